Context: an optimization exercise on an open-source flow, tuned for small area and few clock cycles. The choices shown serve that exercise and are no tape-out recipe. Function was checked by simulation only, so behaviour that the tests miss may differ from the original. The runs stand in the order in which they began. Some may have run side by side, so a run need not build on the results above it, and the first need not be the original design. Not every run is shown, and edits may drop behaviour that the tests do not exercise.

$ cat design/flow/config.mk
export PLATFORM = sky130hd
export DESIGN_NAME = lm96570_cfg_seq
export DESIGN_NICKNAME = lm96570_cfg_seq
export VERILOG_FILES = /design/flow/design.v
export SDC_FILE = /design/flow/constraint.sdc
export NUM_CORES = 4
export LEC_CHECK = 0
export CAP_MARGIN = 20
export CORE_MARGIN = 2
export CORE_UTILIZATION = 50
export SLEW_MARGIN = 20
$ cat design/flow/design.v
package lm96570_pkg;
  localparam int DATA_WIDTH = 70;
  localparam int NBIT_WIDTH = 8;
  localparam int DEPTH      = 16;
  localparam int ADDR_W     = 4;
  localparam logic [1:0] ERR_OK       = 2'b00;
  localparam logic [1:0] ERR_MISMATCH = 2'b01;
  localparam logic [1:0] ERR_TIMEOUT  = 2'b10;
  typedef enum logic [8:0] {
    S_IDLE    = 9'b000000001,
    S_LOAD    = 9'b000000010,
    S_ISSUE_W = 9'b000000100,
    S_WAIT_W  = 9'b000001000,
    S_ISSUE_R = 9'b000010000,
    S_WAIT_R  = 9'b000100000,
    S_CHECK   = 9'b001000000,
    S_NEXT    = 9'b010000000,
    S_FINISH  = 9'b100000000
  } seq_state_t;
  typedef struct packed {
    logic [NBIT_WIDTH-1:0] nbit;
    logic [DATA_WIDTH-1:0] data;
  } tbl_entry_t;
endpackage
import lm96570_pkg::*;
module lm96570_cfg_table
(
  input  logic                    CLK,
  input  logic                    we,
  input  logic [ADDR_W-1:0]       waddr,
  input  lm96570_pkg::tbl_entry_t wdata,
  input  logic [ADDR_W-1:0]       raddr,
  output lm96570_pkg::tbl_entry_t rdata
);
  logic [NBIT_WIDTH+DATA_WIDTH-1:0] mem [0:DEPTH-1];
  always_ff @(posedge CLK) begin
    if (we) mem[waddr] <= wdata;
    rdata <= mem[raddr];
  end
endmodule
import lm96570_pkg::*;
module lm96570_cfg_seq
#(
  parameter int RW_BIT      = 0,
  parameter int HDR_BITS    = 6,
  parameter int TIMEOUT_CYC = 1024
) (
  input  logic                  CLK,
  input  logic                  RESET,
  input  logic                  TBL_WE,
  input  logic [ADDR_W-1:0]     TBL_ADDR,
  input  logic [DATA_WIDTH-1:0] TBL_DATA,
  input  logic [NBIT_WIDTH-1:0] TBL_NBIT,
  input  logic                  GO,
  input  logic                  VERIFY_EN,
  input  logic [ADDR_W:0]       NUM_ENTRIES,
  output logic                  BUSY,
  output logic                  DONE,
  output logic [1:0]            ERR_CODE,
  output logic [ADDR_W-1:0]     ERR_IDX,
  output logic                  SPI_START,
  output logic [DATA_WIDTH-1:0] SPI_DATA,
  output logic [NBIT_WIDTH-1:0] SPI_NBIT,
  input  logic                  SPI_DONE,
  input  logic [DATA_WIDTH-1:0] SPI_RD_DATA
);
  localparam int TMR_W = $clog2(TIMEOUT_CYC) + 1;
  localparam logic [TMR_W-1:0] TMO_LIMIT   = TMR_W'(TIMEOUT_CYC);
  localparam logic [ADDR_W:0]  MAX_ENTRIES = DEPTH[ADDR_W:0];
  lm96570_pkg::seq_state_t state;
  logic [ADDR_W-1:0]     index;
  logic [ADDR_W-1:0]     rd_addr;
  logic [ADDR_W:0]       num_q;
  logic                  verify_q;
  logic [TMR_W-1:0]      timer;
  logic                  done_q;
  logic                  done_evt;
  logic [DATA_WIDTH-1:0] exp_data;
  logic [DATA_WIDTH-1:0] cmp_mask;
  lm96570_pkg::tbl_entry_t wr_entry;
  lm96570_pkg::tbl_entry_t rd_entry;
  assign wr_entry.nbit = TBL_NBIT;
  assign wr_entry.data = TBL_DATA;
  lm96570_cfg_table u_table (
    .CLK   (CLK),
    .we    (TBL_WE),
    .waddr (TBL_ADDR),
    .wdata (wr_entry),
    .raddr (rd_addr),
    .rdata (rd_entry)
  );
  always_comb begin
    rd_addr = index;
    if (state == S_IDLE)      rd_addr = '0;
    else if (state == S_NEXT) rd_addr = index + 1'b1;
  end
  assign done_evt = SPI_DONE & ~done_q;
  always_comb begin
    cmp_mask = '0;
    for (int i = 0; i < DATA_WIDTH; i++)
      cmp_mask[i] = (i < 32'(SPI_NBIT)) && (i >= HDR_BITS);
  end
  always_ff @(posedge CLK or posedge RESET) begin
    if (RESET) begin
      state         <= S_IDLE;
      index         <= '0;
      num_q         <= '0;
      verify_q      <= 1'b0;
      timer         <= '0;
      done_q        <= 1'b0;
      exp_data      <= '0;
      BUSY          <= 1'b0;
      DONE          <= 1'b0;
      ERR_CODE      <= ERR_OK;
      ERR_IDX       <= '0;
      SPI_START <= 1'b0;
      SPI_DATA  <= '0;
      SPI_NBIT  <= '0;
    end else begin
      done_q        <= SPI_DONE;
      DONE          <= 1'b0;
      SPI_START <= 1'b0;
      case (state)
        S_IDLE: begin
          if (GO) begin
            verify_q <= VERIFY_EN;
            num_q    <= (NUM_ENTRIES > MAX_ENTRIES) ? MAX_ENTRIES : NUM_ENTRIES;
            ERR_CODE <= ERR_OK;
            ERR_IDX  <= '0;
            index    <= '0;
            if (NUM_ENTRIES == '0) begin
              DONE  <= 1'b1;
              state <= S_FINISH;
            end else begin
              BUSY  <= 1'b1;
              state <= S_LOAD;
            end
          end
        end
        S_LOAD: begin
          SPI_DATA  <= rd_entry.data;
          SPI_NBIT  <= rd_entry.nbit;
          exp_data      <= rd_entry.data;
          SPI_START <= 1'b1;
          state         <= S_ISSUE_W;
        end
        S_ISSUE_W, S_ISSUE_R: begin
          timer <= '0;
          state <= (state == S_ISSUE_W) ? S_WAIT_W : S_WAIT_R;
        end
        S_WAIT_W, S_WAIT_R: begin
          if (done_evt) begin
            if (state == S_WAIT_R) begin
              state <= S_CHECK;
            end else if (verify_q) begin
              SPI_DATA[RW_BIT] <= 1'b1;
              SPI_START        <= 1'b1;
              state                <= S_ISSUE_R;
            end else begin
              state <= S_NEXT;
            end
          end else if (timer >= TMO_LIMIT) begin
            ERR_CODE <= ERR_TIMEOUT;
            ERR_IDX  <= index;
            BUSY     <= 1'b0;
            DONE     <= 1'b1;
            state    <= S_FINISH;
          end else begin
            timer <= timer + 1'b1;
          end
        end
        S_CHECK: begin
          if (((SPI_RD_DATA ^ exp_data) & cmp_mask) != '0) begin
            ERR_CODE <= ERR_MISMATCH;
            ERR_IDX  <= index;
            BUSY     <= 1'b0;
            DONE     <= 1'b1;
            state    <= S_FINISH;
          end else begin
            state <= S_NEXT;
          end
        end
        S_NEXT: begin
          index <= index + 1'b1;
          if (({1'b0, index} + 1'b1) == num_q) begin
            BUSY  <= 1'b0;
            DONE  <= 1'b1;
            state <= S_FINISH;
          end else begin
            state <= S_LOAD;
          end
        end
        S_FINISH: begin
          BUSY  <= 1'b0;
          state <= S_IDLE;
        end
        default: state <= S_IDLE;
      endcase
    end
  end
endmodule
$ cat design/flow/constraint.sdc
create_clock -name core_clock -period 5.0 [get_ports {CLK}]
set_input_delay 1.0000 -clock core_clock [delete_from_list [all_inputs] [get_ports {CLK}]]
set_output_delay 1.0000 -clock core_clock [all_outputs]
set_load 0.01 [all_outputs]
$ cat design/flow/run.sh
#!/bin/bash
# synth_recipe.tcl (not shown) runs the flow's synth.tcl, then flattens the netlist and writes it again
# the make line also repeats each setting of config.mk as NAME=value (left out here)
make -C /OpenROAD-flow-scripts/flow DESIGN_CONFIG=/design/flow/config.mk WORK_HOME=/design/flow/orfs CLKGATE_MAP_FILE= SYNTH_SCRIPT=/design/flow/synth_recipe.tcl finish
==> implementation parameters, run 1 <==
Parameter                              Value

Outcome
  Status ... complete, no violations

Routing
  Routed wire per std cell ... 24.5 um
  Total wire length after detailed routing ... ~160000 um
  Final ANT Viol Nets ... 0
  Vias per Instance ... 5.70
  Number of detailed-routing iterations run before antenna repair ... 5
  Starting DRT DRC Count ... roughly 4400
  # DRC ... 0
  Vias after detailed routing ... between 30000 and 40000

Floorplanning
  Starting density of the core ... around half
  Die area ... 0.115 mm2
  Area of the placeable core ... ~0.11 mm2
  # rows ... 123
  Die Width ... 340 um
  Total I/O pin count ... 250
  Height of the die ... 340 um

CTS
  Latest clock arrival within the worst-skew pair ... approximately 750 ps
  Number of buffers inserted for hold repair after clock tree synthesis ... 0
  CTS H-tree depth ... 4
  Cts repair resizes ... 0
  Clock Tree Buf Depth ... 3
  Setup Buffers After CTS ... 0
  CTS root buffer ... clkbuf_16
  CTS tree ... done
  Number of CTS-inserted buffers ... 150
  Total clock sinks ... approximately 1400
  Clock transition at the registers of the reported paths ... about 60 ps

Synth
  Total standard cell area after synthesis ... 0.0563 mm2
  Ys async rst share ... 8.17%
  Post-synth EDFFs ... about 1200
  Seq cells post-synth ... around 1400
  Count of yosys warnings during synthesis ... 2
  Sequential cell area fraction in the yosys report ... between 70 and 80%
  Number of instances in the synthesized netlist ... around 4500
  Netlist cell types ... a little under 70
  Mean instance size in the synthesized netlist ... approximately 12 um2
  Synth Net Count ... around 4700
  Main flop type after synthesis ... edfxtp_1

Layout
  Share of post-route cells with drive strength above 1 ... under 10%
  Fillers ... ~9100
  Final #Nets ... 4943
  Growth of design area from synthesis to finish ... 16.9%
  Layout Cell Area excl Fill ... ~0.066 mm2

Setup path
  Kind of start point of the critical path ... flip-flop
  Buffer and inverter count on the worst path ... 2
  Worst path top cell family by delay ... simple AND/OR/NAND/NOR gates
  Crit. End Element ... flip-flop
  WP data arrival ... between 4000 and 5000 ps
  CP max stage delay ... slightly below 800 ps
  Biggest fanout along the worst timing path ... between 70 and 80
  Cell-by-cell trace of the critical path ... or4_1 -> or3_4 -> a2bb2oi_1 -> o21ai_4 -> buf_12 -> buf_4 -> nand2_1 -> nand3_1 -> nand4_1 -> nor3_1
  Start-to-end type of the worst setup path ... flip-flop to flip-flop
  Worst Path Required ... approximately 5700 ps
  Slowest stage cell on the critical path ... o21ai_4

Global routing
  Number of antenna violations at the first check in global routing ... 12
  Wire length of the first global-routing pass ... roughly 230000 um
  Vias in the first global route ... around 35000
  Total GRT Usage ... 27.0%
  Grt ovf ... 0
  Maximum number of pins on one net before global-route repair ... around 110

Min path
  Path type of the worst min-delay path ... flip-flop to flip-flop

STA
  Max transition margin ... between 20% and 30%
  Crit share post-route ... 81.4%
  Number of endpoints failing setup at the final stage ... 0
  Setup repair after global routing missed its margin ... no
  Final-report hold violation count ... 0
  Final setup slack of the worst path ... around 930 ps
  Highest attainable clock frequency ... between 200 and 250 MHz
  Transition time of the tightest slew-check pin ... around 1100 ps
  Clock period minus final worst setup slack ... roughly 4100 ps
  Worst clock skew ... about 20 ps
  Number of max-slew violations in the final report ... 0

Placed design
  Count of buffers inserted at the top-level ports ... ~240
  Worst slack at placement ... 1000 ps
  Post-DP HPWL ... between 80000 and 90000 um
  Dpl cell area ... 0.0609 mm2
  Routability congestion estimate ... 0.846

Job
  Max-cap viol count ... 0
## synth_stat cells (all sizes together), types with 5 or more instances
master / count / area share (%)
inv: 16 / 0.11
o31ai: 5 / 0.067
nand3: 631 / 5.6
xnor2: 15 / 0.23
xor2: 63 / 0.98
nand4: 86 / 0.96
dfrtp: 117 / 5.2
nor2: 42 / 0.28
buf: 180 / 1.8
edfxtp: 1248 / 67
nand2: 1516 / 10
mux2i: 6 / 0.11
o21a: 6 / 0.080
or2: 5 / 0.056
nand2b: 15 / 0.17
clkbuf: 86 / 0.58
dfxtp: 78 / 2.8
a21oi: 182 / 1.6
nor4: 5 / 0.11
or3: 9 / 0.11
o21ai: 58 / 0.54
nor3: 99 / 0.91
## metrics by stage
step	TNS (ps)	utilization [%]	hold WS [ps]	instances
final	0	58.8	412	6406
after global routing	0	58.8	437	6404
after CTS	0	58.8	410	6403
after detailed placement	0	54.4	407	6124
after global placement	0	54.4	406	6124
after floorplan	-83010	-	398	4538
## worst paths after layout
check | start | endpoint | slack, ps | cells after the start
setup / recovery | state[3] | u_table.rdata[66] | 930 | 10
setup reg to reg | state[3] | u_table.rdata[66] | 930 | 10
min in group asynchronous | RESET | exp_data[2] | 760 | 2
hold / removal | u_table.rdata[24] | exp_data[24] | 410 | 2
max in group asynchronous | RESET | exp_data[55] | 3210 | 3
hold reg to reg | u_table.rdata[24] | exp_data[24] | 410 | 2
## cell families after synthesis
| logic type | synth area share (%) |
|---|---|
| xor gates and xnor gates | 1.21 |
| and+or+nand+nor | 18.6 |
| buffers and inverters | 2.47 |
| AOI/OAI and AO/OA | 2.84 |
| muxes | 0.187 |
| DFF | 74.6 |
| adders and majority gates | 0.0889 |
## cell usage in the layout (no fill, tap or decap), types with 5 or more instances in the layout
cell             netlist  layout
edfxtp_1            1248    1248
o31ai_1                5       5
dfxtp_1               78      78
inv_6                  0       8
o21a_1                 6       5
xnor2_1               15      15
xor2_1                63      63
nand2_1             1516    1516
nor3_1                96      92
o21ai_0               52      52
nand4_1               86      86
mux2i_1                6       6
clkdlybuf4s50_1        0     243
a21oi_1              181     180
dfrtp_1              117     117
nor2_4                 0      13
clkinv_2               0      15
bufinv_16              0      10
nor2_1                42      29
buf_12                 0      48
clkbuf_8               0      18
or3_1                  8       8
clkbuf_16              0     156
buf_4                 36      61
inv_1                 15      14
clkinv_1               0      18
nand2b_1              15      14
nor3_4                 0       6
nand3_1              631     631
clkbuf_1              85      52
## tightest hold or removal path, delay by kind of cell, from the launching register on
family / cells / cell delay (ps)
flops: 1 / 300
simple gates: 2 / 90
## flip-flops by register name (all words and copies together), names as in the netlist, 2 cells and up
signal / count
u_table.rdata: 78
u_table.mem: 1248
ERR_IDX: 4
SPI_NBIT: 8
num_q: 5
index: 4
state: 9
timer: 11
exp_data: 69
ERR_CODE: 2
## metal layers
metal | up-vias | wire [um] | GRT usage, %
met2 | 1521 | 69800 | 40.2
met3 | 184 | 15500 | 6.43
met5 | - | 79 | 0
met1 | 18169 | 69400 | 40.8
met4 | 12 | 2180 | 5.60
li1 | 16604 | - | -
## layout make-up
class,count,area (um2),share of cell area (%)
Multi-Input combinational cell,2812,13100,20.0
Clock inverter,53,548,0.832
Clock buffer,226,4350,6.60
Antenna cell,3,7.51,0.0114
Sequential cell,1444,42000,63.8
Tap cell,1500,1880,2.85
Timing Repair Buffer,352,3850,5.85
Inverter,16,67.6,0.103
Testbench counts, summed over its fixed seeds: cycles 60,526.
Power of run 1 is not shown: the default activity estimate is doubtful for this run.
==> run 2: changes to the inputs <==
==> design/flow/design.v (replaced) <==
package lm96570_pkg;
  localparam int DATA_WIDTH = 70;
  localparam int NBIT_WIDTH = 8;
  localparam int DEPTH      = 16;
  localparam int ADDR_W     = 4;
  localparam logic [1:0] ERR_OK       = 2'b00;
  localparam logic [1:0] ERR_MISMATCH = 2'b01;
  localparam logic [1:0] ERR_TIMEOUT  = 2'b10;
  typedef enum logic [8:0] {
    S_IDLE    = 9'b000000001,
    S_LOAD    = 9'b000000010,
    S_ISSUE_W = 9'b000000100,
    S_WAIT_W  = 9'b000001000,
    S_ISSUE_R = 9'b000010000,
    S_WAIT_R  = 9'b000100000,
    S_CHECK   = 9'b001000000,
    S_NEXT    = 9'b010000000,
    S_FINISH  = 9'b100000000
  } seq_state_t;
  typedef struct packed {
    logic [NBIT_WIDTH-1:0] nbit;
    logic [DATA_WIDTH-1:0] data;
  } tbl_entry_t;
endpackage
import lm96570_pkg::*;
module lm96570_cfg_table
(
  input  logic                    CLK,
  input  logic                    we,
  input  logic [ADDR_W-1:0]       waddr,
  input  lm96570_pkg::tbl_entry_t wdata,
  input  logic [ADDR_W-1:0]       raddr,
  output lm96570_pkg::tbl_entry_t rdata
);
  logic [NBIT_WIDTH+DATA_WIDTH-1:0] mem [0:DEPTH-1];
  always_ff @(posedge CLK) begin
    if (we) mem[waddr] <= wdata;
  end
  always_comb begin
    rdata = '0;
    for (int i = 0; i < DEPTH; i++)
      rdata = rdata | (mem[i] & {(NBIT_WIDTH+DATA_WIDTH){raddr == ADDR_W'(i)}});
  end
endmodule
import lm96570_pkg::*;
module lm96570_cfg_seq
#(
  parameter int RW_BIT   = 0,
  parameter int HDR_BITS = 6,
  parameter int TMR_W    = 10    
) (
  input  logic                  CLK,
  input  logic                  RESET,
  input  logic                  TBL_WE,
  input  logic [ADDR_W-1:0]     TBL_ADDR,
  input  logic [DATA_WIDTH-1:0] TBL_DATA,
  input  logic [NBIT_WIDTH-1:0] TBL_NBIT,
  input  logic                  GO,
  input  logic                  VERIFY_EN,
  input  logic [ADDR_W:0]       NUM_ENTRIES,
  output logic                  BUSY,
  output logic                  DONE,
  output logic [1:0]            ERR_CODE,
  output logic [ADDR_W-1:0]     ERR_IDX,
  output logic                  SPI_START,
  output logic [DATA_WIDTH-1:0] SPI_DATA,
  output logic [NBIT_WIDTH-1:0] SPI_NBIT,
  input  logic                  SPI_DONE,
  input  logic [DATA_WIDTH-1:0] SPI_RD_DATA
);
  logic              run;       
  logic              first;     
  logic              zero;      
  logic              fly;       
  logic              rdf;       
  logic              ver;       
  logic [ADDR_W-1:0] nx;        
  logic [ADDR_W-1:0] nend;      
  logic              done_q;
  logic [TMR_W-1:0]  timer;
  logic [1:0]        err_q;
  logic [ADDR_W-1:0] erri_q;
  lm96570_pkg::tbl_entry_t hold;
  lm96570_pkg::tbl_entry_t rd_entry;
  lm96570_pkg::tbl_entry_t wr_entry;
  assign wr_entry.nbit = TBL_NBIT;
  assign wr_entry.data = TBL_DATA;
  lm96570_cfg_table u_table (
    .CLK   (CLK),
    .we    (TBL_WE),
    .waddr (TBL_ADDR),
    .wdata (wr_entry),
    .raddr (nx),
    .rdata (rd_entry)
  );
  logic                  acc, ev, tmo, mism, lastent;
  logic                  adv, start_rd, start_wr, sel, end_now;
  logic                  mism_end, tmo_end;
  logic [DATA_WIDTH-1:0] cmp_mask;
  logic [ADDR_W-1:0]     cur;
  assign acc     = GO & ~run;
  assign ev      = fly & SPI_DONE & ~done_q;
  assign tmo     = fly & (&timer);
  assign lastent = (nx == nend);
  assign cur     = nx - 1'b1;
  always_comb begin
    cmp_mask = '0;
    for (int i = HDR_BITS; i < DATA_WIDTH; i++)
      cmp_mask[i] = (i < 32'(hold.nbit));
  end
  assign mism = rdf & (((SPI_RD_DATA ^ hold.data) & cmp_mask) != '0);
  assign adv      = ev & (rdf ? ~mism : ~ver);
  assign start_rd = ev & ~rdf & ver;
  assign start_wr = first | (adv & ~lastent);
  assign mism_end = ev & mism;
  assign tmo_end  = tmo & ~ev;
  assign end_now  = run & (zero | tmo_end | mism_end | (adv & lastent));
  assign sel      = first | (ev & (rdf | ~ver));
  assign SPI_START = start_wr | start_rd;
  assign DONE      = end_now;
  assign BUSY      = run & ~end_now;
  assign SPI_DATA[DATA_WIDTH-1:1] = sel ? rd_entry.data[DATA_WIDTH-1:1] : hold.data[DATA_WIDTH-1:1];
  assign SPI_DATA[RW_BIT]         = sel ? rd_entry.data[RW_BIT] : (hold.data[RW_BIT] | rdf | ev);
  assign SPI_NBIT                 = sel ? rd_entry.nbit : hold.nbit;
  assign ERR_CODE = run ? {tmo_end, mism_end} : err_q;
  assign ERR_IDX  = run ? ((tmo_end | mism_end) ? cur : '0) : erri_q;
  always_ff @(posedge CLK) begin
    done_q <= SPI_DONE;
    if (sel) hold <= rd_entry;
    if (SPI_START) timer <= '0;
    else           timer <= timer + 1'b1;
  end
  always_ff @(posedge CLK or posedge RESET) begin
    if (RESET) begin
      run    <= 1'b0;
      first  <= 1'b0;
      zero   <= 1'b0;
      fly    <= 1'b0;
      rdf    <= 1'b0;
      ver    <= 1'b0;
      nx     <= '0;
      nend   <= '0;
      err_q  <= ERR_OK;
      erri_q <= '0;
    end else begin
      first <= acc & (NUM_ENTRIES != '0);
      zero  <= acc & (NUM_ENTRIES == '0);
      if (acc) begin
        run  <= 1'b1;
        ver  <= VERIFY_EN;
        nx   <= '0;
        nend <= NUM_ENTRIES[ADDR_W] ? '0 : NUM_ENTRIES[ADDR_W-1:0];
      end
      if (end_now) begin
        run    <= 1'b0;
        err_q  <= ERR_CODE;
        erri_q <= ERR_IDX;
      end
      fly <= SPI_START | (fly & ~ev & ~end_now);
      if (start_wr) begin
        rdf <= 1'b0;
        nx  <= nx + 1'b1;
      end else if (start_rd) begin
        rdf <= 1'b1;
      end
    end
  end
endmodule
==> run 2 against run 1 <==
Worst hold slack better by 55 ps. Critical endpoint is now SPI_DATA[59]. Clock skew is 6.8 ps higher. Now fails the layout checks on setup timing. Setup slack worse by 960 ps. Critical path depth is 1 lower. Largest cell class unchanged. First-iteration DRC count is 0.84% higher. Clock-buffer cell count is 53 lower.
==> implementation parameters, run 2 <==
Parameter                              Value

Outcome
  Status ... complete, but fails checks
  Layout check failures ... setup timing

Routing
  Total wire length after detailed routing ... 163000 um (+3.8%)
  Starting DRT DRC Count ... 4420 (+0.84%)
  Vias per Instance ... 6.58 (+16%)
  Vias after detailed routing ... 31117 (-15%)
  # DRC ... 0 (unchanged)
  Routed wire per std cell ... 34.5 um (+41%)
  Final ANT Viol Nets ... 0 (unchanged)
  Number of detailed-routing iterations run before antenna repair ... 7 (+2)

Job
  Max-cap viol count ... 0 (unchanged)

Synth
  Netlist cell types ... 61 (-12%)
  Post-synthesis mux area share ... 1.06% (+0.88 points)
  Commonest cells in the netlist ... edfxtp_1, a22oi_1, a221oi_1, a22o_1, nor2_1
  Seq cells post-synth ... 1357 (-6.0%)
  Adder-Cell Fraction of Synth Area ... 0.149% (+0.060 points)
  Total standard cell area after synthesis ... 0.0505 mm2 (-10%)
  Synthesized-area fraction occupied by ao, oa, aoi and oai cells ... 11.3% (+8.5 points)
  Mean instance size in the synthesized netlist ... 17.9 um2 (+45%)
  Number of instances in the synthesized netlist ... 2814 (-38%)
  Main flop type after synthesis ... edfxtp_1
  Post-synthesis simple-gate area fraction ... 4.35% (-14 points)
  Combinational family with the most area after synthesis ... compound AO/OA/AOI/OAI gates
  Xor and xnor area share after synthesis ... 1.37% (+0.16 points)
  Synth Net Count ... 2983 (-37%)
  Cell types with the largest area share after synthesis ... edfxtp_1, a22oi_1, a221oi_1, a22o_1, xnor2_1
  Ys async rst share ... 1.47% (-6.7 points)
  Sequential cell area fraction in the yosys report ... 80.3% (+5.8 points)
  Area leader, netlist ... edfxtp_1
  Post-synth EDFFs ... 1326 (+6.3%)
  Top-count cell post-synth ... edfxtp_1
  Count of yosys warnings during synthesis ... 2 (unchanged)
  Fraction of synthesized cell area taken by the top area cell type ... 78.9% (+12 points)

Layout
  Multi-input combinational cell area ... 0.00969 mm2 (-26%)
  Regs by FF count ... u_table.mem: 1248 flops, hold: 78 flops, timer: 10 flops
  Share of post-route cells with drive strength above 1 ... 17.8% (+10 points)
  Register with the most flip-flops ... u_table.mem
  Leading cell types in the layout, fill and taps excluded ... edfxtp_1, a22oi_1, clkdlybuf4s50_1
  Final #Nets ... 3484 (-30%)
  Fillers ... 7152 (-21%)
  Growth of design area from synthesis to finish ... 22.0%
  Layout Cell Area excl Fill ... 0.0616 mm2 (-6.4%)
  Seq. cell area ... 0.0405 mm2 (-3.4%)
  Flip-flop count of the largest register, all copies and words added ... 1248 (unchanged)
  Commonest non-fill, non-tap cell in the layout ... edfxtp_1

Placed design
  Dpl cell area ... 0.0560 mm2 (-8.0%)
  Post-DP HPWL ... 87600 um (+1.5%)
  Routability congestion estimate ... 0.926 (+9.5%)
  Count of buffers inserted at the top-level ports ... 243 (unchanged)

STA
  Worst Hold Margin ... 467 ps (+54.6 ps)
  Final setup slack of the worst path ... -26.9 ps (-959 ps)
  Transition time of the tightest slew-check pin ... 1000 ps (-65.3 ps)
  Final-report hold violation count ... 0 (unchanged)
  Worst clock skew ... 26.9 ps (+6.79 ps)
  Max transition margin ... 33.0% (+4.2 points)
  Clock period minus final worst setup slack ... 5030 ps (+959 ps)
  Crit share post-route ... 101% (+19 points)
  Setup repair after global routing missed its margin ... yes
  Number of max-slew violations in the final report ... 0 (unchanged)
  Highest attainable clock frequency ... 199 MHz (-19%)
  Number of endpoints failing setup at the final stage ... 3 (+3)

Floorplanning
  Total I/O pin count ... 250 (unchanged)
  Die area ... 0.104 mm2 (-10%)
  Die Width ... 322 um (-5.3%)
  Area of the placeable core ... 0.100 mm2 (-11%)
  # rows ... 116 (-5.7%)
  Starting density of the core ... 50.4% (+0.13 points)
  Height of the die ... 322 um (-5.3%)

Setup path
  Kind of start point of the critical path ... flip-flop
  WP data arrival ... 4030 ps (-680 ps)
  FF-to-FF setup slack ... 1650 ps (+720 ps)
  Worst Path Required ... 4000 ps (-1650 ps)
  Start-to-end type of the worst setup path ... flip-flop to output pin
  Crit. End Element ... output pin
  Biggest fanout along the worst timing path ... 12 (-84%)

Global routing
  Total GRT Usage ... 31.0% (+4.0 points)
  Number of antenna violations at the first check in global routing ... 7 (-5)
  Wire length of the first global-routing pass ... 224000 um (-2.5%)
  Maximum number of pins on one net before global-route repair ... 79 (-27%)
  Grt ovf ... 0 (unchanged)
  Vias in the first global route ... 29899 (-13%)

CTS
  Number of CTS-inserted buffers ... 138 (-8.0%)
  Total clock sinks ... 1357 (-6.0%)
  Clock transition at the registers of the reported paths ... 60 ps (about the same)
  CTS tree ... done
  Clock Tree Buf Depth ... 3 (unchanged)
  Latest clock arrival within the worst-skew pair ... 750 ps (about the same)
  Number of buffers inserted for hold repair after clock tree synthesis ... 0 (unchanged)
  CTS H-tree depth ... 4 (unchanged)
  CTS root buffer ... clkbuf_16

Min path
  Path type of the worst min-delay path ... flip-flop to flip-flop
-- run 2: layout make-up --
cell class / instances / share of cell area (%)
Tap cell: 1298 / 2.64
Clock inverter: 76 / 1.22
Timing Repair Buffer: 520 / 8.41
Inverter: 17 / 0.112
Antenna cell: 5 / 0.0203
Clock buffer: 173 / 6.04
Multi-Input combinational cell: 1281 / 15.7
Sequential cell: 1357 / 65.8
-- run 2: metal layers --
metal,global-route usage [%],share of wire (%)
met3,7.55,12
met2,47.3,45
met4,9.73,3.1
met1,44.3,40
met5,0,0.12
-- run 2: final timing paths --
kind	start	end	depth (start not counted)
worst min register to register	timer[0]	timer[0]	1
worst max-delay path	nx[3]	SPI_DATA[59]	9
worst min-delay path	timer[0]	timer[0]	1
min in group asynchronous	RESET	err_q[1]	2
worst max register to register	hold[72]	nx[2]	12
max in group asynchronous	RESET	nx[1]	2
-- run 2: metrics by stage --
stage	setup TNS, ps	util, %	cells	worst slack, ps
final	-58.2	61.5	4727	-26.9
after global routing	-218	61.5	4724	-59.1
after CTS	-26.6	61.1	4697	-15.0
after detailed placement	-2410	56.0	4384	-370
after global placement	-2530	56.0	4384	-385
after floorplan	-78860	-	2814	-321
-- run 2: cell families after synthesis --
group / Yosys count
multiplexers: 48
XOR/XNOR: 79
AND/OR/NAND/NOR: 405
buffers and inverters: 192
AO/OA/AOI/OAI: 727
flip-flops: 1357
adder cells (fa/ha/maj): 6
-- run 2: worst max-delay path, cell delays in order, from the launching register on --
cell,delay (ps)
dfrtp_2,660
nor2b_4,410
and2_4,440
buf_4,320
a22o_1,160
a221oi_1,50
nand4_1,140
nor2_1,70
nor2_1,390
clkdlybuf4s50_1,640
-- run 2: what timing repair did --
item,CTS,global route
gates resized for setup,34,37
gates cloned,12,5
setup buffers,52,20
setup endpoints to repair,79,66
pin swaps,21,14
Testbench counts for the RTL of run 2, summed over its fixed seeds: cycles 50,498.
Power of run 2 is not shown: the default activity estimate is doubtful for this run.
==> run 3: changes to the inputs <==
--- a/design/flow/design.v
+++ b/design/flow/design.v
@@ -26,3 +26,8 @@
 module lm96570_cfg_table
-(
+#(
+  parameter int RINGS = 4,
+  parameter int M     = DEPTH / RINGS,
+  parameter int RW    = (RINGS > 1) ? $clog2(RINGS) : 1,
+  parameter int MW    = (M > 1) ? $clog2(M) : 1
+) (
   input  logic                    CLK,
@@ -31,14 +36,22 @@
   input  lm96570_pkg::tbl_entry_t wdata,
-  input  logic [ADDR_W-1:0]       raddr,
-  output lm96570_pkg::tbl_entry_t rdata
+  input  logic [RW-1:0]           rsel,
+  output lm96570_pkg::tbl_entry_t rdata,
+  output logic [MW-1:0]           rot
 );
-  logic [NBIT_WIDTH+DATA_WIDTH-1:0] mem [0:DEPTH-1];
+  localparam int EW = NBIT_WIDTH + DATA_WIDTH;
+  logic [EW-1:0] slot [0:DEPTH-1];    
+  logic [MW-1:0] wpos;                
+  logic [RW-1:0] wring;
+  always_ff @(posedge CLK) rot <= rot + 1'b1;
+  assign wring = (RINGS > 1) ? RW'(waddr % RINGS) : '0;
+  assign wpos  = MW'(waddr / RINGS) + rot + 1'b1;
   always_ff @(posedge CLK) begin
-    if (we) mem[waddr] <= wdata;
-  end
-  always_comb begin
-    rdata = '0;
-    for (int i = 0; i < DEPTH; i++)
-      rdata = rdata | (mem[i] & {(NBIT_WIDTH+DATA_WIDTH){raddr == ADDR_W'(i)}});
-  end
+    for (int r = 0; r < RINGS; r++)
+      for (int p = 0; p < M; p++)
+        if (we && wring == RW'(r) && wpos == MW'(p))
+          slot[r*M + p] <= (p % 2 == 1) ? ~wdata : wdata;
+        else
+          slot[r*M + p] <= ~slot[r*M + ((p + M - 1) % M)];
+  end
+  assign rdata = slot[rsel * M];
 endmodule
@@ -49,3 +62,4 @@
   parameter int HDR_BITS = 6,
-  parameter int TMR_W    = 10    
+  parameter int TMR_W    = 10,   
+  parameter int RINGS    = 4
 ) (
@@ -70,4 +84,7 @@
 );
+  localparam int M  = DEPTH / RINGS;
+  localparam int RW = (RINGS > 1) ? $clog2(RINGS) : 1;
+  localparam int MW = (M > 1) ? $clog2(M) : 1;
   logic              run;       
-  logic              first;     
+  logic              pw;        
   logic              zero;      
@@ -76,4 +93,7 @@
   logic              ver;       
+  logic [ADDR_W-1:0] cur;       
+  logic              lastf;     
+  logic [ADDR_W-1:0] nm1;       
   logic [ADDR_W-1:0] nx;        
-  logic [ADDR_W-1:0] nend;      
+  logic              nvalid;    
   logic              done_q;
@@ -82,8 +102,18 @@
   logic [ADDR_W-1:0] erri_q;
-  lm96570_pkg::tbl_entry_t hold;
-  lm96570_pkg::tbl_entry_t rd_entry;
+  lm96570_pkg::tbl_entry_t hold;      
+  lm96570_pkg::tbl_entry_t nxt;       
+  lm96570_pkg::tbl_entry_t tap;
   lm96570_pkg::tbl_entry_t wr_entry;
+  logic [MW-1:0]           rot;
+  logic                  acc, ev, tmo, mism, hit, cap, wkill;
+  logic                  adv, start_rd, start_wr, sel, end_now;
+  logic                  mism_end, tmo_end;
+  logic [ADDR_W-1:0]     nn, pre;
+  logic [MW-1:0]         pslot;
+  logic [DATA_WIDTH-1:0] cmp_mask;
   assign wr_entry.nbit = TBL_NBIT;
   assign wr_entry.data = TBL_DATA;
-  lm96570_cfg_table u_table (
+  assign nn  = (nx == nm1) ? '0 : nx + 1'b1;
+  assign pre = start_wr ? nn : nx;
+  lm96570_cfg_table #(.RINGS(RINGS)) u_table (
     .CLK   (CLK),
@@ -92,15 +122,13 @@
     .wdata (wr_entry),
-    .raddr (nx),
-    .rdata (rd_entry)
+    .rsel  (RW'(pre % RINGS)),
+    .rdata (tap),
+    .rot   (rot)
   );
-  logic                  acc, ev, tmo, mism, lastent;
-  logic                  adv, start_rd, start_wr, sel, end_now;
-  logic                  mism_end, tmo_end;
-  logic [DATA_WIDTH-1:0] cmp_mask;
-  logic [ADDR_W-1:0]     cur;
-  assign acc     = GO & ~run;
-  assign ev      = fly & SPI_DONE & ~done_q;
-  assign tmo     = fly & (&timer);
-  assign lastent = (nx == nend);
-  assign cur     = nx - 1'b1;
+  assign acc   = GO & ~run;
+  assign ev    = fly & SPI_DONE & ~done_q;
+  assign tmo   = fly & (&timer);
+  assign pslot = MW'(pre / RINGS) + rot;    
+  assign hit   = (pslot == '0);
+  assign cap   = hit & (start_wr | ~nvalid);
+  assign wkill = TBL_WE & (TBL_ADDR == pre);
   always_comb begin
@@ -113,7 +141,7 @@
   assign start_rd = ev & ~rdf & ver;
-  assign start_wr = first | (adv & ~lastent);
+  assign start_wr = nvalid & (pw | (adv & ~lastf));
   assign mism_end = ev & mism;
   assign tmo_end  = tmo & ~ev;
-  assign end_now  = run & (zero | tmo_end | mism_end | (adv & lastent));
-  assign sel      = first | (ev & (rdf | ~ver));
+  assign end_now  = run & (zero | tmo_end | mism_end | (adv & lastf));
+  assign sel      = nvalid & (pw | (ev & (rdf | ~ver)));
   assign SPI_START = start_wr | start_rd;
@@ -121,5 +149,5 @@
   assign BUSY      = run & ~end_now;
-  assign SPI_DATA[DATA_WIDTH-1:1] = sel ? rd_entry.data[DATA_WIDTH-1:1] : hold.data[DATA_WIDTH-1:1];
-  assign SPI_DATA[RW_BIT]         = sel ? rd_entry.data[RW_BIT] : (hold.data[RW_BIT] | rdf | ev);
-  assign SPI_NBIT                 = sel ? rd_entry.nbit : hold.nbit;
+  assign SPI_DATA[DATA_WIDTH-1:1] = sel ? nxt.data[DATA_WIDTH-1:1] : hold.data[DATA_WIDTH-1:1];
+  assign SPI_DATA[RW_BIT]         = sel ? nxt.data[RW_BIT] : (hold.data[RW_BIT] | rdf | ev);
+  assign SPI_NBIT                 = sel ? nxt.nbit : hold.nbit;
   assign ERR_CODE = run ? {tmo_end, mism_end} : err_q;
@@ -128,3 +156,4 @@
     done_q <= SPI_DONE;
-    if (sel) hold <= rd_entry;
+    if (sel) hold <= nxt;
+    if (cap) nxt <= tap;
     if (SPI_START) timer <= '0;
@@ -135,3 +164,3 @@
       run    <= 1'b0;
-      first  <= 1'b0;
+      pw     <= 1'b0;
       zero   <= 1'b0;
@@ -140,4 +169,7 @@
       ver    <= 1'b0;
+      cur    <= '0;
+      lastf  <= 1'b0;
+      nm1    <= '0;
       nx     <= '0;
-      nend   <= '0;
+      nvalid <= 1'b0;
       err_q  <= ERR_OK;
@@ -145,9 +177,20 @@
     end else begin
-      first <= acc & (NUM_ENTRIES != '0);
-      zero  <= acc & (NUM_ENTRIES == '0);
+      zero   <= acc & (NUM_ENTRIES == '0);
+      nvalid <= (nvalid & ~start_wr | cap) & ~wkill;
       if (acc) begin
-        run  <= 1'b1;
-        ver  <= VERIFY_EN;
-        nx   <= '0;
-        nend <= NUM_ENTRIES[ADDR_W] ? '0 : NUM_ENTRIES[ADDR_W-1:0];
+        run <= 1'b1;
+        ver <= VERIFY_EN;
+        nm1 <= NUM_ENTRIES[ADDR_W] ? '1 : NUM_ENTRIES[ADDR_W-1:0] - 1'b1;
+        if (NUM_ENTRIES != '0) pw <= 1'b1;
+      end
+      fly <= SPI_START | (fly & ~ev & ~end_now);
+      if (start_wr) begin
+        pw    <= 1'b0;
+        rdf   <= 1'b0;
+        cur   <= nx;
+        lastf <= (nx == nm1);
+        nx    <= nn;
+      end else begin
+        if (adv & ~lastf) pw <= 1'b1;
+        if (start_rd)     rdf <= 1'b1;
       end
@@ -157,9 +200,6 @@
         erri_q <= ERR_IDX;
-      end
-      fly <= SPI_START | (fly & ~ev & ~end_now);
-      if (start_wr) begin
-        rdf <= 1'b0;
-        nx  <= nx + 1'b1;
-      end else if (start_rd) begin
-        rdf <= 1'b1;
+        if (nx != '0) begin
+          nx     <= '0;
+          nvalid <= 1'b0;
+        end
       end
==> run 3 against run 2 <==
Now clean on timing, DRC and antenna. Synthesized cell count rose by 65%. Core utilization fell by 1.3 points. First-iteration DRC count down 48%. Worst hold slack got worse by 81 ps. Final area is 3.7% lower. Global-route usage shrank 5.1 points. Die area decreased by 1.3%. Wire length decreased by 18%. Critical path depth increased by 4. Sequential share of layout area fell by 14 points. Clock-buffer cell count is 61 higher.
==> implementation parameters, run 3 <==
Parameter                              Value

Outcome
  Status ... complete, no violations

Floorplanning
  Height of the die ... 320 um (-0.63%)
  Die Width ... 320 um (-0.63%)
  Total I/O pin count ... 250 (unchanged)
  Starting density of the core ... 50.6% (+0.16 points)
  Die area ... 0.102 mm2 (-1.3%)
  Area of the placeable core ... 0.0986 mm2 (-1.6%)
  # rows ... 115 (-0.86%)

STA
  Final setup TNS ... 0 ps (+58.2 ps)
  Crit share post-route ... 98.6% (-1.9 points)
  Highest attainable clock frequency ... 203 MHz (+1.9%)
  Setup repair after global routing missed its margin ... yes
  Max transition margin ... 26.8% (-6.1 points)
  Worst clock skew ... 23.0 ps (-3.88 ps)
  Number of endpoints failing setup at the final stage ... 0 (-3)
  Number of max-slew violations in the final report ... 0 (unchanged)
  Transition time of the tightest slew-check pin ... 1100 ps (+94.1 ps)
  Final-report hold violation count ... 0 (unchanged)
  Clock period minus final worst setup slack ... 4930 ps (-95.6 ps)

Layout
  Regs by FF count ... u_table.slot: 1248 flops, hold: 78 flops, nxt: 78 flops
  Share of post-route cells with drive strength above 1 ... 8.95% (-8.8 points)
  Leading cell types in the layout, fill and taps excluded ... dfxtp_1, mux2i_1, nor2_1
  Final #Nets ... 4933 (+42%)
  Flip-flop count of the largest register, all copies and words added ... 1248 (unchanged)
  Layout Cell Area excl Fill ... 0.0593 mm2 (-3.7%)
  Cell Count, Final, Fillers Out ... 6175 (+31%)
  Utilization after layout ... 60.2% (-1.3 points)
  Growth of design area from synthesis to finish ... 19.1%
  Commonest non-fill, non-tap cell in the layout ... dfxtp_1
  Register with the most flip-flops ... u_table.slot

CTS
  Total clock sinks ... 1443 (+6.3%)
  Latest clock arrival within the worst-skew pair ... 740 ps (about the same)
  CTS H-tree depth ... 4 (unchanged)
  CTS root buffer ... clkbuf_16
  Number of CTS-inserted buffers ... 146 (+5.8%)
  Clock Tree Buf Depth ... 3 (unchanged)
  Number of buffers inserted for hold repair after clock tree synthesis ... 0 (unchanged)
  CTS tree ... done
  Clock transition at the registers of the reported paths ... 60 ps (about the same)

Synth
  Area leader, netlist ... dfxtp_1
  Total standard cell area after synthesis ... 0.0498 mm2 (-1.3%)
  Top-count cell post-synth ... dfxtp_1
  Post-synth EDFFs ... 156 (-88%)
  Netlist cell types ... 74 (+21%)
  Synth Net Count ... 4803 (+61%)
  Commonest cells in the netlist ... dfxtp_1, mux2i_1, nor2_1, a21oi_1, clkbuf_1
  Ys async rst share ... 1.80% (+0.33 points)
  Cell types with the largest area share after synthesis ... dfxtp_1, mux2i_1, edfxtp_1, a21oi_1, nor2_1
  Mean instance size in the synthesized netlist ... 10.8 um2 (-40%)
  Number of instances in the synthesized netlist ... 4633 (+65%)
  Seq cells post-synth ... 1443 (+6.3%)
  Count of yosys warnings during synthesis ... 3 (+1)
  Main flop type after synthesis ... dfxtp_1
  Fraction of synthesized cell area taken by the top area cell type ... 50.7% (-28 points)
  Sequential cell area fraction in the yosys report ... 61.4% (-19 points)

Placed design
  Placed insts ... 5895 (+34%)
  Dpl cell area ... 0.0544 mm2 (-2.9%)
  Routability congestion estimate ... 0.839 (-9.4%)
  Post-DP HPWL ... 81000 um (-7.6%)
  Count of buffers inserted at the top-level ports ... 243 (unchanged)

Setup path
  Reg2Reg Launch Point ... hold[76]
  Biggest fanout along the worst timing path ... 8 (-4)
  FF-to-FF setup slack ... 190 ps (-1460 ps)
  Slowest stage cell on the critical path ... or4b_4
  Worst Path Required ... 4000 ps (about the same)
  Kind of start point of the critical path ... flip-flop
  Worst path depth ... 13 (+4)
  Crit. End Element ... output pin
  Worst path top cell family by delay ... simple AND/OR/NAND/NOR gates
  Cell-by-cell trace of the critical path ... or4b_4 -> buf_12 -> a311oi_4 -> o221ai_2 -> nor4_2 -> buf_4 -> buf_6 -> o2111a_2 -> o21a_4 -> a31oi_1 -> or2_4 -> nor2_2 -> buf_2
  Worst setup startpoint ... hold[76]
  WP data arrival ... 3930 ps (-100 ps)
  Reg-to-reg critical path endpoint ... nxt[54]
  Worst R2R Path Depth ... 18 (+6)
  Start-to-end type of the worst setup path ... flip-flop to output pin
  Worst setup endpoint ... BUSY
  CP max stage delay ... 580 ps (-80 ps)
  Buffer and inverter count on the worst path ... 4 (+2)

Global routing
  Grt ovf ... 0 (unchanged)
  Maximum number of pins on one net before global-route repair ... 119 (+51%)
  Number of antenna violations at the first check in global routing ... 16 (+9)
  Vias in the first global route ... 31388 (+5.0%)
  Total GRT Usage ... 26.0% (-5.1 points)
  Wire length of the first global-routing pass ... 200000 um (-11%)

Routing
  Routed wire per std cell ... 21.7 um (-37%)
  Starting DRT DRC Count ... 2284 (-48%)
  Total wire length after detailed routing ... 134000 um (-18%)
  Final ANT Viol Nets ... 0 (unchanged)
  Vias per Instance ... 5.30 (-19%)
  Vias after detailed routing ... 32731 (+5.2%)
  # DRC ... 0 (unchanged)
  Number of detailed-routing iterations run before antenna repair ... 5 (-2)

Min path
  Path type of the worst min-delay path ... flip-flop to flip-flop
  WHS Path Cells ... 1 (unchanged)

Job
  Max-cap viol count ... 0 (unchanged)
-- run 3: layout make-up --
cell class / instances / area, um2
Multi-Input combinational cell: 2740 / 17800
Tap cell: 1287 / 1610
Sequential cell: 1443 / 30600
Clock buffer: 234 / 4510
Clock inverter: 32 / 248
Antenna cell: 7 / 17.5
Timing Repair Buffer: 407 / 4490
Inverter: 25 / 98.8
Fill cell: 8158 / 39200
-- run 3: worst min path at each step --
stage	from	to	slack, ps
finish	u_table.slot[9][1]	u_table.slot[10][1]	390
global route	u_table.slot[11][69]	u_table.slot[8][69]	400
global placement	u_table.slot[15][44]	u_table.slot[12][44]	380
floorplan	u_table.slot[3][0]	u_table.slot[0][0]	380
CTS	u_table.slot[9][1]	u_table.slot[10][1]	390
detailed placement	u_table.slot[1][36]	u_table.slot[2][36]	390
-- run 3: worst reg2reg max path, cell delays in order (launching register included) --
cell      delay, ps
edfxtp_1        510
or4b_4          580
buf_12          170
a311oi_4        250
o221ai_2        180
nor4_2          160
buf_4           210
buf_6           110
o2111a_2        210
o21ai_2          90
o31a_1          400
or3_1           420
nand2_1         110
ha_1            170
xor2_1          200
a21oi_1          60
and3b_4         340
buf_12          180
buf_12          170
-- run 3: what timing repair did --
item,CTS,global route
setup buffers,4,2
endpoints found under the hold margin,0,0
setup endpoints to repair,48,85
gates resized for setup,49,19
pin swaps,9,10
cloned,0,1
-- run 3: routing by layer --
layer / vias up / global-route usage (%) / wire length [um]
met2: 901 / 38.6 / 56800
met3: 190 / 7.09 / 10300
li1: 15877 / - / -
met5: - / 0 / 95
met1: 15747 / 37.2 / 64300
met4: 16 / 6.86 / 2760
-- run 3: kinds of logic after synthesis --
kind of cell / count (synthesis) / synth area share, %
xor+xnor: 85 / 1.49
compound gates: 763 / 8.02
mux: 860 / 17.3
simple gates: 1023 / 8.14
buf+inv: 451 / 3.51
flops: 1443 / 61.4
fa+ha+maj: 8 / 0.196
-- run 3: per-stage QoR --
| step | hold WS [ps] | worst slack (ps) |
|---|---|---|
| 2_1_floorplan | 383 | 141 |
| 3_3_place_gp | 384 | -314 |
| 3_5_place_dp | 390 | -419 |
| 4_1_cts | 386 | 28.5 |
| 5_1_grt | 395 | -29.2 |
| 6_report | 386 | 68.8 |
Testbench counts for the RTL of run 3, summed over its fixed seeds: cycles 50,498.
Power of run 3 is not shown: the default activity estimate is doubtful for this run.
==> run 4: changes to the inputs <==
--- a/design/flow/config.mk
+++ b/design/flow/config.mk
@@ -10,2 +10,3 @@
 export CORE_UTILIZATION = 50
+export CTS_BUF_LIST = sky130_fd_sc_hd__clkbuf_4 sky130_fd_sc_hd__clkbuf_8
 export SLEW_MARGIN = 20
==> run 4 against run 3 <==
Now fails the layout checks on setup timing. Via count increased by 1.9%. Sequential cell count unchanged. Clock-buffer cell count increased by 132. Largest cell class unchanged. Non-clock buffer count increased by 16. Critical path depth increased by 9. Core utilization increased by 0.52 points. Wire length increased by 1.6%. Global-route usage increased by 0.19 points. Register-to-register slack got worse by 340 ps. Worst hold slack got worse by 6.6 ps.
==> implementation parameters, run 4 <==
Parameter                              Value

Routing
  Starting DRT DRC Count ... 2614 (+14%)
  Final ANT Viol Nets ... 0 (unchanged)
  Vias after detailed routing ... 33356 (+1.9%)
  Vias per Instance ... 5.27 (-0.65%)
  Total wire length after detailed routing ... 136000 um (+1.6%)
  Number of detailed-routing iterations run before antenna repair ... 5 (unchanged)
  # DRC ... 0 (unchanged)
  Routed wire per std cell ... 21.5 um (-0.94%)

Min path
  Path type of the worst min-delay path ... flip-flop to flip-flop
  Startpoint of the lowest-slack hold path ... u_table.slot[6][41]
  WHS Path Cells ... 1 (unchanged)
  End of the worst hold path ... u_table.slot[7][41]

Synth
  Post-synthesis mux area share ... 17.3% (unchanged)
  Area leader, netlist ... dfxtp_1
  Synth Net Count ... 4803 (unchanged)
  Ys async rst share ... 1.80% (unchanged)
  Synthesized-area fraction occupied by ao, oa, aoi and oai cells ... 8.02% (unchanged)
  Cell types with the largest area share after synthesis ... dfxtp_1, mux2i_1, edfxtp_1, a21oi_1, nor2_1
  Number of instances in the synthesized netlist ... 4633 (unchanged)
  Sequential cell area fraction in the yosys report ... 61.4% (unchanged)
  Netlist cell types ... 74 (unchanged)
  Adder-Cell Fraction of Synth Area ... 0.196% (unchanged)
  Count of yosys warnings during synthesis ... 3 (unchanged)
  Commonest cells in the netlist ... dfxtp_1, mux2i_1, nor2_1, a21oi_1, clkbuf_1
  Total standard cell area after synthesis ... 0.0498 mm2 (unchanged)
  Combinational family with the most area after synthesis ... multiplexers
  Xor and xnor area share after synthesis ... 1.49% (unchanged)
  Post-synth EDFFs ... 156 (unchanged)
  Seq cells post-synth ... 1443 (unchanged)
  Main flop type after synthesis ... dfxtp_1
  Top-count cell post-synth ... dfxtp_1
  Post-synthesis simple-gate area fraction ... 8.14% (unchanged)
  Fraction of synthesized cell area taken by the top area cell type ... 50.7% (unchanged)
  Mean instance size in the synthesized netlist ... 10.8 um2 (unchanged)

Setup path
  Cell-by-cell trace of the critical path ... buf_6 -> buf_4 -> buf_4 -> nand4bb_4 -> buf_6 -> o21ai_2 -> o2111ai_2 -> nor4_2 -> buf_4 -> a41oi_4 -> or2_4 -> o31a_1 -> buf_4 -> buf_4 -> or3_4 -> nand2_2 -> ha_4 -> xor2_2 -> a21oi_1 -> and3b_4 -> buf_12 -> clkbuf_16
  Worst Path Required ... 5580 ps (+1580 ps)
  Worst R2R Path Depth ... 22 (+4)
  Reg-to-reg critical path endpoint ... nxt[3]
  WP data arrival ... 5730 ps (+1800 ps)
  Slowest stage cell on the critical path ... edfxtp_1
  Buffer and inverter count on the worst path ... 9 (+5)
  Biggest fanout along the worst timing path ... 7 (-1)
  Kind of start point of the critical path ... flip-flop
  Start-to-end type of the worst setup path ... flip-flop to flip-flop
  FF-to-FF setup slack ... -150 ps (-340 ps)
  Reg2Reg Launch Point ... hold[76]
  Worst path depth ... 22 (+9)
  Worst setup startpoint ... hold[76]
  Crit. End Element ... flip-flop
  Most used cell, CP ... buf_4
  Worst path top cell family by delay ... simple AND/OR/NAND/NOR gates
  CP max stage delay ... 500 ps (-80 ps)

STA
  Transition time of the tightest slew-check pin ... 1100 ps (-1.09 ps)
  Number of max-slew violations in the final report ... 0 (unchanged)
  Worst clock skew ... 36.6 ps (+13.6 ps)
  Number of endpoints failing setup at the final stage ... 85 (+85)
  Final setup slack of the worst path ... -147 ps (-216 ps)
  Max transition margin ... 26.9% (+0.072 points)
  Final setup TNS ... -8870 ps (-8870 ps)
  Clock period minus final worst setup slack ... 5150 ps (+216 ps)
  Highest attainable clock frequency ... 194 MHz (-4.2%)
  Final-report hold violation count ... 0 (unchanged)
  Setup repair after global routing missed its margin ... yes
  Crit share post-route ... 103% (+4.3 points)

Global routing
  Total GRT Usage ... 26.2% (+0.19 points)
  Number of antenna violations at the first check in global routing ... 16 (unchanged)
  Grt ovf ... 0 (unchanged)
  Maximum number of pins on one net before global-route repair ... 119 (unchanged)
  Vias in the first global route ... 31952 (+1.8%)
  Wire length of the first global-routing pass ... 202000 um (+1.1%)

CTS
  CTS root buffer ... clkbuf_8
  Latest clock arrival within the worst-skew pair ... 890 ps (+150 ps)
  Number of CTS-inserted buffers ... 222 (+52%)
  Number of buffers inserted for hold repair after clock tree synthesis ... 0 (unchanged)
  Clock Tree Buf Depth ... 3 (unchanged)
  CTS H-tree depth ... 4 (unchanged)
  Total clock sinks ... 1443 (unchanged)
  Clock transition at the registers of the reported paths ... 70 ps (about the same)
  CTS tree ... done

Outcome
  Status ... complete, but fails checks
  Layout check failures ... setup timing

Layout
  Commonest non-fill, non-tap cell in the layout ... dfxtp_1
  Growth of design area from synthesis to finish ... 20.1%
  Layout Cell Area excl Fill ... 0.0599 mm2 (+0.87%)
  Flip-flop count of the largest register, all copies and words added ... 1248 (unchanged)
  Regs by FF count ... u_table.slot: 1248 flops, hold: 78 flops, nxt: 78 flops
  Register with the most flip-flops ... u_table.slot
  Final #Nets ... 5025 (+1.9%)
  Leading cell types in the layout, fill and taps excluded ... dfxtp_1, mux2i_1, nor2_1
  Share of post-route cells with drive strength above 1 ... 13.1% (+4.2 points)

Floorplanning
  Starting density of the core ... 50.6% (unchanged)
  Area of the placeable core ... 0.0986 mm2 (unchanged)
  Die area ... 0.102 mm2 (unchanged)
  # rows ... 115 (unchanged)
  Die Width ... 320 um (unchanged)
  Height of the die ... 320 um (unchanged)
  Total I/O pin count ... 250 (unchanged)

Job
  Max-cap viol count ... 0 (unchanged)

Placed design
  Count of buffers inserted at the top-level ports ... 243 (unchanged)
  Post-DP HPWL ... 81000 um (unchanged)
  Dpl cell area ... 0.0544 mm2 (unchanged)
  Routability congestion estimate ... 0.839 (unchanged)
[run 4: repair_timing]
item	in CTS	in global routing
pin swaps	16	14
resized for setup	60	40
setup endpoints to repair	44	87
setup buffers	8	5
gates cloned	1	9
[run 4: metal layers]
| metal | routed length [um] | track usage [%] |
|---|---|---|
| met1 | 65800 | 38.0 |
| met2 | 58900 | 39.1 |
| met3 | 9740 | 6.10 |
| met4 | 1870 | 6.62 |
| met5 | 149 | 0 |
[run 4: worst max path at each step]
| stage | endpoint | slack [ps] |
|---|---|---|
| CTS | ERR_IDX[1] | -160 |
| finish | nxt[3] | -150 |
| detailed placement | nxt[53] | -420 |
| global route | ERR_IDX[1] | -220 |
| floorplan | nxt[0] | 140 |
| global placement | nxt[41] | -310 |
[run 4: metrics by stage]
| stage | util [%] | hold slack, ps | setup slack (ps) | instances |
|---|---|---|---|---|
| 2_1_floorplan | - | 383 | 141 | 4633 |
| 4_1_cts | 60.3 | 383 | -163 | 6317 |
| 6_report | 60.7 | 379 | -147 | 6334 |
| 3_5_place_dp | 55.2 | 390 | -419 | 5895 |
| 3_3_place_gp | 55.2 | 384 | -314 | 5894 |
| 5_1_grt | 60.7 | 395 | -216 | 6332 |
[run 4: area by class of cell]
| cell class | instances | area [um2] |
|---|---|---|
| antenna | 3 | 7.51 |
| clock buffer | 366 | 4500 |
| clock inverter | 47 | 370 |
| fill | 8133 | 38700 |
| inverter | 25 | 98.8 |
| multi-input combinational | 2740 | 17900 |
| sequential | 1443 | 30600 |
| tap | 1287 | 1610 |
| timing repair buffer | 423 | 4800 |
[run 4: worst reg2reg max path, delay by kind of cell (launching register included)]
kind	cells	cell delay, ps
buf+inv	9	1560
xor+xnor	1	160
compound gates	5	790
fa+ha+maj	1	140
flops	1	500
simple gates	6	1710
[run 4: logic make-up after synthesis]
family | after synthesis
flops | 1443
simple gates | 1023
mux | 860
compound gates | 763
buf+inv | 451
xor+xnor | 85
fa+ha+maj | 8
Power of run 4 is not shown: the default activity estimate is doubtful for this run.
==> run 5: changes to the inputs <==
--- a/design/flow/design.v
+++ b/design/flow/design.v
@@ -108,6 +108,7 @@
   logic                  acc, ev, tmo, mism, hit, cap, wkill;
-  logic                  adv, start_rd, start_wr, sel, end_now;
+  logic                  adv, start_rd, start_wr, sw, sel, end_now;
   logic                  mism_end, tmo_end;
+  logic                  hit_nx, hit_nn;
   logic [ADDR_W-1:0]     nn, pre;
-  logic [MW-1:0]         pslot;
+  logic [MW-1:0]         slot_nx, slot_nn;
   logic [DATA_WIDTH-1:0] cmp_mask;
@@ -115,4 +116,8 @@
   assign wr_entry.data = TBL_DATA;
-  assign nn  = (nx == nm1) ? '0 : nx + 1'b1;
-  assign pre = start_wr ? nn : nx;
+  assign nn      = (nx == nm1) ? '0 : nx + 1'b1;
+  assign pre     = sw ? nn : nx;
+  assign slot_nx = MW'(nx / RINGS) + rot;
+  assign slot_nn = MW'(nn / RINGS) + rot;
+  assign hit_nx  = (slot_nx == '0);
+  assign hit_nn  = (slot_nn == '0);
   lm96570_cfg_table #(.RINGS(RINGS)) u_table (
@@ -129,6 +134,5 @@
   assign tmo   = fly & (&timer);
-  assign pslot = MW'(pre / RINGS) + rot;    
-  assign hit   = (pslot == '0);
-  assign cap   = hit & (start_wr | ~nvalid);
-  assign wkill = TBL_WE & (TBL_ADDR == pre);
+  assign hit   = sw ? hit_nn : hit_nx;
+  assign cap   = hit & (sw | ~nvalid);
+  assign wkill = TBL_WE & (sw ? (TBL_ADDR == nn) : (TBL_ADDR == nx));
   always_comb begin
@@ -141,3 +145,4 @@
   assign start_rd = ev & ~rdf & ver;
-  assign start_wr = nvalid & (pw | (adv & ~lastf));
+  assign sw       = nvalid & (pw | (ev & (rdf | ~ver) & ~lastf));
+  assign start_wr = sw & ~mism_end;
   assign mism_end = ev & mism;
@@ -178,3 +183,3 @@
       zero   <= acc & (NUM_ENTRIES == '0);
-      nvalid <= (nvalid & ~start_wr | cap) & ~wkill;
+      nvalid <= (nvalid & ~sw | cap) & ~wkill;
       if (acc) begin
@@ -186,3 +191,3 @@
       fly <= SPI_START | (fly & ~ev & ~end_now);
-      if (start_wr) begin
+      if (sw) begin
         pw    <= 1'b0;
==> design/flow/flow/run.sh (new file) <==
#!/bin/bash
# Layout flow: the standard ORFS flow (standard.sh, unchanged synthesis)
# with two changes: the port buffers use buf_2 instead of the default
# delay-buffer cell, and clock tree synthesis inserts no dummy loads and
# builds the tree from clkbuf_8/clkbuf_16. ORFS writes each step's log under
# orfs/logs/; the make output goes to standard.log.
set -euo pipefail
export BUFFER_PORTS_ARGS="-buffer_cell sky130_fd_sc_hd__buf_2"
export CTS_ARGS="-sink_clustering_enable -repair_clock_nets -dont_use_dummy_load -buf_list {sky130_fd_sc_hd__clkbuf_8 sky130_fd_sc_hd__clkbuf_16}"
bash standard.sh > standard.log 2>&1
==> design/flow/standard.sh (new file) <==
#!/bin/bash
# synth_recipe.tcl (not shown) runs the flow's synth.tcl, then flattens the netlist and writes it again
# the make line also repeats each setting of config.mk as NAME=value (left out here)
make -C /OpenROAD-flow-scripts/flow DESIGN_CONFIG=/design/flow/config.mk WORK_HOME=/design/flow/orfs CLKGATE_MAP_FILE= SYNTH_SCRIPT=/design/flow/synth_recipe.tcl "${@:-finish}"
--- a/design/flow/config.mk
+++ b/design/flow/config.mk
@@ -10,3 +10,2 @@
 export CORE_UTILIZATION = 50
-export CTS_BUF_LIST = sky130_fd_sc_hd__clkbuf_4 sky130_fd_sc_hd__clkbuf_8
 export SLEW_MARGIN = 20
removed: design/flow/run.sh
==> run 5 against run 4 <==
Now clean on timing, DRC and antenna. Core utilization is 4.0 points lower. Final cell count fell by 3.7%. Highest routed layer unchanged. Area after synthesis decreased by 0.35%. Global-route usage fell by 0.42 points. Clock skew rose by 7.8 ps. First-iteration DRC count is 2.5% lower. Die area fell by 0.34%. Sequential cell count is the same.
==> implementation parameters, run 5 <==
Parameter                              Value

CTS
  CTS tree ... done
  Number of buffers inserted for hold repair after clock tree synthesis ... 0 (unchanged)
  CTS root buffer ... clkbuf_16
  Number of CTS-inserted buffers ... 147 (-34%)
  CTS H-tree depth ... 4 (unchanged)
  Clock Tree Buf Depth ... 3 (unchanged)
  Latest clock arrival within the worst-skew pair ... 740 ps (-150 ps)
  Clock transition at the registers of the reported paths ... 60 ps (about the same)
  Total clock sinks ... 1443 (unchanged)

Synth
  Cell types with the largest area share after synthesis ... dfxtp_1, mux2i_1, edfxtp_1, a21oi_1, nor2_1
  Commonest cells in the netlist ... dfxtp_1, a21oi_1, nor2_1, mux2i_1, nand2_1
  Mean instance size in the synthesized netlist ... 10.4 um2 (-3.1%)
  Ys async rst share ... 1.80% (unchanged)
  Netlist cell types ... 74 (unchanged)
  Number of instances in the synthesized netlist ... 4765 (+2.8%)
  Area leader, netlist ... dfxtp_1
  Sequential cell area fraction in the yosys report ... 61.6% (+0.21 points)
  Synth Net Count ... 4936 (+2.8%)
  Seq cells post-synth ... 1443 (unchanged)
  Fraction of synthesized cell area taken by the top area cell type ... 50.8% (+0.18 points)
  Main flop type after synthesis ... dfxtp_1
  Total standard cell area after synthesis ... 0.0497 mm2 (-0.35%)
  Top-count cell post-synth ... dfxtp_1
  Post-synth EDFFs ... 156 (unchanged)
  Count of yosys warnings during synthesis ... 3 (unchanged)

Global routing
  Vias in the first global route ... 30750 (-3.8%)
  Total GRT Usage ... 25.7% (-0.42 points)
  Maximum number of pins on one net before global-route repair ... 137 (+15%)
  Number of antenna violations at the first check in global routing ... 26 (+10)
  Wire length of the first global-routing pass ... 197000 um (-2.4%)
  Grt ovf ... 0 (unchanged)

Routing
  Vias after detailed routing ... 33117 (-0.72%)
  Vias per Instance ... 5.43 (+3.1%)
  # DRC ... 0 (unchanged)
  Starting DRT DRC Count ... 2549 (-2.5%)
  Total wire length after detailed routing ... 134000 um (-2.0%)
  Final ANT Viol Nets ... 0 (unchanged)
  Number of detailed-routing iterations run before antenna repair ... 5 (unchanged)
  Routed wire per std cell ... 21.9 um (+1.7%)

STA
  Highest attainable clock frequency ... 206 MHz (+5.9%)
  Final setup TNS ... 0 ps (+8870 ps)
  Transition time of the tightest slew-check pin ... 963 ps (-134 ps)
  Number of endpoints failing setup at the final stage ... 0 (-100%)
  Final setup slack of the worst path ... 141 ps (+288 ps)
  Max transition margin ... 35.8% (+8.9 points)
  Number of max-slew violations in the final report ... 0 (unchanged)
  Final-report hold violation count ... 0 (unchanged)
  Clock period minus final worst setup slack ... 4860 ps (-288 ps)
  Worst clock skew ... 44.4 ps (+7.83 ps)
  Crit share post-route ... 97.2% (-5.8 points)

Layout
  Share of post-route cells with drive strength above 1 ... 11.4% (-1.7 points)
  Flip-flop count of the largest register, all copies and words added ... 1248 (unchanged)
  Commonest non-fill, non-tap cell in the layout ... dfxtp_1
  Seq. cell area ... 0.0306 mm2 (unchanged)
  Growth of design area from synthesis to finish ... 12.5%
  Leading cell types in the layout, fill and taps excluded ... dfxtp_1, a21oi_1, nor2_1
  Multi-input combinational cell area ... 0.0175 mm2 (-2.1%)
  Regs by FF count ... u_table.slot: 1248 flops, hold: 78 flops, nxt: 78 flops
  Final #Nets ... 4981 (-0.88%)
  Register with the most flip-flops ... u_table.slot
  Layout Cell Area excl Fill ... 0.0559 mm2 (-6.7%)
  Fillers ... 8532 (+4.9%)

Job
  Max-cap viol count ... 0 (unchanged)

Floorplanning
  Total I/O pin count ... 250 (unchanged)
  # rows ... 115 (unchanged)
  Die area ... 0.102 mm2 (-0.34%)
  Height of the die ... 319 um (-0.17%)
  Die Width ... 319 um (-0.17%)
  Starting density of the core ... 50.5% (-0.10 points)
  Area of the placeable core ... 0.0984 mm2 (-0.15%)

Placed design
  Count of buffers inserted at the top-level ports ... 243 (unchanged)
  Post-DP HPWL ... 77100 um (-4.8%)
  Routability congestion estimate ... 0.877 (+4.4%)
  Worst slack at placement ... 441 ps (+860 ps)
  Dpl cell area ... 0.0519 mm2 (-4.5%)

Outcome
  Status ... complete, no violations

Setup path
  Worst Path Required ... 4000 ps (-1580 ps)
  Kind of start point of the critical path ... flip-flop
  Biggest fanout along the worst timing path ... 13 (+6)
  Crit. End Element ... output pin
  Start-to-end type of the worst setup path ... flip-flop to output pin
  WP data arrival ... 3860 ps (-1870 ps)

Min path
  Path type of the worst min-delay path ... primary input to asynchronous set/reset pin
==> run 5: cell types whose count changed in the layout (fill, tap and decap cells not counted), sizes merged, moves of 13 or more <==
| cell | delta |
|---|---|
| clkinv | -29 |
| and2 | +77 |
| buf | +163 |
| a21oi | +13 |
| a211oi | +78 |
| inv | -19 |
| o21ai | -34 |
| mux2i | -233 |
| nand2 | +145 |
| clkdlybuf4s50 | -235 |
| xnor2 | +28 |
| a31oi | +79 |
| clkbuf | -227 |
| xor2 | -22 |
==> run 5: worst paths after layout <==
kind / from / to / slack (ps) / cells after the start
hold reg to reg: u_table.slot[13][68] / u_table.slot[14][68] / 380 / 1
setup reg to reg: rdf / nxt[43] / 1450 / 10
min in group core_clock: u_table.slot[13][68] / u_table.slot[14][68] / 380 / 1
max in group asynchronous: RESET / nm1[0] / 4400 / 3
hold / removal: RESET / rdf / 200 / 2
setup / recovery: hold[70] / ERR_IDX[0] / 140 / 10
==> run 5: routing by layer <==
metal  vias up  global-route usage (%)  wire length, um
met5         -                       0              144
met4        24                    7.55             3010
met3       191                    5.42             8660
met2       914                    38.4            57400
met1     15968                    37.4            64400
li1      16020                       -                -
==> run 5: critical path: stages (launching register included) <==
cell,delay (ps)
edfxtp_1,620
o211ai_1,600
a21oi_1,140
a211oi_1,220
o21ai_0,180
nor4_2,290
a41o_2,370
nor2_4,90
o21a_4,250
a22o_1,200
buf_2,140
==> run 5: final cells by class <==
type	instances	area share, %
Tap cell	1287	2.88
Sequential cell	1443	54.7
Antenna cell	6	0.0269
Multi-Input combinational cell	2860	31.4
Clock buffer	147	6.59
Timing Repair Buffer	343	4.30
Inverter	15	0.110
==> run 5: kinds of logic (layout without fill, tap and decap cells) <==
family | after synthesis | in the layout | share of synthesized area (%)
and+or+nand+nor | 1226 | 1226 | 10.2
adders and majority gates | 12 | 12 | 0.282
buffers and inverters | 462 | 505 | 3.57
AOI/OAI and AO/OA | 900 | 900 | 10.1
other | 0 | 6 | 0
muxes | 631 | 631 | 12.7
DFF | 1443 | 1443 | 61.6
xor gates and xnor gates | 91 | 91 | 1.60
==> run 5: what timing repair did <==
action / CTS / global route
setup endpoints to repair: 6 / 8
pin swaps: 0 / 2
setup buffers: 11 / 11
gates resized for setup: 3 / 5
==> run 5: through the flow <==
stage                     hold WS [ps]  utilization [%]  instances
final                              196             56.8       6101
after global routing               181             56.7       6097
after CTS                          377             56.6       6083
after detailed placement           388             52.8       5925
after global placement             384             52.8       5925
after floorplan                    383                -       4765
Testbench counts for the RTL of run 5, summed over its fixed seeds: cycles 50,498.
Power of run 5 is not shown: the default activity estimate is doubtful for this run.
==> run 6: changes to the inputs <==
==> design/flow/flow/run.sh (replaced) <==
#!/bin/bash
# Layout flow: the standard ORFS flow (standard.sh, unchanged synthesis)
# with two changes: the port buffers use buf_1 instead of the default
# delay-buffer cell, and clock tree synthesis inserts no dummy loads and
# builds the tree from clkbuf_8 (root: clkbuf_16) with sink clusters of up to
# 16 flops within 60 um. ORFS writes each step's log under orfs/logs/; the
# make output goes to standard.log.
set -euo pipefail
export BUFFER_PORTS_ARGS="-buffer_cell sky130_fd_sc_hd__buf_1"
export CTS_ARGS="-sink_clustering_enable -repair_clock_nets -dont_use_dummy_load -root_buf sky130_fd_sc_hd__clkbuf_16 -sink_clustering_size 16 -sink_clustering_max_diameter 60 -buf_list {sky130_fd_sc_hd__clkbuf_8}"
bash standard.sh > standard.log 2>&1
==> run 6 against run 5 <==
Maximum frequency decreased by 1.6%. Via count decreased by 0.42%. Sequential share of layout area increased by 2.3 points. Area after synthesis unchanged. Worst hold slack improved by 120 ps. Final area decreased by 4.0%. Setup slack got worse by 80 ps. Non-clock buffer count increased by 5. Die area unchanged. Critical path depth increased by 1.
==> implementation parameters, run 6 <==
Parameter                              Value

Outcome
  Status ... complete, no violations

Placed design
  Count of buffers inserted at the top-level ports ... 243 (unchanged)
  Post-DP HPWL ... 78700 um (+2.1%)
  Dpl cell area ... 0.0517 mm2 (-0.46%)
  Routability congestion estimate ... 0.881 (+0.55%)

Layout
  Leading cell types in the layout, fill and taps excluded ... dfxtp_1, a21oi_1, nor2_1
  Register with the most flip-flops ... u_table.slot
  Commonest non-fill, non-tap cell in the layout ... dfxtp_1
  Share of post-route cells with drive strength above 1 ... 5.71% (-5.7 points)
  Multi-input combinational cell area ... 0.0175 mm2 (about the same)
  Growth of design area from synthesis to finish ... 7.95%
  Final #Nets ... 4950 (-0.62%)
  Regs by FF count ... u_table.slot: 1248 flops, hold: 78 flops, nxt: 78 flops
  Flip-flop count of the largest register, all copies and words added ... 1248 (unchanged)
  Fillers ... 8732 (+2.3%)
  Seq. cell area ... 0.0306 mm2 (unchanged)
  Layout Cell Area excl Fill ... 0.0536 mm2 (-4.0%)

Synth
  Combinational family with the most area after synthesis ... multiplexers
  Top-count cell post-synth ... dfxtp_1
  Mean instance size in the synthesized netlist ... 10.4 um2 (unchanged)
  Total standard cell area after synthesis ... 0.0497 mm2 (unchanged)
  Main flop type after synthesis ... dfxtp_1
  Area leader, netlist ... dfxtp_1
  Post-synth EDFFs ... 156 (unchanged)
  Adder-Cell Fraction of Synth Area ... 0.282% (unchanged)
  Ys async rst share ... 1.80% (unchanged)
  Sequential cell area fraction in the yosys report ... 61.6% (unchanged)
  Commonest cells in the netlist ... dfxtp_1, a21oi_1, nor2_1, mux2i_1, nand2_1
  Cell types with the largest area share after synthesis ... dfxtp_1, mux2i_1, edfxtp_1, a21oi_1, nor2_1
  Count of yosys warnings during synthesis ... 3 (unchanged)
  Synthesized-area fraction occupied by ao, oa, aoi and oai cells ... 10.1% (unchanged)
  Post-synthesis mux area share ... 12.7% (unchanged)
  Seq cells post-synth ... 1443 (unchanged)
  Post-synthesis simple-gate area fraction ... 10.2% (unchanged)
  Netlist cell types ... 74 (unchanged)
  Number of instances in the synthesized netlist ... 4765 (unchanged)
  Fraction of synthesized cell area taken by the top area cell type ... 50.8% (unchanged)
  Xor and xnor area share after synthesis ... 1.60% (unchanged)
  Synth Net Count ... 4936 (unchanged)

Routing
  # DRC ... 0 (unchanged)
  Final ANT Viol Nets ... 0 (unchanged)
  Routed wire per std cell ... 21.9 um (about the same)
  Vias after detailed routing ... 32979 (-0.42%)
  Number of detailed-routing iterations run before antenna repair ... 5 (unchanged)
  Vias per Instance ... 5.43 (+0.12%)
  Total wire length after detailed routing ... 133000 um (-0.57%)
  Starting DRT DRC Count ... 2677 (+5.0%)

STA
  Transition time of the tightest slew-check pin ... 949 ps (-13.2 ps)
  Crit share post-route ... 98.8% (+1.6 points)
  Worst clock skew ... 75.6 ps (+31.2 ps)
  Clock period minus final worst setup slack ... 4940 ps (+80.5 ps)
  Number of endpoints failing setup at the final stage ... 0 (unchanged)
  Final-report hold violation count ... 0 (unchanged)
  Highest attainable clock frequency ... 202 MHz (-1.6%)
  Max transition margin ... 36.7% (+0.88 points)
  Number of max-slew violations in the final report ... 0 (unchanged)

CTS
  Clock Tree Buf Depth ... 3 (unchanged)
  Latest clock arrival within the worst-skew pair ... 670 ps (-70 ps)
  Number of CTS-inserted buffers ... 111 (-24%)
  CTS tree ... done
  CTS H-tree depth ... 3 (-1)
  Number of buffers inserted for hold repair after clock tree synthesis ... 0 (unchanged)
  Clock transition at the registers of the reported paths ... 100 ps (+40 ps)
  Total clock sinks ... 1443 (unchanged)
  CTS root buffer ... clkbuf_16

Setup path
  Kind of start point of the critical path ... flip-flop
  Worst Path Required ... 4000 ps (about the same)
  Biggest fanout along the worst timing path ... 8 (-5)
  WP data arrival ... 3940 ps (+80 ps)
  Crit. End Element ... output pin
  Worst R2R Path Depth ... 11 (+1)
  Start-to-end type of the worst setup path ... flip-flop to output pin

Global routing
  Vias in the first global route ... 30599 (-0.49%)
  Total GRT Usage ... 25.5% (-0.24 points)
  Number of antenna violations at the first check in global routing ... 18 (-31%)
  Wire length of the first global-routing pass ... 196000 um (-0.44%)
  Grt ovf ... 0 (unchanged)
  Maximum number of pins on one net before global-route repair ... 85 (-38%)

Floorplanning
  Starting density of the core ... 50.5% (unchanged)
  # rows ... 115 (unchanged)
  Area of the placeable core ... 0.0984 mm2 (unchanged)
  Die Width ... 319 um (unchanged)
  Total I/O pin count ... 250 (unchanged)
  Die area ... 0.102 mm2 (unchanged)
  Height of the die ... 319 um (unchanged)

Job
  Max-cap viol count ... 0 (unchanged)

Min path
  Path type of the worst min-delay path ... primary input to asynchronous set/reset pin
==> run 6: logic make-up (layout without fill, tap and decap cells) <==
group           Yosys count  count (layout)
other cells               0               4
mux                     631             631
buf+inv                 462             474
xor+xnor                 91              91
compound gates          900             900
simple gates           1226            1226
flops                  1443            1443
fa+ha+maj                12              12
==> run 6: layout make-up <==
class	count	area share, %
flip-flops and latches	1443	57.0
well taps	1287	3.00
repair buffers	348	4.10
inverters	15	0.114
multi-input cells	2860	32.7
diodes	4	0.0187
clock buffers	111	3.04
==> run 6: critical path, cell delays in order (launching register included) <==
cell       delay [ps]
edfxtp_1          510
buf_4             200
a211oi_1          530
a311oi_1          160
a2111oi_2         310
o2111ai_1         180
nor4_2            350
a41o_2            390
nor2_4             90
o21a_4            260
a22o_1            200
buf_1             130
==> run 6: final timing paths <==
| path | from | slack [ps] | to |
|---|---|---|---|
| max | hold[74] | 60 | ERR_IDX[0] |
| min | RESET | 310 | err_q[0] |
| max reg2reg | hold[74] | 1450 | timer[7] |
| min reg2reg | u_table.slot[5][50] | 330 | u_table.slot[6][50] |
| max in group asynchronous | RESET | 4190 | nvalid |
| min in group core_clock | u_table.slot[5][50] | 330 | u_table.slot[6][50] |
==> run 6: timing repair <==
action	4_1_cts	5_1_grt
setup endpoints to repair	4	8
endpoints found under the hold margin	0	0
pin swaps	0	2
gates resized for setup	2	7
setup buffers	3	25
==> run 6: per-stage QoR <==
stage / setup WS (ps) / utilization (%) / setup TNS (ps) / std cells / hold slack (ps)
floorplan: 226 / - / 0 / 4765 / 383
global placement: 387 / 52.5 / 0 / 5924 / 384
detailed placement: 431 / 52.5 / 0 / 5924 / 389
CTS: 36.0 / 54.2 / 0 / 6038 / 324
global route: -62.7 / 54.5 / -275 / 6064 / 297
finish: 60.8 / 54.5 / 0 / 6068 / 312
==> run 6: per-layer routing <==
layer  track usage (%)  wire, um
met4              5.85      2870
met5                 0       126
met3              4.93      9240
met1              37.5     63500
met2              38.7     57200
Power of run 6 is not shown: the default activity estimate is doubtful for this run.
==> run 7: changes to the inputs <==
--- a/design/flow/design.v
+++ b/design/flow/design.v
@@ -55,3 +55,7 @@
   end
-  assign rdata = slot[rsel * M];
+  always_comb begin
+    rdata = '0;
+    for (int r = 0; r < RINGS; r++)
+      rdata = rdata | (slot[r*M] & {EW{rsel == RW'(r)}});
+  end
 endmodule
@@ -117,3 +121,3 @@
   assign nn      = (nx == nm1) ? '0 : nx + 1'b1;
-  assign pre     = sw ? nn : nx;
+  assign pre     = nvalid ? nn : nx;
   assign slot_nx = MW'(nx / RINGS) + rot;
@@ -134,3 +138,3 @@
   assign tmo   = fly & (&timer);
-  assign hit   = sw ? hit_nn : hit_nx;
+  assign hit   = nvalid ? hit_nn : hit_nx;
   assign cap   = hit & (sw | ~nvalid);
==> run 7 against run 6 <==
First-iteration DRC count grew 21%. Synthesized cell count shrank 2.6%. Wire length grew 0.95%. Register-to-register slack lost 20 ps. Die area shrank 1.3%. Largest cell class unchanged. Critical path depth shrank 2. Core utilization is essentially flat. Via count shrank 1.4%.
==> implementation parameters, run 7 <==
Parameter                              Value

Outcome
  Status ... complete, no violations

Setup path
  Reg2Reg Launch Point ... nx[0]
  Start-to-end type of the worst setup path ... flip-flop to output pin
  Biggest fanout along the worst timing path ... 6 (-2)
  Slowest stage cell on the critical path ... or4b_1
  Worst setup startpoint ... hold[77]
  CP max stage delay ... 640 ps (+110 ps)
  Crit. End Element ... output pin
  Worst Path Required ... 4000 ps (about the same)
  Kind of start point of the critical path ... flip-flop
  Cell-by-cell trace of the critical path ... or4b_1 -> o21ai_1 -> or4b_1 -> a32o_1 -> nor4_4 -> o211ai_4 -> a21oi_1 -> o21a_1 -> buf_1
  WP data arrival ... 3930 ps (about the same)
  Most used cell, CP ... or4b_1

CTS
  Clock transition at the registers of the reported paths ... 100 ps (about the same)
  Latest clock arrival within the worst-skew pair ... 670 ps (about the same)
  CTS tree ... done
  CTS H-tree depth ... 3 (unchanged)
  Total clock sinks ... 1443 (unchanged)
  Number of buffers inserted for hold repair after clock tree synthesis ... 0 (unchanged)
  CTS root buffer ... clkbuf_16
  Clock Tree Buf Depth ... 3 (unchanged)
  Number of CTS-inserted buffers ... 113 (+1.8%)

Synth
  Count of yosys warnings during synthesis ... 3 (unchanged)
  Fraction of synthesized cell area taken by the top area cell type ... 51.5% (+0.65 points)
  Total standard cell area after synthesis ... 0.0490 mm2 (-1.3%)
  Area leader, netlist ... dfxtp_1
  Sequential cell area fraction in the yosys report ... 62.4% (+0.79 points)
  Number of instances in the synthesized netlist ... 4642 (-2.6%)
  Mean instance size in the synthesized netlist ... 10.6 um2 (+1.3%)
  Seq cells post-synth ... 1443 (unchanged)
  Top-count cell post-synth ... dfxtp_1
  Synth Net Count ... 4813 (-2.5%)
  Commonest cells in the netlist ... dfxtp_1, a21oi_1, nor2_1, mux2i_1, nand2_1
  Post-synth EDFFs ... 156 (unchanged)
  Netlist cell types ... 69 (-6.8%)
  Main flop type after synthesis ... dfxtp_1
  Ys async rst share ... 1.80% (unchanged)
  Cell types with the largest area share after synthesis ... dfxtp_1, mux2i_1, edfxtp_1, a21oi_1, nor2_1

Routing
  # DRC ... 0 (unchanged)
  Vias after detailed routing ... 32523 (-1.4%)
  Total wire length after detailed routing ... 134000 um (+0.95%)
  Routed wire per std cell ... 22.6 um (+3.2%)
  Final ANT Viol Nets ... 0 (unchanged)
  Number of detailed-routing iterations run before antenna repair ... 8 (+3)
  Starting DRT DRC Count ... 3234 (+21%)
  Vias per Instance ... 5.48 (+0.78%)

STA
  Number of max-slew violations in the final report ... 0 (unchanged)
  Clock period minus final worst setup slack ... 4930 ps (-4.98 ps)
  Transition time of the tightest slew-check pin ... 922 ps (-27.4 ps)
  Setup repair after global routing missed its margin ... yes
  Worst clock skew ... 63.6 ps (-12.0 ps)
  Final-report hold violation count ... 0 (unchanged)
  Worst Hold Margin ... 335 ps (+23.5 ps)
  Highest attainable clock frequency ... 203 MHz (+0.10%)
  Max transition margin ... 38.4% (+1.7 points)
  Crit share post-route ... 98.7% (-0.10 points)
  Number of endpoints failing setup at the final stage ... 0 (unchanged)

Global routing
  Total GRT Usage ... 26.2% (+0.70 points)
  Vias in the first global route ... 30267 (-1.1%)
  Maximum number of pins on one net before global-route repair ... 157 (+85%)
  Wire length of the first global-routing pass ... 197000 um (+0.44%)
  Number of antenna violations at the first check in global routing ... 15 (-3)
  Grt ovf ... 0 (unchanged)

Min path
  Path type of the worst min-delay path ... flip-flop to flip-flop
  Startpoint of the lowest-slack hold path ... u_table.slot[9][42]

Floorplanning
  Total I/O pin count ... 250 (unchanged)
  Area of the placeable core ... 0.0970 mm2 (-1.4%)
  Height of the die ... 317 um (-0.63%)
  # rows ... 114 (-0.87%)
  Die Width ... 317 um (-0.63%)
  Starting density of the core ... 50.6% (+0.092 points)
  Die area ... 0.101 mm2 (-1.3%)

Job
  Max-cap viol count ... 0 (unchanged)

Layout
  Regs by FF count ... u_table.slot: 1248 flops, hold: 78 flops, nxt: 78 flops
  Commonest non-fill, non-tap cell in the layout ... dfxtp_1
  Growth of design area from synthesis to finish ... 7.68%
  Flip-flop count of the largest register, all copies and words added ... 1248 (unchanged)
  Register with the most flip-flops ... u_table.slot
  Final #Nets ... 4828 (-2.5%)
  Leading cell types in the layout, fill and taps excluded ... dfxtp_1, a21oi_1, nor2_1
  Share of post-route cells with drive strength above 1 ... 5.33% (-0.39 points)

Placed design
  Count of buffers inserted at the top-level ports ... 243 (unchanged)
  Routability congestion estimate ... 0.901 (+2.2%)
  Post-DP HPWL ... 77500 um (-1.5%)
## run 7: cell count changes in the layout (fill, tap and decap cells not counted), moves of 8 or more
cell	previous run	this run
a211oi_1	82	1
a222oi_1	0	80
a31oi_1	81	6
and2_1	79	3
buf_12	39	27
nand2_1	413	424
nand3_1	9	20
nor3_1	9	27
o21ai_0	18	26
## run 7: through the flow
step / utilization, % / area, um2 / TNS [ps] / std cells / setup WS (ps)
2_1_floorplan: - / 49000 / 0 / 4642 / 435
3_3_place_gp: 52.5 / 51000 / 0 / 5802 / 382
3_5_place_dp: 52.5 / 51000 / 0 / 5802 / 333
4_1_cts: 54.3 / 52600 / 0 / 5917 / 26.2
5_1_grt: 54.4 / 52800 / -133 / 5933 / -43.5
6_report: 54.4 / 52800 / 0 / 5938 / 65.8
## run 7: worst paths after layout
check,end,slack [ps],depth (start not counted)
setup reg to reg,nxt[12],1430,7
setup / recovery,BUSY,70,9
hold / removal,u_table.slot[10][42],340,1
max in group asynchronous,nx[2],4180,2
min in group asynchronous,erri_q[0],360,2
hold reg to reg,u_table.slot[10][42],340,1
## run 7: kinds of logic after synthesis
logic type      Yosys count  share of synthesized area [%]
fa+ha+maj                 9                          0.225
xor+xnor                 95                           1.70
flops                  1443                           62.4
simple gates           1185                           9.67
buf+inv                 447                           3.50
mux                     628                           12.8
compound gates          835                           9.72
## run 7: layer usage
layer,up-vias,global-route usage [%],part of all wire (%)
met1,15693,39.4,48
met3,170,4.36,7.1
li1,15631,-,-
met2,1011,39.3,43
met5,-,0,0.084
met4,18,6.01,1.8
## run 7: what timing repair did
item                                    CTS  global route
pin swaps                                 0             1
endpoints found under the setup margin    7             7
gates resized for setup                   6             4
setup buffers                             2            14
hold endpoints to repair                  0             0
## run 7: final cells by class
type                       instances  area, um2
tap                             1276       1600
fill                            8593      44200
clock buffer                     113       1660
timing repair buffer             331       1910
sequential                      1443      30600
multi-input combinational       2752      17000
inverter                          16       65.1
antenna                            7       17.5
## run 7: worst max-delay path, delay by kind of cell, from the launching register on
kind,cells,cell delay [ps]
AOI/OAI and AO/OA,5,1220
buffers and inverters,1,170
DFF,1,530
and+or+nand+nor,3,1380
Testbench counts for the RTL of run 7, summed over its fixed seeds: cycles 50,498.
Power of run 7 is not shown: the default activity estimate is doubtful for this run.
==> run 8: changes to the inputs <==
--- a/design/flow/config.mk
+++ b/design/flow/config.mk
@@ -7,2 +7,3 @@
 export LEC_CHECK = 0
+export ABC_AREA = 1
 export CAP_MARGIN = 20
==> run 8 against run 7 <==
Still clean. Final area about the same. Via count rose by 14%. Clock-buffer cell count unchanged. Final cell count grew 18%. First-iteration DRC count grew 5.2%. Wire length up 5.5%. Setup slack improved by 260 ps. Critical path depth increased by 9. Maximum frequency is 5.6% higher. Worst hold slack about the same. Area after synthesis rose by 0.73%. Die area is 0.72% higher. Critical path type unchanged. Critical endpoint is now DONE. Largest cell class unchanged. Highest routed layer unchanged.
==> implementation parameters, run 8 <==
Parameter                              Value

STA
  Max transition margin ... 24.6% (-14 points)
  Crit share post-route ... 93.5% (-5.2 points)
  Final setup TNS ... 0 ps (unchanged)
  Worst clock skew ... 73.6 ps (+9.98 ps)
  Clock period minus final worst setup slack ... 4670 ps (-261 ps)
  Transition time of the tightest slew-check pin ... 1130 ps (+209 ps)
  Worst Hold Margin ... 335 ps (-0.363 ps)
  Number of max-slew violations in the final report ... 0 (unchanged)
  Highest attainable clock frequency ... 214 MHz (+5.6%)
  Number of endpoints failing setup at the final stage ... 0 (unchanged)
  Final-report hold violation count ... 0 (unchanged)
  Setup repair after global routing missed its margin ... no

Routing
  Final ANT Viol Nets ... 0 (unchanged)
  Routed wire per std cell ... 20.3 um (-10%)
  Number of detailed-routing iterations run before antenna repair ... 5 (-3)
  # DRC ... 0 (unchanged)
  Starting DRT DRC Count ... 3402 (+5.2%)
  Vias after detailed routing ... 37113 (+14%)
  Total wire length after detailed routing ... 142000 um (+5.5%)
  Vias per Instance ... 5.31 (-3.0%)

Global routing
  Number of antenna violations at the first check in global routing ... 15 (unchanged)
  Maximum number of pins on one net before global-route repair ... 157 (unchanged)
  Grt ovf ... 0 (unchanged)
  Vias in the first global route ... 33807 (+12%)
  Total GRT Usage ... 27.2% (+0.99 points)
  Wire length of the first global-routing pass ... 210000 um (+6.3%)

Layout
  Flip-flop count of the largest register, all copies and words added ... 1248 (unchanged)
  Commonest non-fill, non-tap cell in the layout ... dfxtp_1
  Regs by FF count ... u_table.slot: 1248 flops, hold: 78 flops, nxt: 78 flops
  Share of post-route cells with drive strength above 1 ... 4.11% (-1.2 points)
  Final #Nets ... 5867 (+22%)
  Growth of design area from synthesis to finish ... 6.86%
  Register with the most flip-flops ... u_table.slot
  Leading cell types in the layout, fill and taps excluded ... dfxtp_1, nor2_1, a21oi_1

Setup path
  Reg-to-reg critical path endpoint ... nxt[32]
  WP data arrival ... 3670 ps (-260 ps)
  FF-to-FF setup slack ... 1740 ps (+310 ps)
  Worst Path Required ... 4000 ps (about the same)
  CP max stage delay ... 520 ps (-120 ps)
  Biggest fanout along the worst timing path ... 12 (+6)
  Worst R2R Path Depth ... 13 (+6)
  Cell-by-cell trace of the critical path ... nand2_2 -> inv_1 -> nand2_1 -> nand2_1 -> nand2_1 -> nand2_1 -> nor2_1 -> nand3_1 -> nand2_1 -> nand2_1 -> nor2_1 -> nand2_2 -> nand2_2 -> nand2_2 -> nand3_4 -> nand2_2 -> inv_1 -> buf_1
  Slowest stage cell on the critical path ... edfxtp_1
  Kind of start point of the critical path ... flip-flop
  Start-to-end type of the worst setup path ... flip-flop to output pin
  Reg2Reg Launch Point ... nx[2]
  Crit. End Element ... output pin
  Most used cell, CP ... nand2_1

CTS
  Latest clock arrival within the worst-skew pair ... 680 ps (about the same)
  Clock Tree Buf Depth ... 3 (unchanged)
  CTS H-tree depth ... 3 (unchanged)
  Total clock sinks ... 1443 (unchanged)
  Clock transition at the registers of the reported paths ... 90 ps (about the same)
  CTS root buffer ... clkbuf_16
  CTS tree ... done
  Number of CTS-inserted buffers ... 113 (unchanged)

Synth
  Ys async rst share ... 1.80% (unchanged)
  Top-count cell post-synth ... dfxtp_1
  Area leader, netlist ... dfxtp_1
  Main flop type after synthesis ... dfxtp_1
  Cell types with the largest area share after synthesis ... dfxtp_1, a21oi_1, edfxtp_1, nor2_1, nand2_1
  Commonest cells in the netlist ... dfxtp_1, nor2_1, a21oi_1, nand2_1, inv_1
  Fraction of synthesized cell area taken by the top area cell type ... 51.1% (-0.37 points)
  Seq cells post-synth ... 1443 (unchanged)
  Sequential cell area fraction in the yosys report ... 61.9% (-0.45 points)
  Mean instance size in the synthesized netlist ... 8.70 um2 (-18%)
  Synth Net Count ... 5847 (+21%)
  Number of instances in the synthesized netlist ... 5676 (+22%)
  Total standard cell area after synthesis ... 0.0494 mm2 (+0.73%)
  Netlist cell types ... 39 (-43%)
  Count of yosys warnings during synthesis ... 3 (unchanged)
  Post-synth EDFFs ... 156 (unchanged)

Floorplanning
  Height of the die ... 318 um (+0.36%)
  Die area ... 0.101 mm2 (+0.72%)
  # rows ... 115 (+0.88%)
  Die Width ... 318 um (+0.36%)
  Area of the placeable core ... 0.0981 mm2 (+1.2%)
  Total I/O pin count ... 250 (unchanged)
  Starting density of the core ... 50.3% (-0.22 points)

Job
  Max-cap viol count ... 0 (unchanged)

Placed design
  Post-DP HPWL ... 84000 um (+8.4%)
  Count of buffers inserted at the top-level ports ... 243 (unchanged)
  Routability congestion estimate ... 0.837 (-7.2%)

Min path
  End of the worst hold path ... u_table.slot[10][25]
  Startpoint of the lowest-slack hold path ... u_table.slot[9][25]
  WHS Path Cells ... 1 (unchanged)
  Path type of the worst min-delay path ... flip-flop to flip-flop

Outcome
  Status ... complete, no violations
-- run 8: changes by cell type after synthesis, moves of 80 or more --
| cell | change |
|---|---|
| mux2i_1 | -626 |
| nor2_1 | +525 |
| a21oi_1 | +479 |
| inv_1 | +284 |
| nand2_1 | +276 |
| clkbuf_1 | -177 |
| o21ai_0 | +171 |
| buf_2 | +156 |
| a222oi_1 | -80 |
-- run 8: layout make-up --
| type | count | area (um2) |
|---|---|---|
| fill | 9268 | 45400 |
| sequential | 1443 | 30600 |
| multi-input combinational | 3518 | 16100 |
| timing repair buffer | 312 | 1710 |
| clock buffer | 113 | 1660 |
| tap | 1287 | 1610 |
| inverter | 308 | 1160 |
| antenna | 2 | 5.00 |
-- run 8: layer usage --
layer / track usage (%) / vias up / routed length (um)
met5: 0 / - / 134
met4: 8.03 / 22 / 4120
met3: 5.46 / 250 / 9940
met2: 42.1 / 1112 / 62000
met1: 38.5 / 17511 / 65300
li1: - / 18218 / -
-- run 8: critical path: cells and delay by family (launching register included) --
| kind | cells | cell delay [ps] |
|---|---|---|
| and+or+nand+nor | 15 | 2070 |
| DFF | 1 | 520 |
| buffers and inverters | 3 | 420 |
-- run 8: metrics by stage --
stage / util, % / instances / setup WS [ps] / area (um2)
finish: 53.8 / 6983 / 326 / 52800
global route: 53.8 / 6983 / 73.7 / 52800
CTS: 53.7 / 6979 / 174 / 52700
detailed placement: 52.1 / 6866 / 388 / 51100
global placement: 52.1 / 6866 / 479 / 51100
floorplan: - / 5676 / 832 / 49400
-- run 8: timing repair --
action | CTS | global route
resized for setup | 2 | 1
setup buffers | 0 | 2
endpoints found under the setup margin | 8 | 1
hold buffers | 0 | 0
pin swaps | 0 | 1
-- run 8: how the worst max path moves through the flow --
stage / startpoint / endpoint / cells past startpoint
2_1_floorplan: nx[2] / nxt[0] / 10
3_3_place_gp: hold[77] / DONE / 16
3_5_place_dp: hold[77] / DONE / 16
4_1_cts: hold[77] / DONE / 16
5_1_grt: hold[73] / DONE / 18
6_report: hold[73] / DONE / 18
-- run 8: cell families after synthesis --
group / after synthesis / synth area share, %
simple gates: 1980 / 15.4
compound gates: 1449 / 15.1
flops: 1443 / 61.9
buf+inv: 715 / 5.93
xor+xnor: 81 / 1.44
fa+ha+maj: 8 / 0.203
Power of run 8 is not shown: the default activity estimate is doubtful for this run.
==> run 9: changes to the inputs <==
--- a/design/flow/design.v
+++ b/design/flow/design.v
@@ -167,4 +167,4 @@
     if (cap) nxt <= tap;
-    if (SPI_START) timer <= '0;
-    else           timer <= timer + 1'b1;
+    if (sw | start_rd) timer <= '0;
+    else               timer <= timer + 1'b1;
   end
@@ -194,3 +194,3 @@
       end
-      fly <= SPI_START | (fly & ~ev & ~end_now);
+      fly <= ~end_now & (sw | start_rd | (fly & ~ev));
       if (sw) begin
==> run 9 against run 8 <==
Wire length increased by 1.2%. Synthesized cell count rose by 0.23%. Register-to-register slack worse by 180 ps. First-iteration DRC count is 3.7% higher. Sequential share of layout area about the same. Worst hold slack better by 17 ps. Clock-buffer cell count down 3. Sequential cell count stayed put. Setup slack worse by 110 ps. Via count shrank 0.44%. Highest routed layer unchanged.
==> implementation parameters, run 9 <==
Parameter                              Value

Outcome
  Status ... complete, no violations

Global routing
  Maximum number of pins on one net before global-route repair ... 157 (unchanged)
  Grt ovf ... 0 (unchanged)
  Wire length of the first global-routing pass ... 211000 um (+0.68%)
  Number of antenna violations at the first check in global routing ... 15 (unchanged)
  Total GRT Usage ... 27.5% (+0.37 points)
  Vias in the first global route ... 33625 (-0.54%)

STA
  Setup repair after global routing missed its margin ... no
  Final-report hold violation count ... 0 (unchanged)
  Number of endpoints failing setup at the final stage ... 0 (unchanged)
  Clock period minus final worst setup slack ... 4790 ps (+112 ps)
  Max transition margin ... 31.6% (+7.0 points)
  Transition time of the tightest slew-check pin ... 1030 ps (-106 ps)
  Worst clock skew ... 61.7 ps (-11.9 ps)
  Number of max-slew violations in the final report ... 0 (unchanged)
  Crit share post-route ... 95.7% (+2.2 points)
  Final setup TNS ... 0 ps (unchanged)
  Highest attainable clock frequency ... 209 MHz (-2.3%)

Routing
  Vias per Instance ... 5.29 (-0.54%)
  Vias after detailed routing ... 36949 (-0.44%)
  # DRC ... 0 (unchanged)
  Final ANT Viol Nets ... 0 (unchanged)
  Routed wire per std cell ... 20.5 um (+1.1%)
  Starting DRT DRC Count ... 3528 (+3.7%)
  Total wire length after detailed routing ... 143000 um (+1.2%)
  Number of detailed-routing iterations run before antenna repair ... 6 (+1)

CTS
  Number of CTS-inserted buffers ... 110 (-2.7%)
  Clock Tree Buf Depth ... 3 (unchanged)
  Latest clock arrival within the worst-skew pair ... 680 ps (about the same)
  Total clock sinks ... 1443 (unchanged)
  CTS root buffer ... clkbuf_16
  CTS tree ... done
  Clock transition at the registers of the reported paths ... 90 ps (about the same)
  Setup Buffers After CTS ... 0 (unchanged)
  CTS H-tree depth ... 3 (unchanged)

Floorplanning
  # rows ... 115 (unchanged)
  Total I/O pin count ... 250 (unchanged)
  Die area ... 0.101 mm2 (+0.11%)
  Die Width ... 318 um (about the same)
  Area of the placeable core ... 0.0981 mm2 (unchanged)
  Starting density of the core ... 50.4% (+0.054 points)
  Height of the die ... 318 um (about the same)

Layout
  Multi-input combinational cell area ... 0.0160 mm2 (-0.17%)
  Leading cell types in the layout, fill and taps excluded ... dfxtp_1, nor2_1, a21oi_1
  Growth of design area from synthesis to finish ... 6.65%
  Flip-flop count of the largest register, all copies and words added ... 1248 (unchanged)
  Final #Nets ... 5867 (unchanged)
  Register with the most flip-flops ... u_table.slot
  Regs by FF count ... u_table.slot: 1248 flops, hold: 78 flops, nxt: 78 flops
  Seq. cell area ... 0.0306 mm2 (unchanged)
  Share of post-route cells with drive strength above 1 ... 3.92% (-0.19 points)
  Commonest non-fill, non-tap cell in the layout ... dfxtp_1
  Fillers ... 9314 (+0.50%)

Min path
  Startpoint of the lowest-slack hold path ... u_table.slot[15][6]
  Path type of the worst min-delay path ... flip-flop to flip-flop

Setup path
  Start-to-end type of the worst setup path ... flip-flop to output pin
  WP data arrival ... 3790 ps (+120 ps)
  Biggest fanout along the worst timing path ... 11 (-1)
  Kind of start point of the critical path ... flip-flop
  Worst Path Required ... 4000 ps (about the same)
  Reg2Reg Launch Point ... nx[2]
  Crit. End Element ... output pin
  Worst setup startpoint ... hold[73]

Placed design
  Post-DP HPWL ... 83500 um (-0.54%)
  Routability congestion estimate ... 0.841 (+0.51%)
  Count of buffers inserted at the top-level ports ... 243 (unchanged)

Synth
  Cell types with the largest area share after synthesis ... dfxtp_1, a21oi_1, edfxtp_1, nor2_1, nand2_1
  Number of instances in the synthesized netlist ... 5689 (+0.23%)
  Commonest cells in the netlist ... dfxtp_1, nor2_1, a21oi_1, nand2_1, inv_1
  Ys async rst share ... 1.80% (unchanged)
  Main flop type after synthesis ... dfxtp_1
  Top-count cell post-synth ... dfxtp_1
  Count of yosys warnings during synthesis ... 3 (unchanged)
  Area leader, netlist ... dfxtp_1
  Seq cells post-synth ... 1443 (unchanged)
  Netlist cell types ... 39 (unchanged)
  Mean instance size in the synthesized netlist ... 8.69 um2 (-0.12%)
  Post-synth EDFFs ... 156 (unchanged)
  Fraction of synthesized cell area taken by the top area cell type ... 51.1% (-0.054 points)
  Total standard cell area after synthesis ... 0.0494 mm2 (+0.11%)
  Synth Net Count ... 5860 (+0.22%)
  Sequential cell area fraction in the yosys report ... 61.8% (-0.066 points)

Job
  Max-cap viol count ... 0 (unchanged)
## run 9: cell type report
type,instances,area share (%)
diodes,9,0.0427
clock buffers,110,3.06
inverters,331,2.36
multi-input cells,3507,30.4
flip-flops and latches,1443,58.0
well taps,1287,3.05
repair buffers,303,3.08
## run 9: metrics by stage
stage | hold WS, ps | util [%] | std cells | setup slack (ps) | area (um2)
2_1_floorplan | 383 | - | 5689 | 677 | 49500
3_3_place_gp | 385 | 52.1 | 6871 | 545 | 51100
3_5_place_dp | 389 | 52.1 | 6871 | 497 | 51100
4_1_cts | 357 | 53.7 | 6981 | 64.4 | 52700
5_1_grt | 366 | 53.7 | 6986 | 29.4 | 52700
6_report | 352 | 53.7 | 6990 | 214 | 52700
## run 9: cell families (layout without fill, tap and decap cells)
logic type,Yosys count,count (layout),synth area share [%]
simple gates,1947,1947,15.2
compound gates,1472,1472,15.3
flops,1443,1443,61.8
buf+inv,739,744,6.09
xor+xnor,80,80,1.42
fa+ha+maj,8,8,0.202
other cells,0,9,0
## run 9: worst paths after layout
kind	slack (ps)	depth (start not counted)	end
max	210	18	DONE
min	350	1	u_table.slot[12][6]
max reg2reg	1560	13	nxt[44]
min reg2reg	350	1	u_table.slot[12][6]
max in group asynchronous	4090	2	nx[3]
min in group asynchronous	440	2	erri_q[0]
## run 9: routing by layer
layer	up-vias	GRT usage, %	part of all wire, %
li1	18237	-	-
met1	17338	38.7	45
met2	1180	43.0	45
met3	186	5.34	7.8
met4	8	8.48	2.5
met5	-	0	0.032
## run 9: worst max-delay path: stages (launching register included)
cell and delay, ps:
edfxtp_1 520, nand2_2 250, inv_1 60, nand2_1 230, nand2_1 190, nand2_1 100
nand2_1 60, nor2_2 200, nand3_1 110, nand2_1 70, nand2_1 60, nor2_1 190
nand2_2 200, nand2_1 140, nand2_2 80, nand3_4 110, nand2_2 170, inv_1 190
buf_1 170
## run 9: repair_timing
item	CTS	global route
endpoints found under the setup margin	1	1
gates resized for setup	2	2
hold buffers	0	0
Testbench counts for the RTL of run 9, summed over its fixed seeds: cycles 50,498.
Power of run 9 is not shown: the default activity estimate is doubtful for this run.
==> run 10: changes to the inputs <==
--- a/design/flow/config.mk
+++ b/design/flow/config.mk
@@ -10,3 +10,4 @@
 export CORE_MARGIN = 2
-export CORE_UTILIZATION = 50
+export CORE_UTILIZATION = 65
+export PLACE_DENSITY = 0.72
 export SLEW_MARGIN = 20
==> run 10 against run 9 <==
Still clean on timing, DRC and antenna. Register-to-register slack improved by 120 ps. First-iteration DRC count grew 6.1%. Clock-buffer cell count down 8. Die area shrank 23%. Critical path type unchanged.
==> implementation parameters, run 10 <==
Parameter                              Value

Outcome
  Status ... complete, no violations

STA
  Crit share post-route ... 96.2% (+0.51 points)
  Final setup TNS ... 0 ps (unchanged)
  Clock period minus final worst setup slack ... 4810 ps (+25.6 ps)
  Number of max-slew violations in the final report ... 0 (unchanged)
  Max transition margin ... 23.3% (-8.4 points)
  Number of endpoints failing setup at the final stage ... 0 (unchanged)
  Worst clock skew ... 68.9 ps (+7.17 ps)
  Transition time of the tightest slew-check pin ... 1150 ps (+126 ps)
  Highest attainable clock frequency ... 208 MHz (-0.53%)
  Setup repair after global routing missed its margin ... no
  Final-report hold violation count ... 0 (unchanged)
  Final setup slack of the worst path ... 189 ps (-25.6 ps)

Routing
  Final ANT Viol Nets ... 0 (unchanged)
  Number of detailed-routing iterations run before antenna repair ... 6 (unchanged)
  Vias per Instance ... 5.67 (+7.3%)
  Total wire length after detailed routing ... 133000 um (-7.2%)
  Starting DRT DRC Count ... 3742 (+6.1%)
  Vias after detailed routing ... 37797 (+2.3%)
  Routed wire per std cell ... 20.0 um (-2.6%)
  # DRC ... 0 (unchanged)

Global routing
  Vias in the first global route ... 34082 (+1.4%)
  Total GRT Usage ... 33.2% (+5.6 points)
  Number of antenna violations at the first check in global routing ... 13 (-2)
  Maximum number of pins on one net before global-route repair ... 157 (unchanged)
  Wire length of the first global-routing pass ... 199000 um (-5.7%)
  Grt ovf ... 0 (unchanged)

Floorplanning
  Starting density of the core ... 65.4% (+15 points)
  Die area ... 0.0783 mm2 (-23%)
  Height of the die ... 280 um (-12%)
  Die Width ... 280 um (-12%)
  Total I/O pin count ... 250 (unchanged)
  Area of the placeable core ... 0.0756 mm2 (-23%)
  # rows ... 101 (-12%)

CTS
  Latest clock arrival within the worst-skew pair ... 640 ps (-40 ps)
  CTS tree ... done
  Clock transition at the registers of the reported paths ... 100 ps (about the same)
  CTS root buffer ... clkbuf_16
  Cts repair resizes ... 0 (-2)
  Setup Buffers After CTS ... 0 (unchanged)
  Number of buffers inserted for hold repair after clock tree synthesis ... 0 (unchanged)
  Total clock sinks ... 1443 (unchanged)
  Number of CTS-inserted buffers ... 102 (-7.3%)
  CTS H-tree depth ... 3 (unchanged)
  Clock Tree Buf Depth ... 3 (unchanged)

Placed design
  Post-DP HPWL ... 77200 um (-7.6%)
  Count of buffers inserted at the top-level ports ... 243 (unchanged)
  Placed insts ... 6557 (-4.6%)
  Worst slack at placement ... 679 ps (+182 ps)
  Routability congestion estimate ... 0.862 (+2.5%)

Layout
  Regs by FF count ... u_table.slot: 1248 flops, hold: 78 flops, nxt: 78 flops
  Final #Nets ... 5854 (-0.22%)
  Register with the most flip-flops ... u_table.slot
  Share of post-route cells with drive strength above 1 ... 3.64% (-0.27 points)
  Flip-flop count of the largest register, all copies and words added ... 1248 (unchanged)
  Fillers ... 6204 (-33%)
  Seq. cell area ... 0.0306 mm2 (unchanged)
  Multi-input combinational cell area ... 0.0160 mm2 (about the same)
  Leading cell types in the layout, fill and taps excluded ... dfxtp_1, nor2_1, a21oi_1
  Growth of design area from synthesis to finish ... 5.37%
  Cell Count, Final, Fillers Out ... 6663 (-4.7%)
  Commonest non-fill, non-tap cell in the layout ... dfxtp_1
  Utilization after layout ... 68.9% (+15 points)

Setup path
  Cell-by-cell trace of the critical path ... nand2_2 -> inv_1 -> nand2_1 -> nand2_1 -> nand2_1 -> nand2_1 -> nor2_1 -> nand3_1 -> nand2_1 -> nand2_1 -> nor2_1 -> nand2_1 -> nand2_1 -> nand2_2 -> nand3_4 -> nand2_2 -> inv_1 -> buf_1
  Start-to-end type of the worst setup path ... flip-flop to output pin
  Most used cell, CP ... nand2_1
  Slowest stage cell on the critical path ... edfxtp_1
  Crit. End Element ... output pin
  Buffer and inverter count on the worst path ... 3 (unchanged)
  Kind of start point of the critical path ... flip-flop
  Worst path top cell family by delay ... simple AND/OR/NAND/NOR gates
  CP max stage delay ... 510 ps (about the same)
  Worst Path Required ... 4000 ps (about the same)
  WP data arrival ... 3810 ps (+20 ps)
  Biggest fanout along the worst timing path ... 11 (unchanged)

Job
  Max-cap viol count ... 0 (unchanged)

Synth
  Synth Net Count ... 5860 (unchanged)
  Post-synth EDFFs ... 156 (unchanged)
  Main flop type after synthesis ... dfxtp_1
  Mean instance size in the synthesized netlist ... 8.69 um2 (unchanged)
  Commonest cells in the netlist ... dfxtp_1, nor2_1, a21oi_1, nand2_1, inv_1
  Seq cells post-synth ... 1443 (unchanged)
  Total standard cell area after synthesis ... 0.0494 mm2 (unchanged)
  Area leader, netlist ... dfxtp_1
  Fraction of synthesized cell area taken by the top area cell type ... 51.1% (unchanged)
  Ys async rst share ... 1.80% (unchanged)
  Netlist cell types ... 39 (unchanged)
  Sequential cell area fraction in the yosys report ... 61.8% (unchanged)
  Cell types with the largest area share after synthesis ... dfxtp_1, a21oi_1, edfxtp_1, nor2_1, nand2_1
  Top-count cell post-synth ... dfxtp_1
  Number of instances in the synthesized netlist ... 5689 (unchanged)
  Count of yosys warnings during synthesis ... 3 (unchanged)

Min path
  Path type of the worst min-delay path ... flip-flop to flip-flop
-- run 10: cell types whose count changed in the layout (fill, tap and decap cells not counted), sizes merged --
cell	delta
diode	-5
inv	+1
clkbuf	-8
buf	-5
clkinv	-1
-- run 10: path summary, 6_finish.rpt --
path	from	to	slack (ps)	cells past startpoint
min reg2reg	u_table.slot[5][76]	u_table.slot[6][76]	360	1
max	hold[73]	DONE	190	18
min	u_table.slot[5][76]	u_table.slot[6][76]	360	1
min in group asynchronous	RESET	err_q[0]	580	2
max reg2reg	nx[2]	nxt[25]	1680	11
max in group asynchronous	RESET	cur[3]	3780	2
-- run 10: cell type report --
type,instances,share of cell area [%]
Sequential cell,1443,58.7
Multi-Input combinational cell,3507,30.8
Timing Repair Buffer,298,2.90
Clock buffer,102,2.89
Inverter,331,2.39
Tap cell,978,2.35
Antenna cell,4,0.0192
-- run 10: metal layers --
metal  share of wire (%)  global-route usage, %  wire length (um)  vias to the layer above
li1                    -                      -                 -                    18195
met4                 3.1                   10.7              4170                       16
met1                  43                   46.4             57100                    17860
met3                 8.6                   5.99             11400                      242
met5               0.074                      0                99                        -
met2                  45                   52.4             60100                     1484
-- run 10: cells by family (layout without fill, tap and decap cells) --
group | count (synthesis) | count (layout) | share of synthesized area [%]
compound gates | 1472 | 1472 | 15.3
xor+xnor | 80 | 80 | 1.42
fa+ha+maj | 8 | 8 | 0.202
buf+inv | 739 | 731 | 6.09
flops | 1443 | 1443 | 61.8
other cells | 0 | 4 | 0
simple gates | 1947 | 1947 | 15.2
-- run 10: per-stage QoR --
step	cell area [um2]	hold WS, ps
after floorplan	49500	383
after global placement	50600	384
after detailed placement	50600	389
after CTS	52100	359
after global routing	52100	376
final	52100	361
Power of run 10 is not shown: the default activity estimate is doubtful for this run.
==> run 11: changes to the inputs <==
--- a/design/flow/design.v
+++ b/design/flow/design.v
@@ -25,2 +25,12 @@
 import lm96570_pkg::*;
+module lm96570_slot_next
+(
+  input  logic we,
+  input  logic we_n,
+  input  logic prev,
+  input  logic wd_n,
+  output logic d
+);
+  assign d = ~((we_n & prev) | (we & wd_n));
+endmodule
 module lm96570_cfg_table
@@ -41,15 +51,33 @@
   localparam int EW = NBIT_WIDTH + DATA_WIDTH;
-  logic [EW-1:0] slot [0:DEPTH-1];    
-  logic [MW-1:0] wpos;                
+  logic [EW-1:0] slot  [0:DEPTH-1];    
+  logic [EW-1:0] snext [0:DEPTH-1];
+  logic [MW-1:0] wpos;                 
   logic [RW-1:0] wring;
+  logic [EW-1:0] wd, wd_inv;
   always_ff @(posedge CLK) rot <= rot + 1'b1;
-  assign wring = (RINGS > 1) ? RW'(waddr % RINGS) : '0;
-  assign wpos  = MW'(waddr / RINGS) + rot + 1'b1;
+  assign wring  = (RINGS > 1) ? RW'(waddr % RINGS) : '0;
+  assign wpos   = MW'(waddr / RINGS) + rot + 1'b1;
+  assign wd     = wdata;
+  assign wd_inv = ~wdata;
+  for (genvar r = 0; r < RINGS; r++) begin : g_ring
+    for (genvar p = 0; p < M; p++) begin : g_slot
+      logic sel_w;
+      assign sel_w = we && (wring == RW'(r)) && (wpos == MW'(p));
+      logic          sel_w_n;
+      logic [EW-1:0] wsrc;
+      assign sel_w_n = ~sel_w;
+      assign wsrc = (p % 2 == 1) ? wd : wd_inv;
+      for (genvar b = 0; b < EW; b++) begin : g_bit
+        lm96570_slot_next u_next (
+          .we   (sel_w),
+          .we_n (sel_w_n),
+          .prev (slot[r*M + ((p + M - 1) % M)][b]),
+          .wd_n (wsrc[b]),
+          .d    (snext[r*M + p][b])
+        );
+      end
+    end
+  end
   always_ff @(posedge CLK) begin
-    for (int r = 0; r < RINGS; r++)
-      for (int p = 0; p < M; p++)
-        if (we && wring == RW'(r) && wpos == MW'(p))
-          slot[r*M + p] <= (p % 2 == 1) ? ~wdata : wdata;
-        else
-          slot[r*M + p] <= ~slot[r*M + ((p + M - 1) % M)];
+    for (int i = 0; i < DEPTH; i++) slot[i] <= snext[i];
   end
==> design/flow/flow/run.sh (replaced) <==
#!/bin/bash
set -euo pipefail
export PRE_FLOORPLAN_TCL="$PWD/flow/downsize.tcl"
export BUFFER_PORTS_ARGS="-buffer_cell sky130_fd_sc_hd__buf_1"
export CTS_ARGS="-sink_clustering_enable -repair_clock_nets -dont_use_dummy_load -root_buf sky130_fd_sc_hd__clkbuf_16 -sink_clustering_size 16 -sink_clustering_max_diameter 60 -buf_list {sky130_fd_sc_hd__clkbuf_8}"
bash standard.sh > standard.log 2>&1
==> design/flow/flow/downsize.tcl (new file) <==
# Runs before floorplanning (PRE_FLOORPLAN_TCL). Hierarchical synthesis maps
# each table slot-update bit (lm96570_slot_next) on its own and picks the
# double-drive a22oi_2 for it, though each drives a single flip-flop D pin.
# Set every a22oi_2 with a single load back to a22oi_1; timing repair later
# in the flow resizes where needed.
set one [[ord::get_db] findMaster sky130_fd_sc_hd__a22oi_1]
set n 0
foreach inst [[ord::get_db_block] getInsts] {
  if {[[$inst getMaster] getName] ne "sky130_fd_sc_hd__a22oi_2"} continue
  set out [$inst findITerm Y]
  set net [$out getNet]
  if {$net eq "NULL"} continue
  if {[llength [$net getITerms]] == 2} {
    $inst swapMaster $one
    incr n
  }
}
puts "downsize.tcl: a22oi_2 -> a22oi_1 on $n cells"
--- a/design/flow/config.mk
+++ b/design/flow/config.mk
@@ -7,7 +7,7 @@
 export LEC_CHECK = 0
-export ABC_AREA = 1
 export CAP_MARGIN = 20
 export CORE_MARGIN = 2
-export CORE_UTILIZATION = 65
-export PLACE_DENSITY = 0.72
+export CORE_UTILIZATION = 50
 export SLEW_MARGIN = 20
+export SYNTH_HIERARCHICAL = 1
+export SYNTH_MINIMUM_KEEP_SIZE = 0
==> run 11 against run 10 <==
Now fails the layout checks on setup timing. Sequential share of layout area grew 0.90 points. Synthesized cell count shrank 38%. Register-to-register slack lost 460 ps. Final cell count shrank 23%. Clock-buffer cell count grew 5. Clock skew grew 6.5 ps. Non-clock buffer count grew 78. Final area shrank 1.5%. Setup slack lost 270 ps. First-iteration DRC count grew 28%. Largest cell class unchanged.
==> implementation parameters, run 11 <==
Parameter                              Value

Floorplanning
  Die Width ... 307 um (+9.7%)
  Area of the placeable core ... 0.0912 mm2 (+21%)
  Height of the die ... 307 um (+9.7%)
  Total I/O pin count ... 250 (unchanged)
  Die area ... 0.0942 mm2 (+20%)
  # rows ... 111 (+9.9%)
  Starting density of the core ... 50.3% (-15 points)

Layout
  Share of post-route cells with drive strength above 1 ... 9.69% (+6.0 points)
  Commonest non-fill, non-tap cell in the layout ... dfxtp_1
  Register with the most flip-flops ... u_table.slot
  Leading cell types in the layout, fill and taps excluded ... dfxtp_1, a22oi_1, nand2_1
  Flip-flop count of the largest register, all copies and words added ... 1248 (unchanged)
  Regs by FF count ... u_table.slot: 1248 flops, hold: 78 flops, nxt: 78 flops
  Final #Nets ... 4125 (-30%)
  Fillers ... 7831 (+26%)
  Layout Cell Area excl Fill ... 0.0513 mm2 (-1.5%)

Global routing
  Wire length of the first global-routing pass ... 233000 um (+17%)
  Grt ovf ... 0 (unchanged)
  Maximum number of pins on one net before global-route repair ... 79 (-50%)
  Vias in the first global route ... 32532 (-4.5%)
  Number of antenna violations at the first check in global routing ... 17 (+4)
  Total GRT Usage ... 33.8% (+0.62 points)

Setup path
  CP max stage delay ... 550 ps (+40 ps)
  Reg2Reg Launch Point ... hold[77]
  Reg-to-reg critical path endpoint ... erri_q[1]
  Worst R2R Path Depth ... 12 (+1)
  WP data arrival ... 4080 ps (+270 ps)
  Slowest stage cell on the critical path ... or4b_4
  Crit. End Element ... output pin
  Worst path top cell family by delay ... simple AND/OR/NAND/NOR gates
  FF-to-FF setup slack ... 1220 ps (-460 ps)
  Start-to-end type of the worst setup path ... flip-flop to output pin
  Worst Path Required ... 4000 ps (about the same)
  Biggest fanout along the worst timing path ... 8 (-3)
  Cell-by-cell trace of the critical path ... buf_4 -> or4b_4 -> a311oi_1 -> o21bai_1 -> or4_1 -> a311oi_2 -> o211ai_2 -> and3_4 -> o21a_4 -> a22o_1 -> clkbuf_2
  Kind of start point of the critical path ... flip-flop
  Buffer and inverter count on the worst path ... 2 (-1)

Routing
  Number of detailed-routing iterations run before antenna repair ... 6 (unchanged)
  Vias per Instance ... 6.72 (+19%)
  Starting DRT DRC Count ... 4790 (+28%)
  # DRC ... 0 (unchanged)
  Final ANT Viol Nets ... 0 (unchanged)
  Total wire length after detailed routing ... 164000 um (+23%)
  Routed wire per std cell ... 31.9 um (+60%)
  Vias after detailed routing ... 34577 (-8.5%)

Placed design
  Dpl cell area ... 0.0495 mm2 (-2.1%)
  Routability congestion estimate ... 0.934 (+8.4%)
  Worst slack at placement ... 160 ps (-519 ps)
  Count of buffers inserted at the top-level ports ... 243 (unchanged)
  Post-DP HPWL ... 88100 um (+14%)

STA
  Setup repair after global routing missed its margin ... yes
  Max transition margin ... 22.6% (-0.71 points)
  Final setup slack of the worst path ... -82.1 ps (-271 ps)
  Final-report hold violation count ... 0 (unchanged)
  Clock period minus final worst setup slack ... 5080 ps (+271 ps)
  Number of endpoints failing setup at the final stage ... 5 (+5)
  Final setup TNS ... -341 ps (-341 ps)
  Highest attainable clock frequency ... 197 MHz (-5.3%)
  Worst clock skew ... 75.4 ps (+6.50 ps)
  Transition time of the tightest slew-check pin ... 1160 ps (+10.7 ps)
  Number of max-slew violations in the final report ... 0 (unchanged)
  Crit share post-route ... 102% (+5.4 points)

Min path
  Startpoint of the lowest-slack hold path ... u_table.slot[13][21]
  Path type of the worst min-delay path ... flip-flop to flip-flop
  End of the worst hold path ... u_table.slot[14][21]
  WHS Path Cells ... 1 (unchanged)

CTS
  CTS root buffer ... clkbuf_16
  Number of CTS-inserted buffers ... 107 (+4.9%)
  Clock transition at the registers of the reported paths ... 100 ps (about the same)
  Latest clock arrival within the worst-skew pair ... 680 ps (+40 ps)
  Total clock sinks ... 1443 (unchanged)
  Clock Tree Buf Depth ... 3 (unchanged)
  CTS H-tree depth ... 3 (unchanged)
  CTS tree ... done

Synth
  Number of instances in the synthesized netlist ... 3528 (-38%)
  Synth Net Count ... 3699 (-37%)
  Count of yosys warnings during synthesis ... 11 (+8)

Job
  Max-cap viol count ... 0 (unchanged)

Outcome
  Status ... complete, but fails checks
  Layout check failures ... setup timing
## run 11: how the worst max path moves through the flow
stage,start,endpoint,depth (start not counted)
floorplan,TBL_ADDR[2],u_table.slot[10][0],5
global placement,SPI_RD_DATA[7],ERR_IDX[2],12
detailed placement,SPI_RD_DATA[7],ERR_IDX[2],12
CTS,hold[77],ERR_IDX[2],11
global route,hold[74],ERR_IDX[2],11
finish,hold[77],ERR_IDX[1],11
## run 11: final cells by class
cell class                      count  area (um2)  area share [%]
Sequential cell                  1443       30600            59.6
Inverter                           95         362           0.705
Antenna cell                        4        10.0          0.0195
Timing Repair Buffer              376        2300            4.48
Multi-Input combinational cell   1931       15000            29.2
Clock buffer                      107        1570            3.07
Tap cell                         1186        1480            2.89
## run 11: metal layers
layer	up-vias	GRT usage, %	part of all wire, %
li1	14534	-	-
met1	17617	49.8	43
met2	2129	49.1	43
met3	277	8.48	12
met4	20	9.56	2.5
met5	-	0	0.076
## run 11: repair_timing
action | 4_1_cts | 5_1_grt
setup buffers | 13 | 3
pin swaps | 11 | 7
setup endpoints to repair | 6 | 8
hold buffers | 0 | 0
resized for setup | 6 | 9
## run 11: worst reg2reg max path, delay by kind of cell (launching register included)
| kind | cells | cell delay (ps) |
|---|---|---|
| AO/OA/AOI/OAI | 7 | 1460 |
| buffers and inverters | 3 | 610 |
| flip-flops | 1 | 460 |
| AND/OR/NAND/NOR | 2 | 1100 |
## run 11: metrics by stage
step	hold slack [ps]	cells	utilization, %
after floorplan	406	3528	-
after global placement	408	5014	54.3
after detailed placement	414	5014	54.3
after CTS	389	5134	56.1
after global routing	403	5140	56.2
final	392	5142	56.2
Testbench counts for the RTL of run 11, summed over its fixed seeds: cycles 50,498.
Power of run 11 is not shown: the default activity estimate is doubtful for this run.
==> run 12: changes to the inputs <==
--- a/design/flow/config.mk
+++ b/design/flow/config.mk
@@ -9,3 +9,4 @@
 export CORE_MARGIN = 2
-export CORE_UTILIZATION = 50
+export CORE_UTILIZATION = 65
+export PLACE_DENSITY = 0.72
 export SLEW_MARGIN = 20
==> run 12 against run 11 <==
The layout still fails its checks (setup timing). Maximum frequency is 0.59% higher. Via count is 3.5% higher. Global-route usage is 8.9 points higher. Clock-buffer cell count shrank 5. Clock skew up 2.3 ps. Non-clock buffer count fell by 16. Register-to-register slack improved by 80 ps. Sequential cell count stayed put. Sequential share of layout area rose by 0.57 points. Final cell count decreased by 5.1%. Setup slack better by 30 ps. Wire length fell by 2.0%. Critical endpoint is now ERR_IDX[0]. Highest routed layer unchanged.
==> implementation parameters, run 12 <==
Parameter                              Value

Layout
  Share of post-route cells with drive strength above 1 ... 9.18% (-0.51 points)
  Commonest non-fill, non-tap cell in the layout ... dfxtp_1
  Final #Nets ... 4104 (-0.51%)
  Cell Count, Final, Fillers Out ... 4881 (-5.1%)
  Fillers ... 4761 (-39%)
  Regs by FF count ... u_table.slot: 1248 flops, hold: 78 flops, nxt: 78 flops
  Multi-input combinational cell area ... 0.0150 mm2 (about the same)
  Leading cell types in the layout, fill and taps excluded ... dfxtp_1, a22oi_1, nand2_1
  Register with the most flip-flops ... u_table.slot
  Flip-flop count of the largest register, all copies and words added ... 1248 (unchanged)
  Seq. cell area ... 0.0306 mm2 (unchanged)
  Layout Cell Area excl Fill ... 0.0508 mm2 (-0.95%)

Routing
  Vias after detailed routing ... 35803 (+3.5%)
  Total wire length after detailed routing ... 161000 um (-2.0%)
  Final ANT Viol Nets ... 0 (unchanged)
  Number of detailed-routing iterations run before antenna repair ... 7 (+1)
  # DRC ... 0 (unchanged)
  Starting DRT DRC Count ... 5734 (+20%)
  Routed wire per std cell ... 32.9 um (+3.2%)
  Vias per Instance ... 7.34 (+9.1%)

Placed design
  Count of buffers inserted at the top-level ports ... 243 (unchanged)
  Placed insts ... 4754 (-5.2%)
  Dpl cell area ... 0.0491 mm2 (-0.86%)
  Routability congestion estimate ... 0.926 (-0.85%)
  Post-DP HPWL ... 86200 um (-2.1%)

Global routing
  Grt ovf ... 0 (unchanged)
  Vias in the first global route ... 35421 (+8.9%)
  Wire length of the first global-routing pass ... 232000 um (-0.61%)
  Total GRT Usage ... 42.7% (+8.9 points)
  Number of antenna violations at the first check in global routing ... 21 (+4)
  Maximum number of pins on one net before global-route repair ... 79 (unchanged)

Outcome
  Layout check failures ... setup timing
  Status ... complete, but fails checks

Floorplanning
  Die area ... 0.0727 mm2 (-23%)
  Starting density of the core ... 65.6% (+15 points)
  Total I/O pin count ... 250 (unchanged)
  # rows ... 97 (-13%)
  Area of the placeable core ... 0.0699 mm2 (-23%)
  Die Width ... 270 um (-12%)
  Height of the die ... 270 um (-12%)

STA
  Final-report hold violation count ... 0 (unchanged)
  Number of max-slew violations in the final report ... 0 (unchanged)
  Crit share post-route ... 101% (-0.59 points)
  Max transition margin ... 34.3% (+12 points)
  Worst clock skew ... 77.7 ps (+2.34 ps)
  Number of endpoints failing setup at the final stage ... 4 (-1)
  Final setup slack of the worst path ... -52.4 ps (+29.7 ps)
  Highest attainable clock frequency ... 198 MHz (+0.59%)
  Clock period minus final worst setup slack ... 5050 ps (-29.7 ps)
  Final setup TNS ... -173 ps (+168 ps)
  Transition time of the tightest slew-check pin ... 986 ps (-176 ps)
  Worst Hold Margin ... 248 ps (-145 ps)
  Setup repair after global routing missed its margin ... yes

Setup path
  Slowest stage cell on the critical path ... or4b_4
  Kind of start point of the critical path ... flip-flop
  Buffer and inverter count on the worst path ... 3 (+1)
  Worst Path Required ... 4000 ps (about the same)
  Crit. End Element ... output pin
  CP max stage delay ... 540 ps (about the same)
  Worst path top cell family by delay ... simple AND/OR/NAND/NOR gates
  Biggest fanout along the worst timing path ... 6 (-2)
  Cell-by-cell trace of the critical path ... buf_4 -> nor4_4 -> buf_6 -> a21oi_2 -> or4_1 -> or4b_4 -> a311oi_2 -> o211ai_2 -> and3_4 -> o21a_4 -> a22o_1 -> buf_2
  Start-to-end type of the worst setup path ... flip-flop to output pin
  WP data arrival ... 4050 ps (-30 ps)

Job
  Max-cap viol count ... 0 (unchanged)

Synth
  Number of instances in the synthesized netlist ... 3528 (unchanged)
  Synth Net Count ... 3699 (unchanged)
  Count of yosys warnings during synthesis ... 11 (unchanged)

CTS
  CTS root buffer ... clkbuf_16
  Clock transition at the registers of the reported paths ... 100 ps (about the same)
  CTS H-tree depth ... 3 (unchanged)
  Clock Tree Buf Depth ... 3 (unchanged)
  CTS tree ... done
  Number of CTS-inserted buffers ... 102 (-4.7%)
  Latest clock arrival within the worst-skew pair ... 640 ps (-40 ps)
  Total clock sinks ... 1443 (unchanged)

Min path
  Path type of the worst min-delay path ... primary input to asynchronous set/reset pin
run 12: metal layers:
metal  track usage (%)  part of all wire [%]
met5                 0                 0.080
met4              18.9                   4.5
met3              14.0                    15
met2              62.9                    44
met1              57.9                    37
run 12: cell type report:
class                      instances  share of cell area (%)
sequential                      1443                    60.2
timing repair buffer             360                    4.28
clock buffer                     102                    2.96
multi-input combinational       1931                    29.5
tap                              940                    2.31
inverter                          95                   0.711
antenna                           10                  0.0492
run 12: stage by stage:
stage                     worst slack [ps]  util (%)
after detailed placement               225      70.2
after global routing                  -157      72.7
after floorplan                      -1020         -
after CTS                            -27.8      72.5
final                                -52.4      72.7
after global placement                 236      70.2
run 12: worst reg2reg max path, stage by stage (launching register included):
cell      delay [ps]
edfxtp_1         420
buf_4            160
nor4_4           270
buf_6            160
a21oi_2           50
or4_1            530
or4b_4           540
a311oi_2         290
o211ai_2         210
buf_4            210
a31oi_4          200
o21ai_2          110
buf_4            200
a22o_1           240
run 12: repair_timing:
item                       in CTS  in global routing
pin swaps                      10                  5
setup buffers                   9                  5
resized for setup               5                  8
hold buffers                    0                  0
gates cloned                    0                  0
setup endpoints to repair       6                  8
run 12: path summary, 6_finish.rpt:
path | start | to | slack [ps] | cells past startpoint
hold / removal | RESET | zero | 250 | 2
setup / recovery | hold[76] | ERR_IDX[0] | -50 | 12
hold reg to reg | u_table.slot[1][76] | u_table.slot[2][76] | 370 | 1
min in group core_clock | u_table.slot[1][76] | u_table.slot[2][76] | 370 | 1
max in group asynchronous | RESET | erri_q[3] | 4330 | 3
setup reg to reg | hold[76] | erri_q[3] | 1300 | 13
Power of run 12 is not shown: the default activity estimate is doubtful for this run.
==> run 13: changes to the inputs <==
--- a/design/flow/config.mk
+++ b/design/flow/config.mk
@@ -11,2 +11,3 @@
 export PLACE_DENSITY = 0.72
+export SETUP_SLACK_MARGIN = 0.15
 export SLEW_MARGIN = 20
==> run 13 against run 12 <==
First-iteration DRC count decreased by 1.0%. Global-route usage unchanged. Setup slack improved by 8.4 ps. Sequential cell count unchanged. Core utilization about the same. Clock skew decreased by 4.3 ps. The layout still fails its checks (setup timing). Die area unchanged. Synthesized cell count unchanged.
==> implementation parameters, run 13 <==
Parameter                              Value

Floorplanning
  Area of the placeable core ... 0.0699 mm2 (unchanged)
  # rows ... 97 (unchanged)
  Height of the die ... 270 um (unchanged)
  Total I/O pin count ... 250 (unchanged)
  Starting density of the core ... 65.6% (unchanged)
  Die Width ... 270 um (unchanged)
  Die area ... 0.0727 mm2 (unchanged)

Layout
  Register with the most flip-flops ... u_table.slot
  Flip-flop count of the largest register, all copies and words added ... 1248 (unchanged)
  Leading cell types in the layout, fill and taps excluded ... dfxtp_1, a22oi_1, nand2_1
  Share of post-route cells with drive strength above 1 ... 9.23% (+0.051 points)
  Regs by FF count ... u_table.slot: 1248 flops, hold: 78 flops, nxt: 78 flops
  Cell Count, Final, Fillers Out ... 4881 (unchanged)
  Final #Nets ... 4104 (unchanged)
  Commonest non-fill, non-tap cell in the layout ... dfxtp_1

STA
  Setup repair after global routing missed its margin ... yes
  Number of endpoints failing setup at the final stage ... 4 (unchanged)
  Worst clock skew ... 73.4 ps (-4.33 ps)
  Max transition margin ... 33.3% (-0.99 points)
  Number of max-slew violations in the final report ... 0 (unchanged)
  Transition time of the tightest slew-check pin ... 1000 ps (+14.8 ps)
  Clock period minus final worst setup slack ... 5040 ps (-8.43 ps)
  Worst Hold Margin ... 248 ps (+0.263 ps)
  Final-report hold violation count ... 0 (unchanged)
  Highest attainable clock frequency ... 198 MHz (+0.17%)
  Crit share post-route ... 101% (-0.17 points)
  Final setup slack of the worst path ... -44.0 ps (+8.43 ps)

Job
  Max-cap viol count ... 0 (unchanged)

CTS
  CTS root buffer ... clkbuf_16
  CTS tree ... done
  Number of CTS-inserted buffers ... 102 (unchanged)
  Total clock sinks ... 1443 (unchanged)
  Latest clock arrival within the worst-skew pair ... 640 ps (about the same)
  CTS H-tree depth ... 3 (unchanged)
  Clock Tree Buf Depth ... 3 (unchanged)
  Clock transition at the registers of the reported paths ... 100 ps (about the same)
  Number of buffers inserted for hold repair after clock tree synthesis ... 0 (unchanged)

Global routing
  GRT met3 Usage ... 14.0% (unchanged)
  Global routing's busiest layer ... met2
  Total GRT Usage ... 42.7% (unchanged)
  Vias in the first global route ... 35421 (unchanged)
  GR Util met2 ... 62.9% (unchanged)
  Wire length of the first global-routing pass ... 232000 um (unchanged)
  Grt ovf ... 0 (unchanged)
  Maximum number of pins on one net before global-route repair ... 79 (unchanged)
  Number of antenna violations at the first check in global routing ... 21 (unchanged)
  Global-route met1 utilization ... 57.9% (unchanged)

Routing
  # DRC ... 0 (unchanged)
  Number of detailed-routing iterations run before antenna repair ... 7 (unchanged)
  Vias after detailed routing ... 35813 (+0.028%)
  Routed wire per std cell ... 32.9 um (about the same)
  Vias per Instance ... 7.34 (about the same)
  Total wire length after detailed routing ... 161000 um (about the same)
  Final ANT Viol Nets ... 0 (unchanged)
  Starting DRT DRC Count ... 5674 (-1.0%)

Setup path
  Crit. End Element ... output pin
  Biggest fanout along the worst timing path ... 6 (unchanged)
  Worst R2R Path Depth ... 13 (unchanged)
  WP data arrival ... 4040 ps (about the same)
  Kind of start point of the critical path ... flip-flop
  Start-to-end type of the worst setup path ... flip-flop to output pin
  Worst Path Required ... 4000 ps (about the same)
  Reg2Reg Launch Point ... hold[76]
  FF-to-FF setup slack ... 1300 ps (about the same)
  Reg-to-reg critical path endpoint ... erri_q[3]

Synth
  Number of instances in the synthesized netlist ... 3528 (unchanged)
  Synth Net Count ... 3699 (unchanged)
  Count of yosys warnings during synthesis ... 11 (unchanged)

Placed design
  Count of buffers inserted at the top-level ports ... 243 (unchanged)
  Post-DP HPWL ... 86200 um (unchanged)
  Placed insts ... 4754 (unchanged)
  Routability congestion estimate ... 0.926 (unchanged)

Outcome
  Status ... complete, but fails checks
  Layout check failures ... setup timing

Min path
  Path type of the worst min-delay path ... primary input to asynchronous set/reset pin
==> run 13: what timing repair did <==
| item | 4_1_cts | 5_1_grt |
|---|---|---|
| pin swaps | 10 | 5 |
| setup endpoints to repair | 8 | 8 |
| setup buffers | 9 | 5 |
| resized for setup | 6 | 9 |
==> run 13: how the worst max path moves through the flow <==
stage | startpoint | endpoint | cells after the start
2_1_floorplan | TBL_ADDR[2] | u_table.slot[10][0] | 5
3_3_place_gp | SPI_RD_DATA[12] | ERR_IDX[0] | 12
3_5_place_dp | SPI_RD_DATA[7] | ERR_IDX[2] | 12
4_1_cts | hold[75] | ERR_IDX[2] | 12
5_1_grt | hold[75] | ERR_IDX[0] | 12
6_report | hold[76] | ERR_IDX[0] | 12
==> run 13: per-stage QoR <==
step / setup WS [ps] / util [%] / setup TNS (ps) / instance area (um2)
after detailed placement: 225 / 70.2 / 0 / 49100
after global placement: 236 / 70.2 / 0 / 49100
final: -44.0 / 72.7 / -140 / 50800
after CTS: -27.8 / 72.5 / -82.7 / 50700
after global routing: -157 / 72.7 / -772 / 50800
after floorplan: -1020 / - / -557590 / 45900
==> run 13: cell type report <==
cell class / instances / area (um2)
antenna: 10 / 25.0
clock buffer: 102 / 1510
fill: 4761 / 19100
inverter: 95 / 362
multi-input combinational: 1931 / 15000
sequential: 1443 / 30600
tap: 940 / 1180
timing repair buffer: 360 / 2180
==> run 13: critical path, stage by stage (launching register included) <==
cell	delay (ps)
edfxtp_1	420
buf_4	160
nor4_4	270
buf_6	160
a21oi_2	50
or4_1	530
or4b_4	550
a311oi_2	290
o211ai_2	200
and3_4	250
o21a_4	240
a22o_1	180
buf_2	140
==> run 13: layer usage <==
| layer | vias to the layer above | share of wire (%) |
|---|---|---|
| li1 | 14499 | - |
| met1 | 17701 | 37 |
| met2 | 3061 | 44 |
| met3 | 530 | 15 |
| met4 | 22 | 4.5 |
| met5 | - | 0.080 |
Power of run 13 is not shown: the default activity estimate is doubtful for this run.
==> run 14: changes to the inputs <==
--- a/design/flow/design.v
+++ b/design/flow/design.v
@@ -145,3 +145,2 @@
   logic [MW-1:0]         slot_nx, slot_nn;
-  logic [DATA_WIDTH-1:0] cmp_mask;
   assign wr_entry.nbit = TBL_NBIT;
@@ -169,8 +168,18 @@
   assign wkill = TBL_WE & (sw ? (TBL_ADDR == nn) : (TBL_ADDR == nx));
+  localparam int NG = (DATA_WIDTH + 7) / 8;
+  logic [NG*8-1:0] diff;
+  logic [7:0]      lo_mask;
+  logic [NG-1:0]   g_full, g_part;
   always_comb begin
-    cmp_mask = '0;
+    diff = '0;
     for (int i = HDR_BITS; i < DATA_WIDTH; i++)
-      cmp_mask[i] = (i < 32'(hold.nbit));
-  end
-  assign mism = rdf & (((SPI_RD_DATA ^ hold.data) & cmp_mask) != '0);
+      diff[i] = SPI_RD_DATA[i] ^ hold.data[i];
+    for (int k = 0; k < 8; k++)
+      lo_mask[k] = (3'(k) < hold.nbit[2:0]);
+    for (int g = 0; g < NG; g++) begin
+      g_full[g] = (hold.nbit[7:3] > 5'(g)) & (|diff[g*8 +: 8]);
+      g_part[g] = (hold.nbit[7:3] == 5'(g)) & (|(diff[g*8 +: 8] & lo_mask));
+    end
+  end
+  assign mism = rdf & (|{g_full, g_part});
   assign adv      = ev & (rdf ? ~mism : ~ver);
==> run 14 against run 13 <==
Now clean on timing, DRC and antenna. First-iteration DRC count is 8.0% higher. Critical endpoint unchanged. Via count is 0.85% higher. Worst hold slack gained 58 ps. Maximum frequency increased by 6.5%. Final cell count increased by 0.23%. Critical path depth fell by 2. Clock-buffer cell count down 1. Register-to-register slack better by 370 ps.
==> implementation parameters, run 14 <==
Parameter                              Value

Outcome
  Status ... complete, no violations

STA
  Final setup slack of the worst path ... 266 ps (+310 ps)
  Clock period minus final worst setup slack ... 4730 ps (-310 ps)
  Setup repair after global routing missed its margin ... no
  Worst clock skew ... 60.8 ps (-12.5 ps)
  Number of max-slew violations in the final report ... 0 (unchanged)
  Max transition margin ... 19.8% (-13 points)
  Highest attainable clock frequency ... 211 MHz (+6.5%)
  Number of endpoints failing setup at the final stage ... 0 (-4)
  Final-report hold violation count ... 0 (unchanged)
  Transition time of the tightest slew-check pin ... 1200 ps (+196 ps)
  Crit share post-route ... 94.7% (-6.2 points)

Global routing
  Vias in the first global route ... 35982 (+1.6%)
  Number of antenna violations at the first check in global routing ... 18 (-14%)
  Maximum number of pins on one net before global-route repair ... 79 (unchanged)
  Grt ovf ... 0 (unchanged)
  Wire length of the first global-routing pass ... 235000 um (+1.7%)
  Total GRT Usage ... 43.5% (+0.75 points)

CTS
  Clock transition at the registers of the reported paths ... 100 ps (about the same)
  CTS H-tree depth ... 3 (unchanged)
  Setup Buffers After CTS ... 0 (-9)
  Latest clock arrival within the worst-skew pair ... 650 ps (about the same)
  Total clock sinks ... 1443 (unchanged)
  Number of buffers inserted for hold repair after clock tree synthesis ... 0 (unchanged)
  Number of CTS-inserted buffers ... 101 (-0.98%)
  CTS root buffer ... clkbuf_16
  Clock Tree Buf Depth ... 3 (unchanged)
  CTS tree ... done

Routing
  Number of detailed-routing iterations run before antenna repair ... 9 (+2)
  Starting DRT DRC Count ... 6129 (+8.0%)
  Routed wire per std cell ... 33.3 um (+1.2%)
  Total wire length after detailed routing ... 163000 um (+1.4%)
  Final ANT Viol Nets ... 0 (unchanged)
  # DRC ... 0 (unchanged)
  Vias per Instance ... 7.38 (+0.63%)
  Vias after detailed routing ... 36119 (+0.85%)

Floorplanning
  Height of the die ... 270 um (about the same)
  Total I/O pin count ... 250 (unchanged)
  Die Width ... 270 um (about the same)
  # rows ... 97 (unchanged)
  Area of the placeable core ... 0.0700 mm2 (+0.17%)
  Die area ... 0.0728 mm2 (about the same)
  Starting density of the core ... 65.6% (-0.091 points)

Layout
  Leading cell types in the layout, fill and taps excluded ... dfxtp_1, a22oi_1, nand2_1
  Layout Cell Area excl Fill ... 0.0511 mm2 (+0.51%)
  Commonest non-fill, non-tap cell in the layout ... dfxtp_1
  Regs by FF count ... u_table.slot: 1248 flops, hold: 78 flops, nxt: 78 flops
  Share of post-route cells with drive strength above 1 ... 8.95% (-0.29 points)
  Register with the most flip-flops ... u_table.slot
  Seq. cell area ... 0.0306 mm2 (unchanged)
  Multi-input combinational cell area ... 0.0150 mm2 (about the same)
  Fillers ... 4847 (+1.8%)
  Final #Nets ... 4118 (+0.34%)
  Flip-flop count of the largest register, all copies and words added ... 1248 (unchanged)

Setup path
  Start-to-end type of the worst setup path ... flip-flop to output pin
  Crit. End Element ... output pin
  Kind of start point of the critical path ... flip-flop
  Biggest fanout along the worst timing path ... 8 (+2)
  Worst Path Required ... 4000 ps (about the same)
  WP data arrival ... 3730 ps (-310 ps)

Job
  Max-cap viol count ... 0 (unchanged)

Placed design
  Count of buffers inserted at the top-level ports ... 243 (unchanged)
  Routability congestion estimate ... 1.01 (+9.4%)
  Worst slack at placement ... 336 ps (+111 ps)
  Post-DP HPWL ... 90700 um (+5.2%)
  Dpl cell area ... 0.0495 mm2 (+0.85%)

Min path
  Path type of the worst min-delay path ... primary input to asynchronous set/reset pin

Synth
  Count of yosys warnings during synthesis ... 11 (unchanged)
  Number of instances in the synthesized netlist ... 3541 (+0.37%)
  Synth Net Count ... 3712 (+0.35%)
run 14: worst paths after layout:
path / start / end / slack, ps / cells after the start
setup / recovery: hold[72] / ERR_IDX[0] / 270 / 10
hold / removal: RESET / lastf / 310 / 2
setup reg to reg: hold[72] / nx[2] / 1670 / 10
hold reg to reg: u_table.slot[1][31] / u_table.slot[2][31] / 400 / 1
max in group asynchronous: RESET / nm1[1] / 4220 / 3
min in group core_clock: u_table.slot[1][31] / u_table.slot[2][31] / 400 / 1
run 14: cell type report:
type | count | share of cell area (%)
clock buffer | 101 | 2.92
inverter | 101 | 0.752
timing repair buffer | 360 | 4.79
sequential | 1443 | 59.9
tap | 940 | 2.30
multi-input combinational | 1940 | 29.3
antenna | 7 | 0.0343
run 14: repair_timing:
item | 4_1_cts | 5_1_grt
endpoints found under the setup margin | 4 | 8
pin swaps | 0 | 1
resized for setup | 1 | 4
run 14: metal layers:
layer	vias to the layer above	wire length, um	track usage, %
met5	-	139	0
met4	24	8620	22.3
met3	577	22600	12.2
met2	3079	71800	65.4
met1	17900	59600	57.8
li1	14539	-	-
run 14: critical path: stages (launching register included):
cell and delay, ps:
edfxtp_1 520, nor2_2 370, o21ai_0 190, a211o_1 250, a2111oi_1 480, nor3_2 210, a211oi_4 370, a211oi_2 190
nor2_4 230, o21ai_0 140, buf_1 140
run 14: through the flow:
step	utilization, %	instances	TNS [ps]	hold slack [ps]
finish	73.0	4892	0	306
global route	72.9	4890	0	327
CTS	72.9	4883	0	401
detailed placement	70.7	4782	0	414
global placement	70.7	4782	0	408
floorplan	-	3541	-629890	406
Testbench counts for the RTL of run 14, summed over its fixed seeds: cycles 50,498.
Power of run 14 is not shown: the default activity estimate is doubtful for this run.
==> run 15: changes to the inputs <==
--- a/design/flow/config.mk
+++ b/design/flow/config.mk
@@ -9,4 +9,4 @@
 export CORE_MARGIN = 2
-export CORE_UTILIZATION = 65
-export PLACE_DENSITY = 0.72
+export CORE_UTILIZATION = 75
+export PLACE_DENSITY = 0.82
 export SETUP_SLACK_MARGIN = 0.15
==> run 15 against run 14 <==
Clock-buffer cell count is 1 lower. Setup slack better by 31 ps. Wire length is 4.6% lower. Maximum frequency is 0.67% higher. Worst hold slack worse by 46 ps. Die area is 13% lower. Via count is 1.6% higher. First-iteration DRC count is 4.3% higher. Core utilization is 11 points higher. Highest routed layer unchanged.
==> implementation parameters, run 15 <==
Parameter                              Value

Outcome
  Status ... complete, no violations

Placed design
  Post-DP HPWL ... 85200 um (-6.0%)
  Routability congestion estimate ... 1.00 (-1.3%)
  Placed insts ... 4607 (-3.7%)
  Count of buffers inserted at the top-level ports ... 243 (unchanged)

CTS
  Number of CTS-inserted buffers ... 100 (-0.99%)
  Clock transition at the registers of the reported paths ... 100 ps (about the same)
  Number of buffers inserted for hold repair after clock tree synthesis ... 0 (unchanged)
  CTS H-tree depth ... 3 (unchanged)
  Total clock sinks ... 1443 (unchanged)
  CTS tree ... done
  Clock Tree Buf Depth ... 3 (unchanged)
  Latest clock arrival within the worst-skew pair ... 650 ps (about the same)
  CTS root buffer ... clkbuf_16

Global routing
  Number of antenna violations at the first check in global routing ... 18 (unchanged)
  Vias in the first global route ... 36415 (+1.2%)
  Total GRT Usage ... 48.0% (+4.5 points)
  Grt ovf ... 0 (unchanged)
  Wire length of the first global-routing pass ... 225000 um (-4.5%)
  Maximum number of pins on one net before global-route repair ... 79 (unchanged)

Setup path
  Cell-by-cell trace of the critical path ... buf_4 -> or3_4 -> o21ai_0 -> o32ai_1 -> nor4b_1 -> nand4_1 -> nor4_4 -> buf_4 -> a211oi_2 -> nand3b_4 -> and2_1 -> buf_1
  Worst Path Required ... 4000 ps (about the same)
  Biggest fanout along the worst timing path ... 12 (+4)
  Most used cell, CP ... buf_4
  Slowest stage cell on the critical path ... edfxtp_1
  Start-to-end type of the worst setup path ... flip-flop to output pin
  Crit. End Element ... output pin
  Kind of start point of the critical path ... flip-flop
  CP max stage delay ... 500 ps (-20 ps)
  WP data arrival ... 3700 ps (-30 ps)

Job
  Max-cap viol count ... 0 (unchanged)

STA
  Number of max-slew violations in the final report ... 0 (unchanged)
  Transition time of the tightest slew-check pin ... 1140 ps (-55.4 ps)
  Crit share post-route ... 94.1% (-0.63 points)
  Max transition margin ... 23.9% (+4.1 points)
  Highest attainable clock frequency ... 213 MHz (+0.67%)
  Worst clock skew ... 44.9 ps (-15.9 ps)
  Number of endpoints failing setup at the final stage ... 0 (unchanged)
  Final-report hold violation count ... 0 (unchanged)
  Setup repair after global routing missed its margin ... no
  Clock period minus final worst setup slack ... 4700 ps (-31.5 ps)

Layout
  Fillers ... 3240 (-33%)
  Regs by FF count ... u_table.slot: 1248 flops, hold: 78 flops, nxt: 78 flops
  Final #Nets ... 4107 (-0.27%)
  Flip-flop count of the largest register, all copies and words added ... 1248 (unchanged)
  Commonest non-fill, non-tap cell in the layout ... dfxtp_1
  Leading cell types in the layout, fill and taps excluded ... dfxtp_1, a22oi_1, nand2_1
  Cell Count, Final, Fillers Out ... 4733 (-3.3%)
  Share of post-route cells with drive strength above 1 ... 8.69% (-0.25 points)
  Register with the most flip-flops ... u_table.slot

Routing
  # DRC ... 0 (unchanged)
  Total wire length after detailed routing ... 155000 um (-4.6%)
  Vias per Instance ... 7.75 (+5.0%)
  Routed wire per std cell ... 32.8 um (-1.4%)
  Final ANT Viol Nets ... 0 (unchanged)
  Vias after detailed routing ... 36679 (+1.6%)
  Starting DRT DRC Count ... 6393 (+4.3%)
  Number of detailed-routing iterations run before antenna repair ... 7 (-2)

Floorplanning
  Height of the die ... 251 um (-6.8%)
  Starting density of the core ... 75.9% (+10 points)
  Area of the placeable core ... 0.0605 mm2 (-14%)
  Die Width ... 251 um (-6.8%)
  Die area ... 0.0632 mm2 (-13%)
  # rows ... 90 (-7.2%)
  Total I/O pin count ... 250 (unchanged)

Synth
  Number of instances in the synthesized netlist ... 3541 (unchanged)
  Count of yosys warnings during synthesis ... 11 (unchanged)
  Synth Net Count ... 3712 (unchanged)

Min path
  Path type of the worst min-delay path ... primary input to asynchronous set/reset pin
## run 15: path summary, 6_finish.rpt
path                       cells past startpoint           startpoint  slack (ps)                   end
setup / recovery                              12             hold[72]         300                  DONE
hold / removal                                 2                RESET         260                 nx[2]
setup reg to reg                              10                nx[3]        1620               nxt[24]
hold reg to reg                                1  u_table.slot[9][59]         410  u_table.slot[10][59]
max in group asynchronous                      3                RESET        4340                nm1[2]
min in group core_clock                        1  u_table.slot[9][59]         410  u_table.slot[10][59]
## run 15: repair_timing
| item | 4_1_cts | 5_1_grt |
|---|---|---|
| gates resized for setup | 0 | 4 |
| setup buffers | 0 | 8 |
| endpoints found under the setup margin | 0 | 8 |
## run 15: through the flow
step	setup slack (ps)	area, um2	utilization, %	TNS, ps	hold slack [ps]
2_1_floorplan	-1010	45900	-	-629890	406
6_report	297	50700	83.9	0	260
4_1_cts	191	50600	83.7	0	422
3_3_place_gp	401	49100	81.2	0	408
3_5_place_dp	278	49100	81.2	0	414
5_1_grt	146	50700	83.9	0	271
## run 15: layout make-up
class / count / area, um2 / area share [%]
clock buffers: 100 / 1480 / 2.91
repair buffers: 350 / 2300 / 4.53
flip-flops and latches: 1443 / 30600 / 60.3
inverters: 101 / 388 / 0.764
diodes: 17 / 42.5 / 0.0838
multi-input cells: 1940 / 15000 / 29.5
well taps: 782 / 978 / 1.93
## run 15: critical path: cells and delay by family (launching register included)
family,cells,cell delay (ps)
flops,1,500
simple gates,6,1660
compound gates,3,350
buf+inv,3,560
## run 15: layer usage
layer | GRT usage (%) | part of all wire [%] | routed length, um | vias up
met5 | 0 | 0.059 | 92 | -
met4 | 29.3 | 6.8 | 10500 | 16
met2 | 72.1 | 44 | 68200 | 3591
met1 | 60.2 | 34 | 52200 | 17728
met3 | 16.7 | 16 | 24300 | 829
li1 | - | - | - | 14515
Power of run 15 is not shown: the default activity estimate is doubtful for this run.
==> run 16: changes to the inputs <==
--- a/design/flow/flow/run.sh
+++ b/design/flow/flow/run.sh
@@ -3,2 +3,5 @@
 export PRE_FLOORPLAN_TCL="$PWD/flow/downsize.tcl"
+export RECOVER_POWER=100
+export PRE_GLOBAL_ROUTE_TCL="$PWD/flow/grt_pre.tcl"
+export POST_GLOBAL_ROUTE_TCL="$PWD/flow/grt_post.tcl"
 export BUFFER_PORTS_ARGS="-buffer_cell sky130_fd_sc_hd__buf_1"
==> design/flow/flow/grt_post.tcl (new file) <==
# POST_GLOBAL_ROUTE_TCL: drop the temporary margin set by grt_pre.tcl.
set_clock_uncertainty -setup 0 [all_clocks]
==> design/flow/flow/grt_pre.tcl (new file) <==
# PRE_GLOBAL_ROUTE_TCL: during global routing's timing repair and power
# recovery, aim for 0.12 ns of setup slack rather than 0, to cover the
# difference between the router's parasitics and the final extraction.
set_clock_uncertainty -setup 0.12 [all_clocks]
--- a/design/flow/config.mk
+++ b/design/flow/config.mk
@@ -9,4 +9,4 @@
 export CORE_MARGIN = 2
-export CORE_UTILIZATION = 75
-export PLACE_DENSITY = 0.82
+export CORE_UTILIZATION = 65
+export PLACE_DENSITY = 0.72
 export SETUP_SLACK_MARGIN = 0.15
==> run 16 against run 15 <==
Now fails the layout checks on capacitance limit, slew limit. Die area up 15%. Via count down 1.5%. First-iteration DRC count fell by 7.6%. Highest routed layer unchanged. Clock-buffer cell count rose by 1. Worst hold slack gained 6.9 ps. Final cell count grew 3.4%. Maximum frequency shrank 1.1%. Register-to-register slack got worse by 1200 ps. Synthesized cell count unchanged. Sequential cell count unchanged. Wire length increased by 4.7%. Setup slack worse by 51 ps.
==> implementation parameters, run 16 <==
Parameter                              Value

Outcome
  Status ... complete, but fails checks
  Layout check failures ... capacitance limit, slew limit

Setup path
  Worst Path Required ... 5460 ps (+1460 ps)
  CP max stage delay ... 1470 ps (+970 ps)
  Most used cell, CP ... clkbuf_2
  WP data arrival ... 5220 ps (+1520 ps)
  Start-to-end type of the worst setup path ... primary input to flip-flop
  Slowest stage cell on the critical path ... clkbuf_2
  Biggest fanout along the worst timing path ... 47 (+35)
  Worst setup startpoint ... TBL_ADDR[2]
  Reg2Reg Launch Point ... u_table.rot[0]
  Crit. End Element ... flip-flop
  Cell-by-cell trace of the critical path ... buf_1 -> inv_1 -> ha_1 -> xnor3_1 -> nand3_4 -> clkbuf_2 -> clkbuf_2 -> a22oi_1
  Kind of start point of the critical path ... primary input
  Worst path depth ... 8 (-4)
  Buffer and inverter count on the worst path ... 4 (+1)
  Worst R2R Path Depth ... 7 (-3)
  Worst path top cell family by delay ... buffers and inverters

Placed design
  Routability congestion estimate ... 1.01 (+1.3%)
  Post-DP HPWL ... 90700 um (+6.4%)
  Dpl cell area ... 0.0495 mm2 (+0.82%)
  Count of buffers inserted at the top-level ports ... 243 (unchanged)

CTS
  Clock transition at the registers of the reported paths ... 110 ps (about the same)
  CTS H-tree depth ... 3 (unchanged)
  CTS root buffer ... clkbuf_16
  Total clock sinks ... 1443 (unchanged)
  Number of CTS-inserted buffers ... 101 (+1.0%)
  CTS tree ... done
  Latest clock arrival within the worst-skew pair ... 650 ps (about the same)
  Clock Tree Buf Depth ... 3 (unchanged)
  Cts repair resizes ... 1 (+1)
  Setup Buffers After CTS ... 0 (unchanged)
  Number of buffers inserted for hold repair after clock tree synthesis ... 0 (unchanged)

Layout
  Register with the most flip-flops ... u_table.slot
  Multi-input combinational cell area ... 0.0149 mm2 (-0.50%)
  Seq. cell area ... 0.0306 mm2 (unchanged)
  Commonest non-fill, non-tap cell in the layout ... dfxtp_1
  Leading cell types in the layout, fill and taps excluded ... dfxtp_1, a22oi_1, nand2_1
  Final #Nets ... 4122 (+0.37%)
  Layout Cell Area excl Fill ... 0.0506 mm2 (-0.21%)
  Fillers ... 4937 (+52%)
  Flip-flop count of the largest register, all copies and words added ... 1248 (unchanged)
  Regs by FF count ... u_table.slot: 1248 flops, hold: 78 flops, nxt: 78 flops
  Share of post-route cells with drive strength above 1 ... 8.31% (-0.39 points)

Global routing
  Maximum number of pins on one net before global-route repair ... 79 (unchanged)
  Global routing's busiest layer ... met2
  GRT met3 Usage ... 12.2% (-4.5 points)
  Total GRT Usage ... 43.5% (-4.5 points)
  Global-route met1 utilization ... 57.8% (-2.4 points)
  Vias in the first global route ... 35982 (-1.2%)
  Number of antenna violations at the first check in global routing ... 18 (unchanged)
  Grt ovf ... 0 (unchanged)
  Wire length of the first global-routing pass ... 235000 um (+4.7%)
  GR Util met2 ... 65.4% (-6.7 points)

Routing
  Vias after detailed routing ... 36128 (-1.5%)
  Routed wire per std cell ... 33.2 um (+1.3%)
  Starting DRT DRC Count ... 5904 (-7.6%)
  Total wire length after detailed routing ... 163000 um (+4.7%)
  Vias per Instance ... 7.38 (-4.8%)
  # DRC ... 0 (unchanged)
  Number of detailed-routing iterations run before antenna repair ... 8 (+1)
  Final ANT Viol Nets ... 0 (unchanged)

STA
  Highest attainable clock frequency ... 210 MHz (-1.1%)
  Final-report hold violation count ... 0 (unchanged)
  Clock period minus final worst setup slack ... 4750 ps (+50.6 ps)
  Worst clock skew ... 66.4 ps (+21.4 ps)
  Transition time of the tightest slew-check pin ... 3180 ps (+2040 ps)
  Number of max-slew violations in the final report ... 529 (+529)
  Crit share post-route ... 95.1% (+1.0 points)
  Max transition margin ... -112% (-140 points)
  Number of endpoints failing setup at the final stage ... 0 (unchanged)

Min path
  Path type of the worst min-delay path ... primary input to asynchronous set/reset pin

Floorplanning
  Total I/O pin count ... 250 (unchanged)
  Starting density of the core ... 65.6% (-10 points)
  Die Width ... 270 um (+7.3%)
  # rows ... 97 (+7.8%)
  Die area ... 0.0728 mm2 (+15%)
  Height of the die ... 270 um (+7.3%)
  Area of the placeable core ... 0.0700 mm2 (+16%)

Job
  Max-cap viol count ... 13 (+13)

Synth
  Synth Net Count ... 3712 (unchanged)
  Number of instances in the synthesized netlist ... 3541 (unchanged)
  Count of yosys warnings during synthesis ... 11 (unchanged)
run 16: layer usage:
layer  vias to the layer above  routed length, um  share of wire [%]
met1                     17865              59500                 37
met5                         -                131              0.081
met4                        22               9280                5.7
li1                      14546                  -                  -
met3                       618              22300                 14
met2                      3077              71400                 44
run 16: worst reg2reg max path: cells and delay by family, from the launching register on:
kind                     cells  cell delay [ps]
buffers and inverters        3             2730
XOR/XNOR                     1              620
flip-flops                   1              410
AO/OA/AOI/OAI                1              270
adder cells (fa/ha/maj)      1              230
AND/OR/NAND/NOR              1              230
run 16: worst paths after layout:
kind | endpoint | slack [ps]
setup / recovery | u_table.slot[15][28] | 250
min in group core_clock | u_table.slot[2][31] | 390
setup reg to reg | u_table.slot[15][28] | 380
hold / removal | pw | 270
max in group asynchronous | nm1[1] | 3430
hold reg to reg | u_table.slot[2][31] | 390
run 16: cell type report:
cell class | instances | area share, %
Multi-Input combinational cell | 1940 | 29.4
Clock buffer | 101 | 2.95
Antenna cell | 7 | 0.0346
Timing Repair Buffer | 364 | 4.12
Sequential cell | 1443 | 60.4
Inverter | 101 | 0.759
Tap cell | 940 | 2.32
run 16: metrics by stage:
step           utilization (%)  cells  setup TNS (ps)  hold slack [ps]  setup slack [ps]
2_1_floorplan                -   3541         -629890              406             -1010
3_3_place_gp              70.7   4782               0              408               409
3_5_place_dp              70.7   4782               0              414               336
4_1_cts                   72.9   4883               0              401               176
6_report                  72.3   4896               0              267               247
Power of run 16 is not shown: the default activity estimate is doubtful for this run.
==> run 17: changes to the inputs <==
==> design/flow/flow/grt_post.tcl (replaced) <==
# POST_GLOBAL_ROUTE_TCL: power recovery may leave drivers too weak for
# their loads; repair slew and capacitance again (with the flow's margins),
# legalise and reroute what changed, then drop the temporary setup margin
# set by grt_pre.tcl.
global_route -start_incremental
estimate_parasitics -global_routing
repair_design -slew_margin 20 -cap_margin 20
detailed_placement
global_route -end_incremental
set_clock_uncertainty -setup 0 [all_clocks]
--- a/design/flow/config.mk
+++ b/design/flow/config.mk
@@ -9,4 +9,4 @@
 export CORE_MARGIN = 2
-export CORE_UTILIZATION = 65
-export PLACE_DENSITY = 0.72
+export CORE_UTILIZATION = 75
+export PLACE_DENSITY = 0.82
 export SETUP_SLACK_MARGIN = 0.15
==> run 17 against run 16 <==
Now clean on timing, DRC and antenna. Die area down 13%. Setup slack better by 110 ps. Critical path depth up 4. Non-clock buffer count up 1. Sequential cell count unchanged. Wire length down 4.2%. Maximum frequency up 2.3%. Largest cell class unchanged.
==> implementation parameters, run 17 <==
Parameter                              Value

CTS
  Number of buffers inserted for hold repair after clock tree synthesis ... 0 (unchanged)
  Number of CTS-inserted buffers ... 100 (-0.99%)
  Setup Buffers After CTS ... 0 (unchanged)
  Cts repair resizes ... 0 (-1)
  CTS tree ... done
  Total clock sinks ... 1443 (unchanged)
  Clock Tree Buf Depth ... 3 (unchanged)
  CTS root buffer ... clkbuf_16
  CTS H-tree depth ... 3 (unchanged)
  Latest clock arrival within the worst-skew pair ... 650 ps (about the same)
  Clock transition at the registers of the reported paths ... 100 ps (about the same)

Routing
  Number of detailed-routing iterations run before antenna repair ... 8 (unchanged)
  Final ANT Viol Nets ... 0 (unchanged)
  Routed wire per std cell ... 32.9 um (-1.1%)
  # DRC ... 0 (unchanged)
  Vias after detailed routing ... 36734 (+1.7%)
  Vias per Instance ... 7.74 (+4.9%)
  Total wire length after detailed routing ... 156000 um (-4.2%)
  Starting DRT DRC Count ... 6809 (+15%)

Setup path
  Worst R2R Path Depth ... 6 (-1)
  Kind of start point of the critical path ... primary input
  Worst path top cell family by delay ... simple AND/OR/NAND/NOR gates
  Reg2Reg Launch Point ... u_table.rot[0]
  Reg-to-reg critical path endpoint ... u_table.slot[5][62]
  Buffer and inverter count on the worst path ... 3 (-1)
  CP max stage delay ... 500 ps (-970 ps)
  Most used cell, CP ... buf_1
  Start-to-end type of the worst setup path ... primary input to output pin
  FF-to-FF setup slack ... 1240 ps (+860 ps)
  Worst setup startpoint ... SPI_RD_DATA[56]
  Worst Path Required ... 4000 ps (-1460 ps)
  Biggest fanout along the worst timing path ... 4 (-91%)
  Worst setup endpoint ... DONE
  Cell-by-cell trace of the critical path ... buf_1 -> xnor2_1 -> nor4b_1 -> a31oi_1 -> nor4bb_1 -> a21oi_1 -> nor4_4 -> buf_4 -> a211oi_2 -> nand3b_4 -> and2_1 -> buf_1
  Crit. End Element ... output pin
  Slowest stage cell on the critical path ... xnor2_1
  WP data arrival ... 3650 ps (-1570 ps)
  Worst path depth ... 12 (+4)

Layout
  Leading cell types in the layout, fill and taps excluded ... dfxtp_1, a22oi_1, nand2_1
  Regs by FF count ... u_table.slot: 1248 flops, hold: 78 flops, nxt: 78 flops
  Multi-input combinational cell area ... 0.0149 mm2 (+0.19%)
  Flip-flop count of the largest register, all copies and words added ... 1248 (unchanged)
  Register with the most flip-flops ... u_table.slot
  Commonest non-fill, non-tap cell in the layout ... dfxtp_1
  Seq. cell area ... 0.0306 mm2 (unchanged)
  Fillers ... 3269 (-34%)
  Utilization after layout ... 83.7% (+11 points)
  Layout Cell Area excl Fill ... 0.0506 mm2 (about the same)
  Final #Nets ... 4122 (unchanged)
  Cell Count, Final, Fillers Out ... 4744 (-3.1%)
  Share of post-route cells with drive strength above 1 ... 8.43% (+0.13 points)

STA
  Transition time of the tightest slew-check pin ... 1250 ps (-1930 ps)
  Clock period minus final worst setup slack ... 4650 ps (-107 ps)
  Worst clock skew ... 48.3 ps (-18.1 ps)
  Crit share post-route ... 92.9% (-2.1 points)
  Highest attainable clock frequency ... 215 MHz (+2.3%)
  Final-report hold violation count ... 0 (unchanged)
  Max transition margin ... 16.9% (+130 points)
  Number of max-slew violations in the final report ... 0 (-100%)
  Number of endpoints failing setup at the final stage ... 0 (unchanged)

Global routing
  Wire length of the first global-routing pass ... 225000 um (-4.5%)
  Vias in the first global route ... 36415 (+1.2%)
  Number of antenna violations at the first check in global routing ... 17 (-1)
  Maximum number of pins on one net before global-route repair ... 79 (unchanged)
  Total GRT Usage ... 48.0% (+4.5 points)
  Grt ovf ... 0 (unchanged)

Floorplanning
  Die Width ... 251 um (-6.8%)
  # rows ... 90 (-7.2%)
  Total I/O pin count ... 250 (unchanged)
  Area of the placeable core ... 0.0605 mm2 (-14%)
  Height of the die ... 251 um (-6.8%)
  Die area ... 0.0632 mm2 (-13%)
  Starting density of the core ... 75.9% (+10 points)

Synth
  Count of yosys warnings during synthesis ... 11 (unchanged)
  Number of instances in the synthesized netlist ... 3541 (unchanged)
  Synth Net Count ... 3712 (unchanged)

Min path
  Path type of the worst min-delay path ... primary input to asynchronous set/reset pin

Placed design
  Count of buffers inserted at the top-level ports ... 243 (unchanged)
  Dpl cell area ... 0.0491 mm2 (-0.81%)
  Post-DP HPWL ... 85200 um (-6.0%)
  Routability congestion estimate ... 1.00 (-1.3%)
  Placed insts ... 4607 (-3.7%)

Job
  Max-cap viol count ... 0 (-13)

Outcome
  Status ... complete, no violations
run 17: stage by stage:
step	hold slack (ps)	setup TNS, ps	worst slack [ps]
floorplan	406	-629890	-1010
global placement	408	0	401
CTS	422	0	191
detailed placement	414	0	278
finish	232	0	353
run 17: metal layers:
layer,track usage (%),share of wire [%],vias up,routed length [um]
met5,0,0.065,-,101
met4,29.3,6.6,18,10200
met3,16.7,16,784,24500
met2,72.1,44,3607,68900
met1,60.2,34,17786,52200
li1,-,-,14539,-
run 17: worst reg2reg max path, delay by kind of cell, from the launching register on:
family | cells | cell delay (ps)
fa+ha+maj | 1 | 230
simple gates | 1 | 810
flops | 1 | 400
compound gates | 1 | 480
buf+inv | 2 | 1030
xor+xnor | 1 | 730
run 17: final cells by class:
type	instances	share of cell area, %
antenna	13	0.0643
clock buffer	100	2.92
inverter	101	0.766
multi-input combinational	1940	29.5
sequential	1443	60.4
tap	782	1.93
timing repair buffer	365	4.40
run 17: how the worst min path moves through the flow:
| stage | endpoint | slack, ps | cells past startpoint |
|---|---|---|---|
| 2_1_floorplan | u_table.slot[11][0] | 410 | 1 |
| 3_3_place_gp | u_table.slot[15][19] | 410 | 1 |
| 3_5_place_dp | u_table.slot[3][52] | 410 | 1 |
| 4_1_cts | u_table.slot[4][75] | 420 | 1 |
| 6_report | nx[2] | 230 | 2 |
Power of run 17 is not shown: the default activity estimate is doubtful for this run.
==> run 18: changes to the inputs <==
--- a/design/flow/config.mk
+++ b/design/flow/config.mk
@@ -9,4 +9,4 @@
 export CORE_MARGIN = 2
-export CORE_UTILIZATION = 75
-export PLACE_DENSITY = 0.82
+export CORE_UTILIZATION = 65
+export PLACE_DENSITY = 0.72
 export SETUP_SLACK_MARGIN = 0.15
==> run 18 against run 17 <==
Setup slack worse by 79 ps. Largest cell class unchanged. Critical path type is now flip-flop to output pin. Global-route usage down 4.5 points. Worst hold slack improved by 38 ps.
==> implementation parameters, run 18 <==
Parameter                              Value

CTS
  Number of buffers inserted for hold repair after clock tree synthesis ... 0 (unchanged)
  Clock Tree Buf Depth ... 3 (unchanged)
  Latest clock arrival within the worst-skew pair ... 650 ps (about the same)
  Number of CTS-inserted buffers ... 101 (+1.0%)
  Total clock sinks ... 1443 (unchanged)
  CTS root buffer ... clkbuf_16
  Setup Buffers After CTS ... 0 (unchanged)
  CTS tree ... done
  CTS H-tree depth ... 3 (unchanged)
  Cts repair resizes ... 1 (+1)
  Clock transition at the registers of the reported paths ... 100 ps (about the same)

Routing
  Number of detailed-routing iterations run before antenna repair ... 7 (-1)
  # DRC ... 0 (unchanged)
  Total wire length after detailed routing ... 162000 um (+4.1%)
  Vias after detailed routing ... 35889 (-2.3%)
  Routed wire per std cell ... 33.1 um (+0.70%)
  Vias per Instance ... 7.32 (-5.5%)
  Starting DRT DRC Count ... 5996 (-12%)
  Final ANT Viol Nets ... 0 (unchanged)

Setup path
  Worst Path Required ... 4000 ps (about the same)
  Start-to-end type of the worst setup path ... flip-flop to output pin
  Crit. End Element ... output pin
  Biggest fanout along the worst timing path ... 6 (+2)
  WP data arrival ... 3730 ps (+80 ps)
  Kind of start point of the critical path ... flip-flop

Layout
  Commonest non-fill, non-tap cell in the layout ... dfxtp_1
  Flip-flop count of the largest register, all copies and words added ... 1248 (unchanged)
  Seq. cell area ... 0.0306 mm2 (unchanged)
  Multi-input combinational cell area ... 0.0150 mm2 (+0.18%)
  Share of post-route cells with drive strength above 1 ... 8.85% (+0.41 points)
  Final #Nets ... 4130 (+0.19%)
  Fillers ... 4894 (+50%)
  Regs by FF count ... u_table.slot: 1248 flops, hold: 78 flops, nxt: 78 flops
  Leading cell types in the layout, fill and taps excluded ... dfxtp_1, a22oi_1, nand2_1
  Register with the most flip-flops ... u_table.slot

Min path
  Path type of the worst min-delay path ... primary input to asynchronous set/reset pin

Floorplanning
  # rows ... 97 (+7.8%)
  Die area ... 0.0728 mm2 (+15%)
  Total I/O pin count ... 250 (unchanged)
  Die Width ... 270 um (+7.3%)
  Starting density of the core ... 65.6% (-10 points)
  Height of the die ... 270 um (+7.3%)
  Area of the placeable core ... 0.0700 mm2 (+16%)

STA
  Worst Hold Margin ... 270 ps (+37.6 ps)
  Transition time of the tightest slew-check pin ... 1200 ps (-46.1 ps)
  Max transition margin ... 19.5% (+2.6 points)
  Number of max-slew violations in the final report ... 0 (unchanged)
  Clock period minus final worst setup slack ... 4730 ps (+79.0 ps)
  Highest attainable clock frequency ... 212 MHz (-1.7%)
  Number of endpoints failing setup at the final stage ... 0 (unchanged)
  Worst clock skew ... 71.0 ps (+22.8 ps)
  Crit share post-route ... 94.5% (+1.6 points)
  Final-report hold violation count ... 0 (unchanged)
  Final setup TNS ... 0 ps (unchanged)
  Final setup slack of the worst path ... 274 ps (-79.0 ps)

Global routing
  Vias in the first global route ... 35982 (-1.2%)
  Number of antenna violations at the first check in global routing ... 18 (+1)
  Grt ovf ... 0 (unchanged)
  Maximum number of pins on one net before global-route repair ... 79 (unchanged)
  Total GRT Usage ... 43.5% (-4.5 points)
  Wire length of the first global-routing pass ... 235000 um (+4.7%)

Outcome
  Status ... complete, no violations

Placed design
  Count of buffers inserted at the top-level ports ... 243 (unchanged)
  Routability congestion estimate ... 1.01 (+1.3%)
  Post-DP HPWL ... 90700 um (+6.4%)
  Worst slack at placement ... 336 ps (+57.3 ps)

Synth
  Synth Net Count ... 3712 (unchanged)
  Number of instances in the synthesized netlist ... 3541 (unchanged)
  Count of yosys warnings during synthesis ... 11 (unchanged)

Job
  Max-cap viol count ... 0 (unchanged)
-- run 18: critical path, stage by stage (launching register included) --
cell and delay [ps]:
edfxtp_1 490, or2_0 370, buf_4 230, a211oi_1 250
o32ai_1 110, nor4b_1 290, nand4_1 240, nor4_4 300
buf_4 180, a211oi_2 120, nand3b_4 200, and2_1 180
buf_1 120
-- run 18: per-stage QoR --
| step | utilization, % | instance area, um2 | std cells |
|---|---|---|---|
| 2_1_floorplan | - | 45900 | 3541 |
| 3_3_place_gp | 70.7 | 49500 | 4782 |
| 3_5_place_dp | 70.7 | 49500 | 4782 |
| 4_1_cts | 72.9 | 51000 | 4883 |
| 6_report | 72.8 | 50900 | 4903 |
-- run 18: final timing paths --
path | startpoint | end | slack, ps | cells past startpoint
worst max-delay path | hold[70] | DONE | 270 | 12
worst min-delay path | RESET | lastf | 270 | 2
worst max register to register | u_table.rot[0] | u_table.slot[8][72] | 1120 | 8
worst min register to register | u_table.slot[1][31] | u_table.slot[2][31] | 400 | 1
max in group asynchronous | RESET | nm1[1] | 3910 | 3
min in group core_clock | u_table.slot[1][31] | u_table.slot[2][31] | 400 | 1
-- run 18: layout make-up --
class | instances | area share (%)
Clock buffer | 101 | 2.93
Multi-Input combinational cell | 1940 | 29.4
Sequential cell | 1443 | 60.0
Antenna cell | 6 | 0.0295
Timing Repair Buffer | 372 | 4.59
Tap cell | 940 | 2.31
Inverter | 101 | 0.754
-- run 18: layer usage --
layer	vias to the layer above	global-route usage [%]	wire length (um)
met1	17681	57.8	59000
met2	3003	65.4	70900
met4	24	22.3	9230
li1	14565	-	-
met3	616	12.2	22900
met5	-	0	139
Power of run 18 is not shown: the default activity estimate is doubtful for this run.

## re-timing with driven ports
In the flow no input, the clock included, has a driving cell. The finished layouts below were timed again as built, in two steps.
Step 1 sets driving cells, clkbuf_16 on the clock port and buf_2 on the other inputs (assumed; they add their load-dependent delay and slew).
Step 2 times the ports against the registers' clock, not the clock port: input delays grow and output delays shrink by t, the midpoint of the rising clock arrivals with the driver on.
Three values: ideal ports, drivers, drivers and shift; two values: the first two.
run | t, ns | setup WS [ns] | worst data-port slew with drivers (ns) | pins driven straight from the clock port
run 1 | 0.819 | 0.932 / 0.932 / 0.932 | 0.18 | 1
run 2 | 0.816 | -0.027 / -0.103 / 0.038 | 0.13 | 1
run 3 | 0.803 | 0.069 / -0.002 / -0.354 | 0.20 | 1
run 4 | 0.933 | -0.147 / -0.185 / -0.607 | 0.19 | 1
run 5 | 0.788 | 0.141 / 0.069 / 0.325 | 0.18 | 1
run 6 | 0.698 | 0.061 / -0.009 / 0.299 | 0.20 | 1
run 7 | 0.706 | 0.066 / -0.007 / 0.331 | 0.16 | 1
run 8 | 0.718 | 0.326 / 0.254 / 0.773 | 0.15 | 1
run 9 | 0.719 | 0.214 / 0.142 / 0.522 | 0.13 | 1
run 10 | 0.682 | 0.189 / 0.116 / 0.590 | 0.14 | 1
run 11 | 0.713 | -0.082 / -0.154 / 0.244 | 0.15 | 1
run 12 | 0.681 | -0.052 / -0.126 / 0.174 | 0.14 | 1
run 13 | 0.681 | -0.044 / -0.116 / 0.182 | 0.15 | 1
run 14 | 0.685 | 0.266 / 0.195 / 0.390 | 0.16 | 1
run 15 | 0.695 | 0.297 / 0.228 / 0.345 | 0.15 | 1
run 16 | 0.681 | 0.247 / 0.221 / -0.388 | 0.16 | 1
run 17 | 0.699 | 0.353 / 0.302 / 0.328 | 0.14 | 1
run 18 | 0.679 | 0.274 / 0.205 / 0.316 | 0.16 | 1
For run 16, which loses most, drivers alone change the setup slack by -0.026 ns; drivers and shift together by -0.635 ns.
